Source: an optimization exercise on an open RTL-to-GDS flow (aim: small area, a short achievable clock period and few clock cycles per item). Production flows keep margins and buffers that such runs may drop.
Where RTL was checked, it was by simulation tests only, not by an equivalence proof against the original.
Order is by start time. A run may have started before the one above it ended, and the first run may already hold edits.
Not every run is shown, and edits may drop behaviour that the tests do not exercise.
Function not checked in runs 2, 3, 5, 6, 8 and 12 to 17: the RTL went through the layout flow alone.

File: flow/config.mk
export PLATFORM = sky130hd
export DESIGN_NAME = fft2d_top
export DESIGN_NICKNAME = fft2d_top
export VERILOG_FILES = /design/flow/design.v
export SDC_FILE = /design/flow/constraint.sdc
export NUM_CORES = 4
export LEC_CHECK = 0
export CAP_MARGIN = 20
export CORE_MARGIN = 2
export CORE_UTILIZATION = 40
export PLACE_DENSITY = 0.6
export SLEW_MARGIN = 20
File: flow/constraint.sdc
create_clock -name core_clock -period 6.0 [get_ports {clk}]
set_input_delay 1.2000 -clock core_clock [delete_from_list [all_inputs] [get_ports {clk}]]
set_output_delay 1.2000 -clock core_clock [all_outputs]
set_load 0.01 [all_outputs]
File: flow/design.v
module row_gather (
  input  logic                 clk,
  input  logic                 arst_n,
  input  logic                 in_valid,
  output logic                 in_ready,
  input  logic [2*16-1:0] in_sample,   
  output logic                 vec_valid,
  input  logic                 vec_ready,
  output logic [4*2*16-1:0] vec_data   
);
  localparam int IW   = $clog2(4);
  localparam int LAST = 4 - 1;
  logic [IW-1:0]      pos;        
  logic               in_fire;
  logic               row_done;   
  logic [4*2*16-1:0] vec_q;   
  assign in_ready = arst_n && (!vec_valid || vec_ready);   
  assign in_fire  = in_valid && in_ready;
  assign row_done = in_fire && (pos == IW'(LAST));
  assign vec_data = vec_q;
  always_ff @(posedge clk or negedge arst_n)
  begin
    if (!arst_n)
    begin
      pos       <= '0;
      vec_valid <= 1'b0;
    end
    else
    begin
      if (in_fire)
        pos <= row_done ? '0 : pos + 1'b1;   
      if (row_done)
        vec_valid <= 1'b1;                   
      else if (vec_ready)
        vec_valid <= 1'b0;                   
    end
  end
  always_ff @(posedge clk)
  begin
    if (in_fire)
      vec_q <= {in_sample, vec_q[4*2*16-1:2*16]};
  end
endmodule
module fft4_core #(
  parameter int IW = 16,    
  parameter int OW = 18    
) (
  input  logic                            clk,
  input  logic                            arst_n,
  input  logic                            in_valid,
  output logic                            in_ready,
  input  logic [4*2*IW-1:0]   in_vec,
  output logic                            out_valid,
  input  logic                            out_ready,
  output logic [4*2*OW-1:0]   out_vec
);
  logic signed [OW-1:0] xr [4];   
  logic signed [OW-1:0] xi [4];
  logic signed [OW-1:0] ar;   
  logic signed [OW-1:0] ai;
  logic signed [OW-1:0] br;   
  logic signed [OW-1:0] bi;
  logic signed [OW-1:0] cr;   
  logic signed [OW-1:0] ci;
  logic signed [OW-1:0] dr;   
  logic signed [OW-1:0] di;
  logic signed [OW-1:0] yr [4];
  logic signed [OW-1:0] yi [4];
  logic [4*2*OW-1:0] y;   
  always_comb
  begin
    for (int n = 0; n < 4; n++)
    begin
      xr[n] = OW'($signed(in_vec[n*2*IW +: IW]));        
      xi[n] = OW'($signed(in_vec[n*2*IW + IW +: IW]));
    end
    ar = xr[0] + xr[2];
    ai = xi[0] + xi[2];
    br = xr[1] + xr[3];
    bi = xi[1] + xi[3];
    cr = xr[0] - xr[2];
    ci = xi[0] - xi[2];
    dr = xr[1] - xr[3];
    di = xi[1] - xi[3];
    yr[0] = ar + br;   
    yi[0] = ai + bi;
    yr[1] = cr + di;   
    yi[1] = ci - dr;
    yr[2] = ar - br;   
    yi[2] = ai - bi;
    yr[3] = cr - di;   
    yi[3] = ci + dr;
    for (int n = 0; n < 4; n++)
    begin
      y[n*2*OW +: OW]      = yr[n];
      y[n*2*OW + OW +: OW] = yi[n];
    end
  end
  assign in_ready = !out_valid || out_ready;
  always_ff @(posedge clk or negedge arst_n)
  begin
    if (!arst_n)
      out_valid <= 1'b0;
    else if (in_valid && in_ready)
      out_valid <= 1'b1;
    else if (out_ready)
      out_valid <= 1'b0;   
  end
  always_ff @(posedge clk)
  begin
    if (in_valid && in_ready)
      out_vec <= y;        
  end
endmodule
module corner_turn_buffer (
  input  logic                             clk,
  input  logic                             arst_n,
  input  logic                             ct_wr_en,    
  input  logic                             ct_wr_bank,
  input  logic [$clog2(4)-1:0] ct_wr_row,
  input  logic                             ct_rd_bank,
  input  logic [$clog2(4)-1:0] ct_rd_col,   
  input  logic [4*2*18-1:0] wr_data,   
  output logic [4*2*18-1:0] rd_data
);
  localparam int N = 4;
  localparam int EW = 2*18;
  logic [EW-1:0] mem [2*N*N];
  logic wr_ok;
  assign wr_ok = ct_wr_en && arst_n;   
  always_ff @(posedge clk)
  begin
    if (wr_ok)
    begin
      for (int c = 0; c < N; c++)
        mem[(32'(ct_wr_bank) * N + 32'(ct_wr_row)) * N + c] <= wr_data[c*EW +: EW];
    end
  end
  always_comb
  begin
    for (int r = 0; r < N; r++)
      rd_data[r*EW +: EW] = mem[(32'(ct_rd_bank) * N + r) * N + 32'(ct_rd_col)];   
  end
endmodule
module fft2d_ctrl (
  input  logic clk,
  input  logic arst_n,
  input  logic row_valid,   
  output logic row_ready,
  output logic col_valid,   
  input  logic col_ready,
  output logic                             ct_wr_en,    
  output logic                             ct_wr_bank,
  output logic [$clog2(4)-1:0] ct_wr_row,
  output logic                             ct_rd_bank,
  output logic [$clog2(4)-1:0] ct_rd_col    
);
  localparam int IW   = $clog2(4);
  localparam int LAST = 4 - 1;
  logic [1:0]    full;      
  logic          wr_bank;   
  logic [IW-1:0] wr_row;
  logic          rd_bank;   
  logic [IW-1:0] rd_col;
  logic          row_fire;
  logic          row_done;  
  logic          col_fire;
  logic          col_done;  
  assign row_ready = !full[wr_bank];
  assign row_fire  = row_valid && row_ready;
  assign row_done  = row_fire && (wr_row == IW'(LAST));
  assign col_valid = full[rd_bank];
  assign col_fire  = col_valid && col_ready;
  assign col_done  = col_fire && (rd_col == IW'(LAST));
  assign ct_wr_en   = row_fire;
  assign ct_wr_bank = wr_bank;
  assign ct_wr_row  = wr_row;
  assign ct_rd_bank = rd_bank;
  assign ct_rd_col  = rd_col;
  always_ff @(posedge clk or negedge arst_n)
  begin
    if (!arst_n)
      full <= '0;
    else
    begin
      if (row_done)
        full[wr_bank] <= 1'b1;   
      if (col_done)
        full[rd_bank] <= 1'b0;   
    end
  end
  always_ff @(posedge clk or negedge arst_n)
  begin
    if (!arst_n)
    begin
      wr_bank <= 1'b0;
      wr_row  <= '0;
    end
    else if (row_fire)
    begin
      if (row_done)
      begin
        wr_row  <= '0;
        wr_bank <= ~wr_bank;   
      end
      else
        wr_row <= wr_row + 1'b1;
    end
  end
  always_ff @(posedge clk or negedge arst_n)
  begin
    if (!arst_n)
    begin
      rd_bank <= 1'b0;
      rd_col  <= '0;
    end
    else if (col_fire)
    begin
      if (col_done)
      begin
        rd_col  <= '0;
        rd_bank <= ~rd_bank;   
      end
      else
        rd_col <= rd_col + 1'b1;
    end
  end
endmodule
module sample_serializer (
  input  logic                 clk,
  input  logic                 arst_n,
  input  logic                 vec_valid,
  output logic                 vec_ready,
  input  logic [4*2*20-1:0] vec_data,   
  output logic                 out_valid,
  input  logic                 out_ready,
  output logic [2*20-1:0] out_sample,   
  output logic                 out_last
);
  localparam int IW   = $clog2(4);
  localparam int LAST = 4 - 1;
  logic [4*2*20-1:0] vec_q;   
  logic                full;        
  logic [IW-1:0]       elem;        
  logic [IW-1:0]       vcnt;        
  logic                last_elem;
  logic                out_fire;
  assign last_elem  = (elem == IW'(LAST));
  assign out_valid  = full;
  assign out_sample = vec_q[32'(elem)*2*20 +: 2*20];
  assign out_last   = full && last_elem && (vcnt == IW'(LAST));   
  assign out_fire   = out_valid && out_ready;
  assign vec_ready  = !full || (out_ready && last_elem);
  always_ff @(posedge clk or negedge arst_n)
  begin
    if (!arst_n)
    begin
      full <= 1'b0;
      elem <= '0;
      vcnt <= '0;
    end
    else
    begin
      if (vec_valid && vec_ready)
        full <= 1'b1;
      else if (out_fire && last_elem)
        full <= 1'b0;   
      if (out_fire)
      begin
        elem <= last_elem ? '0 : elem + 1'b1;
        if (last_elem)
          vcnt <= (vcnt == IW'(LAST)) ? '0 : vcnt + 1'b1;   
      end
    end
  end
  always_ff @(posedge clk)
  begin
    if (vec_valid && vec_ready)
      vec_q <= vec_data;
  end
endmodule
module fft2d_top (
  input  logic                          clk,
  input  logic                          arst_n,
  input  logic                          in_valid,
  output logic                          in_ready,
  input  logic signed [16-1:0]  in_re,
  input  logic signed [16-1:0]  in_im,
  output logic                          out_valid,
  input  logic                          out_ready,
  output logic signed [20-1:0] out_re,
  output logic signed [20-1:0] out_im,
  output logic                          out_last
);
  logic [2*16-1:0] in_sample;   
  logic                 g_valid;      
  logic                 g_ready;
  logic [4*2*16-1:0] g_vec;
  logic                 r_valid;      
  logic                 r_ready;
  logic [4*2*18-1:0] r_vec;
  logic                 c_in_valid;   
  logic                 c_in_ready;
  logic [4*2*18-1:0] ct_rd_data;
  logic                 c_valid;      
  logic                 c_ready;
  logic [4*2*20-1:0] c_vec;
  logic [2*20-1:0] o_sample;   
  logic                             ct_wr_en;    
  logic                             ct_wr_bank;
  logic [$clog2(4)-1:0] ct_wr_row;
  logic                             ct_rd_bank;
  logic [$clog2(4)-1:0] ct_rd_col;
  assign in_sample = {in_im, in_re};
  assign out_re    = o_sample[20-1:0];
  assign out_im    = o_sample[2*20-1:20];
  row_gather gather_i (.clk(clk), .arst_n(arst_n),
    .in_valid(in_valid), .in_ready(in_ready), .in_sample(in_sample),
    .vec_valid(g_valid), .vec_ready(g_ready), .vec_data(g_vec));
  fft4_core #(.IW(16), .OW(18)) row_fft_i (
    .clk(clk), .arst_n(arst_n),
    .in_valid(g_valid), .in_ready(g_ready), .in_vec(g_vec),
    .out_valid(r_valid), .out_ready(r_ready), .out_vec(r_vec));
  fft2d_ctrl ctrl_i (.clk(clk), .arst_n(arst_n),
    .row_valid(r_valid), .row_ready(r_ready),
    .col_valid(c_in_valid), .col_ready(c_in_ready),
    .ct_wr_en(ct_wr_en), .ct_wr_bank(ct_wr_bank), .ct_wr_row(ct_wr_row),
    .ct_rd_bank(ct_rd_bank), .ct_rd_col(ct_rd_col));
  corner_turn_buffer ctb_i (.clk(clk), .arst_n(arst_n),
    .ct_wr_en(ct_wr_en), .ct_wr_bank(ct_wr_bank), .ct_wr_row(ct_wr_row),
    .ct_rd_bank(ct_rd_bank), .ct_rd_col(ct_rd_col),
    .wr_data(r_vec), .rd_data(ct_rd_data));   
  fft4_core #(.IW(18), .OW(20)) col_fft_i (
    .clk(clk), .arst_n(arst_n),
    .in_valid(c_in_valid), .in_ready(c_in_ready), .in_vec(ct_rd_data),
    .out_valid(c_valid), .out_ready(c_ready), .out_vec(c_vec));
  sample_serializer ser_i (.clk(clk), .arst_n(arst_n),
    .vec_valid(c_valid), .vec_ready(c_ready), .vec_data(c_vec),
    .out_valid(out_valid), .out_ready(out_ready), .out_sample(o_sample),
    .out_last(out_last));
endmodule
File: flow/run.sh
#!/bin/bash
# synth_recipe.tcl (not shown) runs the flow's synth.tcl, then flattens the netlist and writes it again
# the make line also repeats each setting of config.mk as NAME=value (left out here)
make -C /OpenROAD-flow-scripts/flow DESIGN_CONFIG=/design/flow/config.mk WORK_HOME=/design/flow/orfs CLKGATE_MAP_FILE= SYNTH_SCRIPT=/design/flow/synth_recipe.tcl finish
==> flow_metrics.env, run 1 <==
export IMPL_drc=0
export IMPL_synth_async_sr_flop_share_pct=1.05
export IMPL_buffer_ports_inserted=78
export IMPL_grt_pass1_wl_um=320000
export IMPL_number_of_max_slew_violations_in_the_final_report=0
export IMPL_final_fill_count=19000
export IMPL_rsz0062_at_grt="true"
export IMPL_fin_nets=7201
export IMPL_met3WireLength_um=10300
export IMPL_maxCapViolations=0
export IMPL_dp_final_hpwl_um=157000
export IMPL_synth_xor_xnor_area_share_pct=4.83
export IMPL_ratio_of_cells_with_drive_above_1_in_the_final_layout_pct=17.2
export IMPL_post_synth_and_or_nand_nor_area_fraction_pct=5.29
export IMPL_core_um2=217000
export IMPL_critical_path_peak_fanout=20
export IMPL_min_period_ps=5730
export IMPL_clkSinkCount=1718
export IMPL_cp_top_family="compound AO/OA/AOI/OAI gates"
export IMPL_first_global_vias=51600
export IMPL_worstPathBufferInverterCount=4
export IMPL_route_detailed_vias_per_inst=5.35
export IMPL_status="timing/DRC/antenna clean"
export IMPL_setup_worst_path_start_class="register"
export IMPL_report_final_setup_viol=0
export IMPL_place_congestion=0.952
export IMPL_dr_pass1_iters=5
export IMPL_synth_compound_area_share_pct=8.59
export IMPL_grt_overflow_total=0
export IMPL_start_util_pct=40.2
export IMPL_crit_path_end_kind="register"
export IMPL_sequential_to_total_area_share_from_yosys_stat_pct=59.0
export IMPL_postSynth_topFlopCell="edfxtp_1"
export IMPL_design_portCount=79
export IMPL_hold_path_class="register to register"
export IMPL_layout_worst_path_cycle_share_pct=95.5
export IMPL_cpMostUsedCell="buf_12"
export IMPL_tritoncts="done"
export IMPL_topRoutingLayerUsed="met4"
export IMPL_die_width_um=471
export IMPL_synth_edff_count=1700
export IMPL_post_place_cells=9239
export IMPL_post_layout_nonfiller_instances=9570
export IMPL_synth_cells=6149
export IMPL_clk_root_buffer_cell="clkbuf_16"
export IMPL_grt_antenna_before_repair=5
export IMPL_timing_max_slew_rel_slack_pct=27.3
export IMPL_maximum_number_of_pins_on_one_net_before_global_route_repair=141
export IMPL_maximum_buffer_depth_of_the_clock_tree=3
export IMPL_drt_wl_total_um=213000
export IMPL_wl_met2_um=97200
export IMPL_timing_fmax_mhz=175
export IMPL_hold_viol_final=0
export IMPL_placement_rows=171
export IMPL_drt_first_iter_violations=4593
export IMPL_share_of_synthesized_area_spent_on_multiplexers_pct=10.1
export IMPL_netlist_top_cell_by_area="edfxtp_1"
export IMPL_grt_total_usage_pct=19.0
export IMPL_synth_top_cell_area_share_pct=58.5
export IMPL_ys_types=86
export IMPL_yosys_area_share_adder_pct=8.84
export IMPL_cts_hold_buffers_added=0
export IMPL_htree_levels=4
export IMPL_syn_cell_area_um2=87200
export IMPL_final_setup_skew_ps=38.1
export IMPL_critical_path_class="register to register"
export IMPL_yosys_top_cells_area="edfxtp_1 (59%), mux4_2 (8.2%), ha_1 (8.1%), xnor2_1 (3.9%), a21oi_1 (2.3%)"
export IMPL_postSynthNetCount=6782
export IMPL_clk_insertion_delay_late_ps=840
export IMPL_die_height_um=471
export IMPL_vias=51200
export IMPL_required_time_worst_endpoint_ps=6560
export IMPL_ys_seq_elements=1718
export IMPL_clock_buffer_count_from_cts=177
export IMPL_slowest_stage="or4_1"
export IMPL_area_growth_pct=14.8
export IMPL_route_antenna_remaining_nets=0
export IMPL_yosys_warnings=14
export IMPL_synth_comb_area_leader="multiplexers"
export IMPL_post_synth_cell_area_avg_um2=14.2
export IMPL_detail_route_wl_per_cell_um=22.2
export IMPL_tightest_slew_ps=1060
export IMPL_worst_ep_arrival_time_ps=6290
export IMPL_cp_slowest_stage_delay_ps=530
export IMPL_routedLengthMet1_um=98800
export IMPL_clk_pin_slew_ps=60
export IMPL_design_die_area_um2=222000
export IMPL_worstPathCellList="buf_12 > buf_12 > buf_12 > mux4_2 > mux2_2 > ha_1 > buf_4 > a21oi_1 > o21bai_1 > a31oi_2 > nor4b_1 > a311o_1 > xor2_2 > ha_1 > or4_1 > o221ai_1 > a21oi_1 > o21ai_0 > xnor2_1"
-- synthesized netlist by cell type (29+ instances only) --
cell type  instances
buf_1             35
mux4_2           318
mux2_2            78
nor4_1            29
edfxtp_1        1700
mux2i_1           76
nand2b_1          71
a31oi_1           45
fa_1              32
a21oi_1          407
nand2_1          129
xnor2_1          385
a21o_1            93
nand3_1           46
nor2b_1           66
clkbuf_1         165
buf_2             43
o31ai_1           41
inv_1            507
o21bai_1         123
nor2_1           406
o21a_1            31
nor3_1           102
xor2_1            96
ha_1             565
o21ai_0          154
-- worst register-to-register path, cell delays in order, from the launching register on --
cell and delay, ps:
dfrtp_4 430, buf_12 180, buf_12 240, buf_12 200, mux4_2 490, mux2_2 310, ha_1 350, buf_4 180
a21oi_1 200, o21bai_1 150, a31oi_2 320, nor4b_1 90, a311o_1 390, xor2_2 190, ha_1 360, or4_1 530
o221ai_1 330, a21oi_1 160, o21ai_0 240, xnor2_1 90
-- repair_timing --
action | CTS | global route
setup buffers | 0 | 3
setup endpoints to repair | 7 | 41
resized for setup | 3 | 34
pin swaps | 0 | 2
-- logic make-up (layout without fill, tap and decap cells) --
group | Yosys count | in the layout
compound gates | 1149 | 1149
fa+ha+maj | 597 | 597
mux | 472 | 472
flops | 1718 | 1718
simple gates | 972 | 972
other cells | 0 | 4
xor+xnor | 481 | 481
buf+inv | 760 | 1323
-- layout by cell type, fill, tap and decap left out, types with 21 or more instances in the layout --
cell type	netlist	layout
xor2_1	96	93
mux2i_1	76	74
xnor2_1	385	383
a21oi_1	407	404
o21bai_1	123	123
o21ai_0	154	153
clkbuf_1	165	31
nor2_1	406	402
nor3_1	102	99
clkinv_1	5	45
o21a_1	31	31
o31ai_1	41	40
buf_12	0	31
buf_4	2	373
clkinv_2	0	23
nor4_1	29	25
a211oi_1	22	21
or3_1	22	22
nand4_1	21	21
mux4_2	318	318
ha_1	565	564
mux2_2	78	78
edfxtp_1	1700	1700
nand2b_1	71	70
a31oi_1	45	44
inv_1	507	506
clkbuf_16	0	183
fa_1	32	32
a21o_1	93	93
nand2_1	129	128
clkdlybuf4s50_1	0	78
nor2b_1	66	65
nand3_1	46	46
-- final timing paths --
kind	from	to	slack [ps]	cells past startpoint
worst max-delay path	ctrl_i.rd_col[0]	col_fft_i.out_vec[98]	270	19
worst min-delay path	col_fft_i.out_vec[91]	ser_i.vec_q[91]	420	0
worst max register to register	ctrl_i.rd_col[0]	col_fft_i.out_vec[98]	270	19
worst min register to register	col_fft_i.out_vec[91]	ser_i.vec_q[91]	420	0
max in group asynchronous	arst_n	ser_i.elem[0]	4610	2
min in group asynchronous	arst_n	ctrl_i.wr_row[0]	740	1
-- per-stage QoR --
| step | utilization [%] | hold WS [ps] | area [um^2] | TNS (ps) | worst slack, ps |
|---|---|---|---|---|---|
| 2_1_floorplan | - | 400 | 87300 | -1237570 | -1780 |
| 6_report | 46.2 | 416 | 100000 | 0 | 272 |
| 3_3_place_gp | 43.4 | 401 | 94100 | -32.2 | -22.9 |
| 5_1_grt | 46.2 | 421 | 100000 | -75.8 | -41.9 |
| 3_5_place_dp | 43.4 | 405 | 94100 | -111 | -55.6 |
| 4_1_cts | 46.1 | 417 | 99900 | 0 | 8.32 |
-- state kept, by name (all words and copies together) (netlist names) --
register / flops
col_fft_i.out_valid: 1
col_fft_i.out_vec: 156
ctb_i.mem: 1120
ctrl_i.full: 2
ctrl_i.rd_bank: 1
ctrl_i.rd_col: 2
ctrl_i.wr_bank: 1
ctrl_i.wr_row: 2
gather_i.pos: 2
gather_i.vec_q: 128
gather_i.vec_valid: 1
row_fft_i.out_valid: 1
row_fft_i.out_vec: 140
ser_i.elem: 2
ser_i.full: 1
ser_i.vcnt: 2
ser_i.vec_q: 156
-- metal layers --
| metal | vias up | GRT usage [%] |
|---|---|---|
| met1 | 25800 | 27.4 |
| li1 | 23900 | - |
| met3 | 297 | 2.51 |
| met2 | 1323 | 29.7 |
| met5 | - | 0 |
| met4 | 0 | 6.10 |
-- final cells by class --
cell class / count / area [um^2] / share of cell area [%]
Tap cell: 2854 / 3570 / 3.57
Clock buffer: 214 / 4700 / 4.69
Timing Repair Buffer: 488 / 4270 / 4.27
Clock inverter: 109 / 1070 / 1.07
Inverter: 512 / 1930 / 1.92
Sequential cell: 1718 / 51500 / 51.4
Antenna cell: 4 / 10.0 / 0.00999
Multi-Input combinational cell: 3671 / 33100 / 33.0
Testbench counts, summed over its fixed seeds: cycles 6,304, samples 6,144.
Power of run 1 is not shown: default switching activity piles up to over one toggle a cycle in this logic, so the estimate is an artifact.
==> run 2: changes to the inputs <==
==> flow/design.v (replaced) <==
module fft2d_top (
  input  logic                          clk,
  input  logic                          arst_n,
  input  logic                          in_valid,
  output logic                          in_ready,
  input  logic signed [16-1:0]  in_re,
  input  logic signed [16-1:0]  in_im,
  output logic                          out_valid,
  input  logic                          out_ready,
  output logic signed [20-1:0] out_re,
  output logic signed [20-1:0] out_im,
  output logic                          out_last
);
  localparam int IW = 16;    
  localparam int AW = IW + 1;         
  localparam int RW = 18;   
  localparam int ZW = RW + 1;         
  localparam int OW = 20;   
  localparam int EW = 2 * RW;         
  logic                 xv;         
  logic [1:0]           xc;         
  logic signed [IW-1:0] xre, xim;   
  logic                 xgo;        
  logic                 rv;         
  logic                 ins;        
  logic                 in_fire;
  logic signed [IW-1:0] x0r, x0i;   
  logic signed [AW-1:0] pr, pim;    
  logic signed [AW-1:0] qr, qim;    
  logic signed [AW-1:0] cr, cim;    
  logic signed [AW-1:0] dr, dim;    
  logic signed [IW-1:0] ur, ui;     
  logic signed [AW-1:0] sr, si;     
  logic signed [AW-1:0] tr, ti;     
  assign xgo      = xv && !(xc == 2'd1 && rv);
  assign in_ready = !(xv && xc == 2'd1 && rv);
  assign in_fire  = in_valid && in_ready;
  always_ff @(posedge clk)
  begin
    if (in_fire)
    begin
      xre <= in_re;
      xim <= in_im;
    end
  end
  always_ff @(posedge clk or negedge arst_n)
  begin
    if (!arst_n)
    begin
      xv <= 1'b0;
      xc <= '0;
      rv <= 1'b0;
    end
    else
    begin
      if (in_fire)
        xv <= 1'b1;
      else if (xgo)
        xv <= 1'b0;
      if (xgo)
        xc <= xc + 2'd1;
      if (xgo && xc == 2'd3)
        rv <= 1'b1;
      else if (ins)
        rv <= 1'b0;
    end
  end
  assign ur = xc[0] ? qr[IW-1:0]  : x0r;
  assign ui = xc[0] ? qim[IW-1:0] : x0i;
  assign sr = {ur[IW-1], ur} + {xre[IW-1], xre};
  assign si = {ui[IW-1], ui} + {xim[IW-1], xim};
  assign tr = {ur[IW-1], ur} - {xre[IW-1], xre};
  assign ti = {ui[IW-1], ui} - {xim[IW-1], xim};
  always_ff @(posedge clk)
  begin
    if (xgo)
    begin
      case (xc)
        2'd0:
        begin
          x0r <= xre;
          x0i <= xim;
        end
        2'd1:
        begin
          qr  <= {xre[IW-1], xre};
          qim <= {xim[IW-1], xim};
        end
        2'd2:
        begin
          pr  <= sr;
          pim <= si;
          cr  <= tr;
          cim <= ti;
        end
        default:
        begin
          qr  <= sr;
          qim <= si;
          dr  <= tr;
          dim <= ti;
        end
      endcase
    end
  end
  logic [EW-1:0] w [4];
  logic signed [RW-1:0] w0r, w0i, w1r, w1i, w2r, w2i, w3r, w3i;
  assign w0r = RW'(pr)  + RW'(qr);
  assign w0i = RW'(pim) + RW'(qim);
  assign w2r = RW'(pr)  - RW'(qr);
  assign w2i = RW'(pim) - RW'(qim);
  assign w1r = RW'(cr)  + RW'(dim);
  assign w1i = RW'(cim) - RW'(dr);
  assign w3r = RW'(cr)  - RW'(dim);
  assign w3i = RW'(cim) + RW'(dr);
  assign w[0] = {w0i, w0r};
  assign w[1] = {w1i, w1r};
  assign w[2] = {w2i, w2r};
  assign w[3] = {w3i, w3r};
  logic [15:0][EW-1:0] m;      
  logic [3:0]          v;      
  logic [3:0]          e;      
  logic                mode;   
  logic [1:0]          wrow;   
  logic                ld;     
  logic                cons;   
  logic [1:0]          bin;    
  logic [1:0]          rcol;   
  logic                rdf;    
  assign e[0] = cons || !v[0];
  assign e[1] = cons || !(v[0] && v[1]);
  assign e[2] = cons || !(v[0] && v[1] && v[2]);
  assign e[3] = cons || !(v[0] && v[1] && v[2] && v[3]);
  assign ins  = rv && e[3];
  for (genvar gi = 0; gi < 4; gi++)
  begin : g_row
    for (genvar gj = 0; gj < 4; gj++)
    begin : g_col
      logic          en;
      logic [EW-1:0] src0;   
      logic [EW-1:0] src1;   
      if (gj == 3)
        assign src0 = w[gi];
      else
        assign src0 = m[gi*4 + gj + 1];
      if (gi == 3)
        assign src1 = w[gj];
      else
        assign src1 = m[(gi+1)*4 + gj];
      assign en = mode ? e[gi] : e[gj];
      always_ff @(posedge clk)
      begin
        if (en)
          m[gi*4 + gj] <= mode ? src1 : src0;
      end
    end
  end
  always_ff @(posedge clk or negedge arst_n)
  begin
    if (!arst_n)
    begin
      v    <= '0;
      mode <= 1'b0;
      wrow <= '0;
      rdf  <= 1'b0;
    end
    else
    begin
      for (int j = 0; j < 3; j++)
        if (e[j])
          v[j] <= v[j+1];
      if (e[3])
        v[3] <= rv;
      if (ins)
      begin
        wrow <= wrow + 2'd1;
        if (wrow == 2'd3)
          mode <= ~mode;   
      end
      if (ins && wrow == 2'd3)
        rdf <= 1'b1;
      else if (cons && rcol == 2'd3)
        rdf <= 1'b0;
    end
  end
  logic [EW-1:0]        h [4];    
  logic signed [RW-1:0] hr [4];
  logic signed [RW-1:0] hi [4];
  logic                 ld1;      
  logic                 s1v;      
  logic [1:0]           s1b;      
  logic                 s1l;      
  logic signed [ZW-1:0] xr, xi, zr, zi;
  logic signed [ZW-1:0] fr, fi;   
  logic signed [OW-1:0] yr, yi;
  for (genvar gr = 0; gr < 4; gr++)
  begin : g_head
    assign h[gr]  = mode ? m[gr] : m[gr*4];
    assign hr[gr] = h[gr][RW-1:0];
    assign hi[gr] = h[gr][EW-1:RW];
  end
  assign ld   = s1v && (!out_valid || out_ready);
  assign ld1  = rdf && (!s1v || ld);
  assign cons = ld1 && (bin == 2'd3);
  always_ff @(posedge clk)
  begin
    if (ld1)
    begin
      xr  <= bin[0] ? ZW'(hr[0]) - ZW'(hr[2]) : ZW'(hr[0]) + ZW'(hr[2]);
      xi  <= bin[0] ? ZW'(hi[0]) - ZW'(hi[2]) : ZW'(hi[0]) + ZW'(hi[2]);
      zr  <= bin[0] ? ZW'(hr[1]) - ZW'(hr[3]) : ZW'(hr[1]) + ZW'(hr[3]);
      zi  <= bin[0] ? ZW'(hi[1]) - ZW'(hi[3]) : ZW'(hi[1]) + ZW'(hi[3]);
      s1b <= bin;
      s1l <= (bin == 2'd3) && (rcol == 2'd3);
    end
  end
  assign fr = s1b[0] ? zi : zr;
  assign fi = s1b[0] ? zr : zi;
  assign yr = s1b[1]            ? OW'(xr) - OW'(fr) : OW'(xr) + OW'(fr);
  assign yi = (s1b[1] ^ s1b[0]) ? OW'(xi) - OW'(fi) : OW'(xi) + OW'(fi);
  always_ff @(posedge clk or negedge arst_n)
  begin
    if (!arst_n)
    begin
      s1v       <= 1'b0;
      out_valid <= 1'b0;
      bin       <= '0;
      rcol      <= '0;
    end
    else
    begin
      if (ld1)
        s1v <= 1'b1;
      else if (ld)
        s1v <= 1'b0;
      if (ld)
        out_valid <= 1'b1;
      else if (out_ready)
        out_valid <= 1'b0;
      if (ld1)
        bin <= bin + 2'd1;
      if (cons)
        rcol <= rcol + 2'd1;
    end
  end
  always_ff @(posedge clk)
  begin
    if (ld)
    begin
      out_re   <= yr;
      out_im   <= yi;
      out_last <= s1l;
    end
  end
endmodule
==> run 2 against run 1 <==
  * Still clean on timing, DRC and antenna
  * Via count is 32% lower
  * Global-route usage is 0.97 points lower
  * Wire length is 41% lower
  * Final area is 40% lower
  * Fmax is 19% higher
  * Register-to-register slack better by 900 ps
  * Sequential share of layout area is 6.1 points lower
  * Critical path depth is 3 lower
  * Synthesized cell count is 24% lower
  * Die area is 38% lower
==> flow_metrics.env, run 2 <==
export IMPL_final_setup_skew_ps=42.0
export IMPL_required_time_worst_endpoint_ps=6430
export IMPL_grt_antenna_before_repair=0
export IMPL_synth_top_cell_area_share_pct=49.6
export IMPL_synth_async_sr_flop_share_pct=1.97
export IMPL_setup_worst_path_start="mode"
export IMPL_grt_pass1_wl_um=195000
export IMPL_fin_nets=5089
export IMPL_largest_registers="m (576), out_im (20), out_re (20)"
export IMPL_clk_insertion_delay_late_ps=720
export IMPL_synth_cells=4686
export IMPL_tightest_slew_ps=932
export IMPL_rr_startpoint="mode"
export IMPL_reg2regPathDepth=16
export IMPL_netlist_top_cell_by_area="edfxtp_1"
export IMPL_dr_pass1_iters=5
export IMPL_cts_hold_buffers_added=0
export IMPL_die_width_um=372
export IMPL_maxCapViolations=0
export IMPL_n_antenna_cell=0
export IMPL_maximum_number_of_pins_on_one_net_before_global_route_repair=172
export IMPL_synth_edff_count=894
export IMPL_crit_path_end_kind="register"
export IMPL_routedLengthMet1_um=62800
export IMPL_hold_path_class="register to register"
export IMPL_yosys_top_cells_count="edfxtp_1 (894), mux2_2 (478), nor2_1 (388), a21oi_1 (355), ha_1 (325)"
export IMPL_min_period_ps=4820
export IMPL_vias=34600
export IMPL_placement_rows=134
export IMPL_final_setup_tns_ps=0
export IMPL_critical_path_class="register to register"
export IMPL_critical_path_peak_fanout=61
export IMPL_grt_total_usage_pct=18.0
export IMPL_maximum_buffer_depth_of_the_clock_tree=3
export IMPL_route_antenna_remaining_nets=0
export IMPL_ratio_of_cells_with_drive_above_1_in_the_final_layout_pct=15.0
export IMPL_ys_types=79
export IMPL_timing_max_slew_rel_slack_pct=37.9
export IMPL_tritoncts="done"
export IMPL_topRoutingLayerUsed="met4"
export IMPL_start_util_pct=40.4
export IMPL_wl_met2_um=53900
export IMPL_layout_worst_path_cycle_share_pct=80.4
export IMPL_yosys_top_cells_area="edfxtp_1 (50%), mux2_2 (9.9%), ha_1 (7.5%), xnor2_1 (3.7%), a21oi_1 (3.3%)"
export IMPL_hold_viol_final=0
export IMPL_sequential_to_total_area_share_from_yosys_stat_pct=50.4
export IMPL_largest_register="m"
export IMPL_first_global_vias=33500
export IMPL_drc=0
export IMPL_worst_ep_arrival_time_ps=5250
export IMPL_htree_levels=3
export IMPL_yosys_cell_count_top_type="edfxtp_1"
export IMPL_die_height_um=372
export IMPL_post_cts_setup_buffer_count=0
export IMPL_clk_pin_slew_ps=60
export IMPL_clk_root_buffer_cell="clkbuf_16"
export IMPL_cp_endpoint="xi[17]"
export IMPL_design_die_area_um2=138000
export IMPL_postSynthNetCount=5065
export IMPL_multi_input_area_um2=25200
export IMPL_yosys_warnings=5
export IMPL_layout_common_cells="edfxtp_1 (894), mux2_2 (478), nor2_1 (388)"
export IMPL_status="timing/DRC/antenna clean"
export IMPL_post_synth_cell_area_avg_um2=11.6
export IMPL_syn_cell_area_um2=54100
export IMPL_report_final_setup_viol=0
export IMPL_core_um2=134000
export IMPL_route_detailed_vias_per_inst=5.27
export IMPL_layout_cells_most_common="edfxtp_1"
export IMPL_regToRegEndpoint="xi[17]"
export IMPL_number_of_max_slew_violations_in_the_final_report=0
export IMPL_clkSinkCount=912
export IMPL_timing_fmax_mhz=207
export IMPL_postSynth_topFlopCell="edfxtp_1"
export IMPL_detail_route_wl_per_cell_um=19.1
export IMPL_place_congestion=0.878
export IMPL_area_sequential_um2=27300
export IMPL_dp_final_hpwl_um=94000
export IMPL_drt_first_iter_violations=2692
export IMPL_grt_overflow_total=0
export IMPL_r2r_setup_slack_ps=1180
export IMPL_final_fill_count=12200
export IMPL_drt_wl_total_um=125000
export IMPL_clock_buffer_count_from_cts=101
export IMPL_ys_seq_elements=912
export IMPL_rsz0062_at_grt="false"
export IMPL_cts_resized=0
export IMPL_buffer_ports_inserted=78
export IMPL_flip_flop_count_of_the_largest_register_after_layout=576
export IMPL_design_portCount=79
export IMPL_area_growth_pct=11.2
export IMPL_setup_worst_path_start_class="register"
export IMPL_met3WireLength_um=4890
-- run 2: worst min path at each step --
stage / start / to / slack, ps / cells after the start
final: s1v / out_valid / 480 / 1
after global routing: s1v / out_valid / 500 / 1
after floorplan: s1l / out_last / 400 / 0
after detailed placement: wrow[0] / wrow[0] / 470 / 1
after global placement: s1v / out_valid / 460 / 1
after CTS: s1v / out_valid / 480 / 1
-- run 2: logic make-up (layout without fill, tap and decap cells) --
| family | Yosys count | in the layout | synth area share [%] |
|---|---|---|---|
| AOI/OAI and AO/OA | 1007 | 1007 | 11.6 |
| xor gates and xnor gates | 360 | 360 | 5.82 |
| adders and majority gates | 343 | 343 | 8.18 |
| buffers and inverters | 469 | 579 | 3.40 |
| DFF | 912 | 912 | 50.4 |
| muxes | 550 | 550 | 11.3 |
| and+or+nand+nor | 1045 | 1045 | 9.26 |
-- run 2: worst max-delay path, stage by stage, from the launching register on --
cell	delay, ps
dfrtp_4	1000
buf_4	400
mux2i_1	310
ha_1	250
o221ai_1	220
nor3_1	380
nor2_1	90
xor2_1	180
ha_1	350
a21o_1	220
a21o_1	180
a21o_1	190
a21oi_1	140
a21oi_1	110
a41o_1	280
a21oi_1	170
xnor2_1	70
-- run 2: area by class of cell --
cell class	instances	share of cell area, %
flip-flops and latches	912	45.3
inverters	266	1.67
clock inverters	64	1.22
multi-input cells	3305	41.8
repair buffers	124	1.95
well taps	1768	3.67
clock buffers	125	4.38
-- run 2: per-layer routing --
layer	vias up	global-route usage, %
li1	17300	-
met1	16400	26.6
met2	756	27.5
met3	183	2.34
met4	0	5.35
met5	-	0
-- run 2: metrics by stage --
stage          worst slack, ps  instance area [um^2]  instances  hold slack [ps]  util [%]
2_1_floorplan              805                 54100       4686              400         -
3_3_place_gp              1300                 56900       6375              460      42.4
3_5_place_dp              1190                 56900       6375              473      42.4
4_1_cts                   1150                 60200       6564              482      45.0
6_report                  1180                 60200       6564              478      45.0
5_1_grt                    815                 60200       6564              497      45.0
Power of run 2 is left out for the same reason.
==> run 3: changes to the inputs <==
--- a/flow/config.mk
+++ b/flow/config.mk
@@ -9,4 +9,5 @@
 export CORE_MARGIN = 2
 export CORE_UTILIZATION = 40
 export PLACE_DENSITY = 0.6
+export SETUP_SLACK_MARGIN = 3.0
 export SLEW_MARGIN = 20
==> run 3 against run 2 <==
  * Wire length increased by 10%
  * Register-to-register slack improved by 1000 ps
  * Count of clock-buffer cells in the layout decreased by 12
  * Synthesized cell count unchanged
  * Non-clock buffer count increased by 324
  * Hold slack got worse by 9.8 ps
  * Critical endpoint is now out_im[19]
  * Largest cell class is now multi-input combinational cells
==> flow_metrics.env, run 3 <==
export IMPL_postSynthNetCount=5065
export IMPL_critical_path_class="register to register"
export IMPL_report_final_setup_viol=0
export IMPL_grt_total_usage_pct=18.9
export IMPL_vias=36800
export IMPL_first_global_vias=35400
export IMPL_largest_register="m"
export IMPL_maxCapViolations=0
export IMPL_clk_pin_slew_ps=60
export IMPL_clk_root_buffer_cell="clkbuf_16"
export IMPL_sequential_to_total_area_share_from_yosys_stat_pct=50.4
export IMPL_worstPathCellList="buf_6 > mux2i_4 > ha_4 > o21ai_4 > or2_4 > nor2_4 > o22ai_4 > nand2b_4 > xor2_2 > mux2i_2 > ha_4 > o21ai_2 > nand2b_4 > o41a_1 > o41ai_4 > o21ai_2 > a31o_2 > a21oi_2 > xnor2_1"
export IMPL_synth_top_cell_area_share_pct=49.6
export IMPL_htree_levels=3
export IMPL_buffer_ports_inserted=78
export IMPL_timing_max_slew_rel_slack_pct=32.9
export IMPL_hold_path_class="register to register"
export IMPL_post_synth_cell_area_avg_um2=11.6
export IMPL_layout_cells_most_common="edfxtp_1"
export IMPL_cp_slowest_stage_delay_ps=500
export IMPL_r2r_setup_slack_ps=2190
export IMPL_setup_worst_path_start_class="register"
export IMPL_flip_flop_count_of_the_largest_register_after_layout=576
export IMPL_postSynth_topFlopCell="edfxtp_1"
export IMPL_clkSinkCount=912
export IMPL_final_fill_count=11400
export IMPL_layout_worst_path_cycle_share_pct=63.4
export IMPL_drt_first_iter_violations=2612
export IMPL_yosys_top_cells_count="edfxtp_1 (894), mux2_2 (478), nor2_1 (388), a21oi_1 (355), ha_1 (325)"
export IMPL_cp_top_family="compound AO/OA/AOI/OAI gates"
export IMPL_die_height_um=372
export IMPL_area_growth_pct=25.2
export IMPL_start_util_pct=40.4
export IMPL_clock_buffer_count_from_cts=99
export IMPL_drt_wl_total_um=138000
export IMPL_dpl_instance_area_um2=57500
export IMPL_netlist_top_cell_by_area="edfxtp_1"
export IMPL_maximum_number_of_pins_on_one_net_before_global_route_repair=213
export IMPL_rsz0062_at_grt="true"
export IMPL_yosys_top_cells_area="edfxtp_1 (50%), mux2_2 (9.9%), ha_1 (7.5%), xnor2_1 (3.7%), a21oi_1 (3.3%)"
export IMPL_worstPathBufferInverterCount=1
export IMPL_synth_async_sr_flop_share_pct=1.97
export IMPL_yosys_warnings=5
export IMPL_ys_types=79
export IMPL_design_portCount=79
export IMPL_dp_final_hpwl_um=93400
export IMPL_grt_antenna_before_repair=0
export IMPL_slowest_stage="edfxtp_1"
export IMPL_detail_route_wl_per_cell_um=20.1
export IMPL_core_um2=134000
export IMPL_layout_common_cells="edfxtp_1 (894), mux2_2 (465), nor2_1 (352)"
export IMPL_fin_nets=5412
export IMPL_crit_path_end_kind="register"
export IMPL_route_detailed_vias_per_inst=5.35
export IMPL_worst_ep_arrival_time_ps=4230
export IMPL_ratio_of_cells_with_drive_above_1_in_the_final_layout_pct=31.9
export IMPL_largest_registers="m (576), out_im (20), out_re (20)"
export IMPL_die_width_um=372
export IMPL_yosys_cell_count_top_type="edfxtp_1"
export IMPL_placement_rows=134
export IMPL_postLayoutCellArea_um2=67800
export IMPL_min_period_ps=3810
export IMPL_required_time_worst_endpoint_ps=6430
export IMPL_tritoncts="done"
export IMPL_tightest_slew_ps=1000
export IMPL_syn_cell_area_um2=54100
export IMPL_synth_cells=4686
export IMPL_clk_insertion_delay_late_ps=700
export IMPL_grt_pass1_wl_um=205000
export IMPL_route_antenna_remaining_nets=0
export IMPL_hold_viol_final=0
export IMPL_drc=0
export IMPL_status="timing/DRC/antenna clean"
export IMPL_number_of_max_slew_violations_in_the_final_report=0
export IMPL_final_setup_skew_ps=27.3
export IMPL_dr_pass1_iters=7
export IMPL_synth_edff_count=894
export IMPL_design_die_area_um2=138000
export IMPL_timing_fmax_mhz=263
export IMPL_critical_path_peak_fanout=5
export IMPL_grt_overflow_total=0
export IMPL_final_setup_tns_ps=0
export IMPL_place_congestion=0.884
export IMPL_fin_worst_hold_slack_ps=468
export IMPL_ys_seq_elements=912
export IMPL_maximum_buffer_depth_of_the_clock_tree=3
-- run 3: path summary, 6_finish.rpt --
| kind | from | endpoint | cells after the start |
|---|---|---|---|
| max in group asynchronous | arst_n | bin[0] | 2 |
| min in group asynchronous | arst_n | xv | 2 |
| setup / recovery | s1b[0] | out_im[19] | 19 |
| hold reg to reg | s1l | out_last | 0 |
| setup reg to reg | s1b[0] | out_im[19] | 19 |
| hold / removal | s1l | out_last | 0 |
-- run 3: worst register-to-register path, stage by stage, from the launching register on --
cell	delay [ps]
edfxtp_1	500
buf_6	180
mux2i_4	270
ha_4	190
o21ai_4	70
or2_4	320
nor2_4	110
o22ai_4	100
nand2b_4	160
xor2_2	160
mux2i_2	250
ha_4	270
o21ai_2	80
nand2b_4	60
o41a_1	140
o41ai_4	110
o21ai_2	140
a31o_2	260
a21oi_2	130
xnor2_1	70
-- run 3: cell families after synthesis --
family	count (synthesis)	share of synthesized area, %
adder cells (fa/ha/maj)	343	8.18
multiplexers	550	11.3
AO/OA/AOI/OAI	1007	11.6
buffers and inverters	469	3.40
AND/OR/NAND/NOR	1045	9.26
XOR/XNOR	360	5.82
flip-flops	912	50.4
-- run 3: routing by layer --
metal  GRT usage, %  part of all wire, %
met5              0                    0
met4           5.58                  3.1
met3           2.40                  4.0
met2           29.9                   46
met1           27.2                   47
-- run 3: final cells by class --
type | count | area, um^2 | share of cell area [%]
repair inverters | 1 | 5.00 | 0.00738
clock inverters | 71 | 851 | 1.26
multi-input cells | 3305 | 29300 | 43.3
clock buffers | 113 | 2570 | 3.80
inverters | 266 | 1060 | 1.57
well taps | 1768 | 2210 | 3.26
repair buffers | 448 | 4440 | 6.55
diodes | 1 | 2.50 | 0.00369
flip-flops and latches | 912 | 27300 | 40.3
-- run 3: repair_timing --
action / in CTS / in global routing
resized for setup: 413 / 397
hold buffers: 0 / 0
cloned: 6 / 7
pin swaps: 189 / 240
setup buffers: 177 / 135
setup endpoints to repair: 729 / 404
-- run 3: through the flow --
| stage | instances | setup WS [ps] | utilization [%] |
|---|---|---|---|
| after CTS | 6742 | 2140 | 48.2 |
| after detailed placement | 6375 | 1370 | 42.9 |
| after global placement | 6375 | 1510 | 42.9 |
| final | 6885 | 2190 | 50.6 |
| after global routing | 6884 | 2000 | 50.6 |
| after floorplan | 4686 | 2040 | - |
Power of run 3 is left out for the same reason.
==> run 4: changes to the inputs <==
==> flow/design.v (replaced) <==
module fft2d_top (
  input  logic                          clk,
  input  logic                          arst_n,
  input  logic                          in_valid,
  output logic                          in_ready,
  input  logic signed [16-1:0]  in_re,
  input  logic signed [16-1:0]  in_im,
  output logic                          out_valid,
  input  logic                          out_ready,
  output logic signed [20-1:0] out_re,
  output logic signed [20-1:0] out_im,
  output logic                          out_last
);
  localparam int IW = 16;    
  localparam int AW = IW + 1;         
  localparam int RW = 18;   
  localparam int ZW = RW + 1;         
  localparam int OW = 20;   
  localparam int EW = 2 * RW;         
  logic                 xv;         
  logic [1:0]           xc;         
  logic signed [IW-1:0] xre, xim;   
  logic                 xgo;        
  logic                 rv;         
  logic                 ins;        
  logic                 in_fire;
  logic                 xv_n;       
  logic [1:0]           xc_n;
  logic                 rv_n;
  logic signed [IW-1:0] x0r, x0i;   
  logic signed [AW-1:0] pr, pim;    
  logic signed [AW-1:0] qr, qim;    
  logic signed [AW-1:0] cr, cim;    
  logic signed [AW-1:0] dr, dim;    
  logic signed [AW-1:0] ur, ui;     
  logic signed [AW-1:0] vr, vi;     
  logic signed [AW-1:0] sr, si;     
  logic signed [AW-1:0] tr, ti;     
  assign xgo     = xv && !(xc == 2'd1 && rv);
  assign in_fire = in_valid && in_ready;
  assign xv_n = in_fire || (xv && !xgo);
  assign xc_n = xgo ? xc + 2'd1 : xc;
  assign rv_n = (xgo && xc == 2'd3) || (rv && !ins);
  always_ff @(posedge clk)
  begin
    if (in_fire)
    begin
      xre <= in_re;
      xim <= in_im;
    end
  end
  always_ff @(posedge clk or negedge arst_n)
  begin
    if (!arst_n)
    begin
      xv       <= 1'b0;
      xc       <= '0;
      rv       <= 1'b0;
      in_ready <= 1'b1;
    end
    else
    begin
      xv       <= xv_n;
      xc       <= xc_n;
      rv       <= rv_n;
      in_ready <= !(xv_n && xc_n == 2'd1 && rv_n);
    end
  end
  assign ur = xc[0] ? qr : AW'(x0r);
  assign ui = xc[0] ? qim : AW'(x0i);
  assign vr = AW'(xre);
  assign vi = AW'(xim);
  assign sr = ur + vr;
  assign si = ui + vi;
  assign tr = ur + ~vr + AW'(1);
  assign ti = ui + ~vi + AW'(1);
  always_ff @(posedge clk)
  begin
    if (xgo)
    begin
      case (xc)
        2'd0:
        begin
          x0r <= xre;
          x0i <= xim;
        end
        2'd1:
        begin
          qr  <= vr;
          qim <= vi;
        end
        2'd2:
        begin
          pr  <= sr;
          pim <= si;
          cr  <= tr;
          cim <= ti;
        end
        default:
        begin
          qr  <= sr;
          qim <= si;
          dr  <= tr;
          dim <= ti;
        end
      endcase
    end
  end
  logic [EW-1:0] w [4];
  logic signed [RW-1:0] w0r, w0i, w1r, w1i, w2r, w2i, w3r, w3i;
  assign w0r = RW'(pr)  + RW'(qr);
  assign w0i = RW'(pim) + RW'(qim);
  assign w2r = RW'(pr)  - RW'(qr);
  assign w2i = RW'(pim) - RW'(qim);
  assign w1r = RW'(cr)  + RW'(dim);
  assign w1i = RW'(cim) - RW'(dr);
  assign w3r = RW'(cr)  - RW'(dim);
  assign w3i = RW'(cim) + RW'(dr);
  assign w[0] = {w0i, w0r};
  assign w[1] = {w1i, w1r};
  assign w[2] = {w2i, w2r};
  assign w[3] = {w3i, w3r};
  logic [15:0][EW-1:0] m;        
  logic [3:0]          v;        
  logic [3:0]          e;        
  logic                mode;     
  logic                hmode_n;  
  logic [1:0]          wrow;     
  logic                ld1;      
  logic                cons;     
  logic [1:0]          bin;      
  logic [1:0]          rcol;     
  logic                rdf;      
  assign e[0] = cons || !v[0];
  assign e[1] = cons || !(v[0] && v[1]);
  assign e[2] = cons || !(v[0] && v[1] && v[2]);
  assign e[3] = cons || !(v[0] && v[1] && v[2] && v[3]);
  assign ins  = rv && e[3];
  for (genvar gi = 0; gi < 4; gi++)
  begin : g_row
    for (genvar gj = 0; gj < 4; gj++)
    begin : g_col
      logic          en;
      logic [EW-1:0] src0;   
      logic [EW-1:0] src1;   
      if (gj == 3)
        assign src0 = w[gi];
      else
        assign src0 = m[gi*4 + gj + 1];
      if (gi == 3)
        assign src1 = w[gj];
      else
        assign src1 = m[(gi+1)*4 + gj];
      assign en = mode ? e[gi] : e[gj];
      always_ff @(posedge clk)
      begin
        if (en)
          m[gi*4 + gj] <= mode ? src1 : src0;
      end
    end
  end
  always_ff @(posedge clk or negedge arst_n)
  begin
    if (!arst_n)
    begin
      v       <= '0;
      mode    <= 1'b0;
      hmode_n <= 1'b1;
      wrow    <= '0;
      rdf     <= 1'b0;
    end
    else
    begin
      for (int j = 0; j < 3; j++)
        if (e[j])
          v[j] <= v[j+1];
      if (e[3])
        v[3] <= rv;
      if (ins)
      begin
        wrow <= wrow + 2'd1;
        if (wrow == 2'd3)
        begin
          mode    <= ~mode;   
          hmode_n <= mode;
        end
      end
      if (ins && wrow == 2'd3)
        rdf <= 1'b1;
      else if (cons && rcol == 2'd3)
        rdf <= 1'b0;
    end
  end
  logic signed [RW-1:0] hr [4];   
  logic signed [RW-1:0] hi [4];
  logic signed [RW-1:0] gr, gi, kr, ki;   
  logic                 odd;
  logic signed [ZW-1:0] a2r, a2i, a3r, a3i;   
  logic                 s1v;      
  logic [1:0]           s1b;      
  logic                 s1l;      
  logic signed [ZW-1:0] xr, xi, fr, fi;
  logic                 nr, ni;   
  logic signed [OW-1:0] yr, yi;
  logic                 oa;       
  logic                 kv;       
  logic signed [OW-1:0] kre, kim;
  logic                 klast;
  logic                 s1go;     
  for (genvar g = 0; g < 4; g++)
  begin : g_head
    logic [EW-1:0] h;
    assign h     = hmode_n ? m[g*4] : m[g];
    assign hr[g] = h[RW-1:0];
    assign hi[g] = h[EW-1:RW];
  end
  assign odd = bin[0];
  assign gr  = odd ? hi[1] : hr[1];
  assign gi  = odd ? hr[1] : hi[1];
  assign kr  = odd ? hi[3] : hr[3];
  assign ki  = odd ? hr[3] : hi[3];
  assign a2r = ZW'(hr[2]) ^ {ZW{odd}};
  assign a2i = ZW'(hi[2]) ^ {ZW{odd}};
  assign a3r = ZW'(kr) ^ {ZW{odd}};
  assign a3i = ZW'(ki) ^ {ZW{odd}};
  assign ld1  = rdf && !(s1v && out_valid && kv);
  assign cons = ld1 && (bin == 2'd3);
  always_ff @(posedge clk)
  begin
    if (ld1)
    begin
      xr  <= ZW'(hr[0]) + a2r + ZW'(odd);
      xi  <= ZW'(hi[0]) + a2i + ZW'(odd);
      fr  <= ZW'(gr) + a3r + ZW'(odd);
      fi  <= ZW'(gi) + a3i + ZW'(odd);
      s1b <= bin;
      s1l <= (bin == 2'd3) && (rcol == 2'd3);
    end
  end
  assign nr = s1b[1];
  assign ni = s1b[1] ^ s1b[0];
  assign yr = OW'(xr) + (OW'(fr) ^ {OW{nr}}) + OW'(nr);
  assign yi = OW'(xi) + (OW'(fi) ^ {OW{ni}}) + OW'(ni);
  assign oa   = !out_valid || out_ready;
  assign s1go = s1v && (!kv || oa);
  always_ff @(posedge clk or negedge arst_n)
  begin
    if (!arst_n)
    begin
      s1v       <= 1'b0;
      kv        <= 1'b0;
      out_valid <= 1'b0;
      bin       <= '0;
      rcol      <= '0;
    end
    else
    begin
      s1v       <= ld1 || (s1v && !s1go);
      kv        <= oa ? (kv && s1v) : (kv || s1v);
      out_valid <= oa ? (kv || s1v) : 1'b1;
      if (ld1)
        bin <= bin + 2'd1;
      if (cons)
        rcol <= rcol + 2'd1;
    end
  end
  always_ff @(posedge clk)
  begin
    if (s1v && (kv == oa))
    begin
      kre   <= yr;
      kim   <= yi;
      klast <= s1l;
    end
    if (oa && (kv || s1v))
    begin
      out_re   <= kv ? kre : yr;
      out_im   <= kv ? kim : yi;
      out_last <= kv ? klast : s1l;
    end
  end
endmodule
==> run 4 against run 3 <==
  * Still clean
  * Core utilization fell by 0.71 points
  * Fmax increased by 5.3%
  * Register-to-register slack better by 190 ps
  * Synthesized cell count shrank 5.1%
  * Via count decreased by 3.5%
  * Flip-flop and latch count is 44 higher
  * Wire length up 3.6%
  * Final area shrank 1.5%
  * Critical path type unchanged
==> flow_metrics.env, run 4 <==
export IMPL_critical_path_class="register to register"
export IMPL_rr_startpoint="hmode_n"
export IMPL_yosys_top_cells_area="edfxtp_1 (52%), mux2_2 (10%), ha_1 (7.3%), xnor2_1 (3.9%), a21oi_1 (2.9%)"
export IMPL_regToRegEndpoint="fi[17]"
export IMPL_route_antenna_remaining_nets=0
export IMPL_final_setup_skew_ps=30.8
export IMPL_synth_top_cell_area_share_pct=51.9
export IMPL_die_width_um=372
export IMPL_synth_cells=4447
export IMPL_area_growth_pct=23.4
export IMPL_fin_worst_hold_slack_ps=472
export IMPL_n_antenna_cell=0
export IMPL_final_setup_tns_ps=0
export IMPL_maxCapViolations=0
export IMPL_reg2regPathDepth=14
export IMPL_min_period_ps=3620
export IMPL_placement_rows=134
export IMPL_sequential_to_total_area_share_from_yosys_stat_pct=52.9
export IMPL_timing_fmax_mhz=277
export IMPL_r2r_setup_slack_ps=2380
export IMPL_layout_worst_path_cycle_share_pct=60.3
export IMPL_first_global_vias=34500
export IMPL_clkSinkCount=956
export IMPL_drt_first_iter_violations=2393
export IMPL_flip_flop_count_of_the_largest_register_after_layout=576
export IMPL_critical_path_peak_fanout=6
export IMPL_maximum_buffer_depth_of_the_clock_tree=3
export IMPL_layout_common_cells="edfxtp_1 (935), mux2_2 (457), nor2_1 (297)"
export IMPL_hold_viol_final=0
export IMPL_layout_cells_most_common="edfxtp_1"
export IMPL_maximum_number_of_pins_on_one_net_before_global_route_repair=154
export IMPL_ys_seq_elements=956
export IMPL_setup_worst_path_start="hmode_n"
export IMPL_post_layout_nonfiller_instances=6641
export IMPL_design_portCount=79
export IMPL_timing_max_slew_rel_slack_pct=31.4
export IMPL_required_time_worst_endpoint_ps=6430
export IMPL_tightest_slew_ps=1030
export IMPL_report_final_setup_viol=0
export IMPL_grt_total_usage_pct=20.2
export IMPL_netlist_top_cell_by_area="edfxtp_1"
export IMPL_rsz0062_at_grt="true"
export IMPL_grt_pass1_wl_um=213000
export IMPL_clk_root_buffer_cell="clkbuf_16"
export IMPL_core_um2=134000
export IMPL_postSynth_topFlopCell="edfxtp_1"
export IMPL_yosys_warnings=4
export IMPL_postSynthNetCount=4815
export IMPL_dr_pass1_iters=7
export IMPL_crit_path_end_kind="register"
export IMPL_yosys_cell_count_top_type="edfxtp_1"
export IMPL_fin_nets=5157
export IMPL_design_die_area_um2=138000
export IMPL_multi_input_area_um2=27400
export IMPL_number_of_max_slew_violations_in_the_final_report=0
export IMPL_cp_endpoint="fi[17]"
export IMPL_syn_cell_area_um2=54100
export IMPL_slowest_stage="dfstp_4"
export IMPL_final_fill_count=11600
export IMPL_drc=0
export IMPL_status="timing/DRC/antenna clean"
export IMPL_hold_path_class="register to register"
export IMPL_largest_register="m"
export IMPL_setup_worst_path_start_class="register"
export IMPL_die_height_um=372
export IMPL_finalCoreUtilization_pct=49.9
export IMPL_route_detailed_vias_per_inst=5.35
export IMPL_worst_ep_arrival_time_ps=4040
export IMPL_drt_wl_total_um=143000
export IMPL_ratio_of_cells_with_drive_above_1_in_the_final_layout_pct=31.9
export IMPL_clk_insertion_delay_late_ps=710
export IMPL_synth_async_sr_flop_share_pct=2.20
export IMPL_buffer_ports_inserted=78
export IMPL_vias=35500
export IMPL_post_place_cells=6151
export IMPL_synth_edff_count=935
export IMPL_worstPathCellList="buf_12 > buf_12 > buf_8 > buf_12 > buf_4 > mux2_2 > a21oi_1 > ha_1 > and3_1 > nand3_1 > inv_1 > a221oi_4 > nor3_1 > a311o_1"
export IMPL_area_sequential_um2=28600
export IMPL_yosys_top_cells_count="edfxtp_1 (935), mux2_2 (483), nor2_1 (322), ha_1 (314), a21oi_1 (312)"
export IMPL_cts_hold_buffers_added=0
export IMPL_cpMostUsedCell="buf_12"
export IMPL_clock_buffer_count_from_cts=103
export IMPL_place_congestion=0.896
export IMPL_grt_overflow_total=0
export IMPL_dp_final_hpwl_um=101000
export IMPL_start_util_pct=40.4
export IMPL_tritoncts="done"
export IMPL_htree_levels=3
export IMPL_detail_route_wl_per_cell_um=21.6
export IMPL_grt_antenna_before_repair=0
export IMPL_clk_pin_slew_ps=60
export IMPL_post_synth_cell_area_avg_um2=12.2
export IMPL_ys_types=84
export IMPL_cp_slowest_stage_delay_ps=650
[run 4: changes by cell type after synthesis, sizes merged, moves of 18 or more]
cell,previous run,this run
a21oi,355,313
buf,85,41
clkbuf,118,143
edfxtp,894,935
mux2i,72,54
mux4,0,34
nand2,184,206
nand2b,93,49
nor2,388,322
nor2b,53,72
nor4,26,8
o21ai,232,155
o32ai,21,1
xor2,133,58
[run 4: critical path: cells and delay by family (launching register included)]
family	cells	cell delay, ps
AOI/OAI and AO/OA	3	860
DFF	1	650
buffers and inverters	6	650
and+or+nand+nor	3	460
adders and majority gates	1	350
muxes	1	340
[run 4: timing repair]
action / CTS / global route
gates resized for setup: 338 / 406
setup endpoints to repair: 812 / 390
cloned: 4 / 5
pin swaps: 136 / 246
setup buffers: 154 / 137
[run 4: worst min-delay path by stage]
stage,startpoint,cells past startpoint,to,slack (ps)
detailed placement,s1l,0,klast,460
global placement,s1l,0,klast,440
global route,rcol[0],1,rcol[0],500
finish,s1l,0,klast,470
floorplan,s1l,0,klast,420
CTS,s1l,0,klast,470
[run 4: cells by family after synthesis]
logic type | Yosys count | share of synthesized area [%]
and+or+nand+nor | 941 | 8.24
muxes | 571 | 12.5
buffers and inverters | 465 | 3.25
adders and majority gates | 333 | 7.95
AOI/OAI and AO/OA | 881 | 10.3
xor gates and xnor gates | 300 | 4.86
DFF | 956 | 52.9
[run 4: cell type report]
cell class | instances | share of cell area, %
Timing Repair Buffer | 420 | 6.16
Multi-Input combinational cell | 3027 | 41.0
Clock buffer | 130 | 4.12
Sequential cell | 956 | 42.9
Inverter | 281 | 1.62
Tap cell | 1768 | 3.31
Clock inverter | 59 | 0.905
[run 4: routing by layer]
metal  GRT usage [%]  vias up  routed length, um
li1                -    17100                  -
met1            28.1    17400              65500
met2            32.8      746              67700
met3            2.63      213               5500
met4            6.03        0               4450
met5               0        -                  0
[run 4: per-stage QoR]
stage,cell area (um^2),setup WS (ps)
finish,66800,2380
global route,66800,2320
CTS,63600,2420
detailed placement,57300,1650
global placement,57300,1690
floorplan,54800,2040
Testbench counts for the RTL of run 4, summed over its fixed seeds: cycles 6,304, samples 6,144.
Power of run 4 is left out for the same reason.
==> run 5: changes to the inputs <==
==> flow/design.v (replaced) <==
module fft2d_top (
  input  logic                          clk,
  input  logic                          arst_n,
  input  logic                          in_valid,
  output logic                          in_ready,
  input  logic signed [16-1:0]  in_re,
  input  logic signed [16-1:0]  in_im,
  output logic                          out_valid,
  input  logic                          out_ready,
  output logic signed [20-1:0] out_re,
  output logic signed [20-1:0] out_im,
  output logic                          out_last
);
  localparam int IW = 16;    
  localparam int AW = IW + 1;         
  localparam int RW = 18;   
  localparam int ZW = RW + 1;         
  localparam int OW = 20;   
  localparam int EW = 2 * RW;         
  logic                 xv;         
  logic [1:0]           xc;         
  logic signed [IW-1:0] xre, xim;   
  logic                 xgo;        
  logic                 pa;         
  logic                 pb;         
  logic                 pha;        
  logic                 phb;        
  logic                 in_fire;
  logic                 xv_n;       
  logic [1:0]           xc_n;
  logic                 pa_n;
  logic                 pb_n;
  logic signed [IW-1:0] x0r, x0i;   
  logic signed [AW-1:0] pr, pim;    
  logic signed [AW-1:0] qr, qim;    
  logic signed [AW-1:0] cr, cim;    
  logic signed [AW-1:0] dr, dim;    
  logic signed [RW-1:0] o1r, o1i;   
  logic signed [RW-1:0] o2r, o2i;
  logic signed [RW-1:0] ar, ai;     
  logic signed [RW-1:0] br, bi;     
  assign xgo     = xv && !((xc == 2'd1 && pa) || (xc == 2'd2 && pb));
  assign in_fire = in_valid && in_ready;
  assign xv_n = in_fire || (xv && !xgo);
  assign xc_n = xgo ? xc + 2'd1 : xc;
  assign pa_n = (xgo && xc == 2'd3) || (pa && !pha);
  assign pb_n = (xgo && xc == 2'd3) || (pb && !phb);
  always_ff @(posedge clk)
  begin
    if (in_fire)
    begin
      xre <= in_re;
      xim <= in_im;
    end
  end
  always_ff @(posedge clk or negedge arst_n)
  begin
    if (!arst_n)
    begin
      xv       <= 1'b0;
      xc       <= '0;
      pa       <= 1'b0;
      pb       <= 1'b0;
      in_ready <= 1'b1;
    end
    else
    begin
      xv       <= xv_n;
      xc       <= xc_n;
      pa       <= pa_n;
      pb       <= pb_n;
      in_ready <= !(xv_n && ((xc_n == 2'd1 && pa_n) || (xc_n == 2'd2 && pb_n)));
    end
  end
  always_comb
  begin
    if (pa)
    begin
      o1r = RW'(pr);
      o1i = RW'(pim);
      o2r = RW'(qr);
      o2i = RW'(qim);
    end
    else if (pb)
    begin
      o1r = RW'(cr);
      o1i = RW'(cim);
      o2r = RW'(dim);   
      o2i = RW'(dr);    
    end
    else
    begin
      o1r = xc[0] ? RW'(qr)  : RW'(x0r);
      o1i = xc[0] ? RW'(qim) : RW'(x0i);
      o2r = RW'(xre);
      o2i = RW'(xim);
    end
  end
  assign ar = o1r + o2r;
  assign ai = o1i + o2i;
  assign br = o1r - o2r;
  assign bi = o1i - o2i;
  always_ff @(posedge clk)
  begin
    if (xgo)
    begin
      case (xc)
        2'd0:
        begin
          x0r <= xre;
          x0i <= xim;
        end
        2'd1:
        begin
          qr  <= AW'(xre);
          qim <= AW'(xim);
        end
        2'd2:
        begin
          pr  <= AW'(ar);
          pim <= AW'(ai);
          cr  <= AW'(br);
          cim <= AW'(bi);
        end
        default:
        begin
          qr  <= AW'(ar);
          qim <= AW'(ai);
          dr  <= AW'(br);
          dim <= AW'(bi);
        end
      endcase
    end
  end
  logic [EW-1:0] w [4];
  assign w[0] = {ai, ar};
  assign w[1] = {bi, ar};
  assign w[2] = {bi, br};
  assign w[3] = {ai, br};
  logic [15:0][EW-1:0] m;        
  logic [3:0]          v;        
  logic [3:0]          e;        
  logic                mode;     
  logic                wmode;    
  logic                hmode_n;  
  logic [1:0]          wrow;     
  logic                ld1;      
  logic                cons;     
  logic [1:0]          bin;      
  logic [1:0]          rcol;     
  logic                rdf;      
  logic                flip;     
  assign e[0] = cons || !v[0];
  assign e[1] = cons || !(v[0] && v[1]);
  assign e[2] = cons || !(v[0] && v[1] && v[2]);
  assign e[3] = cons || !(v[0] && v[1] && v[2] && v[3]);
  assign pha  = pa && e[3];
  assign phb  = pb && !pa;
  assign flip = pha && (wrow == 2'd3);
  for (genvar gi = 0; gi < 4; gi++)
  begin : g_row
    for (genvar gj = 0; gj < 4; gj++)
    begin : g_col
      logic          en0;    
      logic          en1;    
      logic [EW-1:0] src0;   
      logic [EW-1:0] src1;   
      if (gj == 3)
      begin : g_t0
        assign src0 = w[gi];
        if (gi % 2 == 0)
          assign en0 = e[3] && !phb;
        else
          assign en0 = e[3] || phb;
      end
      else
      begin : g_n0
        assign src0 = m[gi*4 + gj + 1];
        assign en0  = e[gj];
      end
      if (gi == 3)
      begin : g_t1
        assign src1 = w[gj];
        if (gj % 2 == 0)
          assign en1 = e[3] && !phb;
        else
          assign en1 = e[3] || phb;
      end
      else
      begin : g_n1
        assign src1 = m[(gi+1)*4 + gj];
        assign en1  = e[gi];
      end
      always_ff @(posedge clk)
      begin
        if (wmode ? en1 : en0)
          m[gi*4 + gj] <= wmode ? src1 : src0;
      end
    end
  end
  always_ff @(posedge clk or negedge arst_n)
  begin
    if (!arst_n)
    begin
      v       <= '0;
      mode    <= 1'b0;
      wmode   <= 1'b0;
      hmode_n <= 1'b1;
      wrow    <= '0;
      rdf     <= 1'b0;
    end
    else
    begin
      for (int j = 0; j < 3; j++)
        if (e[j])
          v[j] <= v[j+1];
      if (e[3])
        v[3] <= phb || flip;
      if (pha)
        wrow <= wrow + 2'd1;
      if (flip)
      begin
        mode    <= ~mode;   
        hmode_n <= mode;
      end
      if (phb)
        wmode <= mode;
      if (flip)
        rdf <= 1'b1;
      else if (cons && rcol == 2'd3)
        rdf <= 1'b0;
    end
  end
  logic signed [RW-1:0] hr [4];   
  logic signed [RW-1:0] hi [4];
  logic                 b0, b1;   
  logic                 ng;       
  logic [OW-1:0]        t0r, t1r, t2r, t3r;   
  logic [OW-1:0]        t0i, t1i, t2i, t3i;   
  logic [OW-1:0]        u1r, v1r, u1i, v1i;   
  logic                 s1v;      
  logic                 s1l;      
  logic [OW-1:0]        sr, cr2, si, ci2;   
  logic signed [OW-1:0] yr, yi;
  logic                 oa;       
  logic                 kv;       
  logic signed [OW-1:0] kre, kim;
  logic                 klast;
  logic                 s1go;     
  for (genvar g = 0; g < 4; g++)
  begin : g_head
    logic [EW-1:0] h;
    assign h     = hmode_n ? m[g*4] : m[g];
    assign hr[g] = h[RW-1:0];
    assign hi[g] = h[EW-1:RW];
  end
  assign b0 = bin[0];
  assign b1 = bin[1];
  assign ng = b0 || b1;
  assign t0r = OW'(hr[0]);
  assign t1r = OW'(hr[2]) ^ {OW{b0}};
  assign t2r = OW'(b0 ? hi[1] : hr[1]) ^ {OW{b1}};
  assign t3r = OW'(b0 ? hi[3] : hr[3]) ^ {OW{b0 ^ b1}};
  assign t0i = OW'(hi[0]);
  assign t1i = OW'(hi[2]) ^ {OW{b0}};
  assign t2i = OW'(b0 ? hr[1] : hi[1]) ^ {OW{b0 ^ b1}};
  assign t3i = OW'(b0 ? hr[3] : hi[3]) ^ {OW{b1}};
  assign u1r = t0r ^ t1r ^ t2r;
  assign v1r = {(t0r[OW-2:0] & t1r[OW-2:0]) | (t0r[OW-2:0] & t2r[OW-2:0]) |
                (t1r[OW-2:0] & t2r[OW-2:0]), ng};
  assign u1i = t0i ^ t1i ^ t2i;
  assign v1i = {(t0i[OW-2:0] & t1i[OW-2:0]) | (t0i[OW-2:0] & t2i[OW-2:0]) |
                (t1i[OW-2:0] & t2i[OW-2:0]), ng};
  assign ld1  = rdf && !(s1v && out_valid && kv);
  assign cons = ld1 && (bin == 2'd3);
  always_ff @(posedge clk)
  begin
    if (ld1)
    begin
      sr  <= u1r ^ v1r ^ t3r;
      cr2 <= {(u1r[OW-2:0] & v1r[OW-2:0]) | (u1r[OW-2:0] & t3r[OW-2:0]) |
              (v1r[OW-2:0] & t3r[OW-2:0]), ng};
      si  <= u1i ^ v1i ^ t3i;
      ci2 <= {(u1i[OW-2:0] & v1i[OW-2:0]) | (u1i[OW-2:0] & t3i[OW-2:0]) |
              (v1i[OW-2:0] & t3i[OW-2:0]), ng};
      s1l <= (bin == 2'd3) && (rcol == 2'd3);
    end
  end
  assign yr = sr + cr2;
  assign yi = si + ci2;
  assign oa   = !out_valid || out_ready;
  assign s1go = s1v && (!kv || oa);
  always_ff @(posedge clk or negedge arst_n)
  begin
    if (!arst_n)
    begin
      s1v       <= 1'b0;
      kv        <= 1'b0;
      out_valid <= 1'b0;
      bin       <= '0;
      rcol      <= '0;
    end
    else
    begin
      s1v       <= ld1 || (s1v && !s1go);
      kv        <= oa ? (kv && s1v) : (kv || s1v);
      out_valid <= oa ? (kv || s1v) : 1'b1;
      if (ld1)
        bin <= bin + 2'd1;
      if (cons)
        rcol <= rcol + 2'd1;
    end
  end
  always_ff @(posedge clk)
  begin
    if (s1v && (kv == oa))
    begin
      kre   <= yr;
      kim   <= yi;
      klast <= s1l;
    end
    if (oa && (kv || s1v))
    begin
      out_re   <= kv ? kre : yr;
      out_im   <= kv ? kim : yi;
      out_last <= kv ? klast : s1l;
    end
  end
endmodule
==> run 5 against run 4 <==
  * Still clean on timing, DRC and antenna
  * Count of clock-buffer cells in the layout decreased by 6
  * Flip-flop and latch count increased by 1
  * Non-clock buffer count decreased by 117
  * Die area decreased by 10%
  * Fmax decreased by 1.0%
  * First-iteration DRC count decreased by 4.9%
  * Global-route usage decreased by 2.1 points
  * Synthesized cell count decreased by 21%
  * Core utilization decreased by 0.85 points
  * Register-to-register slack got worse by 40 ps
  * Area after synthesis decreased by 11%
  * Final area decreased by 12%
  * Largest cell class unchanged
  * Highest routed layer unchanged
==> flow_metrics.env, run 5 <==
export IMPL_yosys_warnings=4
export IMPL_grt_pass1_wl_um=170000
export IMPL_post_synth_cell_area_avg_um2=13.8
export IMPL_post_layout_nonfiller_instances=5424
export IMPL_post_place_cells=5051
export IMPL_postSynthNetCount=3728
export IMPL_clk_insertion_delay_late_ps=690
export IMPL_dr_pass1_iters=5
export IMPL_drc=0
export IMPL_critical_path_peak_fanout=4
export IMPL_cpMostUsedCell="buf_6"
export IMPL_fin_worst_hold_slack_ps=457
export IMPL_yosys_top_cells_count="edfxtp_1 (934), mux2_2 (433), inv_1 (257), nand2_1 (216), nor2_1 (191)"
export IMPL_largest_register="m"
export IMPL_status="timing/DRC/antenna clean"
export IMPL_htree_levels=3
export IMPL_route_antenna_remaining_nets=0
export IMPL_grt_total_usage_pct=18.0
export IMPL_vias=27900
export IMPL_place_congestion=0.895
export IMPL_hold_path_class="register to register"
export IMPL_min_period_ps=3650
export IMPL_grt_overflow_total=0
export IMPL_flip_flop_count_of_the_largest_register_after_layout=576
export IMPL_detail_route_wl_per_cell_um=20.8
export IMPL_cp_slowest_stage_delay_ps=520
export IMPL_core_um2=120000
export IMPL_maxCapViolations=0
export IMPL_post_placement_setup_slack_ps=1590
export IMPL_required_time_worst_endpoint_ps=6430
export IMPL_fin_nets=3957
export IMPL_start_util_pct=40.3
export IMPL_layout_cells_most_common="edfxtp_1"
export IMPL_ratio_of_cells_with_drive_above_1_in_the_final_layout_pct=32.3
export IMPL_area_growth_pct=21.5
export IMPL_setup_worst_path_start_class="register"
export IMPL_postSynth_topFlopCell="edfxtp_1"
export IMPL_netlist_top_cell_by_area="edfxtp_1"
export IMPL_maximum_number_of_pins_on_one_net_before_global_route_repair=225
export IMPL_report_final_setup_viol=0
export IMPL_dp_final_hpwl_um=73600
export IMPL_rsz0062_at_grt="true"
export IMPL_grt_antenna_before_repair=1
export IMPL_sequential_to_total_area_share_from_yosys_stat_pct=59.1
export IMPL_ys_seq_elements=957
export IMPL_ys_types=87
export IMPL_clk_root_buffer_cell="clkbuf_16"
export IMPL_layout_worst_path_cycle_share_pct=60.9
export IMPL_die_width_um=352
export IMPL_slowest_stage="dfrtp_4"
export IMPL_design_portCount=79
export IMPL_cts_hold_buffers_added=0
export IMPL_worst_ep_arrival_time_ps=4080
export IMPL_worstPathCellList="buf_12 > buf_12 > nor2b_4 > o31a_1 > buf_6 > buf_6 > fa_2 > nor2b_4 > o31a_1 > buf_4 > buf_6 > o21a_1 > o21a_1 > o21a_4 > mux2i_4 > nand2_1"
export IMPL_hold_viol_final=0
export IMPL_drt_wl_total_um=113000
export IMPL_clock_buffer_count_from_cts=101
export IMPL_critical_path_class="register to register"
export IMPL_maximum_buffer_depth_of_the_clock_tree=3
export IMPL_tritoncts="done"
export IMPL_clkSinkCount=957
export IMPL_design_die_area_um2=124000
export IMPL_placement_rows=127
export IMPL_final_setup_tns_ps=0
export IMPL_crit_path_end_kind="register"
export IMPL_timing_max_slew_rel_slack_pct=22.5
export IMPL_clk_pin_slew_ps=60
export IMPL_post_route_worst_setup_slack_ps=2350
export IMPL_syn_cell_area_um2=48400
export IMPL_final_setup_skew_ps=26.6
export IMPL_synth_async_sr_flop_share_pct=2.40
export IMPL_layout_common_cells="edfxtp_1 (934), mux2_2 (397), inv_1 (227)"
export IMPL_synth_top_cell_area_share_pct=57.9
export IMPL_yosys_cell_count_top_type="edfxtp_1"
export IMPL_die_height_um=352
export IMPL_yosys_top_cells_area="edfxtp_1 (58%), mux2_2 (10%), mux4_2 (3.4%), fa_1 (3.3%), ha_1 (3.0%)"
export IMPL_first_global_vias=27500
export IMPL_number_of_max_slew_violations_in_the_final_report=0
export IMPL_drt_first_iter_violations=2276
export IMPL_synth_cells=3497
export IMPL_tightest_slew_ps=1160
export IMPL_buffer_ports_inserted=78
export IMPL_route_detailed_vias_per_inst=5.15
export IMPL_timing_fmax_mhz=274
export IMPL_synth_edff_count=934
run 5: what timing repair did:
| item | CTS | global route |
|---|---|---|
| gates resized for setup | 394 | 194 |
| pin swaps | 75 | 90 |
| setup buffers | 118 | 63 |
| cloned | 2 | 1 |
| endpoints found under the setup margin | 786 | 554 |
run 5: through the flow:
step	utilization (%)	area [um^2]
final	49.0	58800
after global routing	49.0	58800
after CTS	47.9	57500
after detailed placement	42.8	51300
after global placement	42.8	51300
after floorplan	-	49000
run 5: final timing paths:
path	cells past startpoint	startpoint	endpoint	slack (ps)
min in group asynchronous	2	arst_n	out_valid	920
hold / removal	0	s1l	klast	460
setup reg to reg	16	pb	m[440]	2350
setup / recovery	16	pb	m[440]	2350
hold reg to reg	0	s1l	klast	460
max in group asynchronous	2	arst_n	xc[0]	4720
run 5: kinds of logic (layout without fill, tap and decap cells):
family / after synthesis / in the layout / synth area share [%]
other cells: 0 / 1 / 0
buf+inv: 442 / 754 / 3.48
compound gates: 531 / 531 / 6.78
xor+xnor: 199 / 199 / 3.65
mux: 606 / 606 / 15.5
flops: 957 / 957 / 59.1
fa+ha+maj: 196 / 196 / 6.30
simple gates: 566 / 568 / 5.14
run 5: worst max-delay path: cells and delay by family (launching register included):
family,cells,cell delay [ps]
adders and majority gates,1,370
AOI/OAI and AO/OA,5,1090
and+or+nand+nor,3,330
DFF,1,520
muxes,1,330
buffers and inverters,6,750
run 5: routing by layer:
| metal | part of all wire, % | vias up | GRT usage, % |
|---|---|---|---|
| li1 | - | 13300 | - |
| met1 | 49 | 13700 | 27.2 |
| met2 | 44 | 767 | 27.2 |
| met3 | 4.9 | 169 | 2.42 |
| met4 | 2.2 | 0 | 4.77 |
| met5 | 0 | - | 0 |
run 5: final cells by class:
class                      count  area [um^2]
timing repair buffer         303         3110
inverter                     263         1030
clock inverter                64          579
antenna                        1         2.50
clock buffer                 124         2640
multi-input combinational   2100        20800
fill                       10200        61100
sequential                   957        28600
tap                         1612         2020
Power of run 5 is left out for the same reason.
==> run 6: changes to the inputs <==
--- a/flow/config.mk
+++ b/flow/config.mk
@@ -5,6 +5,7 @@
 export SDC_FILE = /design/flow/constraint.sdc
 export NUM_CORES = 4
 export LEC_CHECK = 0
+export ABC_AREA = 1
 export CAP_MARGIN = 20
 export CORE_MARGIN = 2
 export CORE_UTILIZATION = 40
==> run 6 against run 5 <==
  * Fmax grew 11%
  * Critical endpoint is now m[513]
  * Hold slack lost 15 ps
  * Worst setup slack gained 370 ps
  * Highest routed layer unchanged
  * Clock skew grew 4.8 ps
  * Final cell count grew 32%
  * Final area grew 7.8%
  * Die area grew 1.9%
  * Synthesized cell count grew 47%
  * Largest cell class unchanged
  * Sequential share of layout area shrank 3.5 points
==> flow_metrics.env, run 6 <==
export IMPL_timing_fmax_mhz=305
export IMPL_first_global_vias=34000
export IMPL_post_synth_cell_area_avg_um2=9.61
export IMPL_largest_register="m"
export IMPL_rr_startpoint="pa"
export IMPL_drt_first_iter_violations=3306
export IMPL_setup_worst_path_start_class="register"
export IMPL_yosys_warnings=4
export IMPL_fin_nets=5679
export IMPL_grt_pass1_wl_um=202000
export IMPL_fin_worst_hold_slack_ps=442
export IMPL_grt_antenna_before_repair=1
export IMPL_grt_total_usage_pct=20.7
export IMPL_die_height_um=355
export IMPL_netlist_top_cell_by_area="edfxtp_1"
export IMPL_route_detailed_vias_per_inst=5.12
export IMPL_layout_common_cells="nand2_1 (1599), edfxtp_1 (934), inv_1 (487)"
export IMPL_syn_cell_area_um2=49300
export IMPL_ys_types=47
export IMPL_ratio_of_cells_with_drive_above_1_in_the_final_layout_pct=22.7
export IMPL_buffer_ports_inserted=78
export IMPL_vias=36600
export IMPL_layout_cells_most_common="nand2_1"
export IMPL_drc=0
export IMPL_hold_viol_final=0
export IMPL_postSynth_topFlopCell="edfxtp_1"
export IMPL_critical_path_peak_fanout=6
export IMPL_worst_ep_arrival_time_ps=3710
export IMPL_flip_flop_count_of_the_largest_register_after_layout=576
export IMPL_hold_path_startpoint="xim[11]"
export IMPL_tightest_slew_ps=1150
export IMPL_yosys_top_cells_area="edfxtp_1 (57%), nand2_1 (14%), o21ai_0 (4.7%), inv_1 (4.1%), fa_1 (3.2%)"
export IMPL_synth_cells=5136
export IMPL_placement_rows=128
export IMPL_maxCapViolations=0
export IMPL_htree_levels=3
export IMPL_area_growth_pct=28.5
export IMPL_number_of_max_slew_violations_in_the_final_report=0
export IMPL_detail_route_wl_per_cell_um=19.6
export IMPL_yosys_top_cells_count="nand2_1 (1831), edfxtp_1 (934), inv_1 (536), o21ai_0 (464), nor2_1 (192)"
export IMPL_clk_pin_slew_ps=70
export IMPL_post_route_worst_setup_slack_ps=2720
export IMPL_dr_pass1_iters=6
export IMPL_die_width_um=355
export IMPL_timing_max_slew_rel_slack_pct=23.3
export IMPL_postLayoutCellArea_um2=63400
export IMPL_clk_insertion_delay_late_ps=710
export IMPL_design_die_area_um2=126000
export IMPL_final_setup_tns_ps=0
export IMPL_layout_worst_path_cycle_share_pct=54.7
export IMPL_regToRegEndpoint="m[513]"
export IMPL_route_antenna_remaining_nets=0
export IMPL_crit_path_end_kind="register"
export IMPL_sequential_to_total_area_share_from_yosys_stat_pct=58.0
export IMPL_ys_seq_elements=957
export IMPL_clkSinkCount=957
export IMPL_grt_overflow_total=0
export IMPL_status="timing/DRC/antenna clean"
export IMPL_maximum_buffer_depth_of_the_clock_tree=3
export IMPL_required_time_worst_endpoint_ps=6430
export IMPL_clk_root_buffer_cell="clkbuf_16"
export IMPL_maximum_number_of_pins_on_one_net_before_global_route_repair=128
export IMPL_start_util_pct=40.4
export IMPL_clock_buffer_count_from_cts=101
export IMPL_post_placement_setup_slack_ps=1790
export IMPL_r2r_setup_slack_ps=2720
export IMPL_final_fill_count=10400
export IMPL_synth_async_sr_flop_share_pct=2.40
export IMPL_synth_top_cell_area_share_pct=56.8
export IMPL_place_congestion=0.962
export IMPL_report_final_setup_viol=0
export IMPL_rsz0062_at_grt="true"
export IMPL_final_setup_skew_ps=31.4
export IMPL_min_delay_worst_endpoint="x0i[11]"
export IMPL_dpl_instance_area_um2=51700
export IMPL_reg2regPathDepth=19
export IMPL_core_um2=122000
export IMPL_postSynthNetCount=5367
export IMPL_hold_path_class="register to register"
export IMPL_critical_path_class="register to register"
export IMPL_yosys_cell_count_top_type="nand2_1"
export IMPL_min_period_ps=3280
export IMPL_design_portCount=79
export IMPL_tritoncts="done"
export IMPL_drt_wl_total_um=140000
export IMPL_dp_final_hpwl_um=88800
export IMPL_cts_hold_buffers_added=0
export IMPL_min_delay_path_depth=0
export IMPL_synth_edff_count=934
run 6: what timing repair did:
action                      CTS  global route
gates cloned                 13            10
pin swaps                   128           214
gates resized for setup     607           695
setup endpoints to repair  1027           716
setup buffers               147           141
run 6: logic make-up (layout without fill, tap and decap cells):
group | Yosys count | count (layout) | synth area share [%]
AOI/OAI and AO/OA | 709 | 709 | 7.66
and+or+nand+nor | 2332 | 2335 | 18.9
xor gates and xnor gates | 158 | 158 | 2.96
adders and majority gates | 195 | 195 | 6.16
buffers and inverters | 783 | 1175 | 6.28
other | 0 | 1 | 0
DFF | 957 | 957 | 58.0
muxes | 2 | 2 | 0.0456
run 6: per-layer routing:
metal | global-route usage [%] | routed length, um | vias to the layer above
met2 | 33.6 | 64400 | 1334
met3 | 2.78 | 8450 | 396
met1 | 28.5 | 60400 | 17400
met5 | 0 | 0 | -
met4 | 7.57 | 6880 | 0
li1 | - | - | 17500
run 6: worst max path at each step:
stage,start,end,slack [ps],depth (start not counted)
6_report,pa,m[513],2720,19
5_1_grt,pa,m[261],2630,18
4_1_cts,wmode,m[431],2760,4
3_5_place_dp,s1v,m[497],1790,10
3_3_place_gp,s1v,m[497],1930,10
2_1_floorplan,kv,m[100],2740,8
run 6: area by class of cell:
type | instances | area [um^2] | share of cell area [%]
diodes | 1 | 2.50 | 0.00395
clock buffers | 120 | 2650 | 4.18
clock inverters | 66 | 713 | 1.12
inverters | 554 | 2230 | 3.51
multi-input cells | 3399 | 22400 | 35.3
flip-flops and latches | 957 | 28600 | 45.2
well taps | 1625 | 2030 | 3.21
repair buffers | 433 | 4760 | 7.50
repair inverters | 2 | 17.5 | 0.0276
run 6: critical path: stages, from the launching register on:
cell      delay, ps
dfrtp_2         440
buf_12          140
buf_12          130
nor2_4          140
buf_12          160
buf_12          150
buf_16          140
nand2_1          60
o211ai_1        170
ha_4            310
buf_6           150
nor2_4          150
nand2_1         120
nand2_2         100
nand2_2          80
nand3_4         170
nand2_1          80
and2_4          180
nand2_1          60
o21ai_0          80
run 6: stage by stage:
stage | cells | util, %
final | 7157 | 52.0
after global routing | 7156 | 52.0
after CTS | 7004 | 48.5
after detailed placement | 6658 | 42.3
after global placement | 6658 | 42.3
after floorplan | 5136 | -
Power of run 6 is left out for the same reason.
==> run 7: changes to the inputs <==
==> flow/design.v: back to that of run 4 <==
==> run 7 against run 6 <==
  * Via count grew 20%
  * Final area is 5.1% higher
  * Flip-flop and latch count shrank 1
  * Clock skew up 57 ps
  * Fmax up 7.6%
  * Non-clock buffer count is 167 lower
  * Wire length up 13%
  * Count of clock-buffer cells in the layout increased by 18
  * Final cell count increased by 21%
  * Worst setup slack better by 230 ps
  * Die area grew 15%
  * Sequential share of layout area decreased by 2.2 points
==> flow_metrics.env, run 7 <==
export IMPL_area_growth_pct=17.3
export IMPL_number_of_max_slew_violations_in_the_final_report=0
export IMPL_post_synth_cell_area_avg_um2=8.66
export IMPL_grt_pass1_wl_um=242000
export IMPL_syn_cell_area_um2=56900
export IMPL_yosys_cell_count_top_type="nand2_1"
export IMPL_buffer_ports_inserted=78
export IMPL_worst_ep_arrival_time_ps=3520
export IMPL_flip_flop_count_of_the_largest_register_after_layout=576
export IMPL_dr_pass1_iters=6
export IMPL_clk_pin_slew_ps=60
export IMPL_maxCapViolations=0
export IMPL_synth_edff_count=935
export IMPL_placement_rows=138
export IMPL_first_global_vias=41500
export IMPL_tightest_slew_ps=886
export IMPL_htree_levels=3
export IMPL_grt_total_usage_pct=21.2
export IMPL_yosys_top_cells_area="edfxtp_1 (49%), nand2_1 (14%), ha_1 (6.9%), o21ai_0 (5.2%), inv_1 (4.6%)"
export IMPL_clkSinkCount=956
export IMPL_tritoncts="done"
export IMPL_drt_wl_total_um=159000
export IMPL_cp_slowest_stage_delay_ps=630
export IMPL_hold_path_class="register to register"
export IMPL_synth_top_cell_area_share_pct=49.4
export IMPL_critical_path_class="register to register"
export IMPL_detail_route_wl_per_cell_um=18.3
export IMPL_worstPathBufferInverterCount=6
export IMPL_ys_types=58
export IMPL_postSynth_topFlopCell="edfxtp_1"
export IMPL_required_time_worst_endpoint_ps=6470
export IMPL_critical_path_peak_fanout=14
export IMPL_worstPathCellList="buf_12 > buf_6 > buf_12 > buf_16 > nand2_1 > o21ai_2 > xor2_1 > ha_1 > buf_4 > a21oi_2 > o21bai_1 > a21oi_2 > o21ai_4 > buf_4 > xor2_1"
export IMPL_timing_fmax_mhz=328
export IMPL_report_final_setup_viol=0
export IMPL_sequential_to_total_area_share_from_yosys_stat_pct=50.3
export IMPL_route_detailed_vias_per_inst=5.05
export IMPL_die_height_um=381
export IMPL_fin_nets=7061
export IMPL_clk_root_buffer_cell="clkbuf_16"
export IMPL_timing_max_slew_rel_slack_pct=40.9
export IMPL_ratio_of_cells_with_drive_above_1_in_the_final_layout_pct=11.7
export IMPL_crit_path_end_kind="register"
export IMPL_drt_first_iter_violations=3171
export IMPL_n_antenna_cell=0
export IMPL_start_util_pct=40.3
export IMPL_clock_buffer_count_from_cts=105
export IMPL_drc=0
export IMPL_final_setup_tns_ps=0
export IMPL_status="timing/DRC/antenna clean"
export IMPL_min_period_ps=3050
export IMPL_yosys_top_cells_count="nand2_1 (2186), edfxtp_1 (935), inv_1 (695), o21ai_0 (596), nand3_1 (372)"
export IMPL_ys_seq_elements=956
export IMPL_maximum_number_of_pins_on_one_net_before_global_route_repair=251
export IMPL_maximum_buffer_depth_of_the_clock_tree=3
export IMPL_largest_register="m"
export IMPL_layout_cells_most_common="nand2_1"
export IMPL_die_width_um=381
export IMPL_rsz0062_at_grt="true"
export IMPL_setup_worst_path_start_class="register"
export IMPL_route_antenna_remaining_nets=0
export IMPL_grt_overflow_total=0
export IMPL_final_setup_skew_ps=88.3
export IMPL_place_congestion=0.927
export IMPL_synth_async_sr_flop_share_pct=2.20
export IMPL_grt_antenna_before_repair=0
export IMPL_synth_cells=6565
export IMPL_layout_worst_path_cycle_share_pct=50.9
export IMPL_hold_viol_final=0
export IMPL_layout_common_cells="nand2_1 (2110), edfxtp_1 (935), inv_1 (677)"
export IMPL_cp_top_family="buffers and inverters"
export IMPL_slowest_stage="dfstp_4"
export IMPL_core_um2=141000
export IMPL_dp_final_hpwl_um=117000
export IMPL_postSynthNetCount=6933
export IMPL_clk_insertion_delay_late_ps=770
export IMPL_design_die_area_um2=145000
export IMPL_netlist_top_cell_by_area="edfxtp_1"
export IMPL_design_portCount=79
export IMPL_yosys_warnings=4
export IMPL_vias=43800
run 7: cell count changes in the layout (fill, tap and decap cells not counted), sizes merged, moves of 27 or more:
cell    previous run  this run
a21oi            111       269
buf              346       178
fa                80        18
ha               115       314
inv              551       705
nand2           1838      2206
nand3            189       379
nor2             196       288
nor3              11        56
o21ai            522       644
o21bai            15        42
xnor2              8        51
xor2             150       186
run 7: cell families after synthesis:
group | after synthesis | share of synthesized area, %
flip-flops | 956 | 50.3
buffers and inverters | 960 | 6.76
AO/OA/AOI/OAI | 1022 | 9.68
adder cells (fa/ha/maj) | 332 | 7.54
multiplexers | 1 | 0.0198
AND/OR/NAND/NOR | 3057 | 22.0
XOR/XNOR | 237 | 3.68
run 7: final cells by class:
| class | count | area [um^2] |
|---|---|---|
| fillers | 13500 | 74600 |
| repair buffers | 266 | 2870 |
| multi-input cells | 4656 | 26500 |
| repair inverters | 1 | 6.26 |
| well taps | 1890 | 2360 |
| inverters | 707 | 2710 |
| flip-flops and latches | 956 | 28600 |
| clock buffers | 138 | 2860 |
| clock inverters | 58 | 759 |
run 7: final timing paths:
path	from	end	slack, ps	depth (start not counted)
worst max-delay path	hmode_n	xi[10]	2950	15
worst min-delay path	s1l	klast	480	0
worst max register to register	hmode_n	xi[10]	2950	15
worst min register to register	s1l	klast	480	0
max in group asynchronous	arst_n	rcol[0]	4750	2
min in group asynchronous	arst_n	mode	870	2
run 7: routing by layer:
layer / global-route usage [%] / up-vias / part of all wire [%]
met5: 0 / - / 0
met2: 35.6 / 1033 / 48
met4: 6.31 / 0 / 3.3
met3: 2.59 / 224 / 4.0
li1: - / 22000 / -
met1: 28.7 / 20500 / 45
run 7: what timing repair did:
action | 4_1_cts | 5_1_grt
pin swaps | 80 | 113
setup endpoints to repair | 818 | 406
cloned | 15 | 10
setup buffers | 83 | 49
resized for setup | 355 | 318
hold buffers | 0 | 0
run 7: metrics by stage:
step / util [%] / instance area, um^2 / setup WS, ps / cells / hold WS [ps]
after floorplan: - / 56900 / 2050 / 6565 / 427
after global placement: 42.0 / 59300 / 1490 / 8317 / 453
after detailed placement: 42.0 / 59300 / 1420 / 8318 / 462
after CTS: 45.9 / 64800 / 2830 / 8612 / 482
after global routing: 47.2 / 66700 / 2830 / 8672 / 503
final: 47.2 / 66700 / 2950 / 8672 / 482
Testbench counts for the RTL of run 7, summed over its fixed seeds: cycles 6,304, samples 6,144.
Power of run 7 is left out for the same reason.
==> run 8: changes to the inputs <==
==> flow/design.v (replaced) <==
module fft2d_top (
  input  logic                          clk,
  input  logic                          arst_n,
  input  logic                          in_valid,
  output logic                          in_ready,
  input  logic signed [16-1:0]  in_re,
  input  logic signed [16-1:0]  in_im,
  output logic                          out_valid,
  input  logic                          out_ready,
  output logic signed [20-1:0] out_re,
  output logic signed [20-1:0] out_im,
  output logic                          out_last
);
  localparam int IW = 16;    
  localparam int AW = IW + 1;         
  localparam int RW = 18;   
  localparam int ZW = RW + 1;         
  localparam int OW = 20;   
  localparam int EW = 2 * RW;         
  logic                 xv;         
  logic [1:0]           xc;         
  logic signed [IW-1:0] xre, xim;   
  logic                 xgo;        
  logic                 pa;         
  logic                 pb;         
  logic                 pha;        
  logic                 phb;        
  logic                 in_fire;
  logic                 xv_n;       
  logic [1:0]           xc_n;
  logic                 pa_n;
  logic                 pb_n;
  logic signed [IW-1:0] x0r, x0i;   
  logic signed [AW-1:0] pr, pim;    
  logic signed [AW-1:0] qr, qim;    
  logic signed [AW-1:0] cr, cim;    
  logic signed [AW-1:0] dr, dim;    
  logic signed [RW-1:0] o1r, o1i;   
  logic signed [RW-1:0] o2r, o2i;
  logic signed [RW-1:0] ar, ai;     
  logic signed [RW-1:0] br, bi;     
  assign xgo     = xv && !((xc == 2'd1 && pa) || (xc == 2'd2 && pb));
  assign in_fire = in_valid && in_ready;
  assign xv_n = in_fire || (xv && !xgo);
  assign xc_n = xgo ? xc + 2'd1 : xc;
  assign pa_n = (xgo && xc == 2'd3) || (pa && !pha);
  assign pb_n = (xgo && xc == 2'd3) || (pb && !phb);
  always_ff @(posedge clk)
  begin
    if (in_fire)
    begin
      xre <= in_re;
      xim <= in_im;
    end
  end
  always_ff @(posedge clk or negedge arst_n)
  begin
    if (!arst_n)
    begin
      xv       <= 1'b0;
      xc       <= '0;
      pa       <= 1'b0;
      pb       <= 1'b0;
      in_ready <= 1'b1;
    end
    else
    begin
      xv       <= xv_n;
      xc       <= xc_n;
      pa       <= pa_n;
      pb       <= pb_n;
      in_ready <= !(xv_n && ((xc_n == 2'd1 && pa_n) || (xc_n == 2'd2 && pb_n)));
    end
  end
  logic sel_pq, sel_cd, sel_q, sel_x0;           
  logic sel_pq_n, sel_cd_n, sel_q_n, sel_x0_n;   
  always_ff @(posedge clk or negedge arst_n)
  begin
    if (!arst_n)
    begin
      sel_pq   <= 1'b0;
      sel_cd   <= 1'b0;
      sel_q    <= 1'b0;
      sel_x0   <= 1'b1;
      sel_pq_n <= 1'b1;
      sel_cd_n <= 1'b1;
      sel_q_n  <= 1'b1;
      sel_x0_n <= 1'b0;
    end
    else
    begin
      sel_pq   <= pa_n;
      sel_cd   <= !pa_n && pb_n;
      sel_q    <= !pb_n && xc_n[0];
      sel_x0   <= !pb_n && !xc_n[0];
      sel_pq_n <= !pa_n;
      sel_cd_n <= pa_n || !pb_n;
      sel_q_n  <= pb_n || !xc_n[0];
      sel_x0_n <= pb_n || xc_n[0];
    end
  end
  assign o1r = ({RW{sel_pq}} & RW'(pr)) | ({RW{sel_cd}} & RW'(cr)) |
               ({RW{sel_q}} & RW'(qr)) | ({RW{sel_x0}} & RW'(x0r));
  assign o1i = ({RW{!sel_pq_n}} & RW'(pim)) | ({RW{!sel_cd_n}} & RW'(cim)) |
               ({RW{!sel_q_n}} & RW'(qim)) | ({RW{!sel_x0_n}} & RW'(x0i));
  assign o2r = ({RW{sel_pq}} & RW'(qr)) | ({RW{sel_cd}} & RW'(dim)) |
               ({RW{!sel_pq && !sel_cd}} & RW'(xre));
  assign o2i = ({RW{!sel_pq_n}} & RW'(qim)) | ({RW{!sel_cd_n}} & RW'(dr)) |
               ({RW{sel_pq_n && sel_cd_n}} & RW'(xim));
  assign ar = o1r + o2r;
  assign ai = o1i + o2i;
  assign br = o1r - o2r;
  assign bi = o1i - o2i;
  always_ff @(posedge clk)
  begin
    if (xgo)
    begin
      case (xc)
        2'd0:
        begin
          x0r <= xre;
          x0i <= xim;
        end
        2'd1:
        begin
          qr  <= AW'(xre);
          qim <= AW'(xim);
        end
        2'd2:
        begin
          pr  <= AW'(ar);
          pim <= AW'(ai);
          cr  <= AW'(br);
          cim <= AW'(bi);
        end
        default:
        begin
          qr  <= AW'(ar);
          qim <= AW'(ai);
          dr  <= AW'(br);
          dim <= AW'(bi);
        end
      endcase
    end
  end
  logic [EW-1:0] w [4];
  assign w[0] = {ai, ar};
  assign w[1] = {bi, ar};
  assign w[2] = {bi, br};
  assign w[3] = {ai, br};
  logic [15:0][EW-1:0] m;        
  logic [3:0]          v;        
  logic [3:0]          e;        
  logic                mode;     
  logic                wmode;    
  logic                hmode_n;  
  logic [1:0]          wrow;     
  logic                ld1;      
  logic                cons;     
  logic [1:0]          bin;      
  logic [1:0]          rcol;     
  logic                rdf;      
  logic                flip;     
  assign e[0] = cons || !v[0];
  assign e[1] = cons || !(v[0] && v[1]);
  assign e[2] = cons || !(v[0] && v[1] && v[2]);
  assign e[3] = cons || !(v[0] && v[1] && v[2] && v[3]);
  assign pha  = pa && e[3];
  assign phb  = pb && !pa;
  assign flip = pha && (wrow == 2'd3);
  for (genvar gi = 0; gi < 4; gi++)
  begin : g_row
    for (genvar gj = 0; gj < 4; gj++)
    begin : g_col
      logic          en0;    
      logic          en1;    
      logic [EW-1:0] src0;   
      logic [EW-1:0] src1;   
      if (gj == 3)
      begin : g_t0
        assign src0 = w[gi];
        if (gi % 2 == 0)
          assign en0 = e[3] && !phb;
        else
          assign en0 = e[3] || phb;
      end
      else
      begin : g_n0
        assign src0 = m[gi*4 + gj + 1];
        assign en0  = e[gj];
      end
      if (gi == 3)
      begin : g_t1
        assign src1 = w[gj];
        if (gj % 2 == 0)
          assign en1 = e[3] && !phb;
        else
          assign en1 = e[3] || phb;
      end
      else
      begin : g_n1
        assign src1 = m[(gi+1)*4 + gj];
        assign en1  = e[gi];
      end
      always_ff @(posedge clk)
      begin
        if (wmode ? en1 : en0)
          m[gi*4 + gj] <= wmode ? src1 : src0;
      end
    end
  end
  always_ff @(posedge clk or negedge arst_n)
  begin
    if (!arst_n)
    begin
      v       <= '0;
      mode    <= 1'b0;
      wmode   <= 1'b0;
      hmode_n <= 1'b1;
      wrow    <= '0;
      rdf     <= 1'b0;
    end
    else
    begin
      for (int j = 0; j < 3; j++)
        if (e[j])
          v[j] <= v[j+1];
      if (e[3])
        v[3] <= phb || flip;
      if (pha)
        wrow <= wrow + 2'd1;
      if (flip)
      begin
        mode    <= ~mode;   
        hmode_n <= mode;
      end
      if (phb)
        wmode <= mode;
      if (flip)
        rdf <= 1'b1;
      else if (cons && rcol == 2'd3)
        rdf <= 1'b0;
    end
  end
  logic signed [RW-1:0] hr [4];   
  logic signed [RW-1:0] hi [4];
  logic                 b0, b1;   
  logic                 ng;       
  logic [OW-1:0]        t0r, t1r, t2r, t3r;   
  logic [OW-1:0]        t0i, t1i, t2i, t3i;   
  logic [OW-1:0]        u1r, v1r, u1i, v1i;   
  logic                 s1v;      
  logic                 s1l;      
  logic [OW-1:0]        sr, cr2, si, ci2;   
  logic signed [OW-1:0] yr, yi;
  logic                 oa;       
  logic                 kv;       
  logic signed [OW-1:0] kre, kim;
  logic                 klast;
  logic                 s1go;     
  for (genvar g = 0; g < 4; g++)
  begin : g_head
    logic [EW-1:0] h;
    assign h     = hmode_n ? m[g*4] : m[g];
    assign hr[g] = h[RW-1:0];
    assign hi[g] = h[EW-1:RW];
  end
  assign b0 = bin[0];
  assign b1 = bin[1];
  assign ng = b0 || b1;
  assign t0r = OW'(hr[0]);
  assign t1r = OW'(hr[2]) ^ {OW{b0}};
  assign t2r = OW'(b0 ? hi[1] : hr[1]) ^ {OW{b1}};
  assign t3r = OW'(b0 ? hi[3] : hr[3]) ^ {OW{b0 ^ b1}};
  assign t0i = OW'(hi[0]);
  assign t1i = OW'(hi[2]) ^ {OW{b0}};
  assign t2i = OW'(b0 ? hr[1] : hi[1]) ^ {OW{b0 ^ b1}};
  assign t3i = OW'(b0 ? hr[3] : hi[3]) ^ {OW{b1}};
  assign u1r = t0r ^ t1r ^ t2r;
  assign v1r = {(t0r[OW-2:0] & t1r[OW-2:0]) | (t0r[OW-2:0] & t2r[OW-2:0]) |
                (t1r[OW-2:0] & t2r[OW-2:0]), ng};
  assign u1i = t0i ^ t1i ^ t2i;
  assign v1i = {(t0i[OW-2:0] & t1i[OW-2:0]) | (t0i[OW-2:0] & t2i[OW-2:0]) |
                (t1i[OW-2:0] & t2i[OW-2:0]), ng};
  assign ld1  = rdf && !(s1v && out_valid && kv);
  assign cons = ld1 && (bin == 2'd3);
  always_ff @(posedge clk)
  begin
    if (ld1)
    begin
      sr  <= u1r ^ v1r ^ t3r;
      cr2 <= {(u1r[OW-2:0] & v1r[OW-2:0]) | (u1r[OW-2:0] & t3r[OW-2:0]) |
              (v1r[OW-2:0] & t3r[OW-2:0]), ng};
      si  <= u1i ^ v1i ^ t3i;
      ci2 <= {(u1i[OW-2:0] & v1i[OW-2:0]) | (u1i[OW-2:0] & t3i[OW-2:0]) |
              (v1i[OW-2:0] & t3i[OW-2:0]), ng};
      s1l <= (bin == 2'd3) && (rcol == 2'd3);
    end
  end
  assign yr = sr + cr2;
  assign yi = si + ci2;
  assign oa   = !out_valid || out_ready;
  assign s1go = s1v && (!kv || oa);
  always_ff @(posedge clk or negedge arst_n)
  begin
    if (!arst_n)
    begin
      s1v       <= 1'b0;
      kv        <= 1'b0;
      out_valid <= 1'b0;
      bin       <= '0;
      rcol      <= '0;
    end
    else
    begin
      s1v       <= ld1 || (s1v && !s1go);
      kv        <= oa ? (kv && s1v) : (kv || s1v);
      out_valid <= oa ? (kv || s1v) : 1'b1;
      if (ld1)
        bin <= bin + 2'd1;
      if (cons)
        rcol <= rcol + 2'd1;
    end
  end
  always_ff @(posedge clk)
  begin
    if (s1v && (kv == oa))
    begin
      kre   <= yr;
      kim   <= yi;
      klast <= s1l;
    end
    if (oa && (kv || s1v))
    begin
      out_re   <= kv ? kre : yr;
      out_im   <= kv ? kim : yi;
      out_last <= kv ? klast : s1l;
    end
  end
endmodule
--- a/flow/config.mk
+++ b/flow/config.mk
@@ -10,5 +10,5 @@
 export CORE_MARGIN = 2
 export CORE_UTILIZATION = 40
 export PLACE_DENSITY = 0.6
-export SETUP_SLACK_MARGIN = 3.0
+export SETUP_SLACK_MARGIN = 3.5
 export SLEW_MARGIN = 20
==> run 8 against run 7 <==
  * Die area decreased by 13%
  * Flip-flop and latch count grew 8
  * Clock skew decreased by 61 ps
  * Critical endpoint is now pim[14]
  * Register-to-register slack hardly changed
  * Area after synthesis is 13% lower
  * Fmax about the same
  * Via count fell by 10%
==> flow_metrics.env, run 8 <==
export IMPL_synth_compound_area_share_pct=6.81
export IMPL_postSynthNetCount=5398
export IMPL_final_fill_count=9946
export IMPL_route_detailed_vias_per_inst=5.32
export IMPL_detail_route_wl_per_cell_um=22.8
export IMPL_grt_pass1_wl_um=236000
export IMPL_reg2regPathDepth=17
export IMPL_yosys_top_cells_area="edfxtp_1 (56%), nand2_1 (15%), o21ai_0 (4.3%), inv_1 (4.2%), fa_1 (3.2%)"
export IMPL_setup_worst_path_start_class="register"
export IMPL_layout_worst_path_cycle_share_pct=50.9
export IMPL_syn_cell_area_um2=49600
export IMPL_drc=0
export IMPL_report_final_setup_viol=0
export IMPL_postSynth_topFlopCell="edfxtp_1"
export IMPL_placement_rows=129
export IMPL_drt_wl_total_um=169000
export IMPL_grt_total_usage_pct=24.6
export IMPL_synth_cells=5167
export IMPL_design_die_area_um2=127000
export IMPL_ratio_of_cells_with_drive_above_1_in_the_final_layout_pct=33.8
export IMPL_grt_overflow_total=0
export IMPL_clk_root_buffer_cell="clkbuf_16"
export IMPL_dr_pass1_iters=6
export IMPL_synth_xor_xnor_area_share_pct=2.97
export IMPL_hold_path_class="register to register"
export IMPL_fin_nets=5896
export IMPL_yosys_cell_count_top_type="nand2_1"
export IMPL_ys_types=47
export IMPL_largest_register="m"
export IMPL_final_setup_tns_ps=0
export IMPL_ys_seq_elements=964
export IMPL_dp_final_hpwl_um=94200
export IMPL_maximum_buffer_depth_of_the_clock_tree=3
export IMPL_flip_flop_count_of_the_largest_register_after_layout=576
export IMPL_worstPathCellList="buf_12 > nand2_8 > clkinv_8 > nand2_4 > o211ai_1 > ha_2 > inv_2 > fa_2 > inv_2 > nand3_2 > nand2_4 > nand2_4 > nand2_4 > nand3b_1 > nand2_2 > nand2_4 > and2_4"
export IMPL_buffer_ports_inserted=78
export IMPL_area_growth_pct=37.2
export IMPL_min_period_ps=3050
export IMPL_start_util_pct=40.2
export IMPL_yosys_area_share_adder_pct=6.12
export IMPL_critical_path_class="register to register"
export IMPL_worst_ep_arrival_time_ps=3500
export IMPL_core_um2=123000
export IMPL_post_synth_and_or_nand_nor_area_fraction_pct=19.5
export IMPL_share_of_synthesized_area_spent_on_multiplexers_pct=0.0454
export IMPL_netlist_top_cell_by_area="edfxtp_1"
export IMPL_design_portCount=79
export IMPL_clk_pin_slew_ps=60
export IMPL_die_width_um=356
export IMPL_crit_path_end_kind="register"
export IMPL_htree_levels=3
export IMPL_final_setup_skew_ps=27.4
export IMPL_post_synth_cell_area_avg_um2=9.61
export IMPL_vias=39300
export IMPL_sequential_to_total_area_share_from_yosys_stat_pct=58.0
export IMPL_maximum_number_of_pins_on_one_net_before_global_route_repair=136
export IMPL_synth_edff_count=934
export IMPL_critical_path_peak_fanout=8
export IMPL_cp_slowest_stage_delay_ps=540
export IMPL_slowest_stage="dfstp_2"
export IMPL_cpMostUsedCell="nand2_4"
export IMPL_first_global_vias=37900
export IMPL_yosys_warnings=4
export IMPL_clkSinkCount=964
export IMPL_drt_first_iter_violations=3979
export IMPL_layout_common_cells="nand2_1 (1589), edfxtp_1 (934), inv_1 (418)"
export IMPL_die_height_um=356
export IMPL_timing_fmax_mhz=327
export IMPL_status="timing/DRC/antenna clean"
export IMPL_number_of_max_slew_violations_in_the_final_report=0
export IMPL_tightest_slew_ps=1010
export IMPL_rsz0062_at_grt="true"
export IMPL_grt_antenna_before_repair=2
export IMPL_min_delay_path_depth=0
export IMPL_synth_comb_area_leader="simple AND/OR/NAND/NOR gates"
export IMPL_hold_viol_final=0
export IMPL_place_congestion=0.935
export IMPL_clk_insertion_delay_late_ps=700
export IMPL_timing_max_slew_rel_slack_pct=32.8
export IMPL_layout_cells_most_common="nand2_1"
export IMPL_yosys_top_cells_count="nand2_1 (1971), edfxtp_1 (934), inv_1 (559), o21ai_0 (422), nand3_1 (180)"
export IMPL_synth_top_cell_area_share_pct=56.5
export IMPL_required_time_worst_endpoint_ps=6450
export IMPL_maxCapViolations=0
export IMPL_synth_async_sr_flop_share_pct=3.11
export IMPL_tritoncts="done"
export IMPL_clock_buffer_count_from_cts=102
export IMPL_route_antenna_remaining_nets=0
==> run 8: cell count changes in the layout (fill, tap and decap cells not counted), sizes merged, moves of 144 or more <==
| cell | previous run | this run |
|---|---|---|
| nand2 | 2206 | 1991 |
| nand3 | 379 | 189 |
| o21ai | 644 | 463 |
| ha | 314 | 115 |
| buf | 178 | 539 |
| nor2 | 288 | 144 |
| a21oi | 269 | 116 |
==> run 8: area by class of cell <==
type	count	area, um^2	share of cell area [%]
repair buffers	590	6580	9.65
multi-input cells	3422	24600	36.1
diodes	2	5.00	0.00735
inverters	575	2410	3.53
clock inverters	61	788	1.16
well taps	1637	2050	3.01
repair inverters	10	101	0.149
flip-flops and latches	964	28800	42.3
clock buffers	133	2760	4.05
==> run 8: critical path: cells and delay by family, from the launching register on <==
kind | cells | cell delay (ps)
and+or+nand+nor | 10 | 1050
DFF | 1 | 540
buffers and inverters | 4 | 430
adders and majority gates | 2 | 630
AOI/OAI and AO/OA | 1 | 130
==> run 8: stage by stage <==
stage	hold slack, ps	util, %	instance area (um^2)	setup slack (ps)	std cells
final	451	55.2	68100	2950	7394
after global placement	428	42.4	52300	2250	6691
after detailed placement	435	42.4	52300	2250	6691
after global routing	462	55.2	68100	2890	7393
after CTS	452	52.3	64600	3110	7259
after floorplan	423	-	50400	3350	5167
==> run 8: metal layers <==
layer	GRT usage (%)	share of wire [%]	vias to the layer above
met3	3.55	6.6	575
li1	-	-	17900
met4	12.2	6.3	2
met1	31.2	39	19000
met5	0	0.0083	-
met2	41.4	48	1807
==> run 8: repair_timing <==
item | CTS | global route
resized for setup | 1452 | 646
cloned | 39 | 10
pin swaps | 296 | 296
hold buffers | 0 | 0
setup buffers | 335 | 122
endpoints found under the setup margin | 1369 | 671
==> run 8: worst paths after layout <==
kind / start / endpoint / slack [ps]
min in group asynchronous: arst_n / pa / 670
min: xim[10] / x0i[10] / 450
max in group asynchronous: arst_n / bin[0] / 4550
max reg2reg: sel_pq_n / pim[14] / 2950
min reg2reg: xim[10] / x0i[10] / 450
max: sel_pq_n / pim[14] / 2950
==> run 8: cells by family (layout without fill, tap and decap cells) <==
family,after synthesis,after routing
simple gates,2420,2434
xor+xnor,160,160
mux,2,2
other cells,0,2
flops,964,964
fa+ha+maj,195,195
buf+inv,795,1369
compound gates,631,631
Power of run 8 is left out for the same reason.
==> run 9: changes to the inputs <==
--- a/flow/design.v
+++ b/flow/design.v
@@ -74,30 +74,16 @@
   end
   logic sel_pq, sel_cd, sel_q, sel_x0;           
   logic sel_pq_n, sel_cd_n, sel_q_n, sel_x0_n;   
-  always_ff @(posedge clk or negedge arst_n)
+  always_ff @(posedge clk)
   begin
-    if (!arst_n)
-    begin
-      sel_pq   <= 1'b0;
-      sel_cd   <= 1'b0;
-      sel_q    <= 1'b0;
-      sel_x0   <= 1'b1;
-      sel_pq_n <= 1'b1;
-      sel_cd_n <= 1'b1;
-      sel_q_n  <= 1'b1;
-      sel_x0_n <= 1'b0;
-    end
-    else
-    begin
-      sel_pq   <= pa_n;
-      sel_cd   <= !pa_n && pb_n;
-      sel_q    <= !pb_n && xc_n[0];
-      sel_x0   <= !pb_n && !xc_n[0];
-      sel_pq_n <= !pa_n;
-      sel_cd_n <= pa_n || !pb_n;
-      sel_q_n  <= pb_n || !xc_n[0];
-      sel_x0_n <= pb_n || xc_n[0];
-    end
+    sel_pq   <= pa_n;
+    sel_cd   <= !pa_n && pb_n;
+    sel_q    <= !pb_n && xc_n[0];
+    sel_x0   <= !pb_n && !xc_n[0];
+    sel_pq_n <= !pa_n;
+    sel_cd_n <= pa_n || !pb_n;
+    sel_q_n  <= pb_n || !xc_n[0];
+    sel_x0_n <= pb_n || xc_n[0];
   end
   assign o1r = ({RW{sel_pq}} & RW'(pr)) | ({RW{sel_cd}} & RW'(cr)) |
                ({RW{sel_q}} & RW'(qr)) | ({RW{sel_x0}} & RW'(x0r));
@@ -153,7 +139,7 @@
   logic [3:0]          e;        
   logic                mode;     
   logic                wmode;    
-  logic                hmode_n;  
+  logic [3:1]          hmode;    
   logic [1:0]          wrow;     
   logic                ld1;      
   logic                cons;     
@@ -216,7 +202,7 @@
       v       <= '0;
       mode    <= 1'b0;
       wmode   <= 1'b0;
-      hmode_n <= 1'b1;
+      hmode   <= '0;
       wrow    <= '0;
       rdf     <= 1'b0;
     end
@@ -232,7 +218,7 @@
       if (flip)
       begin
         mode    <= ~mode;   
-        hmode_n <= mode;
+        hmode   <= ~hmode;
       end
       if (phb)
         wmode <= mode;
@@ -258,10 +244,12 @@
   logic signed [OW-1:0] kre, kim;
   logic                 klast;
   logic                 s1go;     
-  for (genvar g = 0; g < 4; g++)
+  assign hr[0] = m[0][RW-1:0];
+  assign hi[0] = m[0][EW-1:RW];
+  for (genvar g = 1; g < 4; g++)
   begin : g_head
     logic [EW-1:0] h;
-    assign h     = hmode_n ? m[g*4] : m[g];
+    assign h     = hmode[g] ? m[g] : m[g*4];
     assign hr[g] = h[RW-1:0];
     assign hi[g] = h[EW-1:RW];
   end
--- a/flow/config.mk
+++ b/flow/config.mk
@@ -10,5 +10,5 @@
 export CORE_MARGIN = 2
 export CORE_UTILIZATION = 40
 export PLACE_DENSITY = 0.6
-export SETUP_SLACK_MARGIN = 3.5
+export SETUP_SLACK_MARGIN = 3.0
 export SLEW_MARGIN = 20
==> run 9 against run 8 <==
  * Clock skew is 6.1 ps higher
  * Wire length shrank 20%
  * Critical endpoint is now sr[11]
  * Via count is 12% lower
  * Core utilization shrank 8.8 points
  * Die area grew 0.36%
  * Flip-flop and latch count increased by 3
  * Count of clock-buffer cells in the layout is 2 higher
  * Area after synthesis up 0.37%
  * Worst setup slack better by 110 ps
  * Critical path depth shrank 10
==> flow_metrics.env, run 9 <==
export IMPL_syn_cell_area_um2=49800
export IMPL_crit_path_end_kind="register"
export IMPL_postSynth_topFlopCell="edfxtp_1"
export IMPL_dp_final_hpwl_um=96500
export IMPL_critical_path_class="register to register"
export IMPL_route_antenna_remaining_nets=0
export IMPL_cts_hold_buffers_added=0
export IMPL_critical_path_peak_fanout=15
export IMPL_flip_flop_count_of_the_largest_register_after_layout=576
export IMPL_ratio_of_cells_with_drive_above_1_in_the_final_layout_pct=9.92
export IMPL_placement_rows=129
export IMPL_tightest_slew_ps=1140
export IMPL_detail_route_wl_per_cell_um=19.4
export IMPL_area_sequential_um2=28900
export IMPL_multi_input_area_um2=18800
export IMPL_timing_max_slew_rel_slack_pct=23.0
export IMPL_cp_slowest_stage_delay_ps=620
export IMPL_setup_worst_path_start="hmode[1]"
export IMPL_netlist_top_cell_by_area="edfxtp_1"
export IMPL_ys_types=53
export IMPL_grt_antenna_before_repair=1
export IMPL_yosys_top_cells_count="nand2_1 (1976), edfxtp_1 (934), inv_1 (552), o21ai_0 (442), nand3_1 (172)"
export IMPL_slowest_stage="o21ai_1"
export IMPL_hold_path_startpoint="xim[5]"
export IMPL_min_period_ps=2950
export IMPL_dr_pass1_iters=6
export IMPL_synth_async_sr_flop_share_pct=2.59
export IMPL_design_portCount=79
export IMPL_final_fill_count=11600
export IMPL_grt_pass1_wl_um=204000
export IMPL_maxCapViolations=0
export IMPL_layout_worst_path_cycle_share_pct=49.1
export IMPL_sequential_to_total_area_share_from_yosys_stat_pct=57.9
export IMPL_hold_viol_final=0
export IMPL_setup_worst_path_start_class="register"
export IMPL_clk_root_buffer_cell="clkbuf_16"
export IMPL_rsz0062_at_grt="true"
export IMPL_fin_nets=5468
export IMPL_drt_first_iter_violations=2873
export IMPL_yosys_cell_count_top_type="nand2_1"
export IMPL_timing_fmax_mhz=339
export IMPL_worst_ep_arrival_time_ps=3360
export IMPL_clk_insertion_delay_late_ps=710
export IMPL_synth_cells=5165
export IMPL_report_final_setup_viol=0
export IMPL_rr_startpoint="hmode[1]"
export IMPL_core_um2=124000
export IMPL_clkSinkCount=967
export IMPL_maximum_number_of_pins_on_one_net_before_global_route_repair=240
export IMPL_design_die_area_um2=127000
export IMPL_die_width_um=357
export IMPL_largest_register="m"
export IMPL_final_setup_tns_ps=0
export IMPL_postSynthNetCount=5396
export IMPL_number_of_max_slew_violations_in_the_final_report=0
export IMPL_drt_wl_total_um=135000
export IMPL_layout_cells_most_common="nand2_1"
export IMPL_grt_total_usage_pct=21.1
export IMPL_htree_levels=3
export IMPL_grt_overflow_total=0
export IMPL_status="timing/DRC/antenna clean"
export IMPL_required_time_worst_endpoint_ps=6410
export IMPL_clock_buffer_count_from_cts=104
export IMPL_final_setup_skew_ps=33.6
export IMPL_clk_pin_slew_ps=60
export IMPL_first_global_vias=33100
export IMPL_layout_common_cells="nand2_1 (1936), edfxtp_1 (934), inv_1 (538)"
export IMPL_hold_path_class="register to register"
export IMPL_buffer_ports_inserted=78
export IMPL_start_util_pct=40.3
export IMPL_place_congestion=0.968
export IMPL_cpMostUsedCell="fa_1"
export IMPL_route_detailed_vias_per_inst=4.94
export IMPL_area_growth_pct=15.0
export IMPL_synth_edff_count=934
export IMPL_vias=34400
export IMPL_maximum_buffer_depth_of_the_clock_tree=3
export IMPL_tritoncts="done"
export IMPL_post_synth_cell_area_avg_um2=9.65
export IMPL_yosys_top_cells_area="edfxtp_1 (56%), nand2_1 (15%), o21ai_0 (4.4%), inv_1 (4.2%), fa_1 (3.2%)"
export IMPL_die_height_um=357
export IMPL_yosys_warnings=4
export IMPL_drc=0
export IMPL_worstPathCellList="buf_12 > o21ai_1 > o21ai_0 > xor2_1 > fa_1 > inv_1 > fa_1"
export IMPL_ys_seq_elements=967
export IMPL_synth_top_cell_area_share_pct=56.3
run 9: logic make-up (layout without fill, tap and decap cells):
| kind of cell | after synthesis | count (layout) | synth area share (%) |
|---|---|---|---|
| adder cells (fa/ha/maj) | 195 | 195 | 6.10 |
| AND/OR/NAND/NOR | 2421 | 2424 | 19.5 |
| AO/OA/AOI/OAI | 627 | 627 | 6.80 |
| XOR/XNOR | 165 | 165 | 3.08 |
| multiplexers | 2 | 2 | 0.0452 |
| other | 0 | 1 | 0 |
| buffers and inverters | 788 | 941 | 6.59 |
| flip-flops | 967 | 967 | 57.9 |
run 9: what timing repair did:
action	CTS	global route
gates resized for setup	162	132
setup buffers	31	31
endpoints found under the hold margin	0	0
setup endpoints to repair	897	657
pin swaps	10	25
gates cloned	4	2
run 9: per-layer routing:
layer	routed length (um)	global-route usage, %
met4	5970	8.13
met2	62300	34.1
met5	0	0
met1	60300	29.2
met3	6430	2.35
run 9: final cells by class:
cell class              count  area share, %
multi-input cells        3413           32.9
clock inverters            55           1.19
repair buffers            182           3.31
clock buffers             135           4.78
flip-flops and latches    967           50.4
repair inverters            1        0.00873
diodes                      1        0.00437
inverters                 568           3.87
well taps                1637           3.57
run 9: worst paths after layout:
check                            end  slack [ps]  cells after the start
max reg2reg                   sr[11]        3050                      7
max                           sr[11]        3050                      7
min                           x0i[5]         460                      0
max in group asynchronous   hmode[3]        4770                      1
min reg2reg                   x0i[5]         460                      0
min in group asynchronous  out_valid         610                      1
run 9: critical path, delay by kind of cell (launching register included):
kind | cells | cell delay, ps
AO/OA/AOI/OAI | 2 | 840
buffers and inverters | 2 | 230
flip-flops | 1 | 450
adder cells (fa/ha/maj) | 2 | 950
XOR/XNOR | 1 | 200
run 9: metrics by stage:
stage / cells / hold WS (ps) / utilization, % / instance area [um^2] / setup WS [ps]
CTS: 6924 / 460 / 45.6 / 56400 / 2950
global route: 6958 / 468 / 46.3 / 57300 / 2900
floorplan: 5165 / 423 / - / 49900 / 2980
detailed placement: 6699 / 445 / 42.0 / 52000 / 1840
global placement: 6699 / 434 / 42.0 / 52000 / 1890
finish: 6959 / 460 / 46.4 / 57300 / 3050
Testbench counts for the RTL of run 9, summed over its fixed seeds: cycles 6,304, samples 6,144.
Power of run 9 is left out for the same reason.
==> run 10: changes to the inputs <==
--- a/flow/config.mk
+++ b/flow/config.mk
@@ -9,6 +9,8 @@
 export CAP_MARGIN = 20
 export CORE_MARGIN = 2
 export CORE_UTILIZATION = 40
+export CTS_CLUSTER_DIAMETER = 100
+export CTS_CLUSTER_SIZE = 30
 export PLACE_DENSITY = 0.6
 export SETUP_SLACK_MARGIN = 3.0
 export SLEW_MARGIN = 20
==> run 10 against run 9 <==
  * Critical path depth up 8
  * Fmax up 0.82%
  * Die area unchanged
  * Largest cell class unchanged
  * Via count down 1.3%
  * Register-to-register slack better by 20 ps
  * Critical endpoint is now m[119]
  * Count of clock-buffer cells in the layout down 72
  * Highest routed layer unchanged
  * Wire length down 0.36%
  * First-iteration DRC count up 0.90%
  * Still clean on timing, DRC and antenna
  * Core utilization down 1.4 points
  * Global-route usage down 0.11 points
  * Clock skew up 15 ps
==> flow_metrics.env, run 10 <==
export IMPL_status="timing/DRC/antenna clean"
export IMPL_required_time_worst_endpoint_ps=6410
export IMPL_fin_nets=5410
export IMPL_layout_common_cells="nand2_1 (1930), edfxtp_1 (934), inv_1 (535)"
export IMPL_first_global_vias=32500
export IMPL_route_detailed_vias_per_inst=4.96
export IMPL_timing_max_slew_rel_slack_pct=28.0
export IMPL_hold_viol_final=0
export IMPL_hold_path_class="register to register"
export IMPL_yosys_top_cells_area="edfxtp_1 (56%), nand2_1 (15%), o21ai_0 (4.4%), inv_1 (4.2%), fa_1 (3.2%)"
export IMPL_regToRegEndpoint="m[119]"
export IMPL_final_setup_tns_ps=0
export IMPL_synth_async_sr_flop_share_pct=2.59
export IMPL_min_delay_worst_endpoint="x0i[5]"
export IMPL_flip_flop_count_of_the_largest_register_after_layout=576
export IMPL_clkSinkCount=967
export IMPL_synth_cells=5165
export IMPL_rsz0062_at_grt="true"
export IMPL_drt_first_iter_violations=2899
export IMPL_tritoncts="done"
export IMPL_clk_pin_slew_ps=120
export IMPL_die_width_um=357
export IMPL_drc=0
export IMPL_worstPathBufferInverterCount=4
export IMPL_fin_worst_hold_slack_ps=465
export IMPL_detail_route_wl_per_cell_um=19.6
export IMPL_yosys_warnings=4
export IMPL_final_fill_count=11800
export IMPL_dp_final_hpwl_um=96500
export IMPL_maximum_number_of_pins_on_one_net_before_global_route_repair=240
export IMPL_clock_buffer_count_from_cts=43
export IMPL_multi_input_area_um2=19000
export IMPL_rr_startpoint="sel_pq"
export IMPL_design_portCount=79
export IMPL_ratio_of_cells_with_drive_above_1_in_the_final_layout_pct=9.07
export IMPL_min_period_ps=2920
export IMPL_ys_seq_elements=967
export IMPL_design_die_area_um2=127000
export IMPL_number_of_max_slew_violations_in_the_final_report=0
export IMPL_start_util_pct=40.3
export IMPL_yosys_cell_count_top_type="nand2_1"
export IMPL_r2r_setup_slack_ps=3080
export IMPL_post_place_cells=6699
export IMPL_report_final_setup_viol=0
export IMPL_placement_rows=129
export IMPL_maximum_buffer_depth_of_the_clock_tree=3
export IMPL_post_layout_nonfiller_instances=6851
export IMPL_clk_insertion_delay_late_ps=690
export IMPL_crit_path_end_kind="register"
export IMPL_critical_path_class="register to register"
export IMPL_buffer_ports_inserted=78
export IMPL_timing_fmax_mhz=342
export IMPL_worst_ep_arrival_time_ps=3330
export IMPL_worstPathCellList="buf_12 > clkinvlp_4 > buf_12 > o21ai_0 > a21oi_1 > inv_1 > ha_4 > a21oi_2 > nor2_1 > nor2_1 > nand2_4 > a21oi_1 > nand2_2 > nand3_1 > nand2_1"
export IMPL_postSynthNetCount=5396
export IMPL_die_height_um=357
export IMPL_synth_comb_area_leader="simple AND/OR/NAND/NOR gates"
export IMPL_htree_levels=2
export IMPL_synth_top_cell_area_share_pct=56.3
export IMPL_share_of_synthesized_area_spent_on_multiplexers_pct=0.0452
export IMPL_grt_pass1_wl_um=203000
export IMPL_layout_worst_path_cycle_share_pct=48.7
export IMPL_tightest_slew_ps=1070
export IMPL_critical_path_peak_fanout=8
export IMPL_final_setup_skew_ps=49.0
export IMPL_maxCapViolations=0
export IMPL_hold_path_startpoint="xim[5]"
export IMPL_netlist_top_cell_by_area="edfxtp_1"
export IMPL_synth_edff_count=934
export IMPL_post_synth_cell_area_avg_um2=9.65
export IMPL_min_delay_path_depth=0
export IMPL_postLayoutCellArea_um2=55600
export IMPL_area_sequential_um2=28900
export IMPL_sequential_to_total_area_share_from_yosys_stat_pct=57.9
export IMPL_reg2regPathDepth=15
export IMPL_area_growth_pct=11.5
export IMPL_ys_types=53
export IMPL_dr_pass1_iters=6
export IMPL_vias=34000
export IMPL_syn_cell_area_um2=49800
export IMPL_postSynth_topFlopCell="edfxtp_1"
export IMPL_core_um2=124000
export IMPL_route_antenna_remaining_nets=0
export IMPL_yosys_area_share_adder_pct=6.10
export IMPL_largest_register="m"
export IMPL_setup_worst_path_start_class="register"
export IMPL_grt_overflow_total=0
export IMPL_cp_top_family="simple AND/OR/NAND/NOR gates"
export IMPL_grt_antenna_before_repair=0
export IMPL_cp_slowest_stage_delay_ps=400
export IMPL_synth_xor_xnor_area_share_pct=3.08
export IMPL_dpl_instance_area_um2=52000
export IMPL_layout_cells_most_common="nand2_1"
export IMPL_yosys_top_cells_count="nand2_1 (1976), edfxtp_1 (934), inv_1 (552), o21ai_0 (442), nand3_1 (172)"
export IMPL_slowest_stage="dfxtp_4"
export IMPL_place_congestion=0.968
export IMPL_grt_total_usage_pct=21.0
export IMPL_clk_root_buffer_cell="clkbuf_16"
export IMPL_drt_wl_total_um=135000
export IMPL_post_synth_and_or_nand_nor_area_fraction_pct=19.5
export IMPL_synth_compound_area_share_pct=6.80
==> run 10: cell counts after synthesis <==
No cell type changed its count.
==> run 10: how the worst max path moves through the flow <==
| stage | start | to | cells after the start |
|---|---|---|---|
| 5_1_grt | sel_pq | m[409] | 16 |
| 2_1_floorplan | out_valid | m[252] | 9 |
| 3_3_place_gp | sel_pq | m[448] | 16 |
| 6_report | sel_pq | m[119] | 15 |
| 4_1_cts | sel_pq | m[409] | 17 |
| 3_5_place_dp | s1v | m[283] | 10 |
==> run 10: cell families (layout without fill, tap and decap cells) <==
| group | Yosys count | in the layout |
|---|---|---|
| AO/OA/AOI/OAI | 627 | 627 |
| XOR/XNOR | 165 | 165 |
| adder cells (fa/ha/maj) | 195 | 195 |
| buffers and inverters | 788 | 832 |
| flip-flops | 967 | 967 |
| multiplexers | 2 | 2 |
| other | 0 | 1 |
| AND/OR/NAND/NOR | 2421 | 2425 |
==> run 10: timing repair <==
action                                  CTS  global route
endpoints found under the setup margin  901           588
cloned                                    6             2
setup buffers                            27            36
hold buffers                              0             0
gates resized for setup                 170           181
pin swaps                                13            40
==> run 10: per-stage QoR <==
step / utilization [%] / setup slack (ps)
after floorplan: - / 2980
after global placement: 42.0 / 1890
after detailed placement: 42.0 / 1840
after CTS: 44.1 / 3000
after global routing: 44.9 / 2950
final: 44.9 / 3080
==> run 10: final cells by class <==
| type | count | share of cell area (%) |
|---|---|---|
| Antenna cell | 1 | 0.00450 |
| Clock buffer | 63 | 2.15 |
| Clock inverter | 16 | 0.435 |
| Inverter | 568 | 4.00 |
| Multi-Input combinational cell | 3414 | 34.2 |
| Sequential cell | 967 | 52.0 |
| Tap cell | 1637 | 3.69 |
| Timing Repair Buffer | 183 | 3.50 |
| Timing Repair inverter | 2 | 0.0248 |
==> run 10: routing by layer <==
layer	global-route usage, %	up-vias	share of wire (%)
li1	-	16800	-
met1	29.1	16200	45
met2	34.7	843	47
met3	2.13	148	4.3
met4	6.51	0	3.4
met5	0	-	0
Power of run 10 is left out for the same reason.
==> run 11: changes to the inputs <==
--- a/flow/config.mk
+++ b/flow/config.mk
@@ -9,8 +9,8 @@
 export CAP_MARGIN = 20
 export CORE_MARGIN = 2
 export CORE_UTILIZATION = 40
-export CTS_CLUSTER_DIAMETER = 100
-export CTS_CLUSTER_SIZE = 30
+export CTS_CLUSTER_DIAMETER = 80
+export CTS_CLUSTER_SIZE = 24
 export PLACE_DENSITY = 0.6
 export SETUP_SLACK_MARGIN = 3.0
 export SLEW_MARGIN = 20
==> run 11 against run 10 <==
  * Register-to-register slack worse by 80 ps
  * Final cell count is 0.34% higher
  * First-iteration DRC count is 1.9% higher
  * Synthesized cell count stayed put
  * Count of clock-buffer cells in the layout is 13 higher
  * Area after synthesis stayed put
==> flow_metrics.env, run 11 <==
export IMPL_yosys_cell_count_top_type="nand2_1"
export IMPL_timing_fmax_mhz=333
export IMPL_min_delay_worst_endpoint="x0i[5]"
export IMPL_rr_startpoint="sel_pq"
export IMPL_clock_buffer_count_from_cts=55
export IMPL_clk_insertion_delay_late_ps=700
export IMPL_vias=34100
export IMPL_worst_ep_arrival_time_ps=3450
export IMPL_grt_pass1_wl_um=203000
export IMPL_timing_max_slew_rel_slack_pct=22.0
export IMPL_ratio_of_cells_with_drive_above_1_in_the_final_layout_pct=9.99
export IMPL_route_detailed_vias_per_inst=4.96
export IMPL_area_growth_pct=12.7
export IMPL_dr_pass1_iters=5
export IMPL_layout_common_cells="nand2_1 (1919), edfxtp_1 (934), inv_1 (536)"
export IMPL_synth_cells=5165
export IMPL_setup_worst_path_start_class="register"
export IMPL_grt_overflow_total=0
export IMPL_start_util_pct=40.3
export IMPL_critical_path_class="register to register"
export IMPL_place_congestion=0.968
export IMPL_ys_seq_elements=967
export IMPL_postSynthNetCount=5396
export IMPL_grt_total_usage_pct=21.0
export IMPL_ys_types=53
export IMPL_syn_cell_area_um2=49800
export IMPL_grt_antenna_before_repair=3
export IMPL_status="timing/DRC/antenna clean"
export IMPL_synth_async_sr_flop_share_pct=2.59
export IMPL_die_width_um=357
export IMPL_cts_hold_buffers_added=0
export IMPL_buffer_ports_inserted=78
export IMPL_min_period_ps=3010
export IMPL_largest_register="m"
export IMPL_clkSinkCount=967
export IMPL_maximum_number_of_pins_on_one_net_before_global_route_repair=240
export IMPL_worstPathCellList="buf_12 > nor2_4 > buf_6 > nand2_2 > o211ai_1 > ha_2 > inv_2 > fa_2 > inv_2 > nand3_2 > and2_4 > o21ai_4 > nand3_2 > nand2_2 > nand2_4 > and2_4"
export IMPL_post_synth_cell_area_avg_um2=9.65
export IMPL_layout_worst_path_cycle_share_pct=50.1
export IMPL_required_time_worst_endpoint_ps=6440
export IMPL_maximum_buffer_depth_of_the_clock_tree=3
export IMPL_final_setup_skew_ps=41.7
export IMPL_drc=0
export IMPL_reg2regPathDepth=16
export IMPL_report_final_setup_viol=0
export IMPL_detail_route_wl_per_cell_um=19.6
export IMPL_yosys_top_cells_area="edfxtp_1 (56%), nand2_1 (15%), o21ai_0 (4.4%), inv_1 (4.2%), fa_1 (3.2%)"
export IMPL_postSynth_topFlopCell="edfxtp_1"
export IMPL_fin_nets=5424
export IMPL_final_setup_tns_ps=0
export IMPL_yosys_top_cells_count="nand2_1 (1976), edfxtp_1 (934), inv_1 (552), o21ai_0 (442), nand3_1 (172)"
export IMPL_regToRegEndpoint="pr[16]"
export IMPL_min_delay_path_depth=0
export IMPL_critical_path_peak_fanout=4
export IMPL_slowest_stage="fa_2"
export IMPL_flip_flop_count_of_the_largest_register_after_layout=576
export IMPL_die_height_um=357
export IMPL_yosys_warnings=4
export IMPL_design_portCount=79
export IMPL_core_um2=124000
export IMPL_tightest_slew_ps=1160
export IMPL_cp_slowest_stage_delay_ps=400
export IMPL_drt_first_iter_violations=2954
export IMPL_synth_top_cell_area_share_pct=56.3
export IMPL_route_antenna_remaining_nets=0
export IMPL_sequential_to_total_area_share_from_yosys_stat_pct=57.9
export IMPL_hold_viol_final=0
export IMPL_clk_pin_slew_ps=90
export IMPL_hold_path_class="register to register"
export IMPL_design_die_area_um2=127000
export IMPL_htree_levels=2
export IMPL_rsz0062_at_grt="true"
export IMPL_r2r_setup_slack_ps=2990
export IMPL_crit_path_end_kind="register"
export IMPL_clk_root_buffer_cell="clkbuf_16"
export IMPL_layout_cells_most_common="nand2_1"
export IMPL_number_of_max_slew_violations_in_the_final_report=0
export IMPL_drt_wl_total_um=135000
export IMPL_tritoncts="done"
export IMPL_first_global_vias=32600
export IMPL_placement_rows=129
export IMPL_netlist_top_cell_by_area="edfxtp_1"
export IMPL_maxCapViolations=0
export IMPL_dp_final_hpwl_um=96500
export IMPL_synth_edff_count=934
export IMPL_hold_path_startpoint="xim[5]"
run 11: logic make-up (layout without fill, tap and decap cells):
family | Yosys count | in the layout | synth area share (%)
compound gates | 627 | 627 | 6.80
xor+xnor | 165 | 165 | 3.08
fa+ha+maj | 195 | 195 | 6.10
buf+inv | 788 | 856 | 6.59
flops | 967 | 967 | 57.9
mux | 2 | 2 | 0.0452
other cells | 0 | 2 | 0
simple gates | 2421 | 2423 | 19.5
run 11: worst max-delay path by stage:
| stage | from | endpoint | slack (ps) |
|---|---|---|---|
| CTS | bin[0] | sr[8] | 3000 |
| global placement | sel_pq | m[448] | 1890 |
| detailed placement | s1v | m[283] | 1840 |
| finish | sel_pq | pr[16] | 2990 |
| floorplan | out_valid | m[252] | 2980 |
| global route | sel_pq | m[268] | 2910 |
run 11: cell type report:
cell class                      count  area (um^2)
Multi-Input combinational cell   3412        19100
Timing Repair inverter              1         5.00
Clock inverter                     23          350
Fill cell                       11700        67500
Antenna cell                        2         5.00
Timing Repair Buffer              188         2010
Clock buffer                       76         1510
Inverter                          568         2220
Sequential cell                   967        28900
Tap cell                         1637         2050
run 11: stage by stage:
step / hold slack [ps] / cell area (um^2) / cells / setup WS [ps] / utilization (%)
finish: 464 / 56100 / 6874 / 2990 / 45.4
global route: 475 / 56100 / 6872 / 2910 / 45.4
CTS: 469 / 54900 / 6829 / 3000 / 44.4
detailed placement: 445 / 52000 / 6699 / 1840 / 42.0
global placement: 434 / 52000 / 6699 / 1890 / 42.0
floorplan: 423 / 49900 / 5165 / 2980 / -
run 11: worst max-delay path, delay by kind of cell, from the launching register on:
family                     cells  cell delay, ps
AOI/OAI and AO/OA              2             350
adders and majority gates      2             650
buffers and inverters          4             390
DFF                            1             380
and+or+nand+nor                8             980
run 11: per-layer routing:
layer / vias up / wire [um] / track usage, % / share of wire, %
met3: 169 / 5920 / 1.83 / 4.4
met2: 897 / 63200 / 34.5 / 47
met1: 16200 / 61100 / 29.4 / 45
met4: 0 / 4740 / 6.92 / 3.5
met5: - / 0 / 0 / 0
li1: 16900 / - / - / -
run 11: what timing repair did:
| action | in CTS | in global routing |
|---|---|---|
| resized for setup | 180 | 191 |
| endpoints found under the setup margin | 892 | 636 |
| gates cloned | 5 | 2 |
| setup buffers | 26 | 40 |
| pin swaps | 14 | 41 |
Power of run 11 is left out for the same reason.
==> run 12: changes to the inputs <==
--- a/flow/design.v
+++ b/flow/design.v
@@ -61,7 +61,7 @@
       xc       <= '0;
       pa       <= 1'b0;
       pb       <= 1'b0;
-      in_ready <= 1'b1;
+      in_ready <= 1'b0;   
     end
     else
     begin
@@ -139,7 +139,7 @@
   logic [3:0]          e;        
   logic                mode;     
   logic                wmode;    
-  logic [3:1]          hmode;    
+  logic                hmode;    
   logic [1:0]          wrow;     
   logic                ld1;      
   logic                cons;     
@@ -228,8 +228,8 @@
         rdf <= 1'b0;
     end
   end
-  logic signed [RW-1:0] hr [4];   
-  logic signed [RW-1:0] hi [4];
+  logic signed [RW-1:0] hr [3];   
+  logic signed [RW-1:0] hi [3];
   logic                 b0, b1;   
   logic                 ng;       
   logic [OW-1:0]        t0r, t1r, t2r, t3r;   
@@ -244,26 +244,42 @@
   logic signed [OW-1:0] kre, kim;
   logic                 klast;
   logic                 s1go;     
+  logic       mode_n;
+  logic [1:0] bin_n;
+  logic [3:0] hs1_n, hs3;   
+  assign mode_n = flip ? ~mode : mode;
+  assign bin_n  = ld1 ? bin + 2'd1 : bin;
+  always_ff @(posedge clk)
+  begin
+    hs1_n <= ~{mode_n && bin_n[0], mode_n && !bin_n[0], !mode_n && bin_n[0], !mode_n && !bin_n[0]};
+    hs3 <= {mode_n && bin_n[0], mode_n && !bin_n[0], !mode_n && bin_n[0], !mode_n && !bin_n[0]};
+  end
+  logic [EW-1:0]        h2;
+  logic signed [RW-1:0] g1r, g1i, g3r, g3i;   
+  assign h2    = hmode ? m[2] : m[8];
   assign hr[0] = m[0][RW-1:0];
   assign hi[0] = m[0][EW-1:RW];
-  for (genvar g = 1; g < 4; g++)
-  begin : g_head
-    logic [EW-1:0] h;
-    assign h     = hmode[g] ? m[g] : m[g*4];
-    assign hr[g] = h[RW-1:0];
-    assign hi[g] = h[EW-1:RW];
-  end
+  assign hr[2] = h2[RW-1:0];
+  assign hi[2] = h2[EW-1:RW];
+  assign g1r = ({RW{!hs1_n[3]}} & m[1][EW-1:RW]) | ({RW{!hs1_n[2]}} & m[1][RW-1:0]) |
+               ({RW{!hs1_n[1]}} & m[4][EW-1:RW]) | ({RW{!hs1_n[0]}} & m[4][RW-1:0]);
+  assign g1i = ({RW{!hs1_n[3]}} & m[1][RW-1:0]) | ({RW{!hs1_n[2]}} & m[1][EW-1:RW]) |
+               ({RW{!hs1_n[1]}} & m[4][RW-1:0]) | ({RW{!hs1_n[0]}} & m[4][EW-1:RW]);
+  assign g3r = ({RW{hs3[3]}} & m[3][EW-1:RW]) | ({RW{hs3[2]}} & m[3][RW-1:0]) |
+               ({RW{hs3[1]}} & m[12][EW-1:RW]) | ({RW{hs3[0]}} & m[12][RW-1:0]);
+  assign g3i = ({RW{hs3[3]}} & m[3][RW-1:0]) | ({RW{hs3[2]}} & m[3][EW-1:RW]) |
+               ({RW{hs3[1]}} & m[12][RW-1:0]) | ({RW{hs3[0]}} & m[12][EW-1:RW]);
   assign b0 = bin[0];
   assign b1 = bin[1];
   assign ng = b0 || b1;
   assign t0r = OW'(hr[0]);
   assign t1r = OW'(hr[2]) ^ {OW{b0}};
-  assign t2r = OW'(b0 ? hi[1] : hr[1]) ^ {OW{b1}};
-  assign t3r = OW'(b0 ? hi[3] : hr[3]) ^ {OW{b0 ^ b1}};
+  assign t2r = OW'(g1r) ^ {OW{b1}};
+  assign t3r = OW'(g3r) ^ {OW{b0 ^ b1}};
   assign t0i = OW'(hi[0]);
   assign t1i = OW'(hi[2]) ^ {OW{b0}};
-  assign t2i = OW'(b0 ? hr[1] : hi[1]) ^ {OW{b0 ^ b1}};
-  assign t3i = OW'(b0 ? hr[3] : hi[3]) ^ {OW{b1}};
+  assign t2i = OW'(g1i) ^ {OW{b0 ^ b1}};
+  assign t3i = OW'(g3i) ^ {OW{b1}};
   assign u1r = t0r ^ t1r ^ t2r;
   assign v1r = {(t0r[OW-2:0] & t1r[OW-2:0]) | (t0r[OW-2:0] & t2r[OW-2:0]) |
                 (t1r[OW-2:0] & t2r[OW-2:0]), ng};
--- a/flow/config.mk
+++ b/flow/config.mk
@@ -9,8 +9,8 @@
 export CAP_MARGIN = 20
 export CORE_MARGIN = 2
 export CORE_UTILIZATION = 40
-export CTS_CLUSTER_DIAMETER = 80
-export CTS_CLUSTER_SIZE = 24
+export CTS_CLUSTER_DIAMETER = 100
+export CTS_CLUSTER_SIZE = 30
 export PLACE_DENSITY = 0.6
-export SETUP_SLACK_MARGIN = 3.0
+export SETUP_SLACK_MARGIN = 3.3
 export SLEW_MARGIN = 20
==> run 12 against run 11 <==
  * Sequential share of layout area decreased by 4.2 points
  * Critical path depth is 1 lower
  * Still clean on timing, DRC and antenna
  * Via count is 5.9% higher
  * Largest cell class unchanged
==> flow_metrics.env, run 12 <==
export IMPL_worstPathCellList="clkinvlp_4 > buf_6 > nand2_1 > o21ai_2 > a21oi_2 > inv_2 > ha_4 > inv_4 > nand2_1 > nand2_2 > a21oi_4 > buf_4 > nand4_1 > and2_4 > buf_6"
export IMPL_syn_cell_area_um2=49700
export IMPL_setup_worst_path_start_class="register"
export IMPL_min_period_ps=2950
export IMPL_yosys_cell_count_top_type="nand2_1"
export IMPL_synth_top_cell_area_share_pct=56.4
export IMPL_hold_path_class="register to register"
export IMPL_route_detailed_vias_per_inst=5.17
export IMPL_largest_register="m"
export IMPL_design_die_area_um2=127000
export IMPL_timing_fmax_mhz=339
export IMPL_layout_worst_path_cycle_share_pct=49.2
export IMPL_layout_cells_most_common="nand2_1"
export IMPL_postSynthNetCount=5297
export IMPL_cp_slowest_stage_delay_ps=390
export IMPL_clkSinkCount=973
export IMPL_grt_antenna_before_repair=2
export IMPL_drt_wl_total_um=147000
export IMPL_maxCapViolations=0
export IMPL_vias=36100
export IMPL_yosys_warnings=4
export IMPL_tightest_slew_ps=1110
export IMPL_flip_flop_count_of_the_largest_register_after_layout=576
export IMPL_report_final_setup_viol=0
export IMPL_first_global_vias=34100
export IMPL_final_setup_skew_ps=78.2
export IMPL_buffer_ports_inserted=78
export IMPL_start_util_pct=40.3
export IMPL_ys_seq_elements=973
export IMPL_ys_types=58
export IMPL_clk_root_buffer_cell="clkbuf_16"
export IMPL_drc=0
export IMPL_crit_path_end_kind="register"
export IMPL_sequential_to_total_area_share_from_yosys_stat_pct=58.2
export IMPL_postSynth_topFlopCell="edfxtp_1"
export IMPL_maximum_buffer_depth_of_the_clock_tree=3
export IMPL_required_time_worst_endpoint_ps=6420
export IMPL_fin_nets=5555
export IMPL_yosys_top_cells_count="nand2_1 (1826), edfxtp_1 (934), inv_1 (553), o21ai_0 (314), nand3_1 (182)"
export IMPL_maximum_number_of_pins_on_one_net_before_global_route_repair=246
export IMPL_grt_overflow_total=0
export IMPL_synth_edff_count=934
export IMPL_netlist_top_cell_by_area="edfxtp_1"
export IMPL_critical_path_class="register to register"
export IMPL_layout_common_cells="nand2_1 (1605), edfxtp_1 (934), inv_1 (475)"
export IMPL_area_growth_pct=23.4
export IMPL_htree_levels=2
export IMPL_rsz0062_at_grt="true"
export IMPL_ratio_of_cells_with_drive_above_1_in_the_final_layout_pct=22.4
export IMPL_clk_pin_slew_ps=100
export IMPL_detail_route_wl_per_cell_um=21.0
export IMPL_final_setup_tns_ps=0
export IMPL_critical_path_peak_fanout=6
export IMPL_synth_async_sr_flop_share_pct=2.36
export IMPL_tritoncts="done"
export IMPL_hold_viol_final=0
export IMPL_dp_final_hpwl_um=93200
export IMPL_slowest_stage="dfxtp_4"
export IMPL_drt_first_iter_violations=3491
export IMPL_design_portCount=79
export IMPL_timing_max_slew_rel_slack_pct=25.7
export IMPL_status="timing/DRC/antenna clean"
export IMPL_die_height_um=357
export IMPL_number_of_max_slew_violations_in_the_final_report=0
export IMPL_worst_ep_arrival_time_ps=3370
export IMPL_clk_insertion_delay_late_ps=720
export IMPL_clock_buffer_count_from_cts=42
export IMPL_yosys_top_cells_area="edfxtp_1 (56%), nand2_1 (14%), inv_1 (4.2%), fa_1 (3.2%), o21ai_0 (3.2%)"
export IMPL_route_antenna_remaining_nets=0
export IMPL_die_width_um=357
export IMPL_grt_pass1_wl_um=213000
export IMPL_placement_rows=129
export IMPL_dr_pass1_iters=5
export IMPL_post_synth_cell_area_avg_um2=9.81
export IMPL_grt_total_usage_pct=22.1
export IMPL_place_congestion=0.918
export IMPL_core_um2=123000
export IMPL_synth_cells=5066
## run 12: cell count changes in the layout (fill, tap and decap cells not counted), moves of 43 or more
cell / delta
a21oi_1: -43
buf_4: +149
buf_6: +46
dlygate4sd2_1: +43
inv_1: -61
nand2_1: -314
nand2_2: +85
nand2_4: +63
nand3_1: -48
o21ai_0: -165
o22ai_1: +108
## run 12: per-stage QoR
stage	instance area (um^2)	utilization [%]	worst slack (ps)	std cells	hold WS, ps
CTS	57400	46.5	3130	6861	461
detailed placement	52100	42.2	2090	6593	437
global route	61300	49.7	2930	6992	493
finish	61300	49.7	3050	6994	457
global placement	52000	42.2	2110	6591	438
floorplan	50000	-	3300	5066	426
## run 12: logic make-up after synthesis
| group | after synthesis | share of synthesized area, % |
|---|---|---|
| AO/OA/AOI/OAI | 635 | 7.42 |
| XOR/XNOR | 162 | 3.09 |
| adder cells (fa/ha/maj) | 195 | 6.12 |
| buffers and inverters | 794 | 6.38 |
| flip-flops | 973 | 58.2 |
| multiplexers | 1 | 0.0226 |
| AND/OR/NAND/NOR | 2306 | 18.8 |
## run 12: repair_timing
item                                    in CTS  in global routing
gates cloned                                26                  3
pin swaps                                  111                242
setup buffers                              167                127
hold buffers                                 0                  0
endpoints found under the setup margin    1117                454
gates resized for setup                    517                695
## run 12: area by class of cell
type                       count  area, um^2
antenna                        2        5.00
clock buffer                  59        1140
clock inverter                16         230
fill                       10900       62100
inverter                     573        2330
multi-input combinational   3314       22300
sequential                   973       29000
tap                         1637        2050
timing repair buffer         414        4300
timing repair inverter         6        48.8
## run 12: final timing paths
check	start	to	slack (ps)	cells after the start
max in group asynchronous	arst_n	wmode	4720	2
min in group asynchronous	arst_n	xv	920	2
max	sel_cd_n	dim[9]	3050	15
min reg2reg	xim[5]	x0i[5]	460	0
max reg2reg	sel_cd_n	dim[9]	3050	15
min	xim[5]	x0i[5]	460	0
## run 12: worst max-delay path, delay by kind of cell, from the launching register on
kind,cells,cell delay [ps]
buffers and inverters,6,830
AO/OA/AOI/OAI,3,450
flip-flops,1,390
adder cells (fa/ha/maj),1,360
AND/OR/NAND/NOR,5,610
## run 12: per-layer routing
metal | track usage, % | wire (um) | up-vias
met5 | 0 | 0 | -
met1 | 30.1 | 62200 | 17400
li1 | - | - | 17200
met3 | 2.28 | 8370 | 241
met4 | 7.35 | 5680 | 0
met2 | 37.1 | 70800 | 1261
Power of run 12 is left out for the same reason.
==> run 13: changes to the inputs <==
--- a/flow/config.mk
+++ b/flow/config.mk
@@ -12,5 +12,5 @@
 export CTS_CLUSTER_DIAMETER = 100
 export CTS_CLUSTER_SIZE = 30
 export PLACE_DENSITY = 0.6
-export SETUP_SLACK_MARGIN = 3.3
+export SETUP_SLACK_MARGIN = 3.0
 export SLEW_MARGIN = 20
==> run 13 against run 12 <==
  * Still clean on timing, DRC and antenna
  * Final cell count down 3.9%
  * Wire length down 11%
  * Core utilization down 5.2 points
  * Final area down 10%
  * Non-clock buffer count down 254
  * Register-to-register slack better by 30 ps
  * Flip-flop and latch count unchanged
  * Area after synthesis unchanged
  * Synthesized cell count unchanged
==> flow_metrics.env, run 13 <==
export IMPL_post_synth_cell_area_avg_um2=9.81
export IMPL_layout_common_cells="nand2_1 (1799), edfxtp_1 (934), inv_1 (543)"
export IMPL_required_time_worst_endpoint_ps=6370
export IMPL_tightest_slew_ps=1060
export IMPL_netlist_top_cell_by_area="edfxtp_1"
export IMPL_clk_root_buffer_cell="clkbuf_16"
export IMPL_maximum_buffer_depth_of_the_clock_tree=3
export IMPL_clk_pin_slew_ps=110
export IMPL_yosys_cell_count_top_type="nand2_1"
export IMPL_detail_route_wl_per_cell_um=19.4
export IMPL_synth_edff_count=934
export IMPL_hold_path_class="register to register"
export IMPL_number_of_max_slew_violations_in_the_final_report=0
export IMPL_ys_types=58
export IMPL_route_detailed_vias_per_inst=5.01
export IMPL_setup_worst_path_start_class="register"
export IMPL_drt_first_iter_violations=2944
export IMPL_cp_top_family="simple AND/OR/NAND/NOR gates"
export IMPL_core_um2=123000
export IMPL_worstPathBufferInverterCount=4
export IMPL_flip_flop_count_of_the_largest_register_after_layout=576
export IMPL_dp_final_hpwl_um=93300
export IMPL_drt_wl_total_um=130000
export IMPL_die_width_um=357
export IMPL_dr_pass1_iters=6
export IMPL_cpMostUsedCell="nand2_1"
export IMPL_clock_buffer_count_from_cts=42
export IMPL_rsz0062_at_grt="true"
export IMPL_grt_total_usage_pct=20.3
export IMPL_start_util_pct=40.3
export IMPL_htree_levels=2
export IMPL_die_height_um=357
export IMPL_yosys_top_cells_area="edfxtp_1 (56%), nand2_1 (14%), inv_1 (4.2%), fa_1 (3.2%), o21ai_0 (3.2%)"
export IMPL_layout_cells_most_common="nand2_1"
export IMPL_slowest_stage="dfxtp_1"
export IMPL_yosys_warnings=4
export IMPL_maxCapViolations=0
export IMPL_fin_nets=5285
export IMPL_timing_max_slew_rel_slack_pct=29.1
export IMPL_design_portCount=79
export IMPL_grt_antenna_before_repair=4
export IMPL_synth_async_sr_flop_share_pct=2.36
export IMPL_synth_top_cell_area_share_pct=56.4
export IMPL_vias=33700
export IMPL_grt_overflow_total=0
export IMPL_postSynthNetCount=5297
export IMPL_final_setup_tns_ps=0
export IMPL_critical_path_peak_fanout=26
export IMPL_syn_cell_area_um2=49700
export IMPL_critical_path_class="register to register"
export IMPL_place_congestion=0.941
export IMPL_tritoncts="done"
export IMPL_clk_insertion_delay_late_ps=660
export IMPL_status="timing/DRC/antenna clean"
export IMPL_route_antenna_remaining_nets=0
export IMPL_largest_register="m"
export IMPL_maximum_number_of_pins_on_one_net_before_global_route_repair=233
export IMPL_clkSinkCount=973
export IMPL_worst_ep_arrival_time_ps=3290
export IMPL_synth_cells=5066
export IMPL_yosys_top_cells_count="nand2_1 (1826), edfxtp_1 (934), inv_1 (553), o21ai_0 (314), nand3_1 (182)"
export IMPL_worstPathCellList="buf_8 > inv_6 > nand2_1 > o21ai_0 > a21oi_1 > inv_1 > ha_4 > inv_2 > nand2_1 > nand2_1 > a21oi_2 > nand2_4 > a21oi_2 > nand2_1 > and2_1"
export IMPL_placement_rows=129
export IMPL_postSynth_topFlopCell="edfxtp_1"
export IMPL_ratio_of_cells_with_drive_above_1_in_the_final_layout_pct=7.41
export IMPL_first_global_vias=32100
export IMPL_crit_path_end_kind="register"
export IMPL_min_period_ps=2920
export IMPL_cts_hold_buffers_added=0
export IMPL_sequential_to_total_area_share_from_yosys_stat_pct=58.2
export IMPL_drc=0
export IMPL_report_final_setup_viol=0
export IMPL_design_die_area_um2=127000
export IMPL_timing_fmax_mhz=342
export IMPL_grt_pass1_wl_um=197000
export IMPL_layout_worst_path_cycle_share_pct=48.7
export IMPL_buffer_ports_inserted=78
export IMPL_n_antenna_cell=0
export IMPL_cp_slowest_stage_delay_ps=350
export IMPL_final_setup_skew_ps=38.2
export IMPL_ys_seq_elements=973
export IMPL_hold_viol_final=0
export IMPL_area_growth_pct=10.4
-- run 13: cell counts after synthesis --
No cell type changed its count.
-- run 13: worst paths after layout --
| kind | from | endpoint | slack (ps) | depth (start not counted) |
|---|---|---|---|---|
| setup / recovery | sel_pq_n | cim[11] | 3080 | 15 |
| hold / removal | xim[4] | x0i[4] | 460 | 0 |
| setup reg to reg | sel_pq_n | cim[11] | 3080 | 15 |
| hold reg to reg | xim[4] | x0i[4] | 460 | 0 |
| max in group asynchronous | arst_n | wmode | 4770 | 2 |
| min in group asynchronous | arst_n | xc[0] | 900 | 2 |
-- run 13: through the flow --
stage / instance area, um^2 / util, % / setup slack (ps) / instances / hold slack (ps)
2_1_floorplan: 49800 / - / 2540 / 5066 / 426
3_3_place_gp: 52000 / 42.1 / 2120 / 6600 / 428
3_5_place_dp: 52000 / 42.1 / 2040 / 6600 / 439
4_1_cts: 54200 / 43.9 / 2960 / 6704 / 464
5_1_grt: 54900 / 44.5 / 2960 / 6724 / 487
6_report: 54900 / 44.5 / 3080 / 6724 / 462
-- run 13: cells by family (layout without fill, tap and decap cells) --
family	after synthesis	after routing	synth area share (%)
simple gates	2306	2311	18.8
flops	973	973	58.2
buf+inv	794	810	6.38
compound gates	635	635	7.42
fa+ha+maj	195	195	6.12
xor+xnor	162	162	3.09
mux	1	1	0.0226
-- run 13: repair_timing --
action                     4_1_cts  5_1_grt
cloned                           5        1
setup endpoints to repair      929      515
setup buffers                   22       18
pin swaps                       11       18
gates resized for setup         90      113
-- run 13: routing by layer --
metal  up-vias  global-route usage (%)  part of all wire [%]
li1      16600                       -                     -
met1     15900                    29.1                    46
met2       953                    32.1                    45
met3       172                    2.26                   5.1
met4         0                    7.00                   3.6
met5         -                       0                     0
-- run 13: area by class of cell --
class	instances	area, um^2
clock buffers	62	1190
clock inverters	15	193
fillers	11700	68600
inverters	573	2220
multi-input cells	3304	18700
flip-flops and latches	973	29000
well taps	1637	2050
repair buffers	160	1610
Power of run 13 is left out for the same reason.
==> run 14: changes to the inputs <==
--- a/flow/config.mk
+++ b/flow/config.mk
@@ -8,9 +8,9 @@
 export ABC_AREA = 1
 export CAP_MARGIN = 20
 export CORE_MARGIN = 2
-export CORE_UTILIZATION = 40
+export CORE_UTILIZATION = 55
 export CTS_CLUSTER_DIAMETER = 100
 export CTS_CLUSTER_SIZE = 30
-export PLACE_DENSITY = 0.6
+export PLACE_DENSITY = 0.75
 export SETUP_SLACK_MARGIN = 3.0
 export SLEW_MARGIN = 20
==> run 14 against run 13 <==
  * Hold slack improved by 1.5 ps
  * Via count increased by 2.9%
  * Global-route usage grew 6.4 points
  * Highest routed layer unchanged
  * Flip-flop and latch count stayed put
  * Register-to-register slack worse by 30 ps
  * Fmax is 1.0% lower
  * Synthesized cell count unchanged
  * Wire length down 3.2%
==> flow_metrics.env, run 14 <==
export IMPL_status="timing/DRC/antenna clean"
export IMPL_clk_insertion_delay_late_ps=640
export IMPL_place_congestion=0.988
export IMPL_htree_levels=2
export IMPL_synth_top_cell_area_share_pct=56.4
export IMPL_hold_path_class="register to register"
export IMPL_final_setup_skew_ps=29.4
export IMPL_sequential_to_total_area_share_from_yosys_stat_pct=58.2
export IMPL_setup_worst_path_start="sel_cd_n"
export IMPL_start_util_pct=55.4
export IMPL_critical_path_peak_fanout=10
export IMPL_hold_viol_final=0
export IMPL_synth_cells=5066
export IMPL_drt_first_iter_violations=3651
export IMPL_rr_startpoint="sel_cd_n"
export IMPL_report_final_setup_viol=0
export IMPL_rsz0062_at_grt="true"
export IMPL_maxCapViolations=0
export IMPL_ys_seq_elements=973
export IMPL_clk_pin_slew_ps=110
export IMPL_required_time_worst_endpoint_ps=6390
export IMPL_timing_fmax_mhz=338
export IMPL_clock_buffer_count_from_cts=40
export IMPL_vias=34700
export IMPL_yosys_cell_count_top_type="nand2_1"
export IMPL_cp_top_family="simple AND/OR/NAND/NOR gates"
export IMPL_drt_wl_total_um=126000
export IMPL_synth_edff_count=934
export IMPL_number_of_max_slew_violations_in_the_final_report=0
export IMPL_worstPathBufferInverterCount=4
export IMPL_regToRegEndpoint="m[139]"
export IMPL_maximum_number_of_pins_on_one_net_before_global_route_repair=286
export IMPL_dr_pass1_iters=6
export IMPL_crit_path_end_kind="register"
export IMPL_yosys_top_cells_count="nand2_1 (1826), edfxtp_1 (934), inv_1 (553), o21ai_0 (314), nand3_1 (182)"
export IMPL_synth_comb_area_leader="simple AND/OR/NAND/NOR gates"
export IMPL_critical_path_class="register to register"
export IMPL_yosys_area_share_adder_pct=6.12
export IMPL_die_width_um=305
export IMPL_dp_final_hpwl_um=88300
export IMPL_tritoncts="done"
export IMPL_synth_compound_area_share_pct=7.42
export IMPL_yosys_top_cells_area="edfxtp_1 (56%), nand2_1 (14%), inv_1 (4.2%), fa_1 (3.2%), o21ai_0 (3.2%)"
export IMPL_buffer_ports_inserted=78
export IMPL_tightest_slew_ps=1150
export IMPL_core_um2=89700
export IMPL_grt_overflow_total=0
export IMPL_setup_worst_path_start_class="register"
export IMPL_worst_ep_arrival_time_ps=3340
export IMPL_first_global_vias=32900
export IMPL_r2r_setup_slack_ps=3040
export IMPL_synth_xor_xnor_area_share_pct=3.09
export IMPL_detail_route_wl_per_cell_um=20.1
export IMPL_hold_path_startpoint="xim[5]"
export IMPL_flip_flop_count_of_the_largest_register_after_layout=576
export IMPL_n_antenna_cell=0
export IMPL_design_portCount=79
export IMPL_final_setup_tns_ps=0
export IMPL_route_antenna_remaining_nets=0
export IMPL_post_synth_and_or_nand_nor_area_fraction_pct=18.8
export IMPL_placement_rows=110
export IMPL_yosys_warnings=4
export IMPL_area_growth_pct=9.88
export IMPL_slowest_stage="dfxtp_4"
export IMPL_clkSinkCount=973
export IMPL_grt_total_usage_pct=26.8
export IMPL_layout_common_cells="nand2_1 (1786), edfxtp_1 (934), inv_1 (540)"
export IMPL_cpMostUsedCell="nand2_1"
export IMPL_maximum_buffer_depth_of_the_clock_tree=3
export IMPL_ratio_of_cells_with_drive_above_1_in_the_final_layout_pct=8.65
export IMPL_postSynth_topFlopCell="edfxtp_1"
export IMPL_layout_worst_path_cycle_share_pct=49.3
export IMPL_die_height_um=305
export IMPL_clk_root_buffer_cell="clkbuf_16"
export IMPL_post_synth_cell_area_avg_um2=9.81
export IMPL_timing_max_slew_rel_slack_pct=23.1
export IMPL_grt_antenna_before_repair=0
export IMPL_min_delay_worst_endpoint="x0i[5]"
export IMPL_cts_hold_buffers_added=0
export IMPL_ys_types=58
export IMPL_postSynthNetCount=5297
export IMPL_reg2regPathDepth=15
export IMPL_share_of_synthesized_area_spent_on_multiplexers_pct=0.0227
export IMPL_synth_async_sr_flop_share_pct=2.36
export IMPL_min_period_ps=2960
export IMPL_grt_pass1_wl_um=192000
export IMPL_design_die_area_um2=92800
export IMPL_netlist_top_cell_by_area="edfxtp_1"
export IMPL_worstPathCellList="clkinvlp_4 > buf_4 > nand2_1 > o21ai_0 > a21oi_1 > inv_1 > ha_4 > nand2_1 > inv_1 > a21oi_2 > nand3_4 > nand2_1 > nand4_1 > nand3_1 > nand2_1"
export IMPL_cp_slowest_stage_delay_ps=420
export IMPL_fin_nets=5302
export IMPL_largest_register="m"
export IMPL_route_detailed_vias_per_inst=5.53
export IMPL_drc=0
export IMPL_syn_cell_area_um2=49700
export IMPL_min_delay_path_depth=0
export IMPL_layout_cells_most_common="nand2_1"
==> run 14: cell types whose count changed in the layout (fill, tap and decap cells not counted), moves of 9 or more <==
cell,before,now
buf_4,62,73
nand2_2,17,27
xor2_2,10,22
nand2_1,1799,1786
nor2_1,154,145
==> run 14: worst max-delay path by stage <==
stage | end | slack, ps | cells after the start
after CTS | m[572] | 2980 | 16
after detailed placement | m[444] | 1990 | 12
after global placement | m[120] | 2060 | 12
after floorplan | m[252] | 2540 | 7
after global routing | cim[13] | 2930 | 15
final | m[139] | 3040 | 15
==> run 14: through the flow <==
stage | utilization, % | std cells | hold slack (ps) | worst slack, ps | cell area (um^2)
final | 60.9 | 6275 | 463 | 3040 | 54600
after detailed placement | 57.3 | 6135 | 445 | 1990 | 51400
after global placement | 57.3 | 6135 | 431 | 2060 | 51400
after floorplan | - | 5066 | 426 | 2540 | 49800
after CTS | 59.7 | 6246 | 468 | 2980 | 53600
after global routing | 60.9 | 6275 | 484 | 2930 | 54600
==> run 14: final cells by class <==
cell class	count	area [um^2]
clock buffers	60	1100
clock inverters	10	124
fillers	7282	35100
inverters	573	2220
multi-input cells	3307	19000
flip-flops and latches	973	29000
well taps	1176	1470
repair buffers	174	1740
repair inverters	2	15.0
==> run 14: logic make-up (layout without fill, tap and decap cells) <==
group                      Yosys count  in the layout
xor gates and xnor gates           162            162
buffers and inverters              794            819
DFF                                973            973
and+or+nand+nor                   2306           2314
AOI/OAI and AO/OA                  635            635
adders and majority gates          195            195
muxes                                1              1
==> run 14: routing by layer <==
metal / share of wire [%] / vias to the layer above / global-route usage (%)
met5: 0 / - / 0
met2: 49 / 1336 / 45.3
met3: 6.2 / 192 / 2.46
met1: 42 / 16500 / 36.8
li1: - / 16700 / -
met4: 3.4 / 0 / 8.62
==> run 14: timing repair <==
| item | in CTS | in global routing |
|---|---|---|
| gates resized for setup | 122 | 160 |
| pin swaps | 11 | 19 |
| setup buffers | 31 | 26 |
| cloned | 10 | 2 |
| hold endpoints to repair | 0 | 0 |
| setup endpoints to repair | 871 | 496 |
Power of run 14 is left out for the same reason.
==> run 15: changes to the inputs <==
--- a/flow/config.mk
+++ b/flow/config.mk
@@ -8,9 +8,9 @@
 export ABC_AREA = 1
 export CAP_MARGIN = 20
 export CORE_MARGIN = 2
-export CORE_UTILIZATION = 55
+export CORE_UTILIZATION = 40
 export CTS_CLUSTER_DIAMETER = 100
 export CTS_CLUSTER_SIZE = 30
-export PLACE_DENSITY = 0.75
-export SETUP_SLACK_MARGIN = 3.0
+export PLACE_DENSITY = 0.6
+export SETUP_SLACK_MARGIN = 2.7
 export SLEW_MARGIN = 20
==> run 15 against run 14 <==
  * Wire length is 1.3% lower
  * Die area grew 37%
  * Non-clock buffer count decreased by 25
  * Worst setup slack got worse by 220 ps
  * Flip-flop and latch count stayed put
  * Critical path depth increased by 1
  * Register-to-register slack lost 220 ps
  * Highest routed layer unchanged
==> flow_metrics.env, run 15 <==
export IMPL_design_portCount=79
export IMPL_hold_path_class="register to register"
export IMPL_timing_fmax_mhz=315
export IMPL_clk_insertion_delay_late_ps=690
export IMPL_min_delay_path_depth=0
export IMPL_yosys_top_cells_count="nand2_1 (1826), edfxtp_1 (934), inv_1 (553), o21ai_0 (314), nand3_1 (182)"
export IMPL_synth_xor_xnor_area_share_pct=3.09
export IMPL_cp_top_family="simple AND/OR/NAND/NOR gates"
export IMPL_regToRegEndpoint="m[141]"
export IMPL_worstPathBufferInverterCount=4
export IMPL_drc=0
export IMPL_critical_path_class="register to register"
export IMPL_required_time_worst_endpoint_ps=6430
export IMPL_synth_compound_area_share_pct=7.42
export IMPL_flip_flop_count_of_the_largest_register_after_layout=576
export IMPL_dp_final_hpwl_um=92000
export IMPL_synth_top_cell_area_share_pct=56.4
export IMPL_maximum_number_of_pins_on_one_net_before_global_route_repair=210
export IMPL_layout_cells_most_common="nand2_1"
export IMPL_core_um2=123000
export IMPL_clkSinkCount=973
export IMPL_clk_root_buffer_cell="clkbuf_16"
export IMPL_final_setup_tns_ps=0
export IMPL_yosys_top_cells_area="edfxtp_1 (56%), nand2_1 (14%), inv_1 (4.2%), fa_1 (3.2%), o21ai_0 (3.2%)"
export IMPL_ys_types=58
export IMPL_placement_rows=129
export IMPL_maximum_buffer_depth_of_the_clock_tree=3
export IMPL_clk_pin_slew_ps=110
export IMPL_slowest_stage="ha_1"
export IMPL_area_sequential_um2=29000
export IMPL_grt_overflow_total=0
export IMPL_htree_levels=2
export IMPL_post_synth_cell_area_avg_um2=9.81
export IMPL_grt_antenna_before_repair=2
export IMPL_netlist_top_cell_by_area="edfxtp_1"
export IMPL_area_growth_pct=8.75
export IMPL_final_setup_skew_ps=56.1
export IMPL_die_width_um=357
export IMPL_grt_pass1_wl_um=192000
export IMPL_sequential_to_total_area_share_from_yosys_stat_pct=58.2
export IMPL_ratio_of_cells_with_drive_above_1_in_the_final_layout_pct=5.58
export IMPL_synth_comb_area_leader="simple AND/OR/NAND/NOR gates"
export IMPL_critical_path_peak_fanout=9
export IMPL_tightest_slew_ps=1050
export IMPL_route_detailed_vias_per_inst=4.99
export IMPL_setup_worst_path_start_class="register"
export IMPL_postSynthNetCount=5297
export IMPL_cpMostUsedCell="nand2_1"
export IMPL_vias=33500
export IMPL_r2r_setup_slack_ps=2820
export IMPL_clock_buffer_count_from_cts=42
export IMPL_detail_route_wl_per_cell_um=18.5
export IMPL_syn_cell_area_um2=49700
export IMPL_multi_input_area_um2=18000
export IMPL_rr_startpoint="sel_pq_n"
export IMPL_synth_async_sr_flop_share_pct=2.36
export IMPL_synth_cells=5066
export IMPL_cp_slowest_stage_delay_ps=420
export IMPL_yosys_area_share_adder_pct=6.12
export IMPL_layout_worst_path_cycle_share_pct=52.9
export IMPL_route_antenna_remaining_nets=0
export IMPL_crit_path_end_kind="register"
export IMPL_buffer_ports_inserted=78
export IMPL_grt_total_usage_pct=19.5
export IMPL_dr_pass1_iters=5
export IMPL_n_antenna_cell=0
export IMPL_report_final_setup_viol=0
export IMPL_yosys_cell_count_top_type="nand2_1"
export IMPL_tritoncts="done"
export IMPL_share_of_synthesized_area_spent_on_multiplexers_pct=0.0227
export IMPL_min_delay_worst_endpoint="klast"
export IMPL_maxCapViolations=0
export IMPL_design_die_area_um2=127000
export IMPL_worst_ep_arrival_time_ps=3600
export IMPL_ys_seq_elements=973
export IMPL_hold_viol_final=0
export IMPL_status="timing/DRC/antenna clean"
export IMPL_timing_max_slew_rel_slack_pct=29.8
export IMPL_final_fill_count=11700
export IMPL_fin_nets=5270
export IMPL_reg2regPathDepth=16
export IMPL_yosys_warnings=4
export IMPL_cts_hold_buffers_added=0
export IMPL_drt_wl_total_um=124000
export IMPL_layout_common_cells="nand2_1 (1818), edfxtp_1 (934), inv_1 (545)"
export IMPL_hold_path_startpoint="s1l"
export IMPL_largest_register="m"
export IMPL_die_height_um=357
export IMPL_number_of_max_slew_violations_in_the_final_report=0
export IMPL_post_synth_and_or_nand_nor_area_fraction_pct=18.8
export IMPL_place_congestion=0.945
export IMPL_min_period_ps=3180
export IMPL_rsz0062_at_grt="true"
export IMPL_start_util_pct=40.3
export IMPL_postSynth_topFlopCell="edfxtp_1"
export IMPL_first_global_vias=32000
export IMPL_worstPathCellList="buf_4 > nand2_4 > clkinvlp_4 > buf_4 > nand2_1 > nand2_1 > a21oi_1 > inv_1 > ha_1 > nand2_1 > nor2_1 > nand3_1 > nand2_1 > nand2_1 > nand3_1 > nand2_1"
export IMPL_synth_edff_count=934
export IMPL_drt_first_iter_violations=2991
[run 15: how the worst max path moves through the flow]
stage | from | endpoint | slack [ps] | cells after the start
after floorplan | out_valid | m[216] | 2410 | 9
after global placement | sel_pq | m[120] | 2070 | 12
after detailed placement | sel_pq | m[264] | 1970 | 12
after CTS | sel_pq_n | m[462] | 2620 | 17
after global routing | sel_pq_n | m[573] | 2690 | 15
final | sel_pq_n | m[141] | 2820 | 16
[run 15: repair_timing]
| item | in CTS | in global routing |
|---|---|---|
| pin swaps | 1 | 6 |
| endpoints found under the hold margin | 0 | 0 |
| setup buffers | 11 | 10 |
| gates resized for setup | 44 | 49 |
| gates cloned | 1 | 0 |
| setup endpoints to repair | 728 | 482 |
[run 15: cell families (layout without fill, tap and decap cells)]
| kind of cell | Yosys count | after routing |
|---|---|---|
| fa+ha+maj | 195 | 195 |
| compound gates | 635 | 635 |
| simple gates | 2306 | 2306 |
| xor+xnor | 162 | 162 |
| buf+inv | 794 | 798 |
| flops | 973 | 973 |
| mux | 1 | 1 |
[run 15: per-layer routing]
layer	vias up	part of all wire, %	track usage, %
met2	858	46	31.5
met1	15900	47	28.4
met3	136	4.3	1.49
met5	-	0	0
li1	16600	-	-
met4	0	2.7	5.63
[run 15: layout make-up]
type / count / area share, %
clock buffer: 62 / 2.18
clock inverter: 13 / 0.347
inverter: 573 / 4.06
multi-input combinational: 3299 / 33.3
sequential: 973 / 53.6
tap: 1637 / 3.79
timing repair buffer: 149 / 2.76
timing repair inverter: 1 / 0.0139
[run 15: through the flow]
stage	util, %	setup WS [ps]	cell area (um^2)	hold WS [ps]	cells
5_1_grt	43.8	2690	54100	482	6707
3_5_place_dp	42.1	1970	52000	438	6609
3_3_place_gp	42.1	2070	52000	433	6609
4_1_cts	43.5	2620	53700	454	6696
2_1_floorplan	-	2410	49700	426	5066
6_report	43.8	2820	54100	460	6707
Power of run 15 is left out for the same reason.
==> run 16: changes to the inputs <==
--- a/flow/design.v
+++ b/flow/design.v
@@ -188,11 +188,13 @@
         assign src1 = m[(gi+1)*4 + gj];
         assign en1  = e[gi];
       end
+      logic ld0, ld1c, hold;
+      assign ld0  = !wmode && en0;
+      assign ld1c = wmode && en1;
+      assign hold = !(ld0 || ld1c);
       always_ff @(posedge clk)
-      begin
-        if (wmode ? en1 : en0)
-          m[gi*4 + gj] <= wmode ? src1 : src0;
-      end
+        m[gi*4 + gj] <= ({EW{ld0}} & src0) | ({EW{ld1c}} & src1) |
+                        ({EW{hold}} & m[gi*4 + gj]);
     end
   end
   always_ff @(posedge clk or negedge arst_n)
==> flow/config.mk (replaced) <==
export PLATFORM = sky130hd
export DESIGN_NAME = fft2d_top
export DESIGN_NICKNAME = fft2d_top
export VERILOG_FILES = /design/flow/design.v
export SDC_FILE = /design/flow/constraint.sdc
export NUM_CORES = 4
export LEC_CHECK = 0
export CAP_MARGIN = 20
export CORE_MARGIN = 2
export CORE_UTILIZATION = 40
export CTS_CLUSTER_DIAMETER = 80
export CTS_CLUSTER_SIZE = 24
export PLACE_DENSITY = 0.6
export SETUP_SLACK_MARGIN = 3.0
export SLEW_MARGIN = 20
==> run 16 against run 15 <==
  * Final area shrank 1.7%
  * Final cell count shrank 9.9%
  * Flip-flop and latch count unchanged
  * Hold slack improved by 1.5 ps
  * Fmax shrank 5.3%
  * Critical path depth shrank 2
  * Die area is 8.4% lower
  * Non-clock buffer count rose by 134
  * Largest cell class unchanged
  * Highest routed layer unchanged
==> flow_metrics.env, run 16 <==
export IMPL_drt_wl_total_um=131000
export IMPL_layout_cells_most_common="nand2_1"
export IMPL_worst_ep_arrival_time_ps=3800
export IMPL_fin_nets=4741
export IMPL_start_util_pct=40.4
export IMPL_min_delay_worst_endpoint="m[2]"
export IMPL_drc=0
export IMPL_min_delay_path_depth=2
export IMPL_yosys_top_cells_area="dfxtp_1 (26%), edfxtp_1 (24%), a22oi_1 (6.9%), nand2_1 (5.4%), fa_1 (3.5%)"
export IMPL_layout_worst_path_cycle_share_pct=55.9
export IMPL_yosys_top_cells_count="nand2_1 (652), dfxtp_1 (592), a22oi_1 (420), edfxtp_1 (358), inv_1 (309)"
export IMPL_core_um2=113000
export IMPL_post_synth_cell_area_avg_um2=10.2
export IMPL_cpMostUsedCell="buf_12"
export IMPL_ys_seq_elements=973
export IMPL_maximum_buffer_depth_of_the_clock_tree=3
export IMPL_crit_path_end_kind="register"
export IMPL_rsz0062_at_grt="true"
export IMPL_report_final_setup_viol=0
export IMPL_ratio_of_cells_with_drive_above_1_in_the_final_layout_pct=15.3
export IMPL_tightest_slew_ps=972
export IMPL_min_period_ps=3350
export IMPL_die_width_um=341
export IMPL_rr_startpoint="sel_cd"
export IMPL_postSynthNetCount=4674
export IMPL_slowest_stage="a311oi_1"
export IMPL_finalCoreUtilization_pct=47.2
export IMPL_dr_pass1_iters=6
export IMPL_grt_overflow_total=0
export IMPL_setup_worst_path_start_class="register"
export IMPL_placement_rows=123
export IMPL_final_fill_count=10400
export IMPL_vias=33600
export IMPL_hold_path_startpoint="m[2]"
export IMPL_critical_path_peak_fanout=12
export IMPL_status="timing/DRC/antenna clean"
export IMPL_flip_flop_count_of_the_largest_register_after_layout=576
export IMPL_clkSinkCount=973
export IMPL_grt_antenna_before_repair=1
export IMPL_route_detailed_vias_per_inst=5.57
export IMPL_route_antenna_remaining_nets=0
export IMPL_maxCapViolations=0
export IMPL_yosys_warnings=4
export IMPL_final_setup_skew_ps=40.7
export IMPL_r2r_setup_slack_ps=2650
export IMPL_tritoncts="done"
export IMPL_cp_slowest_stage_delay_ps=450
export IMPL_detail_route_wl_per_cell_um=21.7
export IMPL_htree_levels=2
export IMPL_critical_path_class="register to register"
export IMPL_grt_pass1_wl_um=199000
export IMPL_grt_total_usage_pct=21.7
export IMPL_clock_buffer_count_from_cts=53
export IMPL_postLayoutCellArea_um2=53200
export IMPL_postSynth_topFlopCell="dfxtp_1"
export IMPL_netlist_top_cell_by_area="dfxtp_1"
export IMPL_fin_worst_hold_slack_ps=462
export IMPL_cp_top_family="compound AO/OA/AOI/OAI gates"
export IMPL_timing_max_slew_rel_slack_pct=35.2
export IMPL_maximum_number_of_pins_on_one_net_before_global_route_repair=114
export IMPL_worstPathBufferInverterCount=5
export IMPL_area_growth_pct=16.9
export IMPL_clk_insertion_delay_late_ps=680
export IMPL_largest_register="m"
export IMPL_final_setup_tns_ps=0
export IMPL_ys_types=83
export IMPL_sequential_to_total_area_share_from_yosys_stat_pct=51.0
export IMPL_design_portCount=79
export IMPL_timing_fmax_mhz=298
export IMPL_hold_path_class="register to register"
export IMPL_synth_edff_count=358
export IMPL_drt_first_iter_violations=2990
export IMPL_number_of_max_slew_violations_in_the_final_report=0
export IMPL_first_global_vias=32200
export IMPL_reg2regPathDepth=14
export IMPL_clk_pin_slew_ps=100
export IMPL_hold_viol_final=0
export IMPL_synth_async_sr_flop_share_pct=2.36
export IMPL_place_congestion=0.847
export IMPL_die_height_um=341
export IMPL_required_time_worst_endpoint_ps=6450
export IMPL_design_die_area_um2=116000
export IMPL_n_antenna_cell=0
export IMPL_cts_hold_buffers_added=0
export IMPL_dpl_instance_area_um2=47500
export IMPL_layout_common_cells="nand2_1 (634), dfxtp_1 (584), a22oi_1 (404)"
export IMPL_dp_final_hpwl_um=88800
export IMPL_buffer_ports_inserted=78
export IMPL_synth_top_cell_area_share_pct=26.1
export IMPL_worstPathCellList="buf_12 > nor2_4 > buf_4 > buf_6 > a21o_1 > ha_1 > a21oi_1 > o21ai_0 > a311oi_1 > o41ai_4 > a21oi_2 > xnor2_2 > buf_12 > inv_2"
export IMPL_synth_cells=4443
export IMPL_regToRegEndpoint="pr[14]"
export IMPL_clk_root_buffer_cell="clkbuf_16"
export IMPL_yosys_cell_count_top_type="nand2_1"
export IMPL_syn_cell_area_um2=45500
run 16: cell types whose count changed after synthesis, moves of 146 or more:
cell	change
inv_1	-244
nand3_1	-159
a22oi_1	+420
edfxtp_1	-576
xnor2_1	+153
dfxtp_1	+576
nand2_1	-1174
mux2i_1	+146
run 16: cell families after synthesis:
family          count (synthesis)  share of synthesized area [%]
compound gates               1258                           19.6
xor+xnor                      202                           3.89
fa+ha+maj                     196                           6.71
buf+inv                       597                           5.20
flops                         973                           51.0
mux                           196                           4.45
simple gates                 1021                           9.22
run 16: final cells by class:
class                   count  area, um^2  area share (%)
flip-flops and latches    973       23200            43.7
multi-input cells        2880       22200            41.8
repair buffers            283        2870            5.40
well taps                1500        1880            3.53
clock buffers              70        1450            2.73
inverters                 316        1250            2.35
clock inverters            19         249           0.468
repair inverters            3        31.3          0.0588
run 16: worst min-delay path: stages (launching register included):
cell and delay (ps):
dfxtp_1 340, nand2_1 40, o21ai_0 50
run 16: worst max path at each step:
stage | from | depth (start not counted) | endpoint | slack [ps]
after global routing | sel_cd | 16 | pr[14] | 2530
after CTS | sel_cd | 13 | dr[16] | 2760
after floorplan | sel_pq | 14 | cr[16] | 2960
after global placement | sel_cd | 13 | dr[10] | 2080
final | sel_cd | 14 | pr[14] | 2650
after detailed placement | sel_cd | 13 | cr[10] | 2000
run 16: through the flow:
| stage | std cells | worst slack (ps) |
|---|---|---|
| global placement | 5794 | 2080 |
| global route | 6044 | 2530 |
| finish | 6044 | 2650 |
| CTS | 5963 | 2760 |
| detailed placement | 5794 | 2000 |
| floorplan | 4443 | 2960 |
run 16: layer usage:
layer	wire [um]	vias up	share of wire [%]	GRT usage (%)
li1	-	16000	-	-
met1	59300	16400	45	30.2
met2	61900	1061	47	36.1
met3	7300	150	5.6	2.75
met4	2850	0	2.2	5.07
met5	0	-	0	0
run 16: repair_timing:
item | CTS | global route
cloned | 8 | 4
setup endpoints to repair | 585 | 323
setup buffers | 72 | 76
gates resized for setup | 270 | 265
pin swaps | 78 | 149
Power of run 16 is left out for the same reason.
==> run 17: changes to the inputs <==
--- a/flow/config.mk
+++ b/flow/config.mk
@@ -5,6 +5,7 @@
 export SDC_FILE = /design/flow/constraint.sdc
 export NUM_CORES = 4
 export LEC_CHECK = 0
+export ABC_AREA = 1
 export CAP_MARGIN = 20
 export CORE_MARGIN = 2
 export CORE_UTILIZATION = 40
==> run 17 against run 16 <==
  * First-iteration DRC count is 58% higher
  * Area after synthesis is 7.0% higher
  * Critical path depth is 1 higher
  * Fmax is 12% higher
  * Worst setup slack better by 360 ps
  * Clock skew is 7.0 ps higher
  * Wire length is 26% higher
  * Global-route usage is 4.0 points higher
  * Flip-flop and latch count stayed put
  * Largest cell class unchanged
  * Die area is 6.9% higher
  * Non-clock buffer count is 96 lower
  * Final area is 1.8% higher
  * Still clean on timing, DRC and antenna
  * Critical endpoint is now qr[10]
==> flow_metrics.env, run 17 <==
export IMPL_final_setup_skew_ps=47.7
export IMPL_die_height_um=353
export IMPL_placement_rows=127
export IMPL_ys_seq_elements=973
export IMPL_clk_pin_slew_ps=100
export IMPL_route_detailed_vias_per_inst=5.48
export IMPL_hold_path_startpoint="m[89]"
export IMPL_critical_path_depth=15
export IMPL_drt_wl_total_um=165000
export IMPL_fin_nets=6141
export IMPL_fin_worst_hold_slack_ps=456
export IMPL_report_final_setup_viol=0
export IMPL_tritoncts="done"
export IMPL_reg2regPathDepth=15
export IMPL_hold_viol_final=0
export IMPL_gr_usage_met1_pct=35.5
export IMPL_cpMostUsedCell="nand2_1"
export IMPL_min_delay_path_depth=2
export IMPL_place_congestion=1.02
export IMPL_synth_edff_count=358
export IMPL_timing_fmax_mhz=334
export IMPL_postSynthNetCount=6194
export IMPL_final_setup_tns_ps=0
export IMPL_setup_worst_path_start_class="register"
export IMPL_cp_endpoint="qr[10]"
export IMPL_grt_overflow_total=0
export IMPL_drc=0
export IMPL_number_of_max_slew_violations_in_the_final_report=0
export IMPL_clock_buffer_count_from_cts=54
export IMPL_maxCapViolations=0
export IMPL_sequential_to_total_area_share_from_yosys_stat_pct=47.6
export IMPL_yosys_top_cells_count="nand2_1 (1938), nand3_1 (712), inv_1 (682), dfxtp_1 (592), edfxtp_1 (358)"
export IMPL_yosys_top_cells_area="dfxtp_1 (24%), edfxtp_1 (22%), nand2_1 (15%), nand3_1 (7.3%), inv_1 (5.3%)"
export IMPL_grt_pass1_wl_um=248000
export IMPL_timing_max_slew_rel_slack_pct=19.4
export IMPL_synth_cells=5963
export IMPL_clk_insertion_delay_late_ps=710
export IMPL_yosys_warnings=4
export IMPL_cp_slowest_stage_delay_ps=400
export IMPL_layout_worst_path_cycle_share_pct=49.9
export IMPL_grt_met3_usage_pct=2.98
export IMPL_first_global_vias=39000
export IMPL_worstPathCellList="clkinvlp_4 > buf_4 > buf_4 > o21ai_1 > a21oi_2 > inv_1 > ha_4 > nand2_1 > nor2_2 > nand3_1 > nand3_1 > nand2_2 > and2_1 > nand2_1 > nand2_1"
export IMPL_layout_common_cells="nand2_1 (1898), nand3_1 (675), inv_1 (668)"
export IMPL_area_growth_pct=11.2
export IMPL_grt_antenna_before_repair=7
export IMPL_rr_startpoint="sel_pq"
export IMPL_syn_cell_area_um2=48600
export IMPL_postSynth_topFlopCell="dfxtp_1"
export IMPL_design_die_area_um2=124000
export IMPL_dp_final_hpwl_um=116000
export IMPL_worstPathBufferInverterCount=4
export IMPL_layout_cells_most_common="nand2_1"
export IMPL_design_portCount=79
export IMPL_netlist_top_cell_by_area="dfxtp_1"
export IMPL_route_antenna_remaining_nets=0
export IMPL_ys_types=44
export IMPL_core_um2=120000
export IMPL_vias=41400
export IMPL_worst_ep_arrival_time_ps=3440
export IMPL_flip_flop_count_of_the_largest_register_after_layout=576
export IMPL_rsz0062_at_grt="true"
export IMPL_start_util_pct=40.4
export IMPL_cp_top_family="simple AND/OR/NAND/NOR gates"
export IMPL_post_synth_cell_area_avg_um2=8.16
export IMPL_buffer_ports_inserted=78
export IMPL_largest_register="m"
export IMPL_dr_pass1_iters=6
export IMPL_maximum_buffer_depth_of_the_clock_tree=3
export IMPL_regToRegEndpoint="qr[10]"
export IMPL_yosys_cell_count_top_type="nand2_1"
export IMPL_final_fill_count=11900
export IMPL_crit_path_end_kind="register"
export IMPL_maximum_number_of_pins_on_one_net_before_global_route_repair=96
export IMPL_tightest_slew_ps=1200
export IMPL_synth_async_sr_flop_share_pct=2.36
export IMPL_ratio_of_cells_with_drive_above_1_in_the_final_layout_pct=7.77
export IMPL_clkSinkCount=973
export IMPL_htree_levels=2
export IMPL_detail_route_wl_per_cell_um=21.9
export IMPL_slowest_stage="dfxtp_4"
export IMPL_setup_worst_path_start="sel_pq"
export IMPL_critical_path_peak_fanout=8
export IMPL_clk_root_buffer_cell="clkbuf_16"
export IMPL_synth_top_cell_area_share_pct=24.4
export IMPL_required_time_worst_endpoint_ps=6450
export IMPL_min_period_ps=2990
export IMPL_grt_total_usage_pct=25.8
export IMPL_use_met2_pct=41.3
export IMPL_critical_path_class="register to register"
export IMPL_busiest_layer="met2"
export IMPL_drt_first_iter_violations=4715
export IMPL_hold_path_class="register to register"
export IMPL_r2r_setup_slack_ps=3010
export IMPL_status="timing/DRC/antenna clean"
export IMPL_die_width_um=353
run 17: cell types whose count changed in the layout (fill, tap and decap cells not counted), moves of 107 or more:
cell      before   now
xnor2_1      127     9
o211ai_1       7   114
mux2i_1      146     0
nand2_1      634  1898
inv_1        285   668
a22oi_1      404     0
nand3_1       19   675
run 17: worst min-delay path, stage by stage (launching register included):
cell	delay (ps)
dfxtp_1	330
nand2_1	70
nand3_1	60
run 17: worst min-delay path by stage:
stage / end
after floorplan: x0i[14]
final: m[53]
after global routing: m[53]
after CTS: m[53]
after global placement: klast
after detailed placement: klast
run 17: metal layers:
metal,up-vias,wire (um)
met5,-,0
met4,0,6700
met3,280,12900
met2,1787,74400
met1,19900,71400
li1,19400,-
run 17: area by class of cell:
type / count / area [um^2] / share of cell area [%]
multi-input cells: 3985 / 22400 / 41.5
clock inverters: 20 / 235 / 0.435
repair buffers: 187 / 1930 / 3.57
clock buffers: 73 / 1510 / 2.78
diodes: 1 / 2.50 / 0.00462
inverters: 709 / 2770 / 5.12
well taps: 1612 / 2020 / 3.73
flip-flops and latches: 973 / 23200 / 42.9
run 17: cell families after synthesis:
family	count (synthesis)	synth area share (%)
AND/OR/NAND/NOR	2966	25.6
buffers and inverters	1007	8.53
flip-flops	973	47.6
AO/OA/AOI/OAI	662	9.05
adder cells (fa/ha/maj)	195	6.25
XOR/XNOR	158	2.84
multiplexers	2	0.0463
run 17: through the flow:
step / instance area, um^2 / utilization [%] / cells / setup WS (ps)
2_1_floorplan: 48700 / - / 5963 / 3040
5_1_grt: 54100 / 45.0 / 7559 / 2940
3_5_place_dp: 50600 / 42.1 / 7419 / 1780
3_3_place_gp: 50600 / 42.1 / 7418 / 1810
6_report: 54100 / 45.0 / 7560 / 3010
4_1_cts: 53300 / 44.3 / 7540 / 2940
run 17: what timing repair did:
item	4_1_cts	5_1_grt
pin swaps	10	11
endpoints found under the setup margin	671	430
gates cloned	3	2
resized for setup	162	153
hold buffers	0	0
setup buffers	25	16
Power of run 17 is left out for the same reason.
==> run 18: changes to the inputs <==
--- a/flow/design.v
+++ b/flow/design.v
@@ -241,11 +241,7 @@
   logic                 s1l;      
   logic [OW-1:0]        sr, cr2, si, ci2;   
   logic signed [OW-1:0] yr, yi;
-  logic                 oa;       
-  logic                 kv;       
-  logic signed [OW-1:0] kre, kim;
-  logic                 klast;
-  logic                 s1go;     
+  logic                 ld;       
   logic       mode_n;
   logic [1:0] bin_n;
   logic [3:0] hs1_n, hs3;   
@@ -288,7 +284,8 @@
   assign u1i = t0i ^ t1i ^ t2i;
   assign v1i = {(t0i[OW-2:0] & t1i[OW-2:0]) | (t0i[OW-2:0] & t2i[OW-2:0]) |
                 (t1i[OW-2:0] & t2i[OW-2:0]), ng};
-  assign ld1  = rdf && !(s1v && out_valid && kv);
+  assign ld   = s1v && (!out_valid || out_ready);
+  assign ld1  = rdf && (!s1v || ld);
   assign cons = ld1 && (bin == 2'd3);
   always_ff @(posedge clk)
   begin
@@ -305,23 +302,19 @@
   end
   assign yr = sr + cr2;
   assign yi = si + ci2;
-  assign oa   = !out_valid || out_ready;
-  assign s1go = s1v && (!kv || oa);
   always_ff @(posedge clk or negedge arst_n)
   begin
     if (!arst_n)
     begin
       s1v       <= 1'b0;
-      kv        <= 1'b0;
       out_valid <= 1'b0;
       bin       <= '0;
       rcol      <= '0;
     end
     else
     begin
-      s1v       <= ld1 || (s1v && !s1go);
-      kv        <= oa ? (kv && s1v) : (kv || s1v);
-      out_valid <= oa ? (kv || s1v) : 1'b1;
+      s1v       <= ld1 || (s1v && !ld);
+      out_valid <= ld || (out_valid && !out_ready);
       if (ld1)
         bin <= bin + 2'd1;
       if (cons)
@@ -330,17 +323,11 @@
   end
   always_ff @(posedge clk)
   begin
-    if (s1v && (kv == oa))
+    if (ld)
     begin
-      kre   <= yr;
-      kim   <= yi;
-      klast <= s1l;
-    end
-    if (oa && (kv || s1v))
-    begin
-      out_re   <= kv ? kre : yr;
-      out_im   <= kv ? kim : yi;
-      out_last <= kv ? klast : s1l;
+      out_re   <= yr;
+      out_im   <= yi;
+      out_last <= s1l;
     end
   end
 endmodule
--- a/flow/config.mk
+++ b/flow/config.mk
@@ -9,8 +9,8 @@
 export CAP_MARGIN = 20
 export CORE_MARGIN = 2
 export CORE_UTILIZATION = 40
-export CTS_CLUSTER_DIAMETER = 80
-export CTS_CLUSTER_SIZE = 24
+export CTS_CLUSTER_DIAMETER = 90
+export CTS_CLUSTER_SIZE = 28
 export PLACE_DENSITY = 0.6
 export SETUP_SLACK_MARGIN = 3.0
 export SLEW_MARGIN = 20
==> run 18 against run 17 <==
  * Register-to-register slack hardly changed
  * Flip-flop and latch count is 42 lower
  * Synthesized cell count is 8.4% lower
  * Wire length is 12% lower
  * Area after synthesis is 5.8% lower
==> flow_metrics.env, run 18 <==
export IMPL_route_antenna_remaining_nets=0
export IMPL_postSynthNetCount=5690
export IMPL_vias=37900
export IMPL_flip_flop_count_of_the_largest_register_after_layout=576
export IMPL_design_portCount=79
export IMPL_place_congestion=0.969
export IMPL_htree_levels=2
export IMPL_dp_final_hpwl_um=104000
export IMPL_tightest_slew_ps=935
export IMPL_grt_total_usage_pct=24.2
export IMPL_drt_first_iter_violations=3665
export IMPL_clk_pin_slew_ps=110
export IMPL_grt_pass1_wl_um=221000
export IMPL_min_delay_path_depth=2
export IMPL_status="timing/DRC/antenna clean"
export IMPL_required_time_worst_endpoint_ps=6430
export IMPL_layout_cells_most_common="nand2_1"
export IMPL_timing_max_slew_rel_slack_pct=37.5
export IMPL_hold_path_class="register to register"
export IMPL_rr_startpoint="sel_pq_n"
export IMPL_core_um2=114000
export IMPL_postSynth_topFlopCell="dfxtp_1"
export IMPL_syn_cell_area_um2=45800
export IMPL_clock_buffer_count_from_cts=47
export IMPL_grt_antenna_before_repair=0
export IMPL_die_width_um=343
export IMPL_drt_wl_total_um=146000
export IMPL_first_global_vias=35700
export IMPL_r2r_setup_slack_ps=3020
export IMPL_dpl_instance_area_um2=47700
export IMPL_netlist_top_cell_by_area="dfxtp_1"
export IMPL_dr_pass1_iters=6
export IMPL_final_fill_count=11100
export IMPL_clk_root_buffer_cell="clkbuf_16"
export IMPL_drc=0
export IMPL_maxCapViolations=0
export IMPL_timing_fmax_mhz=335
export IMPL_clkSinkCount=931
export IMPL_yosys_top_cells_count="nand2_1 (1690), inv_1 (731), dfxtp_1 (592), nand3_1 (375), edfxtp_1 (317)"
export IMPL_number_of_max_slew_violations_in_the_final_report=0
export IMPL_area_growth_pct=13.1
export IMPL_yosys_cell_count_top_type="nand2_1"
export IMPL_hold_viol_final=0
export IMPL_yosys_warnings=4
export IMPL_clk_insertion_delay_late_ps=680
export IMPL_post_synth_cell_area_avg_um2=8.40
export IMPL_ys_seq_elements=931
export IMPL_layout_common_cells="nand2_1 (1630), inv_1 (713), dfxtp_1 (585)"
export IMPL_n_antenna_cell=0
export IMPL_final_setup_skew_ps=50.7
export IMPL_regToRegEndpoint="cim[14]"
export IMPL_ratio_of_cells_with_drive_above_1_in_the_final_layout_pct=9.28
export IMPL_largest_register="m"
export IMPL_reg2regPathDepth=14
export IMPL_post_route_worst_setup_slack_ps=3020
export IMPL_crit_path_end_kind="register"
export IMPL_maximum_buffer_depth_of_the_clock_tree=3
export IMPL_route_detailed_vias_per_inst=5.41
export IMPL_design_die_area_um2=117000
export IMPL_placement_rows=124
export IMPL_worst_ep_arrival_time_ps=3410
export IMPL_maximum_number_of_pins_on_one_net_before_global_route_repair=78
export IMPL_detail_route_wl_per_cell_um=20.9
export IMPL_yosys_top_cells_area="dfxtp_1 (26%), edfxtp_1 (21%), nand2_1 (14%), inv_1 (6.0%), o221ai_1 (4.9%)"
export IMPL_synth_top_cell_area_share_pct=25.9
export IMPL_setup_worst_path_start="sel_pq_n"
export IMPL_critical_path_class="register to register"
export IMPL_cp_endpoint="cim[14]"
export IMPL_final_setup_tns_ps=0
export IMPL_tritoncts="done"
export IMPL_synth_async_sr_flop_share_pct=2.36
export IMPL_synth_cells=5460
export IMPL_finalCoreUtilization_pct=45.5
export IMPL_setup_worst_path_start_class="register"
export IMPL_critical_path_peak_fanout=5
export IMPL_start_util_pct=40.2
export IMPL_sequential_to_total_area_share_from_yosys_stat_pct=47.8
export IMPL_die_height_um=343
export IMPL_min_period_ps=2980
export IMPL_postLayoutCellArea_um2=51800
export IMPL_synth_edff_count=317
export IMPL_rsz0062_at_grt="true"
export IMPL_fin_nets=5683
export IMPL_layout_worst_path_cycle_share_pct=49.7
export IMPL_buffer_ports_inserted=78
export IMPL_post_placement_setup_slack_ps=1580
export IMPL_report_final_setup_viol=0
export IMPL_grt_overflow_total=0
export IMPL_ys_types=50
run 18: changes by cell type after synthesis, moves of 12 or more:
cell,change
edfxtp_1,-41
clkbuf_1,-23
nand3b_1,-18
o211ai_1,-20
o22ai_1,+12
o21ai_0,-30
nand3_1,-337
o221ai_1,+152
nand2_1,-248
inv_1,+49
and2_1,-24
run 18: through the flow:
| step | std cells | hold slack, ps |
|---|---|---|
| after floorplan | 5460 | 400 |
| final | 6999 | 452 |
| after detailed placement | 6834 | 443 |
| after global routing | 6999 | 469 |
| after CTS | 6962 | 464 |
| after global placement | 6834 | 441 |
run 18: final cells by class:
type | instances | area [um^2] | area share (%)
timing repair buffer | 201 | 2100 | 4.04
inverter | 757 | 2960 | 5.72
sequential | 931 | 21900 | 42.3
clock inverter | 21 | 322 | 0.620
tap | 1512 | 1890 | 3.65
multi-input combinational | 3512 | 21300 | 41.0
timing repair inverter | 3 | 20.0 | 0.0386
clock buffer | 62 | 1330 | 2.56
run 18: cells by family (layout without fill, tap and decap cells):
family	Yosys count	after routing	synth area share (%)
AND/OR/NAND/NOR	2343	2348	20.9
buffers and inverters	1022	1044	9.01
flip-flops	931	931	47.8
AO/OA/AOI/OAI	798	798	12.3
adder cells (fa/ha/maj)	194	194	6.61
XOR/XNOR	170	170	3.26
multiplexers	2	2	0.0491
run 18: worst min-delay path by stage:
stage	endpoint	from	slack [ps]
2_1_floorplan	out_last	s1l	400
3_3_place_gp	m[28]	m[64]	440
3_5_place_dp	out_last	s1l	440
4_1_cts	out_last	s1l	460
5_1_grt	x0r[0]	xre[0]	470
6_report	m[187]	m[223]	450
run 18: routing by layer:
metal	up-vias	track usage, %	wire length (um)
met2	1460	39.6	67400
met1	18200	33.6	64500
met3	219	2.75	9270
met4	0	7.66	4820
met5	-	0	0
li1	18000	-	-
run 18: timing repair:
action	4_1_cts	5_1_grt
setup buffers	35	33
gates cloned	10	3
setup endpoints to repair	836	685
resized for setup	203	202
pin swaps	9	28
hold buffers	0	0
run 18: worst max-delay path, stage by stage, from the launching register on:
cell and delay (ps):
dfxtp_4 380, buf_4 170, buf_4 160, o211ai_1 250, buf_4 160, ha_2 170, inv_1 90, fa_2 420
nand2_1 100, nand2_1 120, nand2_1 90, nand2_1 120, nand2_2 130, nand3_2 150, and2_4 220
Testbench counts for the RTL of run 18, summed over its fixed seeds: cycles 6,304, samples 6,144.
Power of run 18 is left out for the same reason.
==> run 19: changes to the inputs <==
--- a/flow/config.mk
+++ b/flow/config.mk
@@ -9,8 +9,8 @@
 export CAP_MARGIN = 20
 export CORE_MARGIN = 2
 export CORE_UTILIZATION = 40
-export CTS_CLUSTER_DIAMETER = 90
-export CTS_CLUSTER_SIZE = 28
+export CTS_CLUSTER_DIAMETER = 80
+export CTS_CLUSTER_SIZE = 24
 export PLACE_DENSITY = 0.6
 export SETUP_SLACK_MARGIN = 3.0
 export SLEW_MARGIN = 20
==> run 19 against run 18 <==
  * Critical path depth down 1
  * Flip-flop and latch count unchanged
  * Fmax shrank 0.43%
  * Non-clock buffer count is 8 lower
  * Highest routed layer unchanged
==> flow_metrics.env, run 19 <==
export IMPL_status="timing/DRC/antenna clean"
export IMPL_dr_pass1_iters=7
export IMPL_route_detailed_vias_per_inst=5.42
export IMPL_place_congestion=0.969
export IMPL_final_setup_skew_ps=44.6
export IMPL_maximum_number_of_pins_on_one_net_before_global_route_repair=78
export IMPL_tightest_slew_ps=889
export IMPL_ratio_of_cells_with_drive_above_1_in_the_final_layout_pct=8.95
export IMPL_syn_cell_area_um2=45800
export IMPL_post_synth_cell_area_avg_um2=8.40
export IMPL_worst_ep_arrival_time_ps=3440
export IMPL_maxCapViolations=0
export IMPL_worstPathCellList="buf_4 > bufbuf_16 > nand2_1 > o21ai_0 > a21oi_1 > inv_1 > ha_4 > o21bai_1 > a21oi_2 > nor2_1 > nor2_1 > nand3_2 > and2_1"
export IMPL_layout_worst_path_cycle_share_pct=49.9
export IMPL_worstPathBufferInverterCount=3
export IMPL_die_height_um=343
export IMPL_cpMostUsedCell="nor2_1"
export IMPL_htree_levels=2
export IMPL_synth_edff_count=317
export IMPL_post_placement_setup_slack_ps=1580
export IMPL_netlist_top_cell_by_area="dfxtp_1"
export IMPL_synth_cells=5460
export IMPL_cts_hold_buffers_added=0
export IMPL_setup_worst_path_start_class="register"
export IMPL_flip_flop_count_of_the_largest_register_after_layout=576
export IMPL_tritoncts="done"
export IMPL_synth_async_sr_flop_share_pct=2.36
export IMPL_clk_pin_slew_ps=100
export IMPL_largest_register="m"
export IMPL_design_portCount=79
export IMPL_postSynth_topFlopCell="dfxtp_1"
export IMPL_grt_total_usage_pct=24.2
export IMPL_route_antenna_remaining_nets=0
export IMPL_drc=0
export IMPL_layout_common_cells="nand2_1 (1639), inv_1 (713), dfxtp_1 (585)"
export IMPL_buffer_ports_inserted=78
export IMPL_grt_overflow_total=0
export IMPL_grt_antenna_before_repair=0
export IMPL_cp_slowest_stage_delay_ps=380
export IMPL_crit_path_end_kind="register"
export IMPL_die_width_um=343
export IMPL_sequential_to_total_area_share_from_yosys_stat_pct=47.8
export IMPL_ys_seq_elements=931
export IMPL_hold_path_class="register to register"
export IMPL_core_um2=114000
export IMPL_finalCoreUtilization_pct=45.4
export IMPL_hold_viol_final=0
export IMPL_timing_max_slew_rel_slack_pct=40.3
export IMPL_postSynthNetCount=5690
export IMPL_clk_insertion_delay_late_ps=700
export IMPL_synth_top_cell_area_share_pct=25.9
export IMPL_yosys_cell_count_top_type="nand2_1"
export IMPL_final_setup_tns_ps=0
export IMPL_ys_types=50
export IMPL_maximum_buffer_depth_of_the_clock_tree=3
export IMPL_yosys_top_cells_area="dfxtp_1 (26%), edfxtp_1 (21%), nand2_1 (14%), inv_1 (6.0%), o221ai_1 (4.9%)"
export IMPL_critical_path_class="register to register"
export IMPL_design_die_area_um2=117000
export IMPL_number_of_max_slew_violations_in_the_final_report=0
export IMPL_drt_first_iter_violations=3860
export IMPL_cp_top_family="simple AND/OR/NAND/NOR gates"
export IMPL_vias=38000
export IMPL_fin_nets=5682
export IMPL_rsz0062_at_grt="true"
export IMPL_slowest_stage="ha_4"
export IMPL_n_antenna_cell=0
export IMPL_layout_cells_most_common="nand2_1"
export IMPL_placement_rows=124
export IMPL_report_final_setup_viol=0
export IMPL_required_time_worst_endpoint_ps=6440
export IMPL_timing_fmax_mhz=334
export IMPL_clk_root_buffer_cell="clkbuf_16"
export IMPL_min_period_ps=2990
export IMPL_clock_buffer_count_from_cts=53
export IMPL_post_layout_nonfiller_instances=7000
export IMPL_first_global_vias=35600
export IMPL_area_growth_pct=12.9
export IMPL_critical_path_peak_fanout=17
export IMPL_dp_final_hpwl_um=104000
export IMPL_post_place_cells=6834
export IMPL_clkSinkCount=931
export IMPL_detail_route_wl_per_cell_um=20.9
export IMPL_yosys_top_cells_count="nand2_1 (1690), inv_1 (731), dfxtp_1 (592), nand3_1 (375), edfxtp_1 (317)"
export IMPL_drt_wl_total_um=146000
export IMPL_grt_pass1_wl_um=220000
export IMPL_post_route_worst_setup_slack_ps=3010
export IMPL_start_util_pct=40.2
export IMPL_yosys_warnings=4
run 19: cell type report:
class	instances	area, um^2
inverters	757	2950
repair buffers	193	1990
multi-input cells	3512	21100
flip-flops and latches	931	21900
clock buffers	67	1470
clock inverters	24	338
fillers	11100	62300
repair inverters	4	27.5
well taps	1512	1890
run 19: cell families after synthesis:
family / count (synthesis) / share of synthesized area [%]
multiplexers: 2 / 0.0491
AND/OR/NAND/NOR: 2343 / 20.9
adder cells (fa/ha/maj): 194 / 6.61
AO/OA/AOI/OAI: 798 / 12.3
flip-flops: 931 / 47.8
buffers and inverters: 1022 / 9.01
XOR/XNOR: 170 / 3.26
run 19: per-stage QoR:
stage	hold slack (ps)	instance area [um^2]
global route	481	51800
finish	462	51800
global placement	441	47700
floorplan	400	45900
detailed placement	443	47700
CTS	463	50500
run 19: repair_timing:
item,in CTS,in global routing
setup endpoints to repair,836,621
setup buffers,31,31
gates resized for setup,167,199
pin swaps,9,20
cloned,9,4
run 19: path summary, 6_finish.rpt:
kind,startpoint,end,slack [ps],cells after the start
worst max-delay path,sel_cd,dr[16],3010,13
worst max register to register,sel_cd,dr[16],3010,13
min in group asynchronous,arst_n,xv,890,2
worst min-delay path,s1l,out_last,460,0
max in group asynchronous,arst_n,wmode,4790,2
worst min register to register,s1l,out_last,460,0
run 19: routing by layer:
layer	global-route usage [%]	routed length, um
met2	39.6	67500
met4	7.65	4650
met1	33.3	64300
met5	0	0
met3	3.08	9530
Power of run 19 is left out for the same reason.
==> run 20: changes to the inputs <==
--- a/flow/config.mk
+++ b/flow/config.mk
@@ -12,5 +12,5 @@
 export CTS_CLUSTER_DIAMETER = 80
 export CTS_CLUSTER_SIZE = 24
 export PLACE_DENSITY = 0.6
-export SETUP_SLACK_MARGIN = 3.0
+export SETUP_SLACK_MARGIN = 3.15
 export SLEW_MARGIN = 20
==> run 20 against run 19 <==
  * Still clean on timing, DRC and antenna
  * Fmax up 3.2%
  * Area after synthesis did not move
  * Wire length increased by 2.6%
  * Critical endpoint is now qim[15]
==> flow_metrics.env, run 20 <==
export IMPL_min_delay_path_depth=0
export IMPL_die_width_um=343
export IMPL_htree_levels=2
export IMPL_postSynth_topFlopCell="dfxtp_1"
export IMPL_r2r_setup_slack_ps=3100
export IMPL_clock_buffer_count_from_cts=50
export IMPL_synth_cells=5460
export IMPL_number_of_max_slew_violations_in_the_final_report=0
export IMPL_worstPathCellList="buf_4 > clkinvlp_4 > buf_4 > nand2_1 > o21ai_0 > a21oi_1 > inv_1 > ha_4 > clkbuf_2 > a21oi_1 > o21bai_1 > a21oi_2 > nand3_2 > nand3_1 > nand2_1"
export IMPL_tightest_slew_ps=1080
export IMPL_min_period_ps=2900
export IMPL_placement_rows=124
export IMPL_vias=38200
export IMPL_fin_worst_hold_slack_ps=458
export IMPL_postSynthNetCount=5690
export IMPL_drt_first_iter_violations=3689
export IMPL_clk_pin_slew_ps=100
export IMPL_ys_types=50
export IMPL_cp_top_family="compound AO/OA/AOI/OAI gates"
export IMPL_first_global_vias=35700
export IMPL_grt_overflow_total=0
export IMPL_final_setup_skew_ps=32.8
export IMPL_design_portCount=79
export IMPL_synth_edff_count=317
export IMPL_min_delay_worst_endpoint="x0i[3]"
export IMPL_drc=0
export IMPL_reg2regPathDepth=15
export IMPL_timing_max_slew_rel_slack_pct=28.2
export IMPL_largest_register="m"
export IMPL_worstPathBufferInverterCount=5
export IMPL_post_synth_cell_area_avg_um2=8.40
export IMPL_core_um2=114000
export IMPL_ratio_of_cells_with_drive_above_1_in_the_final_layout_pct=13.7
export IMPL_critical_path_class="register to register"
export IMPL_layout_worst_path_cycle_share_pct=48.4
export IMPL_tritoncts="done"
export IMPL_dr_pass1_iters=6
export IMPL_clkSinkCount=931
export IMPL_required_time_worst_endpoint_ps=6440
export IMPL_syn_cell_area_um2=45800
export IMPL_route_detailed_vias_per_inst=5.37
export IMPL_rsz0062_at_grt="true"
export IMPL_design_die_area_um2=117000
export IMPL_drt_wl_total_um=150000
export IMPL_status="timing/DRC/antenna clean"
export IMPL_maxCapViolations=0
export IMPL_start_util_pct=40.2
export IMPL_rr_startpoint="sel_pq_n"
export IMPL_report_final_setup_viol=0
export IMPL_netlist_top_cell_by_area="dfxtp_1"
export IMPL_synth_async_sr_flop_share_pct=2.36
export IMPL_ys_seq_elements=931
export IMPL_setup_worst_path_start_class="register"
export IMPL_yosys_warnings=4
export IMPL_buffer_ports_inserted=78
export IMPL_yosys_cell_count_top_type="nand2_1"
export IMPL_layout_common_cells="nand2_1 (1589), inv_1 (697), dfxtp_1 (585)"
export IMPL_maximum_buffer_depth_of_the_clock_tree=3
export IMPL_hold_path_class="register to register"
export IMPL_finalCoreUtilization_pct=47.4
export IMPL_yosys_top_cells_count="nand2_1 (1690), inv_1 (731), dfxtp_1 (592), nand3_1 (375), edfxtp_1 (317)"
export IMPL_maximum_number_of_pins_on_one_net_before_global_route_repair=75
export IMPL_sequential_to_total_area_share_from_yosys_stat_pct=47.8
export IMPL_hold_path_startpoint="xim[3]"
export IMPL_place_congestion=0.918
export IMPL_timing_fmax_mhz=345
export IMPL_layout_cells_most_common="nand2_1"
export IMPL_clk_root_buffer_cell="clkbuf_16"
export IMPL_grt_pass1_wl_um=222000
export IMPL_hold_viol_final=0
export IMPL_route_antenna_remaining_nets=0
export IMPL_crit_path_end_kind="register"
export IMPL_regToRegEndpoint="qim[15]"
export IMPL_slowest_stage="dfxtp_4"
export IMPL_die_height_um=343
export IMPL_critical_path_peak_fanout=7
export IMPL_yosys_top_cells_area="dfxtp_1 (26%), edfxtp_1 (21%), nand2_1 (14%), inv_1 (6.0%), o221ai_1 (4.9%)"
export IMPL_dp_final_hpwl_um=105000
export IMPL_fin_nets=5801
export IMPL_n_antenna_cell=0
export IMPL_detail_route_wl_per_cell_um=21.0
export IMPL_area_growth_pct=18.0
export IMPL_cp_slowest_stage_delay_ps=440
export IMPL_grt_total_usage_pct=24.5
export IMPL_grt_antenna_before_repair=1
export IMPL_clk_insertion_delay_late_ps=670
export IMPL_synth_top_cell_area_share_pct=25.9
export IMPL_flip_flop_count_of_the_largest_register_after_layout=576
export IMPL_final_setup_tns_ps=0
export IMPL_worst_ep_arrival_time_ps=3340
==> run 20: cell count changes in the layout (fill, tap and decap cells not counted), moves of 16 or more <==
cell / previous run / this run
a21oi_1: 95 / 70
a21oi_2: 23 / 44
buf_12: 12 / 36
buf_4: 84 / 154
inv_1: 713 / 697
nand2_1: 1639 / 1589
nand2_2: 42 / 75
nand3_1: 344 / 328
nor2_1: 147 / 119
nor2_2: 26 / 42
o21ai_0: 97 / 80
==> run 20: how the worst max path moves through the flow <==
stage	start	endpoint	depth (start not counted)
after global routing	sel_pq_n	qim[15]	15
final	sel_pq_n	qim[15]	15
after global placement	out_ready	m[252]	15
after CTS	sel_pq_n	cim[13]	15
after detailed placement	out_ready	m[293]	13
after floorplan	bin[0]	si[18]	9
==> run 20: logic make-up (layout without fill, tap and decap cells) <==
family          Yosys count  after routing  share of synthesized area [%]
flops                   931            931                           47.8
xor+xnor                170            170                           3.26
compound gates          798            798                           12.3
buf+inv                1022           1162                           9.01
mux                       2              2                         0.0491
fa+ha+maj               194            194                           6.61
simple gates           2343           2346                           20.9
==> run 20: worst register-to-register path, cell delays in order, from the launching register on <==
cell and delay, ps:
dfxtp_4 440, buf_4 180, clkinvlp_4 90, buf_4 160, nand2_1 50, o21ai_0 80, a21oi_1 170, inv_1 100
ha_4 250, clkbuf_2 150, a21oi_1 200, o21bai_1 110, a21oi_2 260, nand3_2 220, nand3_1 150, nand2_1 60
==> run 20: area by class of cell <==
class	count	area, um^2
clock buffer	65	1380
clock inverter	19	191
fill	10900	59900
inverter	757	3070
multi-input combinational	3510	22100
sequential	931	22000
tap	1512	1890
timing repair buffer	313	3450
timing repair inverter	8	61.3
==> run 20: per-stage QoR <==
| step | setup WS, ps | std cells | cell area [um^2] |
|---|---|---|---|
| 3_5_place_dp | 1700 | 6846 | 47800 |
| 2_1_floorplan | 3170 | 5460 | 45900 |
| 3_3_place_gp | 1750 | 6846 | 47800 |
| 6_report | 3100 | 7115 | 54100 |
| 4_1_cts | 3030 | 7006 | 51900 |
| 5_1_grt | 2960 | 7115 | 54100 |
==> run 20: metal layers <==
metal  wire length, um  track usage [%]  part of all wire [%]  vias to the layer above
met2             69700             39.9                    47                     1377
met5                10                0                0.0067                        -
li1                  -                -                     -                    18300
met4              6420             9.57                   4.3                        2
met3              8260             2.45                   5.5                      276
met1             65400             33.4                    44                    18300
==> run 20: what timing repair did <==
action                     4_1_cts  5_1_grt
setup endpoints to repair      947      687
setup buffers                   62       99
hold buffers                     0        0
resized for setup              382      296
hold endpoints to repair         0        0
gates cloned                    14       10
pin swaps                       24       89
Power of run 20 is left out for the same reason.
==> run 21: changes to the inputs <==
--- a/flow/config.mk
+++ b/flow/config.mk
@@ -12,5 +12,6 @@
 export CTS_CLUSTER_DIAMETER = 80
 export CTS_CLUSTER_SIZE = 24
 export PLACE_DENSITY = 0.6
-export SETUP_SLACK_MARGIN = 3.15
+export SETUP_SLACK_MARGIN = 3.0
 export SLEW_MARGIN = 20
+export TNS_END_PERCENT = 30
==> run 21 against run 20 <==
  * Non-clock buffer count decreased by 141
  * Register-to-register slack got worse by 160 ps
  * Still clean on timing, DRC and antenna
  * Core utilization shrank 2.3 points
  * Critical endpoint is now pr[10]
==> flow_metrics.env, run 21 <==
export IMPL_ys_types=50
export IMPL_netlist_top_cell_by_area="dfxtp_1"
export IMPL_start_util_pct=40.2
export IMPL_final_fill_count=11200
export IMPL_placement_rows=124
export IMPL_htree_levels=2
export IMPL_yosys_cell_count_top_type="nand2_1"
export IMPL_die_height_um=343
export IMPL_yosys_top_cells_area="dfxtp_1 (26%), edfxtp_1 (21%), nand2_1 (14%), inv_1 (6.0%), o221ai_1 (4.9%)"
export IMPL_dr_pass1_iters=7
export IMPL_clock_buffer_count_from_cts=52
export IMPL_critical_path_class="register to register"
export IMPL_grt_antenna_before_repair=1
export IMPL_clkSinkCount=931
export IMPL_r2r_setup_slack_ps=2940
export IMPL_grt_overflow_total=0
export IMPL_postSynth_topFlopCell="dfxtp_1"
export IMPL_synth_async_sr_flop_share_pct=2.36
export IMPL_vias=37600
export IMPL_first_global_vias=35600
export IMPL_multi_input_area_um2=21000
export IMPL_area_sequential_um2=21900
export IMPL_clk_insertion_delay_late_ps=690
export IMPL_report_final_setup_viol=0
export IMPL_status="timing/DRC/antenna clean"
export IMPL_cts_hold_buffers_added=0
export IMPL_dp_final_hpwl_um=103000
export IMPL_grt_pass1_wl_um=219000
export IMPL_tritoncts="done"
export IMPL_layout_common_cells="nand2_1 (1653), inv_1 (711), dfxtp_1 (585)"
export IMPL_crit_path_end_kind="register"
export IMPL_largest_register="m"
export IMPL_die_width_um=343
export IMPL_maximum_buffer_depth_of_the_clock_tree=3
export IMPL_layout_worst_path_cycle_share_pct=51.0
export IMPL_design_portCount=79
export IMPL_yosys_warnings=4
export IMPL_yosys_top_cells_count="nand2_1 (1690), inv_1 (731), dfxtp_1 (592), nand3_1 (375), edfxtp_1 (317)"
export IMPL_setup_worst_path_start_class="register"
export IMPL_layout_cells_most_common="nand2_1"
export IMPL_synth_cells=5460
export IMPL_maxCapViolations=0
export IMPL_syn_cell_area_um2=45800
export IMPL_synth_top_cell_area_share_pct=25.9
export IMPL_timing_max_slew_rel_slack_pct=29.3
export IMPL_fin_nets=5659
export IMPL_rsz0062_at_grt="true"
export IMPL_sequential_to_total_area_share_from_yosys_stat_pct=47.8
export IMPL_timing_fmax_mhz=327
export IMPL_place_congestion=0.957
export IMPL_clk_root_buffer_cell="clkbuf_16"
export IMPL_grt_total_usage_pct=24.0
export IMPL_maximum_number_of_pins_on_one_net_before_global_route_repair=85
export IMPL_synth_edff_count=317
export IMPL_postSynthNetCount=5690
export IMPL_post_synth_cell_area_avg_um2=8.40
export IMPL_route_antenna_remaining_nets=0
export IMPL_critical_path_peak_fanout=9
export IMPL_core_um2=114000
export IMPL_clk_pin_slew_ps=100
export IMPL_final_setup_skew_ps=39.3
export IMPL_finalCoreUtilization_pct=45.2
export IMPL_ratio_of_cells_with_drive_above_1_in_the_final_layout_pct=7.99
export IMPL_required_time_worst_endpoint_ps=6290
export IMPL_hold_path_class="register to register"
export IMPL_min_period_ps=3060
export IMPL_flip_flop_count_of_the_largest_register_after_layout=576
export IMPL_drt_wl_total_um=144000
export IMPL_ys_seq_elements=931
export IMPL_hold_viol_final=0
export IMPL_drt_first_iter_violations=3541
export IMPL_tightest_slew_ps=1050
export IMPL_n_antenna_cell=0
export IMPL_worst_ep_arrival_time_ps=3350
export IMPL_area_growth_pct=12.3
export IMPL_final_setup_tns_ps=0
export IMPL_drc=0
export IMPL_route_detailed_vias_per_inst=5.38
export IMPL_detail_route_wl_per_cell_um=20.6
export IMPL_buffer_ports_inserted=78
export IMPL_design_die_area_um2=117000
export IMPL_number_of_max_slew_violations_in_the_final_report=0
[run 21: layer usage]
metal | track usage [%] | wire length (um) | up-vias
li1 | - | - | 18000
met1 | 32.8 | 63900 | 17900
met2 | 39.9 | 66600 | 1395
met3 | 2.80 | 9180 | 191
met4 | 7.38 | 4350 | 0
met5 | 0 | 0 | -
[run 21: per-stage QoR]
stage               area, um^2  worst slack (ps)  std cells  hold WS (ps)
floorplan                45800              2600       5460           400
global route             51500              2840       6978           462
CTS                      50400              2800       6955           455
detailed placement       47600              1400       6825           447
global placement         47600              1430       6825           442
finish                   51500              2940       6978           449
[run 21: critical path: stages, from the launching register on]
cell and delay [ps]:
dfxtp_4 410, buf_12 140, nor2_4 50, buf_12 130, buf_4 160, a21oi_1 210, inv_1 100, ha_4 360
nand2_1 140, nor2_2 250, nand3_1 230, nand4_1 190, nand2_1 310
[run 21: logic make-up (layout without fill, tap and decap cells)]
group	count (synthesis)	count (layout)	share of synthesized area (%)
and+or+nand+nor	2343	2349	20.9
buffers and inverters	1022	1022	9.01
DFF	931	931	47.8
AOI/OAI and AO/OA	798	798	12.3
adders and majority gates	194	194	6.61
xor gates and xnor gates	170	170	3.26
muxes	2	2	0.0491
[run 21: path summary, 6_finish.rpt]
path / depth (start not counted) / from / endpoint
max: 12 / sel_cd / pr[10]
min: 2 / m[52] / m[16]
max reg2reg: 12 / sel_cd / pr[10]
min reg2reg: 2 / m[52] / m[16]
max in group asynchronous: 2 / arst_n / wmode
min in group asynchronous: 2 / arst_n / v[2]
[run 21: repair_timing]
action                                  4_1_cts  5_1_grt
cloned                                        7        3
endpoints found under the setup margin      827      817
resized for setup                           146      196
endpoints found under the hold margin         0        0
setup buffers                                32       20
pin swaps                                     8       13
[run 21: cell type report]
class | count | area share, %
clock buffers | 66 | 2.71
repair inverters | 2 | 0.0292
flip-flops and latches | 931 | 42.6
clock inverters | 25 | 0.739
multi-input cells | 3513 | 40.8
well taps | 1512 | 3.67
repair buffers | 172 | 3.64
inverters | 757 | 5.80
Power of run 21 is left out for the same reason.
==> run 22: changes to the inputs <==
--- a/flow/config.mk
+++ b/flow/config.mk
@@ -12,6 +12,5 @@
 export CTS_CLUSTER_DIAMETER = 80
 export CTS_CLUSTER_SIZE = 24
 export PLACE_DENSITY = 0.6
-export SETUP_SLACK_MARGIN = 3.0
+export SETUP_SLACK_MARGIN = 2.8
 export SLEW_MARGIN = 20
-export TNS_END_PERCENT = 30
==> run 22 against run 21 <==
  * Hold slack better by 18 ps
  * Critical path type unchanged
  * Synthesized cell count did not move
  * Non-clock buffer count down 14
  * Sequential share of layout area rose by 0.97 points
  * Still clean on timing, DRC and antenna
  * Largest cell class unchanged
  * Wire length decreased by 1.7%
==> flow_metrics.env, run 22 <==
export IMPL_status="timing/DRC/antenna clean"
export IMPL_clock_buffer_count_from_cts=51
export IMPL_worstPathCellList="buf_12 > nor2_4 > buf_4 > a21oi_1 > inv_1 > ha_1 > nand2_1 > nor2_1 > nand2_1 > nand2_1 > nand3_1 > nand2_1 > nand2_2 > and2_1"
export IMPL_grt_antenna_before_repair=2
export IMPL_die_height_um=343
export IMPL_dr_pass1_iters=8
export IMPL_fin_nets=5639
export IMPL_layout_common_cells="nand2_1 (1668), inv_1 (719), dfxtp_1 (585)"
export IMPL_synth_edff_count=317
export IMPL_synth_cells=5460
export IMPL_rr_startpoint="sel_cd"
export IMPL_yosys_top_cells_count="nand2_1 (1690), inv_1 (731), dfxtp_1 (592), nand3_1 (375), edfxtp_1 (317)"
export IMPL_drt_wl_total_um=141000
export IMPL_slowest_stage="ha_1"
export IMPL_timing_fmax_mhz=321
export IMPL_n_antenna_cell=0
export IMPL_sequential_to_total_area_share_from_yosys_stat_pct=47.8
export IMPL_cp_slowest_stage_delay_ps=450
export IMPL_die_width_um=343
export IMPL_area_growth_pct=9.82
export IMPL_grt_pass1_wl_um=214000
export IMPL_layout_worst_path_cycle_share_pct=52.0
export IMPL_cpMostUsedCell="nand2_1"
export IMPL_detail_route_wl_per_cell_um=20.3
export IMPL_critical_path_peak_fanout=17
export IMPL_yosys_warnings=4
export IMPL_fin_worst_hold_slack_ps=467
export IMPL_dp_final_hpwl_um=102000
export IMPL_placement_rows=124
export IMPL_yosys_cell_count_top_type="nand2_1"
export IMPL_design_die_area_um2=117000
export IMPL_ratio_of_cells_with_drive_above_1_in_the_final_layout_pct=5.92
export IMPL_clkSinkCount=931
export IMPL_grt_overflow_total=0
export IMPL_post_layout_nonfiller_instances=6953
export IMPL_final_fill_count=11300
export IMPL_tightest_slew_ps=1110
export IMPL_gr_usage_met1_pct=32.7
export IMPL_hold_viol_final=0
export IMPL_final_setup_tns_ps=0
export IMPL_ys_seq_elements=931
export IMPL_maxCapViolations=0
export IMPL_crit_path_end_kind="register"
export IMPL_first_global_vias=35100
export IMPL_synth_top_cell_area_share_pct=25.9
export IMPL_drc=0
export IMPL_hold_path_startpoint="xim[2]"
export IMPL_maximum_number_of_pins_on_one_net_before_global_route_repair=72
export IMPL_vias=37200
export IMPL_grt_met3_usage_pct=2.84
export IMPL_clk_insertion_delay_late_ps=680
export IMPL_postSynth_topFlopCell="dfxtp_1"
export IMPL_busiest_layer="met2"
export IMPL_htree_levels=2
export IMPL_clk_pin_slew_ps=100
export IMPL_route_antenna_remaining_nets=0
export IMPL_maximum_buffer_depth_of_the_clock_tree=3
export IMPL_hold_path_class="register to register"
export IMPL_setup_worst_path_start="sel_cd"
export IMPL_synth_async_sr_flop_share_pct=2.36
export IMPL_postSynthNetCount=5690
export IMPL_yosys_top_cells_area="dfxtp_1 (26%), edfxtp_1 (21%), nand2_1 (14%), inv_1 (6.0%), o221ai_1 (4.9%)"
export IMPL_place_congestion=0.926
export IMPL_drt_first_iter_violations=3746
export IMPL_syn_cell_area_um2=45800
export IMPL_core_um2=114000
export IMPL_layout_cells_most_common="nand2_1"
export IMPL_setup_worst_path_start_class="register"
export IMPL_use_met2_pct=38.8
export IMPL_netlist_top_cell_by_area="dfxtp_1"
export IMPL_timing_max_slew_rel_slack_pct=26.0
export IMPL_ys_types=50
export IMPL_tritoncts="done"
export IMPL_number_of_max_slew_violations_in_the_final_report=0
export IMPL_rsz0062_at_grt="true"
export IMPL_grt_total_usage_pct=23.5
export IMPL_worst_ep_arrival_time_ps=3550
export IMPL_route_detailed_vias_per_inst=5.35
export IMPL_final_setup_skew_ps=31.6
export IMPL_post_place_cells=6831
export IMPL_min_period_ps=3120
export IMPL_report_final_setup_viol=0
export IMPL_required_time_worst_endpoint_ps=6430
export IMPL_largest_register="m"
export IMPL_flip_flop_count_of_the_largest_register_after_layout=576
export IMPL_worstPathBufferInverterCount=3
export IMPL_critical_path_class="register to register"
export IMPL_clk_root_buffer_cell="clkbuf_16"
export IMPL_start_util_pct=40.2
export IMPL_post_synth_cell_area_avg_um2=8.40
export IMPL_cp_top_family="simple AND/OR/NAND/NOR gates"
export IMPL_design_portCount=79
export IMPL_buffer_ports_inserted=78
==> run 22: cell counts after synthesis <==
No cell type changed its count.
==> run 22: worst paths after layout <==
kind / end / slack [ps] / depth (start not counted)
setup / recovery: pr[16] / 2880 / 14
hold reg to reg: x0i[2] / 470 / 0
hold / removal: x0i[2] / 470 / 0
min in group asynchronous: xc[0] / 880 / 2
setup reg to reg: pr[16] / 2880 / 14
max in group asynchronous: bin[1] / 4810 / 2
==> run 22: routing by layer <==
layer | share of wire [%] | up-vias
met5 | 0 | -
met4 | 2.5 | 0
met3 | 6.4 | 183
met2 | 46 | 1361
met1 | 45 | 17700
li1 | - | 17900
==> run 22: metrics by stage <==
step	cell area, um^2	util, %	setup WS [ps]
after CTS	49700	43.6	2760
final	50300	44.1	2880
after detailed placement	47700	41.8	1200
after floorplan	45900	-	2910
after global placement	47600	41.8	1290
after global routing	50300	44.1	2790
==> run 22: final cells by class <==
| type | count | area [um^2] | area share, % |
|---|---|---|---|
| repair buffers | 158 | 1560 | 3.10 |
| clock buffers | 66 | 1360 | 2.71 |
| repair inverters | 1 | 7.51 | 0.0149 |
| inverters | 757 | 2960 | 5.89 |
| clock inverters | 19 | 239 | 0.475 |
| multi-input cells | 3509 | 20400 | 40.5 |
| well taps | 1512 | 1890 | 3.76 |
| flip-flops and latches | 931 | 21900 | 43.6 |
==> run 22: what timing repair did <==
| item | CTS | global route |
|---|---|---|
| gates cloned | 1 | 3 |
| hold buffers | 0 | 0 |
| pin swaps | 4 | 5 |
| setup buffers | 16 | 15 |
| endpoints found under the hold margin | 0 | 0 |
| setup endpoints to repair | 651 | 560 |
| resized for setup | 72 | 118 |
==> run 22: cells by family after synthesis <==
logic type | count (synthesis) | synth area share (%)
AO/OA/AOI/OAI | 798 | 12.3
XOR/XNOR | 170 | 3.26
adder cells (fa/ha/maj) | 194 | 6.61
buffers and inverters | 1022 | 9.01
flip-flops | 931 | 47.8
multiplexers | 2 | 0.0491
AND/OR/NAND/NOR | 2343 | 20.9
==> run 22: worst register-to-register path, cell delays in order (launching register included) <==
cell     delay [ps]
dfxtp_4         430
buf_12          190
nor2_4           70
buf_4           200
a21oi_1         210
inv_1            70
ha_1            450
nand2_1         160
nor2_1          110
nand2_1          70
nand2_1         220
nand3_1         220
nand2_1         130
nand2_2         150
and2_1          180
Power of run 22 is left out for the same reason.
==> run 23: changes to the inputs <==
--- a/flow/config.mk
+++ b/flow/config.mk
@@ -12,5 +12,5 @@
 export CTS_CLUSTER_DIAMETER = 80
 export CTS_CLUSTER_SIZE = 24
 export PLACE_DENSITY = 0.6
-export SETUP_SLACK_MARGIN = 2.8
+export SETUP_SLACK_MARGIN = 2.85
 export SLEW_MARGIN = 20
==> run 23 against run 22 <==
  * Still clean
  * Core utilization is 0.14 points higher
  * Flip-flop and latch count is the same
  * Synthesized cell count did not move
  * Wire length is 0.24% higher
  * Die area is the same
  * Global-route usage grew 0.072 points
  * Register-to-register slack better by 50 ps
  * Final area up 0.33%
  * Final cell count unchanged
  * Critical path type unchanged
  * Largest cell class unchanged
  * Highest routed layer unchanged
==> flow_metrics.env, run 23 <==
export IMPL_status="timing/DRC/antenna clean"
export IMPL_largest_register="m"
export IMPL_hold_viol_final=0
export IMPL_buffer_ports_inserted=78
export IMPL_design_portCount=79
export IMPL_flip_flop_count_of_the_largest_register_after_layout=576
export IMPL_timing_fmax_mhz=326
export IMPL_report_final_setup_viol=0
export IMPL_ratio_of_cells_with_drive_above_1_in_the_final_layout_pct=6.49
export IMPL_yosys_warnings=4
export IMPL_netlist_top_cell_by_area="dfxtp_1"
export IMPL_post_place_cells=6831
export IMPL_clk_root_buffer_cell="clkbuf_16"
export IMPL_worst_ep_arrival_time_ps=3490
export IMPL_design_die_area_um2=117000
export IMPL_share_of_synthesized_area_spent_on_multiplexers_pct=0.0491
export IMPL_dr_pass1_iters=5
export IMPL_setup_worst_path_start_class="register"
export IMPL_final_fill_count=11300
export IMPL_required_time_worst_endpoint_ps=6430
export IMPL_layout_common_cells="nand2_1 (1659), inv_1 (718), dfxtp_1 (585)"
export IMPL_postSynth_topFlopCell="dfxtp_1"
export IMPL_grt_overflow_total=0
export IMPL_ys_seq_elements=931
export IMPL_fin_nets=5638
export IMPL_timing_max_slew_rel_slack_pct=27.6
export IMPL_rsz0062_at_grt="true"
export IMPL_synth_top_cell_area_share_pct=25.9
export IMPL_grt_total_usage_pct=23.6
export IMPL_die_width_um=343
export IMPL_yosys_top_cells_count="nand2_1 (1690), inv_1 (731), dfxtp_1 (592), nand3_1 (375), edfxtp_1 (317)"
export IMPL_vias=37200
export IMPL_route_detailed_vias_per_inst=5.36
export IMPL_start_util_pct=40.2
export IMPL_synth_edff_count=317
export IMPL_tightest_slew_ps=1080
export IMPL_post_layout_nonfiller_instances=6953
export IMPL_dp_final_hpwl_um=102000
export IMPL_drt_wl_total_um=142000
export IMPL_ys_types=50
export IMPL_first_global_vias=35200
export IMPL_synth_async_sr_flop_share_pct=2.36
export IMPL_drc=0
export IMPL_postSynthNetCount=5690
export IMPL_detail_route_wl_per_cell_um=20.4
export IMPL_synth_cells=5460
export IMPL_syn_cell_area_um2=45800
export IMPL_layout_worst_path_cycle_share_pct=51.1
export IMPL_min_period_ps=3070
export IMPL_yosys_area_share_adder_pct=6.61
export IMPL_yosys_cell_count_top_type="nand2_1"
export IMPL_number_of_max_slew_violations_in_the_final_report=0
export IMPL_crit_path_end_kind="register"
export IMPL_critical_path_peak_fanout=17
export IMPL_fin_worst_hold_slack_ps=465
export IMPL_synth_xor_xnor_area_share_pct=3.26
export IMPL_hold_path_class="register to register"
export IMPL_maxCapViolations=0
export IMPL_tritoncts="done"
export IMPL_grt_antenna_before_repair=2
export IMPL_maximum_number_of_pins_on_one_net_before_global_route_repair=72
export IMPL_clock_buffer_count_from_cts=51
export IMPL_area_growth_pct=10.2
export IMPL_die_height_um=343
export IMPL_critical_path_class="register to register"
export IMPL_grt_pass1_wl_um=215000
export IMPL_final_setup_tns_ps=0
export IMPL_synth_compound_area_share_pct=12.3
export IMPL_post_synth_cell_area_avg_um2=8.40
export IMPL_post_synth_and_or_nand_nor_area_fraction_pct=20.9
export IMPL_core_um2=114000
export IMPL_clkSinkCount=931
export IMPL_final_setup_skew_ps=37.9
export IMPL_layout_cells_most_common="nand2_1"
export IMPL_place_congestion=0.926
export IMPL_yosys_top_cells_area="dfxtp_1 (26%), edfxtp_1 (21%), nand2_1 (14%), inv_1 (6.0%), o221ai_1 (4.9%)"
export IMPL_route_antenna_remaining_nets=0
export IMPL_placement_rows=124
export IMPL_clk_insertion_delay_late_ps=690
export IMPL_clk_pin_slew_ps=100
export IMPL_drt_first_iter_violations=3626
export IMPL_synth_comb_area_leader="simple AND/OR/NAND/NOR gates"
export IMPL_htree_levels=2
export IMPL_maximum_buffer_depth_of_the_clock_tree=3
export IMPL_sequential_to_total_area_share_from_yosys_stat_pct=47.8
## run 23: worst max-delay path, stage by stage, from the launching register on
cell and delay, ps:
dfxtp_4 420, buf_12 180, nor2_4 60, buf_4 140, nand2_1 70, o211ai_1 120
ha_1 290, fa_2 460, nand3_1 90, nand2_1 140, nand2_1 120, nand2_2 150
nand3_2 130, nand3_2 190, and2_1 230
## run 23: timing repair
| action | CTS | global route |
|---|---|---|
| resized for setup | 94 | 144 |
| pin swaps | 4 | 8 |
| setup endpoints to repair | 656 | 562 |
| hold buffers | 0 | 0 |
| setup buffers | 18 | 12 |
| cloned | 2 | 2 |
| hold endpoints to repair | 0 | 0 |
## run 23: cells by family (layout without fill, tap and decap cells)
logic type | count (synthesis) | in the layout
AND/OR/NAND/NOR | 2343 | 2345
buffers and inverters | 1022 | 1000
flip-flops | 931 | 931
AO/OA/AOI/OAI | 798 | 798
adder cells (fa/ha/maj) | 194 | 194
XOR/XNOR | 170 | 170
multiplexers | 2 | 2
other | 0 | 1
## run 23: stage by stage
| step | worst slack [ps] | area, um^2 | util, % |
|---|---|---|---|
| CTS | 2790 | 49800 | 43.7 |
| finish | 2930 | 50500 | 44.3 |
| floorplan | 2910 | 45900 | - |
| detailed placement | 1200 | 47700 | 41.8 |
| global route | 2800 | 50500 | 44.3 |
| global placement | 1290 | 47600 | 41.8 |
## run 23: worst paths after layout
path,start,to,slack (ps),cells past startpoint
min in group asynchronous,arst_n,xc[0],880,2
worst max-delay path,sel_cd,pr[16],2930,14
worst max register to register,sel_cd,pr[16],2930,14
worst min register to register,m[469],m[469],460,2
max in group asynchronous,arst_n,bin[1],4810,2
worst min-delay path,m[469],m[469],460,2
## run 23: final cells by class
| cell class | count | area [um^2] | area share (%) |
|---|---|---|---|
| diodes | 1 | 2.50 | 0.00495 |
| clock buffers | 66 | 1360 | 2.70 |
| clock inverters | 19 | 239 | 0.473 |
| inverters | 757 | 2980 | 5.89 |
| multi-input cells | 3509 | 20500 | 40.6 |
| flip-flops and latches | 931 | 21900 | 43.4 |
| well taps | 1512 | 1890 | 3.75 |
| repair buffers | 157 | 1570 | 3.11 |
| repair inverters | 1 | 7.51 | 0.0149 |
## run 23: metal layers
metal / GRT usage [%] / wire [um] / vias to the layer above
met5: 0 / 0 / -
met2: 39.1 / 65500 / 1273
met3: 2.79 / 8520 / 184
met1: 32.7 / 64200 / 17800
li1: - / - / 17900
met4: 6.05 / 3600 / 0
Power of run 23 is left out for the same reason.
==> run 24: changes to the inputs <==
--- a/flow/config.mk
+++ b/flow/config.mk
@@ -12,5 +12,5 @@
 export CTS_CLUSTER_DIAMETER = 80
 export CTS_CLUSTER_SIZE = 24
 export PLACE_DENSITY = 0.6
-export SETUP_SLACK_MARGIN = 2.85
+export SETUP_SLACK_MARGIN = 2.9
 export SLEW_MARGIN = 20
==> run 24 against run 23 <==
  * Register-to-register slack is essentially flat
  * Final cell count is essentially flat
  * Final area grew 0.45%
  * Core utilization grew 0.20 points
  * Critical path depth shrank 3
  * Die area is the same
  * Clock skew shrank 2.9 ps
  * Via count grew 0.19%
  * Non-clock buffer count shrank 1
  * Synthesized cell count is the same
==> flow_metrics.env, run 24 <==
export IMPL_drt_wl_total_um=142000
export IMPL_layout_common_cells="nand2_1 (1658), inv_1 (718), dfxtp_1 (585)"
export IMPL_hold_path_class="register to register"
export IMPL_layout_cells_most_common="nand2_1"
export IMPL_ratio_of_cells_with_drive_above_1_in_the_final_layout_pct=6.84
export IMPL_detail_route_wl_per_cell_um=20.4
export IMPL_post_synth_cell_area_avg_um2=8.40
export IMPL_dr_pass1_iters=6
export IMPL_clkSinkCount=931
export IMPL_synth_cells=5460
export IMPL_yosys_warnings=4
export IMPL_grt_pass1_wl_um=216000
export IMPL_rsz0062_at_grt="true"
export IMPL_worst_ep_arrival_time_ps=3450
export IMPL_yosys_top_cells_count="nand2_1 (1690), inv_1 (731), dfxtp_1 (592), nand3_1 (375), edfxtp_1 (317)"
export IMPL_largest_register="m"
export IMPL_hold_viol_final=0
export IMPL_netlist_top_cell_by_area="dfxtp_1"
export IMPL_yosys_cell_count_top_type="nand2_1"
export IMPL_timing_max_slew_rel_slack_pct=27.1
export IMPL_cts_hold_buffers_added=0
export IMPL_grt_antenna_before_repair=2
export IMPL_grt_overflow_total=0
export IMPL_area_growth_pct=10.7
export IMPL_r2r_setup_slack_ps=2930
export IMPL_flip_flop_count_of_the_largest_register_after_layout=576
export IMPL_setup_worst_path_start_class="register"
export IMPL_grt_total_usage_pct=23.7
export IMPL_tightest_slew_ps=1090
export IMPL_clock_buffer_count_from_cts=51
export IMPL_tritoncts="done"
export IMPL_design_die_area_um2=117000
export IMPL_buffer_ports_inserted=78
export IMPL_vias=37300
export IMPL_postSynth_topFlopCell="dfxtp_1"
export IMPL_clk_root_buffer_cell="clkbuf_16"
export IMPL_die_height_um=343
export IMPL_drc=0
export IMPL_die_width_um=343
export IMPL_place_congestion=0.926
export IMPL_first_global_vias=35200
export IMPL_clk_pin_slew_ps=100
export IMPL_critical_path_peak_fanout=10
export IMPL_maximum_number_of_pins_on_one_net_before_global_route_repair=72
export IMPL_dp_final_hpwl_um=102000
export IMPL_crit_path_end_kind="register"
export IMPL_required_time_worst_endpoint_ps=6380
export IMPL_synth_top_cell_area_share_pct=25.9
export IMPL_final_setup_skew_ps=35.0
export IMPL_min_period_ps=3070
export IMPL_synth_async_sr_flop_share_pct=2.36
export IMPL_start_util_pct=40.2
export IMPL_ys_seq_elements=931
export IMPL_status="timing/DRC/antenna clean"
export IMPL_final_fill_count=11200
export IMPL_report_final_setup_viol=0
export IMPL_synth_edff_count=317
export IMPL_postSynthNetCount=5690
export IMPL_route_antenna_remaining_nets=0
export IMPL_design_portCount=79
export IMPL_yosys_top_cells_area="dfxtp_1 (26%), edfxtp_1 (21%), nand2_1 (14%), inv_1 (6.0%), o221ai_1 (4.9%)"
export IMPL_placement_rows=124
export IMPL_n_antenna_cell=0
export IMPL_syn_cell_area_um2=45800
export IMPL_clk_insertion_delay_late_ps=680
export IMPL_drt_first_iter_violations=3710
export IMPL_fin_nets=5638
export IMPL_timing_fmax_mhz=326
export IMPL_route_detailed_vias_per_inst=5.37
export IMPL_core_um2=114000
export IMPL_final_setup_tns_ps=0
export IMPL_maxCapViolations=0
export IMPL_htree_levels=2
export IMPL_number_of_max_slew_violations_in_the_final_report=0
export IMPL_ys_types=50
export IMPL_sequential_to_total_area_share_from_yosys_stat_pct=47.8
export IMPL_layout_worst_path_cycle_share_pct=51.2
export IMPL_maximum_buffer_depth_of_the_clock_tree=3
export IMPL_critical_path_class="register to register"
[run 24: cell count changes in the layout (fill, tap and decap cells not counted), sizes merged]
cell / before / now
clkbuf: 70 / 68
diode: 1 / 0
nand2: 1715 / 1716
clkinvlp: 8 / 7
clkinv: 11 / 13
buf: 74 / 75
inv: 757 / 756
[run 24: cells by family after synthesis]
logic type | synth area share, %
and+or+nand+nor | 20.9
buffers and inverters | 9.01
DFF | 47.8
AOI/OAI and AO/OA | 12.3
adders and majority gates | 6.61
xor gates and xnor gates | 3.26
muxes | 0.0491
[run 24: layout make-up]
class	count	area [um^2]	area share, %
Multi-Input combinational cell	3510	20700	40.8
Sequential cell	931	21900	43.3
Clock buffer	66	1360	2.69
Tap cell	1512	1890	3.73
Clock inverter	19	239	0.471
Timing Repair Buffer	156	1590	3.13
Inverter	757	2980	5.88
Timing Repair inverter	1	7.51	0.0148
[run 24: metal layers]
metal	vias to the layer above	wire (um)	track usage, %
met3	181	9150	2.81
met4	0	3580	6.08
met5	-	0	0
met1	17900	63600	32.9
met2	1324	65800	39.2
li1	17900	-	-
[run 24: final timing paths]
check                      startpoint  cells after the start      to
min                            xim[2]                      0  x0i[2]
min in group asynchronous      arst_n                      2   xc[0]
min reg2reg                    xim[2]                      0  x0i[2]
max                             sel_q                     11  cr[10]
max in group asynchronous      arst_n                      2  bin[1]
max reg2reg                     sel_q                     11  cr[10]
[run 24: critical path, stage by stage (launching register included)]
cell	delay, ps
dfxtp_4	440
clkinvlp_4	90
buf_4	190
buf_4	180
o2111ai_1	340
ha_4	310
nor2_1	330
inv_1	100
nor2_2	210
nand4_1	220
nand4_1	180
nand2_2	170
[run 24: repair_timing]
| action | in CTS | in global routing |
|---|---|---|
| endpoints found under the setup margin | 661 | 617 |
| endpoints found under the hold margin | 0 | 0 |
| pin swaps | 5 | 8 |
| setup buffers | 22 | 7 |
| gates cloned | 4 | 1 |
| gates resized for setup | 116 | 169 |
[run 24: through the flow]
step	std cells	cell area (um^2)	setup slack, ps	hold WS (ps)	util [%]
after global routing	6952	50700	2830	468	44.5
after detailed placement	6831	47700	1200	445	41.8
after CTS	6942	49900	2860	468	43.8
after floorplan	5460	45900	2910	400	-
final	6952	50700	2930	466	44.5
after global placement	6830	47600	1290	442	41.8
Power of run 24 is left out for the same reason.
==> run 25: changes to the inputs <==
--- a/flow/config.mk
+++ b/flow/config.mk
@@ -9,8 +9,8 @@
 export CAP_MARGIN = 20
 export CORE_MARGIN = 2
 export CORE_UTILIZATION = 40
-export CTS_CLUSTER_DIAMETER = 80
-export CTS_CLUSTER_SIZE = 24
+export CTS_CLUSTER_DIAMETER = 85
+export CTS_CLUSTER_SIZE = 26
 export PLACE_DENSITY = 0.6
 export SETUP_SLACK_MARGIN = 2.9
 export SLEW_MARGIN = 20
==> run 25 against run 24 <==
  * Area after synthesis unchanged
  * Fmax fell by 0.81%
  * Count of clock-buffer cells in the layout down 2
  * Synthesized cell count is the same
  * Wire length increased by 0.34%
  * Die area unchanged
  * Non-clock buffer count up 3
  * Clock skew is 7.2 ps higher
  * Flip-flop and latch count unchanged
  * Final area increased by 0.38%
==> flow_metrics.env, run 25 <==
export IMPL_die_height_um=343
export IMPL_drc=0
export IMPL_slowest_stage="ha_2"
export IMPL_hold_viol_final=0
export IMPL_synth_edff_count=317
export IMPL_report_final_setup_viol=0
export IMPL_buffer_ports_inserted=78
export IMPL_maximum_buffer_depth_of_the_clock_tree=3
export IMPL_worst_ep_arrival_time_ps=3540
export IMPL_cp_top_family="simple AND/OR/NAND/NOR gates"
export IMPL_fin_nets=5641
export IMPL_sequential_to_total_area_share_from_yosys_stat_pct=47.8
export IMPL_route_detailed_vias_per_inst=5.37
export IMPL_post_synth_cell_area_avg_um2=8.40
export IMPL_cts_hold_buffers_added=0
export IMPL_maximum_number_of_pins_on_one_net_before_global_route_repair=72
export IMPL_drt_first_iter_violations=3535
export IMPL_critical_path_peak_fanout=17
export IMPL_synth_async_sr_flop_share_pct=2.36
export IMPL_syn_cell_area_um2=45800
export IMPL_required_time_worst_endpoint_ps=6440
export IMPL_grt_antenna_before_repair=2
export IMPL_design_die_area_um2=117000
export IMPL_final_fill_count=11200
export IMPL_clk_root_buffer_cell="clkbuf_16"
export IMPL_hold_path_class="register to register"
export IMPL_drt_wl_total_um=143000
export IMPL_area_growth_pct=11.1
export IMPL_status="timing/DRC/antenna clean"
export IMPL_clkSinkCount=931
export IMPL_ratio_of_cells_with_drive_above_1_in_the_final_layout_pct=7.03
export IMPL_r2r_setup_slack_ps=2910
export IMPL_critical_path_class="register to register"
export IMPL_cp_slowest_stage_delay_ps=430
export IMPL_number_of_max_slew_violations_in_the_final_report=0
export IMPL_netlist_top_cell_by_area="dfxtp_1"
export IMPL_yosys_top_cells_count="nand2_1 (1690), inv_1 (731), dfxtp_1 (592), nand3_1 (375), edfxtp_1 (317)"
export IMPL_post_place_cells=6831
export IMPL_maxCapViolations=0
export IMPL_layout_cells_most_common="nand2_1"
export IMPL_start_util_pct=40.2
export IMPL_placement_rows=124
export IMPL_first_global_vias=35200
export IMPL_dr_pass1_iters=6
export IMPL_grt_overflow_total=0
export IMPL_min_period_ps=3090
export IMPL_ys_types=50
export IMPL_die_width_um=343
export IMPL_n_antenna_cell=0
export IMPL_postSynthNetCount=5690
export IMPL_clk_pin_slew_ps=110
export IMPL_clock_buffer_count_from_cts=50
export IMPL_grt_pass1_wl_um=215000
export IMPL_timing_fmax_mhz=323
export IMPL_tritoncts="done"
export IMPL_worstPathCellList="buf_12 > nor2_4 > buf_4 > a21oi_1 > inv_1 > ha_2 > nand2_1 > nand3_1 > nand2_1 > nand2_1 > nand3_1 > nand2_1 > nand2_2 > and2_1"
export IMPL_timing_max_slew_rel_slack_pct=28.0
export IMPL_final_setup_tns_ps=0
export IMPL_synth_top_cell_area_share_pct=25.9
export IMPL_yosys_cell_count_top_type="nand2_1"
export IMPL_worstPathBufferInverterCount=3
export IMPL_design_portCount=79
export IMPL_final_setup_skew_ps=42.2
export IMPL_ys_seq_elements=931
export IMPL_synth_cells=5460
export IMPL_layout_common_cells="nand2_1 (1657), inv_1 (718), dfxtp_1 (585)"
export IMPL_grt_total_usage_pct=23.6
export IMPL_crit_path_end_kind="register"
export IMPL_htree_levels=2
export IMPL_cpMostUsedCell="nand2_1"
export IMPL_dp_final_hpwl_um=102000
export IMPL_layout_worst_path_cycle_share_pct=51.6
export IMPL_post_layout_nonfiller_instances=6958
export IMPL_setup_worst_path_start_class="register"
export IMPL_place_congestion=0.926
export IMPL_yosys_top_cells_area="dfxtp_1 (26%), edfxtp_1 (21%), nand2_1 (14%), inv_1 (6.0%), o221ai_1 (4.9%)"
export IMPL_core_um2=114000
export IMPL_postSynth_topFlopCell="dfxtp_1"
export IMPL_tightest_slew_ps=1080
export IMPL_rsz0062_at_grt="true"
export IMPL_vias=37400
export IMPL_flip_flop_count_of_the_largest_register_after_layout=576
export IMPL_largest_register="m"
export IMPL_detail_route_wl_per_cell_um=20.5
export IMPL_route_antenna_remaining_nets=0
export IMPL_clk_insertion_delay_late_ps=690
export IMPL_yosys_warnings=4
==> run 25: metrics by stage <==
step                      utilization, %  hold slack, ps  area, um^2  worst slack [ps]
after CTS                           43.9             461       50000              2870
after detailed placement            41.8             445       47700              1200
after floorplan                        -             400       45900              2910
after global routing                44.7             457       50900              2820
after global placement              41.8             442       47600              1290
final                               44.7             463       50900              2910
==> run 25: cell type report <==
type / instances / area (um^2) / share of cell area [%]
sequential: 931 / 21900 / 43.1
multi-input combinational: 3511 / 20800 / 40.8
inverter: 757 / 3000 / 5.89
tap: 1512 / 1890 / 3.71
timing repair buffer: 159 / 1640 / 3.21
clock buffer: 64 / 1380 / 2.71
clock inverter: 23 / 315 / 0.619
timing repair inverter: 1 / 7.51 / 0.0147
==> run 25: kinds of logic after synthesis <==
| kind of cell | after synthesis | share of synthesized area (%) |
|---|---|---|
| fa+ha+maj | 194 | 6.61 |
| buf+inv | 1022 | 9.01 |
| simple gates | 2343 | 20.9 |
| xor+xnor | 170 | 3.26 |
| compound gates | 798 | 12.3 |
| mux | 2 | 0.0491 |
| flops | 931 | 47.8 |
==> run 25: path summary, 6_finish.rpt <==
kind,start,end,cells after the start
setup / recovery,sel_cd,pr[15],14
hold / removal,xim[2],x0i[2],0
setup reg to reg,sel_cd,pr[15],14
hold reg to reg,xim[2],x0i[2],0
max in group asynchronous,arst_n,bin[1],2
min in group asynchronous,arst_n,in_ready,2
==> run 25: timing repair <==
item                                    CTS  global route
cloned                                    3             3
setup buffers                            24             8
gates resized for setup                 117           180
pin swaps                                 7             9
endpoints found under the setup margin  661           630
==> run 25: layer usage <==
metal	global-route usage, %	share of wire (%)	wire length [um]
met1	32.9	45	64200
met2	39.0	46	66100
met3	2.48	6.0	8550
met4	6.10	2.6	3760
met5	0	0	0
==> run 25: worst register-to-register path, delay by kind of cell, from the launching register on <==
| family | cells | cell delay [ps] |
|---|---|---|
| AOI/OAI and AO/OA | 1 | 220 |
| DFF | 1 | 420 |
| buffers and inverters | 3 | 390 |
| adders and majority gates | 1 | 430 |
| and+or+nand+nor | 9 | 1380 |
Power of run 25 is left out for the same reason.

## what the ideal ports hide
The flow's constraints put no driver on any port. The routed layouts listed below were extracted and timed again, unchanged, in two steps. Step 1: set_driving_cell puts a clkbuf_16 on clk and a buf_2 on each other input, an assumption about the parent block. Step 2 times the ports against the registers' clock, not the clock port: input delays grow and output delays shrink by t, the midpoint of the rising clock arrivals with the driver on. Slacks: no drivers / after step 1 / after step 2; pairs: no drivers / after step 1.
run | t (ns) | setup WS [ns] | worst slew at a driven data input, ns
run 1 | 0.912 | 0.272 / 0.272 / 0.272 | 0.10
run 2 | 0.775 | 1.176 / 1.176 / 1.176 | 0.06
run 3 | 0.764 | 2.194 / 2.194 / 2.194 | 0.06
run 4 | 0.764 | 2.385 / 2.385 / 2.385 | 0.06
run 5 | 0.748 | 2.348 / 2.348 / 2.348 | 0.06
run 6 | 0.764 | 2.717 / 2.717 / 2.717 | 0.05
run 7 | 0.809 | 2.948 / 2.948 / 2.849 | 0.04
run 8 | 0.760 | 2.946 / 2.946 / 2.929 | 0.05
run 9 | 0.760 | 3.052 / 3.052 / 2.996 | 0.05
run 10 | 0.737 | 3.076 / 3.028 / 3.005 | 0.05
run 11 | 0.754 | 2.994 / 2.994 / 2.994 | 0.05
run 12 | 0.752 | 3.047 / 3.047 / 2.735 | 0.06
run 13 | 0.711 | 3.075 / 3.075 / 2.911 | 0.05
run 14 | 0.693 | 3.044 / 3.044 / 2.995 | 0.05
run 15 | 0.743 | 2.824 / 2.824 / 2.824 | 0.04
run 16 | 0.726 | 2.645 / 2.645 / 2.645 | 0.05
run 17 | 0.760 | 3.009 / 3.009 / 3.009 | 0.04
run 18 | 0.727 | 3.019 / 3.019 / 2.417 | 0.06
run 19 | 0.750 | 3.007 / 3.007 / 2.377 | 0.06
run 20 | 0.730 | 3.099 / 3.099 / 2.504 | 0.05
run 21 | 0.750 | 2.940 / 2.940 / 2.374 | 0.06
run 22 | 0.744 | 2.882 / 2.882 / 2.233 | 0.06
run 23 | 0.743 | 2.935 / 2.935 / 2.286 | 0.06
run 24 | 0.744 | 2.930 / 2.930 / 2.324 | 0.06
run 25 | 0.736 | 2.905 / 2.905 / 2.314 | 0.06
After both steps setup and hold are still met in every run listed.
